Background: an optimization exercise with open tools, aiming at small area. Do not read the settings as production practice.
In this exercise RTL edits were held to simulation tests only and were not proved equivalent to the original.
Order is by start time. A run may have started before the one above it ended, and the first run may already hold edits.
The series may have gaps, and a smaller design here may also do less where the tests do not look.
Power is estimated from default activity; no workload was simulated.

==> flow/run.sh <==
#!/bin/bash
# synth_recipe.tcl (not shown) runs the flow's synth.tcl, then flattens the netlist and writes it again
# the make line also repeats each setting of config.mk as NAME=value (left out here)
make -C /OpenROAD-flow-scripts/flow DESIGN_CONFIG=/design/flow/config.mk WORK_HOME=/design/flow/orfs CLKGATE_MAP_FILE= SYNTH_SCRIPT=/design/flow/synth_recipe.tcl finish
==> flow/config.mk <==
export PLATFORM = sky130hd
export DESIGN_NAME = workloadClassifier
export DESIGN_NICKNAME = workloadClassifier
export VERILOG_FILES = /design/flow/design.v
export SDC_FILE = /design/flow/constraint.sdc
export NUM_CORES = 4
export LEC_CHECK = 0
export CAP_MARGIN = 20
export CORE_MARGIN = 2
export CORE_UTILIZATION = 40
export SLEW_MARGIN = 20
==> flow/constraint.sdc <==
create_clock -name core_clock -period 50.0 [get_ports {clk}]
set_input_delay 10.0000 -clock core_clock [delete_from_list [all_inputs] [get_ports {clk}]]
set_output_delay 10.0000 -clock core_clock [all_outputs]
set_load 0.01 [all_outputs]
==> flow/design.v <==
package classifierPkg;
    typedef enum logic [2:0] {
        FmtUnknown = 3'd0,
        FmtCompute = 3'd1,
        FmtMemory  = 3'd2,
        FmtControl = 3'd3,
        FmtMixed   = 3'd4,
        FmtIdle    = 3'd5
    } formatT;
    localparam int NumCategories = 3;
    localparam int CatCompute    = 0;
    localparam int CatMemory     = 1;
    localparam int CatControl    = 2;
    localparam int CountWidth    = 8;   
    localparam int ConfWidth     = 4;
    localparam int DecCountWidth = 16;
    localparam int TimerWidth    = 4;
    localparam int RateWidth     = 8;
    localparam int DecideEvery = 8;   
    localparam int ClearEvery  = 16;  
    localparam logic [CountWidth-1:0] CountMax = '1;
    localparam logic [ConfWidth-1:0]  ConfMax  = '1;
    localparam logic [6:0] OpAluReg = 7'b0110011;
    localparam logic [6:0] OpAluImm = 7'b0010011;
    localparam logic [6:0] OpLoad   = 7'b0000011;
    localparam logic [6:0] OpStore  = 7'b0100011;
    localparam logic [6:0] OpBranch = 7'b1100011;
    localparam logic [6:0] OpJal    = 7'b1101111;
    localparam logic [6:0] OpJalr   = 7'b1100111;
    localparam logic [CountWidth-1:0] TollFullScale = 200;
    localparam logic [CountWidth-1:0] TollLowScale  = 100;
    localparam logic [CountWidth-1:0] DominantThreshold = 150;
    localparam logic [CountWidth-1:0] DominantMargin    = 80;
    localparam logic [CountWidth-1:0] MixedFloor        = 50;
    localparam logic [CountWidth-1:0] MixedCtrlFloor    = 40;
    localparam logic [CountWidth-1:0] MixedBalance      = 40;
    localparam logic [CountWidth-1:0] MixedCtrlBalance  = 50;
    localparam logic [CountWidth-1:0] IdleLimit       = 25;
    localparam logic [CountWidth-1:0] MinActiveDecide = 2;
    localparam logic [CountWidth-1:0] MinActiveValid  = 4;
    localparam logic [ConfWidth-1:0] ConfThreshold = 4;
    localparam logic [ConfWidth-1:0] ConfDominant  = 7;
    localparam logic [ConfWidth-1:0] ConfMixed     = 6;
    localparam logic [ConfWidth-1:0] ConfIdle      = 8;
    localparam logic [ConfWidth-1:0] ConfFloor     = 4;
    localparam logic [ConfWidth-1:0] StableBoost   = 2;
    localparam logic [RateWidth-1:0] RateSlow = 8;
    localparam logic [RateWidth-1:0] RateMid  = 16;
    localparam logic [RateWidth-1:0] RateFast = 32;
    localparam logic [CountWidth-1:0] StableHigh  = 15;
    localparam logic [CountWidth-1:0] StableMid   = 6;
    localparam logic [CountWidth-1:0] StableFloor = 2;  
endpackage
module opcodeDecoder (
    input  logic                                        clk,
    input  logic                                        reset,
    input  logic                                        instructionValid,
    input  logic [6:0]                                  opcode,
    output logic [classifierPkg::NumCategories-1:0]     hit,
    output logic [classifierPkg::CountWidth-1:0]        activeCount,
    output logic [classifierPkg::CountWidth-1:0]        idleCount,
    output logic                                        decide,
    output logic                                        windowClear
);
    localparam int DecideBits = $clog2(classifierPkg::DecideEvery);
    localparam int ClearBits  = $clog2(classifierPkg::ClearEvery);
    logic [classifierPkg::TimerWidth-1:0] timer;
    always_ff @(posedge clk) begin
        if (!reset) begin
            timer <= '0;
        end else begin
            timer <= timer + 1'b1;
        end
    end
    assign decide      = (timer[DecideBits-1:0] == '0);
    assign windowClear = (timer[ClearBits-1:0] == '0);
    always_comb begin
        hit = '0;
        if (instructionValid) begin
            case (opcode)
                classifierPkg::OpAluReg, classifierPkg::OpAluImm:
                    hit[classifierPkg::CatCompute] = 1'b1;
                classifierPkg::OpLoad, classifierPkg::OpStore:
                    hit[classifierPkg::CatMemory]  = 1'b1;
                classifierPkg::OpBranch, classifierPkg::OpJal, classifierPkg::OpJalr:
                    hit[classifierPkg::CatControl] = 1'b1;
                default:
                    hit = '0;  
            endcase
        end
    end
    always_ff @(posedge clk) begin
        if (!reset) begin
            activeCount <= '0;
        end else if (windowClear) begin
            activeCount <= '0;  
        end else if (instructionValid && activeCount != classifierPkg::CountMax) begin
            activeCount <= activeCount + 1'b1;
        end
    end
    always_ff @(posedge clk) begin
        if (!reset) begin
            idleCount <= '0;
        end else if (instructionValid) begin
            idleCount <= '0;
        end else if (idleCount != classifierPkg::CountMax) begin
            idleCount <= idleCount + 1'b1;
        end
    end
endmodule
module opcodeShare (
    input  logic                                 clk,
    input  logic                                 reset,
    input  logic                                 windowClear,
    input  logic [classifierPkg::CountWidth-1:0] activeCount,
    input  logic                                 category,
    output logic [classifierPkg::CountWidth-1:0] toll
);
    localparam int CW = classifierPkg::CountWidth;
    logic [CW-1:0]   count;
    logic [2*CW-1:0] product;
    logic [2*CW-1:0] scaled;
    always_ff @(posedge clk) begin
        if (!reset) begin
            count <= '0;
        end else if (windowClear) begin
            count <= '0;
        end else if (category && count != classifierPkg::CountMax) begin
            count <= count + 1'b1;
        end
    end
    always_comb begin
        product = '0;
        scaled  = '0;
        if (activeCount >= classifierPkg::MinActiveValid) begin
            product = (2*CW)'(count) * (2*CW)'(classifierPkg::TollFullScale);
            scaled  = product / (2*CW)'(activeCount);
        end else if (activeCount != '0) begin
            product = (2*CW)'(count) * (2*CW)'(classifierPkg::TollLowScale);
            scaled  = product;
        end
        if (scaled > (2*CW)'(classifierPkg::CountMax)) begin
            toll = classifierPkg::CountMax;
        end else begin
            toll = scaled[CW-1:0];
        end
    end
endmodule
module workloadDecision (
    input  logic                                    clk,
    input  logic                                    reset,
    input  logic [classifierPkg::CountWidth-1:0]    activeCount,
    input  logic [classifierPkg::CountWidth-1:0]    idleCount,
    input  logic                                    decide,
    input  logic [classifierPkg::CountWidth-1:0]    computeToll,
    input  logic [classifierPkg::CountWidth-1:0]    memToll,
    input  logic [classifierPkg::CountWidth-1:0]    controlToll,
    output classifierPkg::formatT                   workloadFormat,
    output logic [classifierPkg::ConfWidth-1:0]     workloadConfidence,
    output logic [classifierPkg::DecCountWidth-1:0] classificationCount,
    output logic [classifierPkg::RateWidth-1:0]     adaptationRate,
    output logic                                    classificationValid
);
    localparam int CW = classifierPkg::CountWidth;
    localparam int FW = classifierPkg::ConfWidth;
    classifierPkg::formatT prevFormat;
    classifierPkg::formatT ruleFormat;
    logic [FW-1:0]         ruleConf;
    logic [FW-1:0]         nextConf;
    logic [CW-1:0]         stability;
    logic                  isMixed;
    function automatic logic dominates(input logic [CW-1:0] a,
                                       input logic [CW-1:0] b,
                                       input logic [CW-1:0] c);
        logic [CW:0] boundB;
        logic [CW:0] boundC;
        boundB = {1'b0, b} + {1'b0, classifierPkg::DominantMargin};
        boundC = {1'b0, c} + {1'b0, classifierPkg::DominantMargin};
        dominates = (a > classifierPkg::DominantThreshold) && ({1'b0, a} > boundB) && ({1'b0, a} > boundC);
    endfunction
    function automatic logic [CW-1:0] absDiff(input logic [CW-1:0] a,
                                              input logic [CW-1:0] b);
        absDiff = (a > b) ? a - b : b - a;
    endfunction
    assign isMixed =
        (computeToll > classifierPkg::MixedFloor && memToll > classifierPkg::MixedFloor &&
         absDiff(computeToll, memToll) < classifierPkg::MixedBalance) ||
        (computeToll > classifierPkg::MixedFloor && controlToll > classifierPkg::MixedCtrlFloor &&
         absDiff(computeToll, controlToll) < classifierPkg::MixedCtrlBalance) ||
        (memToll > classifierPkg::MixedFloor && controlToll > classifierPkg::MixedCtrlFloor &&
         absDiff(memToll, controlToll) < classifierPkg::MixedCtrlBalance);
    always_comb begin
        ruleFormat = classifierPkg::FmtUnknown;
        ruleConf   = classifierPkg::ConfFloor;
        if (classificationCount == '0) begin
            ruleFormat = classifierPkg::FmtUnknown;  
        end else if (idleCount > classifierPkg::IdleLimit) begin
            ruleFormat = classifierPkg::FmtIdle;
            ruleConf   = classifierPkg::ConfIdle;
        end else if (activeCount < classifierPkg::MinActiveDecide) begin
            ruleFormat = classifierPkg::FmtUnknown;
        end else if (dominates(computeToll, memToll, controlToll)) begin
            ruleFormat = classifierPkg::FmtCompute;
            ruleConf   = classifierPkg::ConfDominant;
        end else if (dominates(memToll, computeToll, controlToll)) begin
            ruleFormat = classifierPkg::FmtMemory;
            ruleConf   = classifierPkg::ConfDominant;
        end else if (dominates(controlToll, computeToll, memToll)) begin
            ruleFormat = classifierPkg::FmtControl;
            ruleConf   = classifierPkg::ConfDominant;
        end else if (isMixed) begin
            ruleFormat = classifierPkg::FmtMixed;
            ruleConf   = classifierPkg::ConfMixed;
        end else if (workloadFormat != classifierPkg::FmtUnknown) begin
            ruleFormat = workloadFormat;
            ruleConf   = (workloadConfidence > classifierPkg::ConfFloor) ?
                         workloadConfidence - 1'b1 : classifierPkg::ConfFloor;
        end
    end
    always_comb begin
        nextConf = ruleConf;
        if (workloadFormat == prevFormat && stability > classifierPkg::StableFloor) begin
            if (workloadConfidence > classifierPkg::ConfMax - classifierPkg::StableBoost) begin
                nextConf = classifierPkg::ConfMax;
            end else begin
                nextConf = workloadConfidence + classifierPkg::StableBoost;
            end
        end
    end
    always_ff @(posedge clk) begin
        if (!reset) begin
            workloadFormat      <= classifierPkg::FmtUnknown;
            prevFormat          <= classifierPkg::FmtUnknown;
            workloadConfidence  <= '0;
            classificationCount <= '0;
            stability           <= '0;
        end else if (decide) begin
            workloadFormat      <= ruleFormat;
            workloadConfidence  <= nextConf;
            prevFormat          <= workloadFormat;
            classificationCount <= classificationCount + 1'b1;
            if (workloadFormat != prevFormat) begin
                stability <= '0;
            end else if (stability != classifierPkg::CountMax) begin
                stability <= stability + 1'b1;
            end
        end
    end
    always_comb begin
        if (stability > classifierPkg::StableHigh) begin
            adaptationRate = classifierPkg::RateSlow;
        end else if (stability > classifierPkg::StableMid) begin
            adaptationRate = classifierPkg::RateMid;
        end else begin
            adaptationRate = classifierPkg::RateFast;
        end
    end
    assign classificationValid = (workloadConfidence >= classifierPkg::ConfThreshold) &&
                                 (activeCount >= classifierPkg::MinActiveValid) &&
                                 (classificationCount != '0);
endmodule
module workloadClassifier (
    input  logic                                    clk,
    input  logic                                    reset,
    input  logic                                    instructionValid,
    input  logic [6:0]                              opcode,
    output logic [classifierPkg::CountWidth-1:0]    computeToll,
    output logic [classifierPkg::CountWidth-1:0]    memToll,
    output logic [classifierPkg::CountWidth-1:0]    controlToll,
    output classifierPkg::formatT                   workloadFormat,
    output logic [classifierPkg::ConfWidth-1:0]     workloadConfidence,
    output logic [classifierPkg::DecCountWidth-1:0] classificationCount,
    output logic [classifierPkg::RateWidth-1:0]     adaptationRate,
    output logic                                    classificationValid
);
    localparam int CW = classifierPkg::CountWidth;
    localparam int NC = classifierPkg::NumCategories;
    logic [NC-1:0]    hit;
    logic [CW-1:0]    activeCount;
    logic [CW-1:0]    idleCount;
    logic             decide;
    logic             windowClear;
    logic [NC*CW-1:0] tollVec;
    opcodeDecoder decoderInst (
        .clk              (clk),
        .reset            (reset),
        .instructionValid (instructionValid),
        .opcode           (opcode),
        .hit              (hit),
        .activeCount      (activeCount),
        .idleCount        (idleCount),
        .decide           (decide),
        .windowClear      (windowClear)
    );
    for (genvar i = 0; i < NC; i++) begin : genShare
        opcodeShare shareInst (
            .clk         (clk),
            .reset       (reset),
            .windowClear (windowClear),
            .activeCount (activeCount),
            .category    (hit[i]),
            .toll        (tollVec[i*CW +: CW])
        );
    end
    assign computeToll = tollVec[classifierPkg::CatCompute*CW +: CW];
    assign memToll     = tollVec[classifierPkg::CatMemory*CW +: CW];
    assign controlToll = tollVec[classifierPkg::CatControl*CW +: CW];
    workloadDecision decisionInst (
        .clk                 (clk),
        .reset               (reset),
        .activeCount         (activeCount),
        .idleCount           (idleCount),
        .decide              (decide),
        .computeToll         (computeToll),
        .memToll             (memToll),
        .controlToll         (controlToll),
        .workloadFormat      (workloadFormat),
        .workloadConfidence  (workloadConfidence),
        .classificationCount (classificationCount),
        .adaptationRate      (adaptationRate),
        .classificationValid (classificationValid)
    );
endmodule
==> run summary, run 1 <==
Logic synthesis
The most common cell in the synthesized netlist is sky130_fd_sc_hd__ha_1. The yosys synthesis warning count is 3. After synthesis, the netlist uses 124 different library cells. The cell area that synthesis handed to floorplanning was roughly 0.027 mm^2. Counting flops and latches in the post-synthesis netlist gives 78.

Of all flip-flops after synthesis, the portion carrying an async set or reset was 0. The sequential cell area fraction in the yosys report is 0.0575. Yosys mapped a number of flops with a built-in enable equal to 0. The synthesized design spends more area on one cell type than any other, namely sky130_fd_sc_hd__ha_1. The gate count after technology mapping is around 3700. The main flop type after synthesis is sky130_fd_sc_hd__dfxtp_1.

The area share of the largest cell type after synthesis is 0.220. After synthesis, the cell types taking the most area are sky130_fd_sc_hd__ha_1 22%, sky130_fd_sc_hd__dfxtp_1 5.7%, sky130_fd_sc_hd__nor2_1 4.9%. The average instance area after synthesis is slightly above 7 um^2. By count the netlist is led by 477 x sky130_fd_sc_hd__ha_1, 356 x sky130_fd_sc_hd__nor2_1, 295 x sky130_fd_sc_hd__nand2_1, 252 x sky130_fd_sc_hd__a21oi_1, 199 x sky130_fd_sc_hd__o21ai_0.

Die
The die covers 0.0700 mm^2. The horizontal extent of the die is 265 um. The starting density of the core is 0.405. The core region is 0.0672 mm^2. After floorplanning, the core was divided into 95 placement rows. The y dimension of the die is 265 um. The top-level I/O count is 66.

Setup path
The worst setup path startpoint is genShare[2].shareInst.count[2]$_SDFFE_PP0P_. The cell type of the slowest stage on the worst timing path is sky130_fd_sc_hd__a2111oi_0. The startpoint of the worst register-to-register path is genShare[2].shareInst.count[2]$_SDFFE_PP0P_. The endpoint identified for the worst register-to-register timing path is decisionInst.workloadConfidence[2]$_SDFFE_PN0P_. The setup check on the worst reg-to-reg path leaves a slack of 10.47 ns. The highest fanout seen on the critical path is 22. The worst setup path is of the reg -> out kind. At the worst endpoint, the arrival time is 37.20 ns.

The worst setup path is captured at an output port. The data required time of the critical path is 40.00 ns. Counting stages on the worst path, the most repeated cell is sky130_fd_sc_hd__ha_1. For the worst flop-to-flop path, the logic depth is 174. The startpoint type of the worst setup path is a flop. On the worst path, the slowest cell contributes a delay of 0.55 ns.

Cells and area
The fraction of final layout cells sized beyond drive strength 1 is 0.0663. After routing the design area is 0.0293 mm^2. The area growth from synthesis to layout is 7.69%.

At the end of the flow, the number of nets in the layout was 4267. The non-filler instance count after layout is 4647.

STA
The shortest period the worst path allows is 47.20 ns. The number of setup violations in the final report is 0. The transition time at the pin with the least slew margin is 1.07 ns. The final number of hold-violating endpoints came to 0. The number of max-slew violations in the final report was 0. Setup repair after global routing left no endpoint under its margin. In the final timing run, aggregate negative setup slack is 0 ns. Measured against its own limit, the worst slew margin works out to 0.289. The fraction of the cycle the final worst path needs is 0.944.

The setup skew after layout is 0.0145 ns. Derived from the worst setup path, the maximum achievable clock frequency is around 21 MHz.

Hold path
The end point of the worst hold path is decoderInst.timer[0]$_SDFF_PN0_. The min-delay analysis places its worst path in the category reg -> reg. The startpoint of the lowest-slack hold path is decoderInst.timer[0]$_SDFF_PN0_. The worst hold path stage count is 1.

CTS
The register clock-pin slew on the reported worst setup and hold paths is 0.08 ns. The number of clock sinks is 78. Hold repair after CTS inserted 0 buffers. The maximum buffer depth of the clock tree is 2. Clock tree synthesis selected as its root buffer the cell sky130_fd_sc_hd__clkbuf_16. The number of clock buffers added by TritonCTS is 9. The number of H-tree levels is 3.

The clock latency on the worst-skew pair is about 0.38 ns. TritonCTS built the clock tree.

Route
The post-detailed-route DRC marker count is 0. After detailed routing, the number of vias per cell comes to about 6. The iteration count of the initial detailed-routing pass is 5. The DRC marker count from the first detailed-route iteration is 1871.

After detailed routing, the average wire length per cell comes to between 15 and 20 um. The routed wire length is around 84000 um. Summing over every cut layer, the via total after detailed routing is 27909. The number of nets with antenna violations after detailed routing is 0.

Global routing
In the global route stage, overall resource usage came out at 0.233. Entering global routing, the biggest net connects 40 pins. The total congestion overflow is 0. The number of antenna violations at the first check in global routing is 2. The via count of the first global-routing pass was 26123. The wire length of the first global-routing pass is 136000 um.

Place
After detailed placement, the total cell area comes to between 0.02 and 0.03 mm^2. The half-perimeter wire length of the detailed placement result is 67200 um. Including well taps, the total number of placed cells is 4621. Buffers placed on the I/O ports in this run total 60. The final weighted congestion of routability-driven global placement is 0.959.

Run
The count of maximum capacitance violations is 0.

Outcome
The run finished with no timing, DRC or antenna violations.
==> flip-flops by register name, indices dropped and copies added (netlist names) <==
name and flops:
decisionInst.classificationCount 16, decisionInst.workloadConfidence 4, decoderInst.timer 4, decisionInst.prevFormat 3, decoderInst.activeCount 8, decoderInst.idleCount 8, genShare.shareInst.count 24, decisionInst.workloadFormat 3
decisionInst.stability 8
==> repair_timing <==
item	4_1_cts	5_1_grt
hold endpoints to repair	0	0
setup endpoints to repair	0	4
resized for setup	0	24
setup buffers	0	9
==> per-stage QoR <==
| step | setup slack [ns] | utilization | hold slack, ns |
|---|---|---|---|
| after floorplan | 6.62 | - | 0.437 |
| after global placement | 1.44 | 0.429 | 0.456 |
| after detailed placement | 1.35 | 0.429 | 0.459 |
| after CTS | 0.802 | 0.433 | 0.478 |
| after global routing | 0.00182 | 0.436 | 0.506 |
| final | 2.80 | 0.436 | 0.476 |
==> worst max path at each step <==
stage,to,slack (ns),depth (start not counted)
finish,controlToll[0],2.80,160
CTS,controlToll[0],0.80,159
global placement,controlToll[0],1.44,159
floorplan,computeToll[0],6.62,173
global route,controlToll[0],0.002,161
detailed placement,controlToll[0],1.35,159
==> critical path, delay by kind of cell (launching register included) <==
kind | cells | cell delay [ns]
flops | 1 | 0.51
mux | 2 | 0.73
compound gates | 87 | 19.25
fa+ha+maj | 21 | 6.71
buf+inv | 11 | 1.86
simple gates | 37 | 7.22
xor+xnor | 2 | 0.47
==> layout make-up <==
class / instances / area (um^2)
Antenna cell: 1 / 2.50
Clock buffer: 9 / 225
Clock inverter: 7 / 76.3
Fill cell: 6986 / 37900
Inverter: 188 / 706
Multi-Input combinational cell: 3372 / 24500
Sequential cell: 78 / 1560
Tap cell: 873 / 1090
Timing Repair Buffer: 119 / 1060
==> routing by layer <==
layer,up-vias,global-route usage,part of all wire
li1,14115,-,-
met1,13029,0.321,0.48
met2,638,0.386,0.45
met3,127,0.0200,0.046
met4,0,0.0694,0.027
met5,-,0,0
==> layout by cell type (no fill, tap or decap), drive strengths merged, types with 78 or more instances in the layout <==
cell type	instances
a21o	112
a21oi	257
dfxtp	78
ha	477
inv	190
nand2	296
nand3	106
nor2	358
nor3	152
o21a	134
o21ai	213
xnor2	141
xor2	85
==> cell families (layout without fill, tap and decap cells) <==
kind of cell / after synthesis / in the layout / share of synthesized area
DFF: 78 / 78 / 0.0575
adders and majority gates: 492 / 492 / 0.230
AOI/OAI and AO/OA: 1202 / 1202 / 0.306
other: 1 / 6 / 0.000138
and+or+nand+nor: 1345 / 1345 / 0.248
xor gates and xnor gates: 229 / 229 / 0.0756
muxes: 99 / 99 / 0.0390
buffers and inverters: 296 / 323 / 0.0438
Power of run 1 is not shown: default switching activity piles up to over one toggle a cycle in this logic, so the estimate is an artifact.
==> run 2, diff against run 1 <==
==> flow/design.v (replaced) <==
package classifierPkg;
    typedef enum logic [2:0] {
        FmtUnknown = 3'd0,
        FmtCompute = 3'd1,
        FmtMemory  = 3'd2,
        FmtControl = 3'd3,
        FmtMixed   = 3'd4,
        FmtIdle    = 3'd5
    } formatT;
endpackage
module opcodeDecoder (
    input  logic       clk,
    input  logic       reset,
    input  logic       instructionValid,
    input  logic [6:0] opcode,
    input  logic       count0,
    output logic [2:0] hit,
    output logic [3:0] activeCount,
    output logic       idleOver,
    output logic       decide,
    output logic       windowClear
);
    logic [2:0] timer;
    logic [4:0] idleCount;
    always_ff @(posedge clk) begin
        if (!reset) timer <= '0;
        else        timer <= timer + 1'b1;
    end
    assign decide      = (timer == 3'd0);
    assign windowClear = decide & ~count0;
    always_comb begin
        hit = '0;
        if (instructionValid) begin
            case (opcode)
                7'b0110011, 7'b0010011:             hit[0] = 1'b1;
                7'b0000011, 7'b0100011:             hit[1] = 1'b1;
                7'b1100011, 7'b1101111, 7'b1100111: hit[2] = 1'b1;
                default:                            hit = '0;
            endcase
        end
    end
    always_ff @(posedge clk) begin
        if (!reset || windowClear) activeCount <= '0;
        else if (instructionValid) activeCount <= activeCount + 1'b1;
    end
    assign idleOver = idleCount[4] & idleCount[3] & idleCount[1];
    always_ff @(posedge clk) begin
        if (!reset || instructionValid) idleCount <= '0;
        else if (!idleOver)             idleCount <= idleCount + 1'b1;
    end
endmodule
module opcodeShare (
    input  logic       clk,
    input  logic       reset,
    input  logic       windowClear,
    input  logic [3:0] activeCount,
    input  logic       category,
    output logic [3:0] count,
    output logic [7:0] toll
);
    always_ff @(posedge clk) begin
        if (!reset || windowClear) count <= '0;
        else if (category)         count <= count + 1'b1;
    end
    tollTable tableInst (.count(count), .activeCount(activeCount), .toll(toll));
endmodule
module tollTable (
    input  logic [3:0] count,
    input  logic [3:0] activeCount,
    output logic [7:0] toll
);
    logic n_n17;
    logic n_n18;
    logic n_n19;
    logic n_n20;
    logic n_n21;
    logic n_n22;
    logic n_n23;
    logic n_n24;
    logic n_n25;
    logic n_n26;
    logic n_n27;
    logic n_n28;
    logic n_n29;
    logic n_n30;
    logic n_n31;
    logic n_n32;
    logic n_n33;
    logic n_n34;
    logic n_n35;
    logic n_n36;
    logic n_n37;
    logic n_n38;
    logic n_n39;
    logic n_n40;
    logic n_n41;
    logic n_n42;
    logic n_n43;
    logic n_n44;
    logic n_n45;
    logic n_n46;
    logic n_n47;
    logic n_n48;
    logic n_n49;
    logic n_n50;
    logic n_n51;
    logic n_n52;
    logic n_n53;
    logic n_n54;
    logic n_n55;
    logic n_n56;
    logic n_n57;
    logic n_n58;
    logic n_n59;
    logic n_n60;
    logic n_n61;
    logic n_n62;
    logic n_n63;
    logic n_n64;
    logic n_n65;
    logic n_n66;
    logic n_n67;
    logic n_n68;
    logic n_n69;
    logic n_n70;
    logic n_n71;
    logic n_n73;
    logic n_n74;
    logic n_n75;
    logic n_n76;
    logic n_n77;
    logic n_n78;
    logic n_n79;
    logic n_n80;
    logic n_n81;
    logic n_n82;
    logic n_n84;
    logic n_n85;
    logic n_n86;
    logic n_n87;
    logic n_n88;
    logic n_n89;
    logic n_n90;
    logic n_n91;
    logic n_n92;
    logic n_n93;
    logic n_n94;
    logic n_n95;
    logic n_n96;
    logic n_n97;
    logic n_n98;
    logic n_n99;
    logic n_n100;
    logic n_n101;
    logic n_n102;
    logic n_n103;
    logic n_n104;
    logic n_n105;
    logic n_n106;
    logic n_n107;
    logic n_n108;
    logic n_n109;
    logic n_n110;
    logic n_n111;
    logic n_n112;
    logic n_n113;
    logic n_n114;
    logic n_n115;
    logic n_n116;
    logic n_n117;
    logic n_n118;
    logic n_n119;
    logic n_n120;
    logic n_n121;
    logic n_n122;
    logic n_n123;
    logic n_n124;
    logic n_n125;
    logic n_n126;
    logic n_n127;
    logic n_n128;
    logic n_n129;
    logic n_n130;
    logic n_n132;
    logic n_n133;
    logic n_n134;
    logic n_n135;
    logic n_n136;
    logic n_n137;
    logic n_n138;
    logic n_n139;
    logic n_n140;
    logic n_n141;
    logic n_n142;
    logic n_n143;
    logic n_n144;
    logic n_n145;
    logic n_n146;
    logic n_n147;
    logic n_n148;
    logic n_n149;
    logic n_n150;
    logic n_n151;
    logic n_n152;
    logic n_n153;
    logic n_n154;
    logic n_n155;
    logic n_n156;
    logic n_n157;
    logic n_n158;
    logic n_n159;
    logic n_n160;
    logic n_n161;
    logic n_n162;
    logic n_n163;
    logic n_n164;
    logic n_n165;
    logic n_n166;
    logic n_n167;
    logic n_n168;
    logic n_n169;
    logic n_n170;
    logic n_n171;
    logic n_n172;
    logic n_n173;
    logic n_n174;
    logic n_n175;
    logic n_n176;
    logic n_n177;
    logic n_n178;
    logic n_n180;
    logic n_n181;
    logic n_n182;
    logic n_n183;
    logic n_n184;
    logic n_n185;
    logic n_n186;
    logic n_n187;
    logic n_n188;
    logic n_n189;
    logic n_n190;
    logic n_n191;
    logic n_n192;
    logic n_n193;
    logic n_n194;
    logic n_n195;
    logic n_n196;
    logic n_n197;
    logic n_n198;
    logic n_n199;
    logic n_n200;
    logic n_n201;
    logic n_n202;
    logic n_n203;
    logic n_n204;
    logic n_n205;
    logic n_n206;
    logic n_n207;
    logic n_n208;
    logic n_n209;
    logic n_n210;
    logic n_n211;
    logic n_n212;
    logic n_n213;
    logic n_n214;
    logic n_n215;
    logic n_n216;
    logic n_n217;
    logic n_n219;
    logic n_n220;
    logic n_n221;
    logic n_n222;
    logic n_n223;
    logic n_n224;
    logic n_n225;
    logic n_n226;
    logic n_n227;
    logic n_n228;
    logic n_n229;
    logic n_n230;
    logic n_n231;
    logic n_n232;
    logic n_n233;
    logic n_n234;
    logic n_n235;
    logic n_n236;
    logic n_n237;
    logic n_n238;
    logic n_n239;
    logic n_n240;
    logic n_n241;
    logic n_n242;
    logic n_n243;
    logic n_n244;
    logic n_n245;
    logic n_n246;
    logic n_n247;
    logic n_n248;
    logic n_n249;
    logic n_n251;
    logic n_n252;
    logic n_n253;
    logic n_n254;
    logic n_n255;
    logic n_n256;
    logic n_n257;
    logic n_n258;
    logic n_n259;
    logic n_n260;
    logic n_n261;
    logic n_n262;
    logic n_n263;
    logic n_n264;
    logic n_n265;
    logic n_n266;
    logic n_n267;
    logic n_n268;
    logic n_n269;
    logic n_n270;
    logic n_n271;
    logic n_n272;
    logic n_n273;
    logic n_n274;
    logic n_n275;
    logic n_n276;
    logic n_n277;
    logic n_n278;
    logic n_n279;
    logic n_n280;
    logic n_n281;
    logic n_n282;
    logic n_n283;
    logic n_n285;
    logic n_n286;
    logic n_n287;
    logic n_n288;
    logic n_n289;
    logic n_n290;
    logic n_n291;
    logic n_n292;
    logic n_n293;
    logic n_n294;
    logic n_n295;
    logic n_n296;
    logic n_n297;
    logic n_n298;
    logic n_n299;
    logic n_n300;
    logic n_n301;
    logic n_n302;
    logic n_n303;
    logic n_n304;
    logic n_n305;
    logic n_n306;
    logic n_n307;
    logic n_n308;
    logic n_n309;
    logic n_n310;
    logic n_n311;
    assign n_n17 = ~count[2] & count[1];
    assign n_n18 = count[1] & ~count[0];
    assign n_n19 = ~count[2] & n_n18;
    assign n_n20 = ~activeCount[1] & ~n_n19;
    assign n_n21 = n_n17 & n_n20;
    assign n_n22 = count[2] & ~count[1];
    assign n_n23 = ~activeCount[3] & count[0];
    assign n_n24 = ~n_n22 & ~n_n23;
    assign n_n25 = ~n_n21 & n_n24;
    assign n_n26 = ~activeCount[2] & count[0];
    assign n_n27 = ~activeCount[0] & n_n26;
    assign n_n28 = activeCount[2] & activeCount[0];
    assign n_n29 = count[2] & count[1];
    assign n_n30 = ~n_n28 & n_n29;
    assign n_n31 = ~n_n27 & n_n30;
    assign n_n32 = activeCount[1] & ~count[3];
    assign n_n33 = n_n31 & n_n32;
    assign n_n34 = activeCount[0] & ~count[0];
    assign n_n35 = activeCount[1] & ~count[1];
    assign n_n36 = count[3] & ~n_n35;
    assign n_n37 = ~n_n34 & n_n36;
    assign n_n38 = ~activeCount[3] & count[1];
    assign n_n39 = ~activeCount[2] & ~n_n38;
    assign n_n40 = ~n_n37 & n_n39;
    assign n_n41 = ~n_n33 & n_n40;
    assign n_n42 = n_n25 & n_n41;
    assign n_n43 = ~activeCount[1] & ~activeCount[0];
    assign n_n44 = ~count[1] & ~count[0];
    assign n_n45 = ~n_n43 & n_n44;
    assign n_n46 = activeCount[0] & ~count[1];
    assign n_n47 = activeCount[1] & n_n46;
    assign n_n48 = ~n_n45 & ~n_n47;
    assign n_n49 = activeCount[0] & count[0];
    assign n_n50 = activeCount[1] & count[1];
    assign n_n51 = ~n_n46 & ~n_n50;
    assign n_n52 = n_n49 & n_n51;
    assign n_n53 = ~activeCount[3] & activeCount[1];
    assign n_n54 = n_n34 & n_n53;
    assign n_n55 = ~n_n52 & ~n_n54;
    assign n_n56 = count[2] & ~n_n55;
    assign n_n57 = count[3] & ~count[2];
    assign n_n58 = ~n_n56 & ~n_n57;
    assign n_n59 = ~n_n48 & ~n_n58;
    assign n_n60 = activeCount[3] & ~count[3];
    assign n_n61 = ~n_n59 & ~n_n60;
    assign n_n62 = ~n_n42 & ~n_n61;
    assign n_n63 = count[2] & ~n_n62;
    assign n_n64 = ~count[3] & ~count[1];
    assign n_n65 = count[3] & n_n48;
    assign n_n66 = count[0] & n_n43;
    assign n_n67 = activeCount[2] & ~count[2];
    assign n_n68 = ~n_n66 & n_n67;
    assign n_n69 = ~n_n65 & n_n68;
    assign n_n70 = ~n_n64 & ~n_n69;
    assign n_n71 = ~n_n60 & n_n70;
    assign toll[7] = ~(~n_n63 & ~n_n71);
    assign n_n73 = count[1] & ~n_n34;
    assign n_n74 = activeCount[1] & ~n_n60;
    assign n_n75 = ~n_n73 & n_n74;
    assign n_n76 = ~count[2] & n_n66;
    assign n_n77 = ~count[2] & ~n_n38;
    assign n_n78 = ~n_n76 & ~n_n77;
    assign n_n79 = ~n_n75 & n_n78;
    assign n_n80 = ~n_n45 & n_n79;
    assign n_n81 = activeCount[2] & ~n_n80;
    assign n_n82 = ~n_n59 & n_n81;
    assign toll[6] = ~n_n42 & ~n_n82;
    assign n_n84 = n_n17 & n_n60;
    assign n_n85 = ~n_n31 & ~n_n84;
    assign n_n86 = ~activeCount[2] & ~n_n77;
    assign n_n87 = n_n85 & n_n86;
    assign n_n88 = ~count[2] & ~count[1];
    assign n_n89 = ~n_n29 & ~n_n88;
    assign n_n90 = n_n23 & ~n_n89;
    assign n_n91 = activeCount[3] & activeCount[2];
    assign n_n92 = count[1] & n_n91;
    assign n_n93 = n_n20 & ~n_n92;
    assign n_n94 = ~n_n90 & n_n93;
    assign n_n95 = ~n_n87 & n_n94;
    assign n_n96 = activeCount[2] & count[0];
    assign n_n97 = count[3] & ~count[1];
    assign n_n98 = count[0] & n_n22;
    assign n_n99 = ~n_n97 & ~n_n98;
    assign n_n100 = ~n_n96 & ~n_n99;
    assign n_n101 = activeCount[1] & ~n_n23;
    assign n_n102 = ~n_n100 & n_n101;
    assign n_n103 = ~activeCount[0] & ~n_n102;
    assign n_n104 = count[2] & ~count[0];
    assign n_n105 = activeCount[2] & n_n60;
    assign n_n106 = n_n104 & n_n105;
    assign n_n107 = ~count[3] & ~n_n106;
    assign n_n108 = n_n22 & ~n_n107;
    assign n_n109 = activeCount[2] & ~count[0];
    assign n_n110 = ~n_n85 & ~n_n109;
    assign n_n111 = ~n_n108 & ~n_n110;
    assign n_n112 = ~n_n103 & n_n111;
    assign n_n113 = ~n_n95 & ~n_n112;
    assign n_n114 = n_n48 & ~n_n79;
    assign n_n115 = activeCount[2] & ~n_n114;
    assign n_n116 = ~activeCount[3] & ~n_n115;
    assign n_n117 = ~count[1] & count[0];
    assign n_n118 = activeCount[2] & n_n117;
    assign n_n119 = ~n_n22 & ~n_n96;
    assign n_n120 = ~activeCount[1] & ~n_n119;
    assign n_n121 = ~n_n118 & n_n120;
    assign n_n122 = ~activeCount[2] & ~count[0];
    assign n_n123 = count[3] & n_n104;
    assign n_n124 = ~n_n122 & ~n_n123;
    assign n_n125 = ~n_n121 & n_n124;
    assign n_n126 = ~n_n59 & n_n125;
    assign n_n127 = ~n_n116 & n_n126;
    assign n_n128 = ~n_n36 & n_n122;
    assign n_n129 = activeCount[0] & ~n_n128;
    assign n_n130 = ~n_n127 & n_n129;
    assign toll[5] = ~(~n_n113 & ~n_n130);
    assign n_n132 = ~activeCount[1] & n_n22;
    assign n_n133 = ~count[3] & ~n_n132;
    assign n_n134 = n_n122 & ~n_n133;
    assign n_n135 = ~count[2] & ~n_n60;
    assign n_n136 = ~n_n17 & n_n26;
    assign n_n137 = ~n_n132 & n_n136;
    assign n_n138 = ~n_n135 & n_n137;
    assign n_n139 = ~n_n18 & n_n53;
    assign n_n140 = n_n104 & n_n139;
    assign n_n141 = ~n_n138 & ~n_n140;
    assign n_n142 = ~n_n134 & n_n141;
    assign n_n143 = ~activeCount[1] & activeCount[0];
    assign n_n144 = n_n29 & n_n105;
    assign n_n145 = ~count[3] & count[1];
    assign n_n146 = n_n26 & n_n145;
    assign n_n147 = activeCount[0] & ~n_n146;
    assign n_n148 = ~n_n144 & n_n147;
    assign n_n149 = ~n_n143 & ~n_n148;
    assign n_n150 = ~n_n88 & n_n105;
    assign n_n151 = activeCount[1] & ~n_n29;
    assign n_n152 = count[3] & ~n_n151;
    assign n_n153 = ~n_n150 & ~n_n152;
    assign n_n154 = ~count[0] & ~n_n153;
    assign n_n155 = count[0] & n_n74;
    assign n_n156 = ~n_n38 & ~n_n155;
    assign n_n157 = n_n67 & ~n_n156;
    assign n_n158 = ~n_n154 & ~n_n157;
    assign n_n159 = ~n_n149 & n_n158;
    assign n_n160 = n_n142 & n_n159;
    assign n_n161 = ~n_n97 & ~n_n145;
    assign n_n162 = n_n77 & n_n109;
    assign n_n163 = ~n_n161 & n_n162;
    assign n_n164 = activeCount[3] & ~count[2];
    assign n_n165 = n_n26 & n_n164;
    assign n_n166 = ~n_n163 & ~n_n165;
    assign n_n167 = n_n60 & n_n104;
    assign n_n168 = count[3] & count[0];
    assign n_n169 = ~n_n88 & n_n168;
    assign n_n170 = activeCount[1] & ~activeCount[0];
    assign n_n171 = ~n_n169 & n_n170;
    assign n_n172 = ~n_n167 & n_n171;
    assign n_n173 = n_n166 & n_n172;
    assign n_n174 = ~activeCount[2] & count[1];
    assign n_n175 = ~count[0] & ~n_n174;
    assign n_n176 = ~n_n146 & ~n_n175;
    assign n_n177 = n_n43 & ~n_n176;
    assign n_n178 = ~n_n173 & ~n_n177;
    assign toll[4] = ~n_n160 & n_n178;
    assign n_n180 = ~n_n18 & ~n_n148;
    assign n_n181 = n_n150 & ~n_n180;
    assign n_n182 = ~n_n117 & ~n_n181;
    assign n_n183 = ~n_n143 & ~n_n170;
    assign n_n184 = n_n60 & ~n_n183;
    assign n_n185 = ~n_n182 & n_n184;
    assign n_n186 = activeCount[3] & n_n170;
    assign n_n187 = n_n89 & n_n186;
    assign n_n188 = ~n_n185 & n_n187;
    assign n_n189 = ~count[2] & n_n185;
    assign n_n190 = ~count[3] & ~n_n50;
    assign n_n191 = ~n_n22 & ~n_n190;
    assign n_n192 = ~count[0] & ~n_n191;
    assign n_n193 = ~count[3] & ~count[2];
    assign n_n194 = activeCount[3] & ~n_n97;
    assign n_n195 = ~n_n193 & n_n194;
    assign n_n196 = n_n23 & ~n_n46;
    assign n_n197 = activeCount[0] & ~n_n196;
    assign n_n198 = ~n_n29 & ~n_n197;
    assign n_n199 = ~n_n195 & ~n_n198;
    assign n_n200 = ~n_n192 & n_n199;
    assign n_n201 = ~count[0] & n_n153;
    assign n_n202 = n_n143 & ~n_n201;
    assign n_n203 = activeCount[2] & ~n_n202;
    assign n_n204 = ~n_n200 & n_n203;
    assign n_n205 = ~n_n189 & n_n204;
    assign n_n206 = ~n_n188 & n_n205;
    assign n_n207 = activeCount[0] & ~count[2];
    assign n_n208 = ~n_n51 & ~n_n207;
    assign n_n209 = n_n19 & n_n143;
    assign n_n210 = ~n_n66 & ~n_n209;
    assign n_n211 = ~n_n208 & n_n210;
    assign n_n212 = n_n40 & n_n211;
    assign n_n213 = ~n_n206 & ~n_n212;
    assign n_n214 = ~n_n32 & ~n_n60;
    assign n_n215 = ~n_n49 & ~n_n214;
    assign n_n216 = count[2] & ~n_n46;
    assign n_n217 = ~n_n215 & n_n216;
    assign toll[3] = ~(~n_n213 & ~n_n217);
    assign n_n219 = activeCount[3] & activeCount[0];
    assign n_n220 = ~n_n26 & ~n_n219;
    assign n_n221 = ~n_n89 & n_n96;
    assign n_n222 = n_n22 & n_n109;
    assign n_n223 = ~n_n174 & ~n_n222;
    assign n_n224 = ~n_n221 & n_n223;
    assign n_n225 = ~count[3] & ~n_n224;
    assign n_n226 = activeCount[0] & count[1];
    assign n_n227 = n_n169 & ~n_n226;
    assign n_n228 = activeCount[0] & ~n_n227;
    assign n_n229 = ~n_n225 & n_n228;
    assign n_n230 = ~n_n220 & ~n_n229;
    assign n_n231 = activeCount[1] & n_n230;
    assign n_n232 = activeCount[2] & ~count[1];
    assign n_n233 = ~activeCount[1] & ~n_n232;
    assign n_n234 = ~n_n139 & ~n_n233;
    assign n_n235 = ~n_n77 & ~n_n234;
    assign n_n236 = ~n_n144 & ~n_n235;
    assign n_n237 = ~activeCount[0] & ~n_n236;
    assign n_n238 = activeCount[0] & n_n151;
    assign n_n239 = activeCount[2] & ~n_n238;
    assign n_n240 = n_n23 & ~n_n239;
    assign n_n241 = activeCount[3] & n_n34;
    assign n_n242 = n_n174 & n_n241;
    assign n_n243 = ~n_n49 & n_n67;
    assign n_n244 = ~n_n143 & n_n243;
    assign n_n245 = n_n36 & n_n244;
    assign n_n246 = ~n_n242 & ~n_n245;
    assign n_n247 = ~n_n240 & n_n246;
    assign n_n248 = ~n_n237 & n_n247;
    assign n_n249 = ~n_n185 & n_n248;
    assign toll[2] = ~(~n_n231 & n_n249);
    assign n_n251 = n_n22 & n_n32;
    assign n_n252 = n_n70 & n_n183;
    assign n_n253 = ~n_n184 & ~n_n252;
    assign n_n254 = ~count[2] & ~n_n253;
    assign n_n255 = ~n_n251 & ~n_n254;
    assign n_n256 = n_n96 & ~n_n255;
    assign n_n257 = activeCount[1] & n_n109;
    assign n_n258 = n_n22 & n_n105;
    assign n_n259 = ~n_n257 & ~n_n258;
    assign n_n260 = n_n103 & ~n_n259;
    assign n_n261 = ~count[1] & n_n67;
    assign n_n262 = ~n_n29 & ~n_n261;
    assign n_n263 = ~n_n34 & ~n_n143;
    assign n_n264 = count[3] & ~n_n263;
    assign n_n265 = ~n_n262 & n_n264;
    assign n_n266 = ~n_n23 & ~n_n174;
    assign n_n267 = n_n43 & ~n_n266;
    assign n_n268 = ~n_n265 & ~n_n267;
    assign n_n269 = ~n_n56 & n_n268;
    assign n_n270 = ~activeCount[3] & activeCount[2];
    assign n_n271 = ~n_n57 & ~n_n270;
    assign n_n272 = n_n34 & ~n_n271;
    assign n_n273 = ~activeCount[0] & ~count[3];
    assign n_n274 = ~n_n53 & n_n273;
    assign n_n275 = activeCount[2] & n_n19;
    assign n_n276 = ~n_n274 & n_n275;
    assign n_n277 = ~n_n272 & n_n276;
    assign n_n278 = ~n_n36 & n_n219;
    assign n_n279 = ~n_n38 & ~n_n278;
    assign n_n280 = n_n26 & ~n_n279;
    assign n_n281 = ~n_n277 & ~n_n280;
    assign n_n282 = n_n269 & n_n281;
    assign n_n283 = ~n_n260 & n_n282;
    assign toll[1] = ~(~n_n256 & n_n283);
    assign n_n285 = ~n_n106 & ~n_n222;
    assign n_n286 = activeCount[0] & ~n_n17;
    assign n_n287 = ~n_n64 & n_n286;
    assign n_n288 = ~n_n258 & ~n_n287;
    assign n_n289 = n_n285 & n_n288;
    assign n_n290 = ~n_n28 & ~n_n289;
    assign n_n291 = ~n_n207 & ~n_n261;
    assign n_n292 = n_n196 & ~n_n291;
    assign n_n293 = count[1] & n_n272;
    assign n_n294 = ~n_n227 & ~n_n293;
    assign n_n295 = ~n_n292 & n_n294;
    assign n_n296 = ~n_n290 & n_n295;
    assign n_n297 = ~activeCount[1] & ~n_n134;
    assign n_n298 = n_n296 & ~n_n297;
    assign n_n299 = ~n_n46 & ~n_n145;
    assign n_n300 = activeCount[2] & ~n_n299;
    assign n_n301 = ~activeCount[0] & ~count[0];
    assign n_n302 = ~n_n261 & ~n_n301;
    assign n_n303 = ~n_n300 & n_n302;
    assign n_n304 = n_n166 & ~n_n303;
    assign n_n305 = count[3] & ~n_n117;
    assign n_n306 = n_n207 & ~n_n305;
    assign n_n307 = ~n_n304 & ~n_n306;
    assign n_n308 = ~activeCount[1] & ~n_n307;
    assign n_n309 = ~n_n298 & ~n_n308;
    assign n_n310 = n_n230 & n_n304;
    assign n_n311 = n_n296 & n_n310;
    assign toll[0] = ~(~n_n309 & ~n_n311);
endmodule
module workloadDecision (
    input  logic        clk,
    input  logic        reset,
    input  logic [3:0]  activeCount,
    input  logic        idleOver,
    input  logic        decide,
    input  logic [3:0]  computeCount,
    input  logic [3:0]  memCount,
    input  logic [3:0]  controlCount,
    output logic [2:0]  workloadFormat,
    output logic [3:0]  workloadConfidence,
    output logic [15:0] classificationCount,
    output logic [7:0]  adaptationRate,
    output logic        classificationValid
);
    function automatic logic greater(input logic [3:0] x, input logic [3:0] y);
        logic g;
        g = 1'b0;
        for (int i = 0; i < 4; i++) g = (x[i] & ~y[i]) | (x[i] & g) | (~y[i] & g);
        greater = g;
    endfunction
    function automatic logic near(input logic [3:0] x, input logic [3:0] y,
                                  input logic [1:0] limit);
        logic [4:0] d;
        logic       carry;
        carry = 1'b1;
        for (int i = 0; i < 4; i++) begin
            d[i]  = x[i] ^ ~y[i] ^ carry;
            carry = (x[i] & ~y[i]) | (x[i] & carry) | (~y[i] & carry);
        end
        d[4] = ~carry;  
        if (!d[4]) begin
            near = (d[3:2] == 2'b00) && (!d[1] || limit[1]) && (!d[0] || limit != 2'd0) &&
                   !(d[1] && d[0] && limit != 2'd3);
        end else begin
            near = (d[3:2] == 2'b11) && (
                   (d[1:0] == 2'b11 && limit != 2'd0) ||
                   (d[1:0] == 2'b10 && limit[1]) ||
                   (d[1:0] == 2'b01 && limit == 2'd3));
        end
    endfunction
    logic       sameFormat;
    logic [4:0] stability;
    logic [2:0] ruleFormat;
    logic [3:0] ruleConf;
    logic [3:0] nextConf;
    logic [3:0] confDown;
    logic [3:0] confUp;
    logic       countZero;
    logic       fewActive;
    logic       isMixed;
    logic       domC, domM, domK;
    logic       bigC, bigM, bigK;
    logic [3:0] domLimit;    
    logic [1:0] bigLimit;    
    logic [1:0] closeCM;     
    logic [1:0] closeK;      
    logic       boost;
    logic [15:0] countNext;
    logic [4:0]  stabilityUp;
    logic        carry;
    assign domLimit[0] = (activeCount[2] & activeCount[0]) | (activeCount[2] & ~activeCount[1]) | (~activeCount[3] & ~activeCount[2]) | (~activeCount[2] & activeCount[1] & ~activeCount[0]);
    assign domLimit[1] = (~activeCount[3] & ~activeCount[1]) | (~activeCount[2] & ~activeCount[1]) | (activeCount[3] & activeCount[2] & activeCount[1]) | (activeCount[3] & activeCount[1] & ~activeCount[0]);
    assign domLimit[2] = (~activeCount[2] & ~activeCount[1]) | (~activeCount[3] & activeCount[2] & activeCount[1]) | (activeCount[3] & ~activeCount[2] & ~activeCount[0]);
    assign domLimit[3] = (activeCount[3] & activeCount[2]) | (activeCount[3] & activeCount[1] & activeCount[0]);
    assign bigLimit[0] = (~activeCount[2] & ~activeCount[1]) | (~activeCount[3] & activeCount[2] & activeCount[1]) | (~activeCount[3] & ~activeCount[1] & activeCount[0]) | (activeCount[2] & activeCount[1] & activeCount[0]);
    assign bigLimit[1] = (activeCount[3] & activeCount[1]) | (activeCount[3] & activeCount[2]);
    assign closeCM[0] = (~activeCount[2] & ~activeCount[1]) | (~activeCount[3] & activeCount[2] & activeCount[1]) | (activeCount[3] & ~activeCount[2] & ~activeCount[0]);
    assign closeCM[1] = (activeCount[3] & activeCount[2]) | (activeCount[3] & activeCount[1] & activeCount[0]);
    assign closeK[0] = (activeCount[2] & activeCount[0]) | (activeCount[2] & activeCount[1]) | (~activeCount[2] & ~activeCount[1] & ~activeCount[0]);
    assign closeK[1] = (activeCount[3] & activeCount[1]) | (activeCount[3] & activeCount[0]) | (activeCount[3] & activeCount[2]);
    assign domC = greater(computeCount, domLimit);
    assign domM = greater(memCount, domLimit);
    assign domK = greater(controlCount, domLimit);
    assign bigC = greater(computeCount, {2'b0, activeCount[3:2]});
    assign bigM = greater(memCount, {2'b0, activeCount[3:2]});
    assign bigK = greater(controlCount, {2'b0, bigLimit});
    assign isMixed = (bigC & bigM & near(computeCount, memCount, closeCM)) |
                     (bigK & ((bigC & near(computeCount, controlCount, closeK)) |
                              (bigM & near(memCount, controlCount, closeK))));
    assign countZero = ~|classificationCount;
    assign fewActive = ~|activeCount[3:1];
    assign confDown[0] = (workloadConfidence[3] & ~workloadConfidence[0]) | (workloadConfidence[1] & ~workloadConfidence[0]);
    assign confDown[1] = (workloadConfidence[1] & workloadConfidence[0]) | (workloadConfidence[3] & ~workloadConfidence[1] & ~workloadConfidence[0]);
    assign confDown[2] = ~workloadConfidence[3] | (workloadConfidence[2] & workloadConfidence[0]) | (workloadConfidence[2] & workloadConfidence[1]) | (~workloadConfidence[2] & ~workloadConfidence[1] & ~workloadConfidence[0]);
    assign confDown[3] = (workloadConfidence[3] & workloadConfidence[1]) | (workloadConfidence[3] & workloadConfidence[0]) | (workloadConfidence[3] & workloadConfidence[2]);
    assign confUp[0] = workloadConfidence[0] | (workloadConfidence[3] & workloadConfidence[2] & workloadConfidence[1]);
    assign confUp[1] = ~workloadConfidence[1] | (workloadConfidence[3] & workloadConfidence[2]);
    assign confUp[2] = (workloadConfidence[3] & workloadConfidence[1]) | (workloadConfidence[2] & ~workloadConfidence[1]);
    assign confUp[3] = workloadConfidence[3] | workloadConfidence[1];
    always_comb begin
        ruleFormat = workloadFormat;
        ruleConf   = (workloadFormat != 3'd0) ? confDown : 4'd4;
        if (countZero) begin
            ruleFormat = 3'd0;
            ruleConf   = 4'd4;
        end else if (idleOver) begin
            ruleFormat = 3'd5;
            ruleConf   = 4'd8;
        end else if (fewActive) begin
            ruleFormat = 3'd0;
            ruleConf   = 4'd4;
        end else if (domC | domM | domK) begin
            ruleFormat = {1'b0, domM | domK, domC | domK};
            ruleConf   = 4'd7;
        end else if (isMixed) begin
            ruleFormat = 3'd4;
            ruleConf   = 4'd6;
        end
    end
    assign boost    = sameFormat & (stability[4] | stability[3] | stability[2] |
                                    (stability[1] & stability[0]));
    assign nextConf = boost ? confUp : ruleConf;
    always_comb begin
        carry = decide;
        for (int i = 0; i < 16; i++) begin
            countNext[i] = classificationCount[i] ^ carry;
            carry        = classificationCount[i] & carry;
        end
        carry = 1'b1;
        for (int i = 0; i < 5; i++) begin
            stabilityUp[i] = stability[i] ^ carry;
            carry          = stability[i] & carry;
        end
    end
    always_ff @(posedge clk) begin
        if (!reset) classificationCount <= '0;
        else        classificationCount <= countNext;
    end
    always_ff @(posedge clk) begin
        if (!reset) begin
            workloadFormat     <= 3'd0;
            sameFormat         <= 1'b1;
            workloadConfidence <= '0;
            stability          <= '0;
        end else if (decide) begin
            workloadFormat     <= ruleFormat;
            workloadConfidence <= nextConf;
            sameFormat         <= (ruleFormat == workloadFormat);
            if (!sameFormat)        stability <= '0;
            else if (!stability[4]) stability <= stabilityUp;
        end
    end
    assign adaptationRate = {2'b00, ~stability[4] & ~stability[3] & ~(stability[2] & stability[1] & stability[0]),
                             ~stability[4] & (stability[3] | (stability[2] & stability[1] & stability[0])),
                             stability[4], 3'b000};
    assign classificationValid = (activeCount[3] | activeCount[2]) & ~countZero;
endmodule
module workloadClassifier (
    input  logic                  clk,
    input  logic                  reset,
    input  logic                  instructionValid,
    input  logic [6:0]            opcode,
    output logic [7:0]            computeToll,
    output logic [7:0]            memToll,
    output logic [7:0]            controlToll,
    output classifierPkg::formatT workloadFormat,
    output logic [3:0]            workloadConfidence,
    output logic [15:0]           classificationCount,
    output logic [7:0]            adaptationRate,
    output logic                  classificationValid
);
    logic [2:0]  hit;
    logic [3:0]  activeCount;
    logic        idleOver;
    logic        decide;
    logic        windowClear;
    logic [23:0] tollVec;
    logic [11:0] countVec;
    logic [2:0]  format;
    opcodeDecoder decoderInst (
        .clk              (clk),
        .reset            (reset),
        .instructionValid (instructionValid),
        .opcode           (opcode),
        .count0           (classificationCount[0]),
        .hit              (hit),
        .activeCount      (activeCount),
        .idleOver         (idleOver),
        .decide           (decide),
        .windowClear      (windowClear)
    );
    for (genvar i = 0; i < 3; i++) begin : genShare
        opcodeShare shareInst (
            .clk         (clk),
            .reset       (reset),
            .windowClear (windowClear),
            .activeCount (activeCount),
            .category    (hit[i]),
            .count       (countVec[i*4 +: 4]),
            .toll        (tollVec[i*8 +: 8])
        );
    end
    assign computeToll = tollVec[7:0];
    assign memToll     = tollVec[15:8];
    assign controlToll = tollVec[23:16];
    workloadDecision decisionInst (
        .clk                 (clk),
        .reset               (reset),
        .activeCount         (activeCount),
        .idleOver            (idleOver),
        .decide              (decide),
        .computeCount        (countVec[3:0]),
        .memCount            (countVec[7:4]),
        .controlCount        (countVec[11:8]),
        .workloadFormat      (format),
        .workloadConfidence  (workloadConfidence),
        .classificationCount (classificationCount),
        .adaptationRate      (adaptationRate),
        .classificationValid (classificationValid)
    );
    assign workloadFormat = classifierPkg::formatT'(format);
endmodule
--- a/flow/config.mk
+++ b/flow/config.mk
@@ -7,2 +7,3 @@
 export LEC_CHECK = 0
+export ABC_AREA = 1
 export CAP_MARGIN = 20
==> run summary, run 2 <==
Outcome
The run finished with no timing, DRC or antenna violations.

Setup path
Broken down by cell family, the worst path's largest delay share belongs to buffers and inverters. The data arrival time of the worst path is 3.82 ns (-33.38 ns). The data required time of the critical path came to 40.00 ns (about the same). The longest individual stage delay on the worst path is 0.79 ns (+0.24 ns).

The worst setup path is launched from a flop. The setup path with the least slack is of type reg -> out. The count of buffering cells on the critical path with inverters included came to 3 (-8). The highest fanout seen on the critical path is 17 (-23%).

The worst-case register-to-register setup slack is 45.78 ns (+35.31 ns). The critical path capture point type is an output port. The cell type of the slowest stage on the worst timing path is sky130_fd_sc_hd__dfxtp_1.

Walking the worst path, the cells encountered are clkinv_1, ha_1, inv_1, nor2_1, nor3_1, a21oi_1, a2111oi_0, o21a_1, o21ai_0, clkdlybuf4s50_1.

Logic synthesis
The simple logic cell fraction of the synthesized area is 0.289 (+0.0410). The count of flip-flops with a built-in enable after synthesis came to 0 (unchanged). The sequential cell area fraction in the yosys report is 0.159 (+0.101). The most instantiated library cell after synthesis is sky130_fd_sc_hd__nand2_1. The library cell with the largest summed area after synthesis is sky130_fd_sc_hd__dfxtp_1. The area share of the largest cell type after synthesis is 0.159 (-0.0610). The xor-xnor portion of the synthesized cell area was 0.00262 (-0.0730).

After synthesis, the most frequently instantiated cells are 187 x sky130_fd_sc_hd__nand2_1, 161 x sky130_fd_sc_hd__inv_1, 140 x sky130_fd_sc_hd__nor2_1, 120 x sky130_fd_sc_hd__o21ai_0, 78 x sky130_fd_sc_hd__a21oi_1. The yosys synthesis warning count was 3 (unchanged). The count of unique library cells instantiated by Yosys came to 50 (-60%). After synthesis, the largest family of logic cells by area is simple AND/OR/NAND/NOR gates. The gate count after technology mapping is 1117 (-70%). The number of flip-flops and latches in the synthesized netlist is 53 (-32%). The share of flip-flops with an asynchronous set or reset after synthesis is 0 (unchanged).

The average instance area after synthesis is 5.99 um^2 (-18%). The compound-gate portion of the synthesized area is 0.268 (-0.0384). The share of synthesized area spent on multiplexers was 0 (-0.0390). The post-synth design cell area was 0.00669 mm^2 (-75%). In the synthesized netlist the dominant register cell turns out to be sky130_fd_sc_hd__dfxtp_1.

The adder and majority cell fraction of the synthesized area is 0.143 (-0.0867). By area the synthesized netlist is led by sky130_fd_sc_hd__dfxtp_1 16%, sky130_fd_sc_hd__ha_1 12%, sky130_fd_sc_hd__nand2_1 10%.

Route
The per-cell routed wire length is 18.5 um (+2.4%). The iteration count of the initial detailed-routing pass was 9 (+4). The total via count in the routed design came to 8164 (-71%). The DRC marker count from the first detailed-route iteration is 1367 (-27%). The post-detailed-route DRC marker count was 0 (unchanged). The number of nets with antenna violations after detailed routing is 0 (unchanged). The number of vias per cell is 6.01 (about the same). The routed wire length was 25200 um (-70%).

Cells and area
The area growth from synthesis to layout is 12.1%. The fraction of final layout cells sized beyond drive strength 1 is 0.0272 (-0.0390). The number of flip-flops in the largest register is 16 (-33%).

The commonest non-fill, non-tap cell in the layout is sky130_fd_sc_hd__nand2_1. The multi-input combinational cell area is 0.00472 mm^2 (-81%). The top cell types in the final layout, fill and taps aside, are 187 x sky130_fd_sc_hd__nand2_1, 161 x sky130_fd_sc_hd__inv_1, 140 x sky130_fd_sc_hd__nor2_1.

The largest registers in the layout are decisionInst.classificationCount: 16 flops, genShare.shareInst.count: 12 flops. The number of inserted diodes is 0 (-1). The fill cell instance count of the final layout was 1800 (-74%). The area occupied by registers is 0.00106 mm^2 (-32%). The count of nets after finishing was 1219 (-71%). Counting flops per register, the top entry is decisionInst.classificationCount. The non-filler instance count after layout was 1359 (-71%).

CTS
The post-cts repair resize count was 0 (unchanged). The number of clock sinks was 53 (-32%). TritonCTS built the clock tree.

The number of H-tree levels is 2 (-1). The maximum buffer depth of the clock tree came to 2 (unchanged). The number of buffers inserted for hold repair after clock tree synthesis is 0 (unchanged). The register clock-pin slew on the reported worst setup and hold paths was 0.08 ns (about the same).

The number of buffers added by the clock tree synthesis step is 5 (-4). The cell sitting at the root of the clock tree is a sky130_fd_sc_hd__clkbuf_16. The number of buffers inserted to repair setup after CTS is 0 (unchanged).

The clock latency on the worst-skew pair is 0.30 ns (-0.08 ns).

Power
The power density of the placed cells is 16.2 mW/mm^2. The fraction of power consumed by the clock network is 0.306. The completed layout was analyzed and its total power is 0.121 mW. The total leakage power is roughly 3.4 nW.

The switching part of the total is 0.368. The net switching power is 0.0446 mW. The internal power of the cells totals 0.0765 mW. The part of the total power dissipated in combinational logic is 0.317. The sequential cell fraction of total power is 0.377.

The highest ir drop seen on vdd is 0.0000129 V.

STA
The transition time at the pin with the least slew margin was 0.894 ns (-0.171 ns). The final worst-path setup slack was 36.18 ns (+33.38 ns). The fraction of the cycle the final worst path needs is 0.276 (-0.668). The final number of hold-violating endpoints came to 0 (unchanged).

The number of max-slew violations in the final report was 0 (unchanged). The worst-case headroom to the max-slew limit is 0.403 (+0.114). Setup repair after global routing left no endpoint under its margin.

The number of setup violations in the final report is 0 (unchanged). The setup skew after layout was 0.00484 ns (-0.00963 ns). The shortest period the worst path allows is 13.82 ns (-33.38 ns).

The summed negative setup slack over all endpoints is 0 ns (unchanged). The achievable clock frequency is 72.3 MHz (+240%).

Place
The half-perimeter wire length of the detailed placement result was 17600 um (-74%). The final weighted congestion of routability-driven global placement is 0.982 (+2.4%). The pre-CTS worst setup slack is 36.61 ns (+35.26 ns). The placed instance count is 1351 (-71%). The number of input and output port buffers inserted is 60 (unchanged).

Die
The y dimension of the die is 133 um (-50%). The starting density of the core is 0.406 (+0.00163). The core region area is 0.0165 mm^2 (-75%).

The horizontal extent of the die is 133 um (-50%). The placement row count is 47 (-51%). The top-level I/O count is 66 (unchanged). The die outline area came to 0.0178 mm^2 (-75%).

Global routing
The largest net degree at the start of global routing is 39 (-2.5%). The number of antenna violations at the first check in global routing is 0 (-2). The wire length of the first global-routing pass is 40200 um (-70%). The total global routing track utilization is 0.279 (+0.0460). The via count of the first global-routing pass came to 7695 (-71%). The total congestion overflow was 0 (unchanged).

Run
The count of maximum capacitance violations is 0 (unchanged).

Hold path
The min-delay analysis places its worst path in the category reg -> reg.
## run 2: cell types whose count changed after synthesis, sizes merged, moves of 89 or more
cell,change
ha,-415
nor2,-216
xnor2,-139
nor3,-121
o21a,-131
nand2,-107
a21o,-112
o21ai,-89
a21oi,-179
## run 2: routing by layer
layer  GRT usage  vias up  part of all wire
li1            -     3806                 -
met1       0.373     3669              0.41
met2       0.420      552              0.41
met3      0.0605      137              0.12
met4       0.151        0             0.057
met5           0        -                 0
## run 2: power by group through the flow
stage	clock [mW]	sequential, mW	combinational, mW
floorplan	0	0.0467	0.0241
global placement	0	0.0467	0.0377
detailed placement	0	0.0467	0.0374
CTS	0.0379	0.0457	0.0376
global route	0.0395	0.0460	0.0425
finish	0.0370	0.0457	0.0384
## run 2: worst paths after layout
path | endpoint | startpoint | depth (start not counted)
setup reg to reg | decisionInst.sameFormat$_SDFFE_PN1N_ | genShare[1].shareInst.count[1]$_SDFFE_PP0P_ | 17
setup / recovery | computeToll[0] | genShare[0].shareInst.count[1]$_SDFFE_PP0P_ | 10
hold reg to reg | decoderInst.timer[0]$_SDFF_PN0_ | decoderInst.timer[0]$_SDFF_PN0_ | 1
hold / removal | decoderInst.timer[0]$_SDFF_PN0_ | decoderInst.timer[0]$_SDFF_PN0_ | 1
## run 2: final cells by class
type,instances,share of cell area
Tap cell,220,0.0367
Inverter,174,0.0871
Timing Repair Buffer,65,0.0851
Multi-Input combinational cell,839,0.629
Clock buffer,5,0.0167
Sequential cell,53,0.142
Clock inverter,3,0.00351
## run 2: worst reg2reg max path: stages (launching register included)
cell                       delay, ns
sky130_fd_sc_hd__dfxtp_1        0.77
sky130_fd_sc_hd__clkinv_1       0.66
sky130_fd_sc_hd__fa_1           0.61
sky130_fd_sc_hd__fa_1           0.37
sky130_fd_sc_hd__inv_1          0.07
sky130_fd_sc_hd__fa_1           0.40
sky130_fd_sc_hd__inv_1          0.08
sky130_fd_sc_hd__nor2_1         0.04
sky130_fd_sc_hd__a21boi_1       0.12
sky130_fd_sc_hd__o211ai_1       0.32
sky130_fd_sc_hd__nand2_1        0.18
sky130_fd_sc_hd__o21bai_1       0.15
sky130_fd_sc_hd__nand2_1        0.09
sky130_fd_sc_hd__nand2_1        0.09
sky130_fd_sc_hd__nand2_1        0.06
sky130_fd_sc_hd__nand2_1        0.05
sky130_fd_sc_hd__nand2_1        0.06
sky130_fd_sc_hd__nand2_1        0.06
## run 2: cells by family after synthesis
logic type                 Yosys count
other                                1
AOI/OAI and AO/OA                  302
buffers and inverters              229
xor gates and xnor gates             2
adders and majority gates           71
and+or+nand+nor                    459
DFF                                 53
## run 2: per-stage QoR
step                       util  hold WS, ns  instance area (um^2)
final                     0.455        0.456                  7500
after floorplan               -        0.417                  6700
after CTS                 0.455        0.455                  7500
after detailed placement  0.446        0.437                  7340
after global placement    0.446        0.432                  7340
after global routing      0.455        0.481                  7500
==> run 3, diff against run 2 <==
==> flow/flow/run.sh (new file) <==
#!/bin/bash
# Own layout flow: the standard flow (standard.sh) with three changes, all for area:
#  - synthesis is the standard flow's synthesis script with only the final ABC mapping script replaced
#    (flow/synth.tcl, flow/abc.script: area mapping without delay buffering and upsizing),
#    and without the half/full-adder cell extraction (ADDER_MAP_FILE empty);
#  - the port buffers are buf_1 cells.
# Registers, their names and cell types are those of the standard synthesis.
set -euo pipefail
export OWN_ABC_SCRIPT="$PWD/flow/abc.script"
bash standard.sh SYNTH_SCRIPT="$PWD/flow/synth.tcl" ADDER_MAP_FILE= \
  BUFFER_PORTS_ARGS="-buffer_cell sky130_fd_sc_hd__buf_1" finish > "$PWD/flow_make.log" 2>&1
==> flow/flow/abc.script (new file) <==
strash
dch
map -a
mfs2 -a
topo
==> flow/flow/synth.tcl (new file) <==
# The standard flow's synthesis script (synth_recipe.tcl), with only the final ABC mapping script replaced by
# flow/abc.script (area mapping without the delay-driven buffering and upsizing).
proc synth {args} { yosys synth -nofsm -noshare {*}$args }
proc abc {args} {
  set i [lsearch -exact $args -script]
  if { $i >= 0 } {
    set args [lreplace $args [expr { $i + 1 }] [expr { $i + 1 }] $::env(OWN_ABC_SCRIPT)]
  }
  yosys abc {*}$args
}
source $::env(SCRIPTS_DIR)/synth.tcl
# left out here: clear keep_hierarchy, flatten, clean up, hide names made inside functions, write 1_2_yosys.v
==> flow/standard.sh (new file) <==
#!/bin/bash
# synth_recipe.tcl (not shown) runs the flow's synth.tcl, then flattens the netlist and writes it again
# the make line also repeats each setting of config.mk as NAME=value (left out here)
make -C /OpenROAD-flow-scripts/flow DESIGN_CONFIG=/design/flow/config.mk WORK_HOME=/design/flow/orfs CLKGATE_MAP_FILE= SYNTH_SCRIPT=/design/flow/synth_recipe.tcl "${@:-finish}"
--- a/flow/config.mk
+++ b/flow/config.mk
@@ -11,2 +11,3 @@
 export CORE_UTILIZATION = 40
+export CTS_BUF_LIST = sky130_fd_sc_hd__clkbuf_2 sky130_fd_sc_hd__clkbuf_4
 export SLEW_MARGIN = 20
removed: flow/run.sh
==> run summary, run 3 <==
Outcome
The flow did not finish. The flow stopped in synthesis. The first error in the log reads "ERROR: Found 783 problems in 'check -assert'".

Logic synthesis
The yosys synthesis warning count is 3 (unchanged).
==> run 4, diff against run 3 <==
==> flow/design.v (replaced) <==
package classifierPkg;
    typedef enum logic [2:0] {
        FmtUnknown = 3'd0,
        FmtCompute = 3'd1,
        FmtMemory  = 3'd2,
        FmtControl = 3'd3,
        FmtMixed   = 3'd4,
        FmtIdle    = 3'd5
    } formatT;
endpackage
module opcodeDecoder (
    input  logic       clk,
    input  logic       reset,
    input  logic       instructionValid,
    input  logic [6:0] opcode,
    input  logic       count0,
    output logic [2:0] hit,
    output logic [3:0] activeCount,
    output logic       idleOver,
    output logic       decide,
    output logic       windowClear
);
    logic [2:0] timer;
    logic [4:0] idleCount;
    always_ff @(posedge clk) begin
        if (!reset) timer <= '0;
        else        timer <= timer + 1'b1;
    end
    assign decide      = (timer == 3'd0);
    assign windowClear = decide & ~count0;
    always_comb begin
        hit = '0;
        if (instructionValid) begin
            case (opcode)
                7'b0110011, 7'b0010011:             hit[0] = 1'b1;
                7'b0000011, 7'b0100011:             hit[1] = 1'b1;
                7'b1100011, 7'b1101111, 7'b1100111: hit[2] = 1'b1;
                default:                            hit = '0;
            endcase
        end
    end
    always_ff @(posedge clk) begin
        if (!reset || windowClear) activeCount <= '0;
        else if (instructionValid) activeCount <= activeCount + 1'b1;
    end
    assign idleOver = idleCount[4] & ~idleCount[3] & idleCount[2] & ~idleCount[1];
    always_ff @(posedge clk) begin
        if (!reset || instructionValid) idleCount <= 5'b00001;
        else if (!idleOver)             idleCount <= {idleCount[3:0], idleCount[4] ^ idleCount[2]};
    end
endmodule
module opcodeShare (
    input  logic       clk,
    input  logic       reset,
    input  logic       windowClear,
    input  logic [3:0] activeCount,
    input  logic       category,
    output logic [3:0] count,
    output logic [7:0] toll
);
    always_ff @(posedge clk) begin
        if (!reset || windowClear) count <= '0;
        else if (category)         count <= count + 1'b1;
    end
    tollTable tableInst (.count(count), .activeCount(activeCount), .toll(toll));
endmodule
module tollTable (
    input  logic [3:0] count,
    input  logic [3:0] activeCount,
    output logic [7:0] toll
);
    logic n_n17;
    logic n_n18;
    logic n_n19;
    logic n_n20;
    logic n_n21;
    logic n_n22;
    logic n_n23;
    logic n_n24;
    logic n_n25;
    logic n_n26;
    logic n_n27;
    logic n_n28;
    logic n_n29;
    logic n_n30;
    logic n_n31;
    logic n_n32;
    logic n_n33;
    logic n_n34;
    logic n_n35;
    logic n_n36;
    logic n_n37;
    logic n_n38;
    logic n_n39;
    logic n_n40;
    logic n_n41;
    logic n_n42;
    logic n_n43;
    logic n_n44;
    logic n_n45;
    logic n_n46;
    logic n_n47;
    logic n_n48;
    logic n_n49;
    logic n_n50;
    logic n_n51;
    logic n_n52;
    logic n_n53;
    logic n_n54;
    logic n_n55;
    logic n_n56;
    logic n_n57;
    logic n_n58;
    logic n_n59;
    logic n_n60;
    logic n_n61;
    logic n_n62;
    logic n_n63;
    logic n_n64;
    logic n_n65;
    logic n_n66;
    logic n_n67;
    logic n_n68;
    logic n_n69;
    logic n_n70;
    logic n_n71;
    logic n_n72;
    logic n_n73;
    logic n_n74;
    logic n_n75;
    logic n_n76;
    logic n_n77;
    logic n_n78;
    logic n_n79;
    logic n_n80;
    logic n_n81;
    logic n_n82;
    logic n_n83;
    logic n_n84;
    logic n_n85;
    logic n_n86;
    logic n_n87;
    logic n_n88;
    logic n_n89;
    logic n_n90;
    logic n_n91;
    logic n_n92;
    logic n_n93;
    logic n_n94;
    logic n_n95;
    logic n_n96;
    logic n_n97;
    logic n_n99;
    logic n_n100;
    logic n_n101;
    logic n_n102;
    logic n_n103;
    logic n_n104;
    logic n_n105;
    logic n_n106;
    logic n_n107;
    logic n_n108;
    logic n_n109;
    logic n_n110;
    logic n_n111;
    logic n_n112;
    logic n_n113;
    logic n_n114;
    logic n_n115;
    logic n_n116;
    logic n_n117;
    logic n_n118;
    logic n_n119;
    logic n_n120;
    logic n_n121;
    logic n_n122;
    logic n_n124;
    logic n_n125;
    logic n_n126;
    logic n_n127;
    logic n_n128;
    logic n_n129;
    logic n_n130;
    logic n_n131;
    logic n_n132;
    logic n_n133;
    logic n_n134;
    logic n_n135;
    logic n_n137;
    logic n_n138;
    logic n_n139;
    logic n_n140;
    logic n_n141;
    logic n_n142;
    logic n_n143;
    logic n_n144;
    logic n_n145;
    logic n_n146;
    logic n_n147;
    logic n_n148;
    logic n_n149;
    logic n_n150;
    logic n_n151;
    logic n_n152;
    logic n_n153;
    logic n_n154;
    logic n_n155;
    logic n_n156;
    logic n_n157;
    logic n_n158;
    logic n_n159;
    logic n_n160;
    logic n_n161;
    logic n_n162;
    logic n_n163;
    logic n_n164;
    logic n_n165;
    logic n_n166;
    logic n_n167;
    logic n_n168;
    logic n_n169;
    logic n_n170;
    logic n_n171;
    logic n_n172;
    logic n_n173;
    logic n_n174;
    logic n_n175;
    logic n_n176;
    logic n_n177;
    logic n_n178;
    logic n_n179;
    logic n_n180;
    logic n_n181;
    logic n_n182;
    logic n_n183;
    logic n_n184;
    logic n_n185;
    logic n_n186;
    logic n_n187;
    logic n_n188;
    logic n_n189;
    logic n_n190;
    logic n_n191;
    logic n_n192;
    logic n_n193;
    logic n_n194;
    logic n_n195;
    logic n_n196;
    logic n_n197;
    logic n_n198;
    logic n_n199;
    logic n_n200;
    logic n_n201;
    logic n_n202;
    logic n_n203;
    logic n_n204;
    logic n_n205;
    logic n_n206;
    logic n_n207;
    logic n_n208;
    logic n_n209;
    logic n_n210;
    logic n_n211;
    logic n_n213;
    logic n_n214;
    logic n_n215;
    logic n_n216;
    logic n_n217;
    logic n_n218;
    logic n_n219;
    logic n_n220;
    logic n_n221;
    logic n_n222;
    logic n_n223;
    logic n_n224;
    logic n_n225;
    logic n_n226;
    logic n_n227;
    logic n_n228;
    logic n_n229;
    logic n_n231;
    logic n_n232;
    logic n_n233;
    logic n_n234;
    logic n_n235;
    logic n_n237;
    logic n_n238;
    logic n_n239;
    logic n_n240;
    logic n_n241;
    logic n_n242;
    logic n_n243;
    logic n_n244;
    logic n_n245;
    logic n_n246;
    logic n_n247;
    logic n_n248;
    logic n_n249;
    logic n_n250;
    logic n_n251;
    logic n_n252;
    logic n_n253;
    logic n_n254;
    logic n_n255;
    logic n_n256;
    logic n_n257;
    logic n_n258;
    logic n_n259;
    logic n_n260;
    logic n_n261;
    logic n_n262;
    logic n_n263;
    logic n_n264;
    logic n_n266;
    logic n_n267;
    logic n_n268;
    logic n_n269;
    logic n_n270;
    logic n_n271;
    logic n_n272;
    logic n_n273;
    logic n_n274;
    logic n_n275;
    logic n_n276;
    logic n_n277;
    logic n_n278;
    logic n_n279;
    logic n_n280;
    logic n_n281;
    assign n_n17 = activeCount[2] & ~count[2];
    assign n_n18 = activeCount[3] & count[1];
    assign n_n19 = activeCount[1] & count[1];
    assign n_n20 = ~activeCount[0] & count[0];
    assign n_n21 = ~count[3] & ~count[1];
    assign n_n22 = ~n_n20 & ~n_n21;
    assign n_n23 = ~n_n19 & ~n_n22;
    assign n_n24 = ~n_n18 & ~n_n23;
    assign n_n25 = n_n17 & ~n_n24;
    assign n_n26 = activeCount[0] & ~count[0];
    assign n_n27 = activeCount[1] & ~count[1];
    assign n_n28 = count[3] & ~n_n27;
    assign n_n29 = ~n_n17 & n_n28;
    assign n_n30 = ~activeCount[1] & count[1];
    assign n_n31 = activeCount[2] & ~n_n18;
    assign n_n32 = ~n_n30 & n_n31;
    assign n_n33 = ~n_n29 & ~n_n32;
    assign n_n34 = n_n26 & ~n_n33;
    assign n_n35 = ~n_n25 & n_n34;
    assign n_n36 = activeCount[2] & count[2];
    assign n_n37 = n_n20 & ~n_n36;
    assign n_n38 = ~count[1] & ~n_n26;
    assign n_n39 = ~n_n20 & ~n_n38;
    assign n_n40 = ~activeCount[2] & count[2];
    assign n_n41 = count[3] & n_n40;
    assign n_n42 = n_n39 & ~n_n41;
    assign n_n43 = ~n_n37 & ~n_n42;
    assign n_n44 = ~n_n21 & n_n43;
    assign n_n45 = ~activeCount[3] & count[0];
    assign n_n46 = activeCount[1] & ~n_n45;
    assign n_n47 = activeCount[1] & activeCount[0];
    assign n_n48 = activeCount[2] & n_n47;
    assign n_n49 = ~n_n46 & ~n_n48;
    assign n_n50 = ~n_n44 & ~n_n49;
    assign n_n51 = activeCount[3] & ~count[3];
    assign n_n52 = ~count[2] & n_n51;
    assign n_n53 = activeCount[2] & ~count[0];
    assign n_n54 = count[1] & ~n_n53;
    assign n_n55 = n_n52 & n_n54;
    assign n_n56 = n_n50 & ~n_n55;
    assign n_n57 = ~count[1] & n_n51;
    assign n_n58 = count[2] & n_n57;
    assign n_n59 = n_n53 & n_n58;
    assign n_n60 = count[2] & count[1];
    assign n_n61 = ~n_n20 & n_n60;
    assign n_n62 = ~count[1] & n_n20;
    assign n_n63 = ~n_n61 & ~n_n62;
    assign n_n64 = ~activeCount[2] & ~n_n52;
    assign n_n65 = ~n_n63 & n_n64;
    assign n_n66 = ~n_n59 & ~n_n65;
    assign n_n67 = n_n56 & n_n66;
    assign n_n68 = count[2] & ~n_n45;
    assign n_n69 = n_n17 & n_n47;
    assign n_n70 = activeCount[2] & ~n_n69;
    assign n_n71 = activeCount[0] & ~n_n60;
    assign n_n72 = ~count[2] & ~count[1];
    assign n_n73 = activeCount[2] & ~n_n72;
    assign n_n74 = n_n71 & n_n73;
    assign n_n75 = n_n39 & n_n74;
    assign n_n76 = n_n18 & n_n26;
    assign n_n77 = activeCount[1] & count[0];
    assign n_n78 = ~n_n45 & ~n_n77;
    assign n_n79 = ~n_n76 & n_n78;
    assign n_n80 = ~n_n75 & n_n79;
    assign n_n81 = ~n_n70 & ~n_n80;
    assign n_n82 = ~activeCount[0] & ~count[0];
    assign n_n83 = ~count[2] & ~n_n82;
    assign n_n84 = count[1] & ~n_n83;
    assign n_n85 = ~n_n81 & ~n_n84;
    assign n_n86 = ~n_n68 & ~n_n85;
    assign n_n87 = ~n_n39 & n_n40;
    assign n_n88 = activeCount[2] & count[1];
    assign n_n89 = ~activeCount[3] & ~activeCount[0];
    assign n_n90 = ~n_n26 & ~n_n89;
    assign n_n91 = n_n88 & n_n90;
    assign n_n92 = n_n45 & n_n72;
    assign n_n93 = ~activeCount[1] & ~n_n92;
    assign n_n94 = ~n_n91 & n_n93;
    assign n_n95 = ~n_n87 & n_n94;
    assign n_n96 = ~n_n86 & n_n95;
    assign n_n97 = ~n_n67 & ~n_n96;
    assign toll[5] = ~(~n_n35 & ~n_n97);
    assign n_n99 = ~activeCount[3] & activeCount[1];
    assign n_n100 = count[2] & ~count[1];
    assign n_n101 = ~n_n99 & n_n100;
    assign n_n102 = count[1] & n_n56;
    assign n_n103 = ~n_n101 & ~n_n102;
    assign n_n104 = toll[5] & ~n_n103;
    assign n_n105 = n_n17 & n_n28;
    assign n_n106 = count[2] & n_n99;
    assign n_n107 = ~count[1] & n_n106;
    assign n_n108 = ~n_n105 & ~n_n107;
    assign n_n109 = n_n43 & ~n_n108;
    assign n_n110 = ~n_n104 & ~n_n109;
    assign n_n111 = count[2] & ~n_n110;
    assign n_n112 = ~n_n60 & ~n_n72;
    assign n_n113 = ~toll[5] & n_n112;
    assign n_n114 = ~n_n26 & n_n28;
    assign n_n115 = ~activeCount[3] & count[1];
    assign n_n116 = ~activeCount[2] & ~n_n115;
    assign n_n117 = ~n_n114 & n_n116;
    assign n_n118 = ~n_n45 & n_n117;
    assign n_n119 = ~n_n113 & n_n118;
    assign n_n120 = ~n_n111 & n_n119;
    assign n_n121 = ~n_n25 & ~n_n120;
    assign n_n122 = activeCount[2] & ~n_n110;
    assign toll[6] = n_n121 & ~n_n122;
    assign n_n124 = ~count[1] & n_n17;
    assign n_n125 = toll[6] & n_n124;
    assign n_n126 = ~activeCount[3] & ~n_n17;
    assign n_n127 = n_n121 & ~n_n126;
    assign n_n128 = ~n_n60 & ~n_n115;
    assign n_n129 = ~n_n127 & ~n_n128;
    assign n_n130 = count[2] & ~n_n47;
    assign n_n131 = ~n_n51 & n_n130;
    assign n_n132 = count[2] & n_n45;
    assign n_n133 = ~count[3] & ~n_n132;
    assign n_n134 = ~n_n131 & n_n133;
    assign n_n135 = ~n_n129 & n_n134;
    assign toll[7] = ~n_n125 & ~n_n135;
    assign n_n137 = activeCount[2] & activeCount[1];
    assign n_n138 = ~activeCount[2] & n_n30;
    assign n_n139 = ~n_n137 & ~n_n138;
    assign n_n140 = activeCount[1] & count[2];
    assign n_n141 = ~n_n99 & ~n_n140;
    assign n_n142 = n_n139 & n_n141;
    assign n_n143 = count[3] & ~n_n72;
    assign n_n144 = n_n20 & ~n_n143;
    assign n_n145 = ~n_n142 & n_n144;
    assign n_n146 = activeCount[3] & activeCount[0];
    assign n_n147 = ~count[3] & count[1];
    assign n_n148 = count[0] & ~n_n147;
    assign n_n149 = n_n146 & n_n148;
    assign n_n150 = n_n137 & n_n147;
    assign n_n151 = ~n_n149 & ~n_n150;
    assign n_n152 = n_n80 & n_n151;
    assign n_n153 = n_n51 & ~n_n152;
    assign n_n154 = ~n_n81 & ~n_n153;
    assign n_n155 = activeCount[3] & activeCount[1];
    assign n_n156 = ~n_n77 & ~n_n155;
    assign n_n157 = n_n112 & ~n_n156;
    assign n_n158 = n_n115 & n_n157;
    assign n_n159 = ~activeCount[2] & ~count[1];
    assign n_n160 = n_n51 & ~n_n53;
    assign n_n161 = ~n_n159 & n_n160;
    assign n_n162 = ~n_n112 & n_n161;
    assign n_n163 = ~n_n158 & ~n_n162;
    assign n_n164 = ~n_n80 & ~n_n151;
    assign n_n165 = n_n163 & n_n164;
    assign n_n166 = ~n_n154 & ~n_n165;
    assign n_n167 = n_n51 & n_n140;
    assign n_n168 = n_n82 & ~n_n138;
    assign n_n169 = ~n_n167 & n_n168;
    assign n_n170 = ~n_n166 & n_n169;
    assign n_n171 = ~n_n145 & ~n_n170;
    assign n_n172 = ~n_n125 & ~n_n171;
    assign n_n173 = ~activeCount[1] & ~activeCount[0];
    assign n_n174 = n_n21 & ~n_n173;
    assign n_n175 = n_n131 & ~n_n174;
    assign n_n176 = ~activeCount[1] & ~count[0];
    assign n_n177 = ~n_n27 & ~n_n176;
    assign n_n178 = ~n_n71 & ~n_n177;
    assign n_n179 = count[1] & n_n176;
    assign n_n180 = activeCount[0] & ~count[2];
    assign n_n181 = ~n_n179 & n_n180;
    assign n_n182 = ~n_n178 & ~n_n181;
    assign n_n183 = n_n117 & ~n_n182;
    assign n_n184 = ~n_n17 & n_n27;
    assign n_n185 = ~n_n30 & ~n_n184;
    assign n_n186 = count[3] & ~n_n185;
    assign n_n187 = ~n_n104 & ~n_n186;
    assign n_n188 = ~count[3] & ~count[0];
    assign n_n189 = ~n_n53 & ~n_n188;
    assign n_n190 = n_n51 & n_n73;
    assign n_n191 = ~n_n189 & ~n_n190;
    assign n_n192 = ~n_n115 & n_n191;
    assign n_n193 = ~n_n187 & ~n_n192;
    assign n_n194 = count[0] & ~n_n57;
    assign n_n195 = count[1] & ~n_n51;
    assign n_n196 = n_n140 & ~n_n195;
    assign n_n197 = ~n_n194 & n_n196;
    assign n_n198 = ~n_n18 & n_n188;
    assign n_n199 = ~activeCount[0] & ~n_n155;
    assign n_n200 = ~n_n198 & ~n_n199;
    assign n_n201 = ~n_n197 & n_n200;
    assign n_n202 = ~n_n193 & ~n_n201;
    assign n_n203 = n_n77 & ~n_n110;
    assign n_n204 = activeCount[0] & ~n_n203;
    assign n_n205 = n_n157 & n_n204;
    assign n_n206 = ~n_n157 & ~n_n204;
    assign n_n207 = ~n_n205 & ~n_n206;
    assign n_n208 = ~n_n52 & ~n_n207;
    assign n_n209 = ~n_n202 & ~n_n208;
    assign n_n210 = activeCount[2] & ~n_n209;
    assign n_n211 = ~n_n183 & ~n_n210;
    assign toll[3] = ~(~n_n175 & ~n_n211);
    assign n_n213 = ~n_n27 & ~n_n147;
    assign n_n214 = toll[3] & n_n213;
    assign n_n215 = ~n_n107 & n_n191;
    assign n_n216 = ~n_n214 & n_n215;
    assign n_n217 = ~n_n17 & n_n19;
    assign n_n218 = n_n33 & n_n217;
    assign n_n219 = n_n40 & ~n_n142;
    assign n_n220 = n_n52 & n_n159;
    assign n_n221 = count[0] & ~n_n220;
    assign n_n222 = ~n_n219 & n_n221;
    assign n_n223 = ~n_n218 & n_n222;
    assign n_n224 = ~n_n216 & ~n_n223;
    assign n_n225 = ~n_n77 & ~n_n115;
    assign n_n226 = n_n17 & ~n_n51;
    assign n_n227 = ~n_n225 & n_n226;
    assign n_n228 = activeCount[0] & ~n_n227;
    assign n_n229 = ~n_n224 & n_n228;
    assign toll[4] = ~n_n172 & ~n_n229;
    assign n_n231 = ~n_n40 & n_n128;
    assign n_n232 = ~n_n46 & ~n_n231;
    assign n_n233 = ~activeCount[0] & n_n108;
    assign n_n234 = ~n_n232 & n_n233;
    assign n_n235 = ~n_n204 & ~n_n234;
    assign toll[2] = ~(~n_n166 & ~n_n235);
    assign n_n237 = ~n_n28 & n_n146;
    assign n_n238 = n_n116 & ~n_n237;
    assign n_n239 = n_n21 & n_n140;
    assign n_n240 = ~n_n52 & ~n_n239;
    assign n_n241 = n_n70 & n_n240;
    assign n_n242 = n_n69 & ~n_n213;
    assign n_n243 = count[0] & ~n_n242;
    assign n_n244 = ~n_n241 & n_n243;
    assign n_n245 = ~n_n238 & n_n244;
    assign n_n246 = n_n17 & ~n_n21;
    assign n_n247 = ~n_n195 & n_n246;
    assign n_n248 = n_n60 & ~n_n188;
    assign n_n249 = activeCount[0] & ~n_n106;
    assign n_n250 = ~n_n248 & n_n249;
    assign n_n251 = ~n_n247 & n_n250;
    assign n_n252 = ~n_n77 & ~n_n251;
    assign n_n253 = ~n_n245 & ~n_n252;
    assign n_n254 = ~n_n19 & n_n187;
    assign n_n255 = n_n51 & ~n_n254;
    assign n_n256 = ~n_n45 & ~n_n58;
    assign n_n257 = n_n139 & n_n256;
    assign n_n258 = ~n_n50 & ~n_n257;
    assign n_n259 = ~n_n255 & n_n258;
    assign n_n260 = n_n226 & ~n_n254;
    assign n_n261 = n_n173 & ~n_n246;
    assign n_n262 = ~n_n82 & ~n_n261;
    assign n_n263 = ~n_n260 & ~n_n262;
    assign n_n264 = ~n_n259 & n_n263;
    assign toll[1] = ~n_n253 & ~n_n264;
    assign n_n266 = activeCount[2] & n_n197;
    assign n_n267 = n_n142 & n_n247;
    assign n_n268 = n_n82 & ~n_n267;
    assign n_n269 = ~activeCount[1] & ~n_n17;
    assign n_n270 = ~n_n88 & n_n269;
    assign n_n271 = n_n99 & n_n124;
    assign n_n272 = n_n144 & ~n_n271;
    assign n_n273 = ~n_n270 & n_n272;
    assign n_n274 = ~n_n268 & ~n_n273;
    assign n_n275 = ~n_n266 & ~n_n274;
    assign n_n276 = ~count[0] & n_n28;
    assign n_n277 = n_n66 & ~n_n276;
    assign n_n278 = ~n_n104 & ~n_n277;
    assign n_n279 = activeCount[0] & n_n163;
    assign n_n280 = ~n_n278 & n_n279;
    assign n_n281 = ~n_n193 & n_n280;
    assign toll[0] = ~n_n275 & ~n_n281;
endmodule
module workloadDecision (
    input  logic        clk,
    input  logic        reset,
    input  logic [3:0]  activeCount,
    input  logic        idleOver,
    input  logic        decide,
    input  logic [3:0]  computeCount,
    input  logic [3:0]  memCount,
    input  logic [3:0]  controlCount,
    input  logic [7:0]  computeToll,
    input  logic [7:0]  memToll,
    input  logic [7:0]  controlToll,
    output logic [2:0]  workloadFormat,
    output logic [3:0]  workloadConfidence,
    output logic [15:0] classificationCount,
    output logic [7:0]  adaptationRate,
    output logic        classificationValid
);
    logic       sameFormat;
    logic [4:0] stability;
    logic [2:0] ruleFormat;
    logic [3:0] ruleConf;
    logic [3:0] nextConf;
    logic [3:0] confDown;
    logic [3:0] confUp;
    logic       countZero;
    logic       fewActive;
    logic       isMixed;
    logic       domC, domM, domK;
    logic       nearCM, nearCK, nearMK;
    logic       boost;
    logic [15:0] countNext;
    logic        stableOver2, stableOver6, stableOver15;
    logic        carry;
    function automatic logic over150(input logic [7:0] t);
        over150 = t[7] & (t[6] | t[5] | (t[4] & t[3]));
    endfunction
    function automatic logic over50(input logic [7:0] t);
        over50 = t[7] | t[6] | (t[5] & t[4] & (t[2] | t[0]));
    endfunction
    function automatic logic over40(input logic [7:0] t);
        over40 = t[7] | t[6] | (t[5] & (t[4] | t[1] | (t[3] & t[2])));
    endfunction
    assign domC = over150(computeToll);
    assign domM = over150(memToll);
    assign domK = over150(controlToll);
    nearCM nearCMInst (.a(activeCount), .x(computeCount), .y(memCount),     .o(nearCM));
    nearK  nearCKInst (.a(activeCount), .x(computeCount), .y(controlCount), .o(nearCK));
    nearK  nearMKInst (.a(activeCount), .x(memCount),     .y(controlCount), .o(nearMK));
    assign isMixed = (over50(computeToll) & over50(memToll) & nearCM) |
                     (over40(controlToll) & ((over50(computeToll) & nearCK) |
                                             (over50(memToll) & nearMK)));
    assign countZero = ~|classificationCount;
    assign fewActive = ~|activeCount[3:1];
    assign confDown[0] = (workloadConfidence[3] & ~workloadConfidence[0]) | (workloadConfidence[1] & ~workloadConfidence[0]);
    assign confDown[1] = (workloadConfidence[1] & workloadConfidence[0]) | (workloadConfidence[3] & ~workloadConfidence[1] & ~workloadConfidence[0]);
    assign confDown[2] = ~workloadConfidence[3] | (workloadConfidence[2] & workloadConfidence[0]) | (workloadConfidence[2] & workloadConfidence[1]) | (~workloadConfidence[2] & ~workloadConfidence[1] & ~workloadConfidence[0]);
    assign confDown[3] = (workloadConfidence[3] & workloadConfidence[1]) | (workloadConfidence[3] & workloadConfidence[0]) | (workloadConfidence[3] & workloadConfidence[2]);
    assign confUp[0] = workloadConfidence[0] | (workloadConfidence[3] & workloadConfidence[2] & workloadConfidence[1]);
    assign confUp[1] = ~workloadConfidence[1] | (workloadConfidence[3] & workloadConfidence[2]);
    assign confUp[2] = (workloadConfidence[2] ^ workloadConfidence[1]) | (workloadConfidence[3] & workloadConfidence[2] & workloadConfidence[1]);
    assign confUp[3] = workloadConfidence[3] | workloadConfidence[1];
    always_comb begin
        ruleFormat = workloadFormat;
        ruleConf   = (workloadFormat != 3'd0) ? confDown : 4'd4;
        if (countZero) begin
            ruleFormat = 3'd0;
            ruleConf   = 4'd4;
        end else if (idleOver) begin
            ruleFormat = 3'd5;
            ruleConf   = 4'd8;
        end else if (fewActive) begin
            ruleFormat = 3'd0;
            ruleConf   = 4'd4;
        end else if (domC | domM | domK) begin
            ruleFormat = {1'b0, domM | domK, domC | domK};
            ruleConf   = 4'd7;
        end else if (isMixed) begin
            ruleFormat = 3'd4;
            ruleConf   = 4'd6;
        end
    end
    assign stableOver2  = ~stability[0] | ~stability[1] | ~stability[2];
    assign stableOver6  = (~stability[4] & ~stability[1]) | (~stability[3] & ~stability[0]) |
                          (~stability[2] & ~stability[0]);
    assign stableOver15 = ~stability[4] & ~stability[3] & ~stability[2];
    assign boost    = sameFormat & stableOver2;
    assign nextConf = boost ? confUp : ruleConf;
    always_comb begin
        carry = decide;
        for (int i = 0; i < 16; i++) begin
            countNext[i] = classificationCount[i] ^ carry;
            carry        = classificationCount[i] & carry;
        end
    end
    always_ff @(posedge clk) begin
        if (!reset) classificationCount <= '0;
        else        classificationCount <= countNext;
    end
    always_ff @(posedge clk) begin
        if (!reset) begin
            workloadFormat     <= 3'd0;
            sameFormat         <= 1'b1;
            workloadConfidence <= '0;
            stability          <= 5'b00111;
        end else if (decide) begin
            workloadFormat     <= ruleFormat;
            workloadConfidence <= nextConf;
            sameFormat         <= (ruleFormat == workloadFormat);
            if (!sameFormat)        stability <= 5'b00111;
            else if (!stableOver15) stability <= {stability[3:0], stability[4] ^ stability[1]};
        end
    end
    assign adaptationRate = {2'b00, ~stableOver6, stableOver6 & ~stableOver15, stableOver15, 3'b000};
    assign classificationValid = (activeCount[3] | activeCount[2]) & ~countZero;
endmodule
module nearCM (
    input  logic [3:0] a,
    input  logic [3:0] x,
    input  logic [3:0] y,
    output logic       o
);
    logic n_n14;
    logic n_n15;
    logic n_n16;
    logic n_n17;
    logic n_n18;
    logic n_n19;
    logic n_n20;
    logic n_n21;
    logic n_n22;
    logic n_n23;
    logic n_n24;
    logic n_n25;
    logic n_n26;
    logic n_n27;
    logic n_n28;
    logic n_n29;
    logic n_n30;
    logic n_n31;
    logic n_n32;
    logic n_n33;
    logic n_n34;
    logic n_n35;
    logic n_n36;
    logic n_n37;
    logic n_n38;
    logic n_n39;
    logic n_n40;
    logic n_n41;
    logic n_n42;
    logic n_n43;
    logic n_n44;
    logic n_n45;
    logic n_n46;
    logic n_n47;
    logic n_n48;
    logic n_n49;
    logic n_n50;
    logic n_n51;
    logic n_n52;
    logic n_n53;
    logic n_n54;
    assign n_n14 = x[2] & ~x[0];
    assign n_n15 = ~y[2] & y[0];
    assign n_n16 = n_n14 & n_n15;
    assign n_n17 = ~x[3] & ~y[1];
    assign n_n18 = ~n_n16 & ~n_n17;
    assign n_n19 = ~y[3] & ~n_n18;
    assign n_n20 = ~x[2] & x[0];
    assign n_n21 = n_n19 & n_n20;
    assign n_n22 = a[2] & ~x[0];
    assign n_n23 = ~y[3] & ~n_n22;
    assign n_n24 = x[2] & ~n_n23;
    assign n_n25 = ~n_n21 & ~n_n24;
    assign n_n26 = ~y[0] & ~n_n25;
    assign n_n27 = a[2] & y[1];
    assign n_n28 = a[1] & n_n27;
    assign n_n29 = x[1] & ~n_n28;
    assign n_n30 = ~n_n26 & n_n29;
    assign n_n31 = ~a[2] & a[0];
    assign n_n32 = a[1] & n_n31;
    assign n_n33 = x[2] & y[2];
    assign n_n34 = ~n_n32 & ~n_n33;
    assign n_n35 = x[0] & ~n_n34;
    assign n_n36 = ~x[1] & ~n_n19;
    assign n_n37 = ~n_n35 & n_n36;
    assign n_n38 = ~n_n30 & ~n_n37;
    assign n_n39 = ~y[1] & n_n32;
    assign n_n40 = ~y[2] & n_n20;
    assign n_n41 = y[0] & ~n_n40;
    assign n_n42 = x[1] & n_n33;
    assign n_n43 = x[3] & y[2];
    assign n_n44 = y[1] & n_n43;
    assign n_n45 = ~n_n42 & ~n_n44;
    assign n_n46 = n_n41 & n_n45;
    assign n_n47 = ~n_n39 & n_n46;
    assign n_n48 = ~x[2] & y[1];
    assign n_n49 = ~n_n31 & ~n_n48;
    assign n_n50 = ~x[0] & ~n_n49;
    assign n_n51 = n_n27 & n_n33;
    assign n_n52 = ~y[0] & ~n_n51;
    assign n_n53 = ~n_n50 & n_n52;
    assign n_n54 = ~n_n47 & ~n_n53;
    assign o = ~(~n_n38 & ~n_n54);
endmodule
module nearK (
    input  logic [3:0] a,
    input  logic [3:0] x,
    input  logic [3:0] y,
    output logic       o
);
    logic n_n14;
    logic n_n15;
    logic n_n16;
    logic n_n17;
    logic n_n18;
    logic n_n19;
    logic n_n20;
    logic n_n21;
    logic n_n22;
    logic n_n23;
    logic n_n24;
    logic n_n25;
    logic n_n26;
    logic n_n27;
    logic n_n28;
    logic n_n29;
    logic n_n30;
    logic n_n31;
    logic n_n32;
    logic n_n33;
    logic n_n34;
    logic n_n35;
    logic n_n36;
    logic n_n37;
    logic n_n38;
    logic n_n39;
    logic n_n40;
    logic n_n41;
    logic n_n42;
    logic n_n43;
    logic n_n44;
    logic n_n45;
    logic n_n46;
    logic n_n47;
    logic n_n48;
    logic n_n49;
    logic n_n50;
    logic n_n51;
    logic n_n52;
    logic n_n53;
    logic n_n54;
    logic n_n55;
    logic n_n56;
    logic n_n57;
    logic n_n58;
    logic n_n59;
    logic n_n60;
    assign n_n14 = ~y[2] & y[1];
    assign n_n15 = ~y[1] & ~y[0];
    assign n_n16 = x[0] & n_n15;
    assign n_n17 = ~y[3] & n_n16;
    assign n_n18 = ~n_n14 & ~n_n17;
    assign n_n19 = ~x[2] & ~n_n18;
    assign n_n20 = ~x[1] & ~y[3];
    assign n_n21 = ~y[1] & n_n20;
    assign n_n22 = ~n_n19 & ~n_n21;
    assign n_n23 = ~x[3] & ~n_n22;
    assign n_n24 = x[1] & x[0];
    assign n_n25 = a[2] & a[0];
    assign n_n26 = ~y[2] & n_n25;
    assign n_n27 = a[2] & a[1];
    assign n_n28 = y[1] & ~n_n27;
    assign n_n29 = x[2] & ~n_n28;
    assign n_n30 = ~n_n26 & ~n_n29;
    assign n_n31 = x[1] & ~n_n30;
    assign n_n32 = ~x[1] & ~x[0];
    assign n_n33 = x[3] & n_n32;
    assign n_n34 = y[0] & ~n_n33;
    assign n_n35 = y[2] & ~n_n15;
    assign n_n36 = ~n_n34 & n_n35;
    assign n_n37 = ~n_n31 & ~n_n36;
    assign n_n38 = ~n_n24 & ~n_n37;
    assign n_n39 = ~x[1] & x[0];
    assign n_n40 = ~y[1] & y[0];
    assign n_n41 = ~n_n39 & ~n_n40;
    assign n_n42 = a[1] & ~n_n41;
    assign n_n43 = x[0] & y[0];
    assign n_n44 = ~n_n32 & ~n_n43;
    assign n_n45 = ~a[1] & a[0];
    assign n_n46 = ~n_n44 & n_n45;
    assign n_n47 = ~n_n42 & ~n_n46;
    assign n_n48 = ~a[2] & ~n_n47;
    assign n_n49 = ~a[2] & x[0];
    assign n_n50 = y[0] & n_n20;
    assign n_n51 = ~n_n49 & n_n50;
    assign n_n52 = ~y[2] & ~n_n16;
    assign n_n53 = ~n_n51 & n_n52;
    assign n_n54 = y[2] & ~n_n25;
    assign n_n55 = ~n_n27 & ~n_n43;
    assign n_n56 = n_n54 & n_n55;
    assign n_n57 = x[2] & ~n_n56;
    assign n_n58 = ~n_n53 & n_n57;
    assign n_n59 = ~n_n48 & ~n_n58;
    assign n_n60 = ~n_n38 & n_n59;
    assign o = ~(~n_n23 & n_n60);
endmodule
module workloadClassifier (
    input  logic                  clk,
    input  logic                  reset,
    input  logic                  instructionValid,
    input  logic [6:0]            opcode,
    output logic [7:0]            computeToll,
    output logic [7:0]            memToll,
    output logic [7:0]            controlToll,
    output classifierPkg::formatT workloadFormat,
    output logic [3:0]            workloadConfidence,
    output logic [15:0]           classificationCount,
    output logic [7:0]            adaptationRate,
    output logic                  classificationValid
);
    logic [2:0]  hit;
    logic [3:0]  activeCount;
    logic        idleOver;
    logic        decide;
    logic        windowClear;
    logic [23:0] tollVec;
    logic [11:0] countVec;
    logic [2:0]  format;
    opcodeDecoder decoderInst (
        .clk              (clk),
        .reset            (reset),
        .instructionValid (instructionValid),
        .opcode           (opcode),
        .count0           (classificationCount[0]),
        .hit              (hit),
        .activeCount      (activeCount),
        .idleOver         (idleOver),
        .decide           (decide),
        .windowClear      (windowClear)
    );
    for (genvar i = 0; i < 3; i++) begin : genShare
        opcodeShare shareInst (
            .clk         (clk),
            .reset       (reset),
            .windowClear (windowClear),
            .activeCount (activeCount),
            .category    (hit[i]),
            .count       (countVec[i*4 +: 4]),
            .toll        (tollVec[i*8 +: 8])
        );
    end
    assign computeToll = tollVec[7:0];
    assign memToll     = tollVec[15:8];
    assign controlToll = tollVec[23:16];
    workloadDecision decisionInst (
        .clk                 (clk),
        .reset               (reset),
        .activeCount         (activeCount),
        .idleOver            (idleOver),
        .decide              (decide),
        .computeCount        (countVec[3:0]),
        .memCount            (countVec[7:4]),
        .controlCount        (countVec[11:8]),
        .computeToll         (computeToll),
        .memToll             (memToll),
        .controlToll         (controlToll),
        .workloadFormat      (format),
        .workloadConfidence  (workloadConfidence),
        .classificationCount (classificationCount),
        .adaptationRate      (adaptationRate),
        .classificationValid (classificationValid)
    );
    assign workloadFormat = classifierPkg::formatT'(format);
endmodule
==> flow/flow/run.sh (replaced) <==
#!/bin/bash
# Own layout flow: the standard flow (standard.sh) with two changes, both for area:
#  - synthesis (flow/synth.tcl) is the standard flow's synthesis script with only the combinational
#    mapping changed: ABC runs flow/abc.script (amap area mapping, without the delay-driven
#    buffering and upsizing) and no half/full-adder cells are extracted. Registers, their
#    names and cell types are those of the standard synthesis;
#  - the port buffers are buf_1 cells.
# Each tool's log is under orfs/logs/; make's own output is in flow_make.log.
set -euo pipefail
export OWN_ABC_SCRIPT="$PWD/flow/abc.script"
bash standard.sh SYNTH_SCRIPT="$PWD/flow/synth.tcl" \
  BUFFER_PORTS_ARGS="-buffer_cell sky130_fd_sc_hd__buf_1" finish > "$PWD/flow_make.log" 2>&1
==> flow/flow/abc.script (replaced) <==
strash
dc2
dch
amap
topo
--- a/flow/flow/synth.tcl
+++ b/flow/flow/synth.tcl
@@ -1,4 +1,7 @@
-# The standard flow's synthesis script (synth_recipe.tcl), with only the final ABC mapping script replaced by
-# flow/abc.script (area mapping without the delay-driven buffering and upsizing).
+# The standard flow's synthesis script (synth_recipe.tcl) with two changes, both to the combinational
+# logic only: ABC maps with flow/abc.script (area mapping without the delay-driven buffering
+# and upsizing), and no half/full-adder cells are extracted (extract_fa does nothing).
+# Every other pass, and so every register and its name, is the standard synthesis's.
 proc synth {args} { yosys synth -nofsm -noshare {*}$args }
+proc extract_fa {args} { }
 proc abc {args} {
--- a/flow/config.mk
+++ b/flow/config.mk
@@ -11,3 +11,4 @@
 export CORE_UTILIZATION = 40
-export CTS_BUF_LIST = sky130_fd_sc_hd__clkbuf_2 sky130_fd_sc_hd__clkbuf_4
+export CTS_BUF_LIST = sky130_fd_sc_hd__clkbuf_8
+export GPL_TIMING_DRIVEN = 0
 export SLEW_MARGIN = 20
==> run summary, run 4 <==
Setup path
The worst setup path is captured at an output port. The kind of cell with the highest combined delay on the critical path is compound AO/OA/AOI/OAI gates. The classification of the worst setup path is reg -> out. For the worst setup path, the data arrival time is 7.68 ns. STA classifies the critical path startpoint as a flop.

The count of buffering cells on the critical path with inverters included is 3. The cell type of the slowest stage on the worst timing path is sky130_fd_sc_hd__clkinv_1. The data required time of the critical path is roughly 40 ns. Walking the worst path, the cells encountered are clkinv_1, nor2_1, clkinv_1, nor2_1, nor2_1, a21oi_1, o31ai_1, o32a_1, a31oi_1, nor2_1, a21oi_1, o21ai_0, a21oi_1, nor2_1, a21oi_1, nor2_1, o22ai_1, nand2_1, a31oi_1, o32a_1, buf_1. The longest individual stage delay on the worst path is 1.16 ns.

Of all nets on the critical path, the largest fanout is 27. The logic depth of the worst path, buffers included is 21. Counting stages on the worst path, the most repeated cell is sky130_fd_sc_hd__nor2_1.

The depth of the worst register-to-register path is 29.

Route
The DRC marker count from the first detailed-route iteration is roughly 1400. The iteration count of the initial detailed-routing pass is 8. The per-cell routed wire length is 18.8 um. The routed wire length is roughly 21000 um. The post-detailed-route DRC marker count is 0.

The detail route stage leaves a number of antenna-violating nets equal to 0. Dividing the detail-routed via count by the number of cells gives 6.48. The total via count in the routed design is 7233.

STA
Setup repair after global routing left no endpoint under its margin. The final number of hold-violating endpoints was 0. Setup violations remaining at the end of the flow were counted as 0.

For the pin with the worst max-slew slack, the measured transition is approximately 1.3 ns. The number of max-slew violations in the final report came to 0. Summed over all failing endpoints, the final setup total negative slack is 0 ns.

The setup skew after layout is 0.00719 ns. The final hold slack is around 0.44 ns. The worst-case headroom to the max-slew limit is 0.162.

The shortest period the worst path allows is ~18 ns. The fraction of the cycle the final worst path needs is 0.354. The achievable clock frequency is 56.6 MHz.

Logic synthesis
The share of flip-flops with an asynchronous set or reset after synthesis is 0. The area share of the largest cell type after synthesis is 0.204. The library cell with the largest summed area after synthesis is sky130_fd_sc_hd__dfxtp_1.

The yosys synthesis warning count is 3 (unchanged). In the synthesized netlist, the cells that appear most often are 249 x sky130_fd_sc_hd__nor2_1, 101 x sky130_fd_sc_hd__clkinv_1, 77 x sky130_fd_sc_hd__o21ai_0, 61 x sky130_fd_sc_hd__a21oi_1, 60 x sky130_fd_sc_hd__nand2_1. In this run, synthesis produced a sequential element count of 53. Yosys mapped a number of flops with a built-in enable equal to 0. The count of unique library cells instantiated by Yosys is 46.

The sequential cell area fraction in the yosys report is 0.204. Each instance of the synthesized netlist takes up on average approximately 6.0 um^2. The post-synth design cell area is 0.00520 mm^2. Among all flip-flop cells after synthesis, the most frequent one is sky130_fd_sc_hd__dfxtp_1. The gate count after technology mapping is 870. The most instantiated library cell after synthesis is sky130_fd_sc_hd__nor2_1. By area the synthesized netlist is led by sky130_fd_sc_hd__dfxtp_1 20%, sky130_fd_sc_hd__nor2_1 18%, sky130_fd_sc_hd__o21ai_0 7.4%.

Power
The total chip power is ~0.10 mW. Dividing total power by cell area gives a power density of 17.3 mW/mm^2. The highest ir drop seen on vdd is 0.0000162 V. The total leakage power is 1.75 nW.

Cells and area
The most flop-heavy register is decisionInst.classificationCount. The top cell types in the final layout, fill and taps aside, are 249 x sky130_fd_sc_hd__nor2_1, 100 x sky130_fd_sc_hd__clkinv_1, 76 x sky130_fd_sc_hd__o21ai_0. The count of nets after finishing is ~950.

Relative to the synthesized area, the layout overhead comes to 11.3%. The fraction of final layout cells sized beyond drive strength 1 is 0.0180. The largest registers in the layout are decisionInst.classificationCount: 16 flops, genShare.shareInst.count: 12 flops.

The number of flip-flops in the largest register is 16. The library cell used most frequently in the layout, excluding fill and tap cells, is sky130_fd_sc_hd__nor2_1.

Global routing
Across every metal layer, demand over resource in global routing totals 0.292. The first global-routing pass estimated 33800 um of wire. The largest net degree at the start of global routing is 42. The total congestion overflow is 0. The via count of the first global-routing pass is between 6000 and 7000. The number of antenna violations at the first check in global routing is 0.

Hold path
The worst hold-check path type is reg -> reg. Counting instances, the worst hold path has a depth of 2.

CTS
Hold repair after CTS inserted 0 buffers. The maximum buffer depth of the clock tree is 2. The library cell used as clock root buffer is sky130_fd_sc_hd__clkbuf_8. In this run, CTS created clock tree buffers numbering 5. Post-CTS timing repair inserted 0 buffers for setup. The post-cts repair resize count is 0.

The register clock-pin slew on the reported worst setup and hold paths is 0.10 ns. TritonCTS built the clock tree. For this design, the sink count on the clock tree is 53. The number of H-tree levels is 2. Clock latency on the worst-skew pair, taken at its later pin, is around 0.31 ns.

Outcome
The run finished with no timing, DRC or antenna violations.

Die
The top-level I/O count is 66. The placement row count is 41. The die is approximately 120 um tall. The initial utilization of the core area, before any placement, comes to 0.410. The die outline area is 0.0139 mm^2. The core region area is around 0.013 mm^2. The die is 118 um wide.

Place
The final weighted congestion of routability-driven global placement is between 1 and 1.5. The number of input and output port buffers inserted is 60. Summed over all nets, the half-perimeter wirelength after detailed placement is roughly 15000 um.

Run
Max-cap violations in this run came to 0.
==> run 4: worst paths after layout <==
kind	from	endpoint	slack [ns]
worst max-delay path	decoderInst.activeCount[1]$_SDFFE_PP0P_	controlToll[4]	32.32
worst min-delay path	decoderInst.idleCount[0]$_SDFFE_PP1N_	decoderInst.idleCount[1]$_SDFFE_PP0N_	0.44
worst min register to register	decoderInst.idleCount[0]$_SDFFE_PP1N_	decoderInst.idleCount[1]$_SDFFE_PP0N_	0.44
worst max register to register	decoderInst.activeCount[1]$_SDFFE_PP0P_	decisionInst.sameFormat$_SDFFE_PN1N_	40.44
==> run 4: per-stage QoR <==
| step | area, um^2 | instances | utilization | worst slack, ns |
|---|---|---|---|---|
| finish | 5790 | 1116 | 0.457 | 32.32 |
| global route | 5780 | 1115 | 0.457 | 32.08 |
| CTS | 5780 | 1115 | 0.457 | 32.80 |
| detailed placement | 5670 | 1107 | 0.447 | 33.21 |
| global placement | 5660 | 1106 | 0.446 | 32.98 |
| floorplan | 5220 | 874 | - | 35.56 |
==> run 4: layer usage <==
layer | vias up | track usage | routed length (um)
met5 | - | 0 | 0
met4 | 0 | 0.146 | 935
met3 | 127 | 0.0780 | 2950
met2 | 615 | 0.428 | 8530
met1 | 3155 | 0.393 | 8540
li1 | 3336 | - | -
==> run 4: tightest hold or removal path, delay by kind of cell (launching register included) <==
family	cells	cell delay (ns)
simple gates	2	0.08
flops	1	0.33
==> run 4: power breakdown <==
group,internal [mW],switching (mW)
combinational,0.00787,0.0153
sequential,0.0438,0.00262
clock,0.0154,0.0153
==> run 4: final cells by class <==
type	count	area [um^2]
Fill cell	1426	6880
Multi-Input combinational cell	713	3720
Sequential cell	53	1060
Inverter	101	380
Timing Repair Buffer	61	233
Tap cell	172	215
Clock buffer	5	68.8
Buffer	7	52.6
Clock inverter	3	50.0
Antenna cell	1	2.50
==> run 4: cells by family after synthesis <==
| family | share of synthesized area |
|---|---|
| buf+inv | 0.0830 |
| other cells | 0.000721 |
| flops | 0.204 |
| compound gates | 0.387 |
| simple gates | 0.325 |
==> run 5, diff against run 4 <==
--- a/flow/design.v
+++ b/flow/design.v
@@ -140,3 +140,2 @@
     logic n_n85;
-    logic n_n86;
     logic n_n87;
@@ -152,2 +151,3 @@
     logic n_n97;
+    logic n_n98;
     logic n_n99;
@@ -167,3 +167,2 @@
     logic n_n113;
-    logic n_n114;
     logic n_n115;
@@ -171,3 +170,2 @@
     logic n_n117;
-    logic n_n118;
     logic n_n119;
@@ -176,2 +174,3 @@
     logic n_n122;
+    logic n_n123;
     logic n_n124;
@@ -188,2 +187,3 @@
     logic n_n135;
+    logic n_n136;
     logic n_n137;
@@ -248,3 +248,2 @@
     logic n_n196;
-    logic n_n197;
     logic n_n198;
@@ -263,2 +262,3 @@
     logic n_n211;
+    logic n_n212;
     logic n_n213;
@@ -276,3 +276,2 @@
     logic n_n225;
-    logic n_n226;
     logic n_n227;
@@ -280,2 +279,3 @@
     logic n_n229;
+    logic n_n230;
     logic n_n231;
@@ -283,4 +283,4 @@
     logic n_n233;
-    logic n_n234;
     logic n_n235;
+    logic n_n236;
     logic n_n237;
@@ -309,3 +309,2 @@
     logic n_n260;
-    logic n_n261;
     logic n_n262;
@@ -313,2 +312,3 @@
     logic n_n264;
+    logic n_n265;
     logic n_n266;
@@ -325,272 +325,264 @@
     logic n_n277;
-    logic n_n278;
-    logic n_n279;
-    logic n_n280;
-    logic n_n281;
-    assign n_n17 = activeCount[2] & ~count[2];
-    assign n_n18 = activeCount[3] & count[1];
-    assign n_n19 = activeCount[1] & count[1];
-    assign n_n20 = ~activeCount[0] & count[0];
-    assign n_n21 = ~count[3] & ~count[1];
-    assign n_n22 = ~n_n20 & ~n_n21;
-    assign n_n23 = ~n_n19 & ~n_n22;
-    assign n_n24 = ~n_n18 & ~n_n23;
-    assign n_n25 = n_n17 & ~n_n24;
-    assign n_n26 = activeCount[0] & ~count[0];
-    assign n_n27 = activeCount[1] & ~count[1];
-    assign n_n28 = count[3] & ~n_n27;
-    assign n_n29 = ~n_n17 & n_n28;
-    assign n_n30 = ~activeCount[1] & count[1];
-    assign n_n31 = activeCount[2] & ~n_n18;
-    assign n_n32 = ~n_n30 & n_n31;
+    assign n_n17 = ~count[2] & ~count[1];
+    assign n_n18 = count[3] & ~n_n17;
+    assign n_n19 = activeCount[2] & ~count[2];
+    assign n_n20 = activeCount[1] & count[1];
+    assign n_n21 = ~activeCount[0] & count[0];
+    assign n_n22 = ~n_n20 & n_n21;
+    assign n_n23 = n_n19 & n_n22;
+    assign n_n24 = activeCount[0] & ~count[0];
+    assign n_n25 = count[2] & ~count[1];
+    assign n_n26 = ~activeCount[3] & activeCount[1];
+    assign n_n27 = ~activeCount[2] & ~activeCount[1];
+    assign n_n28 = ~n_n26 & ~n_n27;
+    assign n_n29 = n_n25 & ~n_n28;
+    assign n_n30 = activeCount[1] & ~count[1];
+    assign n_n31 = count[3] & ~n_n30;
+    assign n_n32 = n_n19 & n_n31;
     assign n_n33 = ~n_n29 & ~n_n32;
-    assign n_n34 = n_n26 & ~n_n33;
-    assign n_n35 = ~n_n25 & n_n34;
-    assign n_n36 = activeCount[2] & count[2];
-    assign n_n37 = n_n20 & ~n_n36;
-    assign n_n38 = ~count[1] & ~n_n26;
-    assign n_n39 = ~n_n20 & ~n_n38;
-    assign n_n40 = ~activeCount[2] & count[2];
-    assign n_n41 = count[3] & n_n40;
-    assign n_n42 = n_n39 & ~n_n41;
-    assign n_n43 = ~n_n37 & ~n_n42;
-    assign n_n44 = ~n_n21 & n_n43;
-    assign n_n45 = ~activeCount[3] & count[0];
-    assign n_n46 = activeCount[1] & ~n_n45;
-    assign n_n47 = activeCount[1] & activeCount[0];
-    assign n_n48 = activeCount[2] & n_n47;
-    assign n_n49 = ~n_n46 & ~n_n48;
-    assign n_n50 = ~n_n44 & ~n_n49;
-    assign n_n51 = activeCount[3] & ~count[3];
-    assign n_n52 = ~count[2] & n_n51;
-    assign n_n53 = activeCount[2] & ~count[0];
-    assign n_n54 = count[1] & ~n_n53;
-    assign n_n55 = n_n52 & n_n54;
-    assign n_n56 = n_n50 & ~n_n55;
-    assign n_n57 = ~count[1] & n_n51;
-    assign n_n58 = count[2] & n_n57;
-    assign n_n59 = n_n53 & n_n58;
-    assign n_n60 = count[2] & count[1];
-    assign n_n61 = ~n_n20 & n_n60;
-    assign n_n62 = ~count[1] & n_n20;
-    assign n_n63 = ~n_n61 & ~n_n62;
-    assign n_n64 = ~activeCount[2] & ~n_n52;
-    assign n_n65 = ~n_n63 & n_n64;
-    assign n_n66 = ~n_n59 & ~n_n65;
-    assign n_n67 = n_n56 & n_n66;
-    assign n_n68 = count[2] & ~n_n45;
-    assign n_n69 = n_n17 & n_n47;
-    assign n_n70 = activeCount[2] & ~n_n69;
-    assign n_n71 = activeCount[0] & ~n_n60;
-    assign n_n72 = ~count[2] & ~count[1];
-    assign n_n73 = activeCount[2] & ~n_n72;
-    assign n_n74 = n_n71 & n_n73;
-    assign n_n75 = n_n39 & n_n74;
-    assign n_n76 = n_n18 & n_n26;
-    assign n_n77 = activeCount[1] & count[0];
-    assign n_n78 = ~n_n45 & ~n_n77;
-    assign n_n79 = ~n_n76 & n_n78;
-    assign n_n80 = ~n_n75 & n_n79;
-    assign n_n81 = ~n_n70 & ~n_n80;
-    assign n_n82 = ~activeCount[0] & ~count[0];
-    assign n_n83 = ~count[2] & ~n_n82;
-    assign n_n84 = count[1] & ~n_n83;
-    assign n_n85 = ~n_n81 & ~n_n84;
-    assign n_n86 = ~n_n68 & ~n_n85;
-    assign n_n87 = ~n_n39 & n_n40;
-    assign n_n88 = activeCount[2] & count[1];
-    assign n_n89 = ~activeCount[3] & ~activeCount[0];
-    assign n_n90 = ~n_n26 & ~n_n89;
-    assign n_n91 = n_n88 & n_n90;
-    assign n_n92 = n_n45 & n_n72;
-    assign n_n93 = ~activeCount[1] & ~n_n92;
-    assign n_n94 = ~n_n91 & n_n93;
-    assign n_n95 = ~n_n87 & n_n94;
-    assign n_n96 = ~n_n86 & n_n95;
-    assign n_n97 = ~n_n67 & ~n_n96;
-    assign toll[5] = ~(~n_n35 & ~n_n97);
-    assign n_n99 = ~activeCount[3] & activeCount[1];
-    assign n_n100 = count[2] & ~count[1];
-    assign n_n101 = ~n_n99 & n_n100;
-    assign n_n102 = count[1] & n_n56;
-    assign n_n103 = ~n_n101 & ~n_n102;
-    assign n_n104 = toll[5] & ~n_n103;
-    assign n_n105 = n_n17 & n_n28;
-    assign n_n106 = count[2] & n_n99;
-    assign n_n107 = ~count[1] & n_n106;
-    assign n_n108 = ~n_n105 & ~n_n107;
-    assign n_n109 = n_n43 & ~n_n108;
-    assign n_n110 = ~n_n104 & ~n_n109;
-    assign n_n111 = count[2] & ~n_n110;
-    assign n_n112 = ~n_n60 & ~n_n72;
-    assign n_n113 = ~toll[5] & n_n112;
-    assign n_n114 = ~n_n26 & n_n28;
-    assign n_n115 = ~activeCount[3] & count[1];
-    assign n_n116 = ~activeCount[2] & ~n_n115;
-    assign n_n117 = ~n_n114 & n_n116;
-    assign n_n118 = ~n_n45 & n_n117;
-    assign n_n119 = ~n_n113 & n_n118;
-    assign n_n120 = ~n_n111 & n_n119;
-    assign n_n121 = ~n_n25 & ~n_n120;
-    assign n_n122 = activeCount[2] & ~n_n110;
-    assign toll[6] = n_n121 & ~n_n122;
-    assign n_n124 = ~count[1] & n_n17;
-    assign n_n125 = toll[6] & n_n124;
-    assign n_n126 = ~activeCount[3] & ~n_n17;
-    assign n_n127 = n_n121 & ~n_n126;
-    assign n_n128 = ~n_n60 & ~n_n115;
-    assign n_n129 = ~n_n127 & ~n_n128;
-    assign n_n130 = count[2] & ~n_n47;
-    assign n_n131 = ~n_n51 & n_n130;
-    assign n_n132 = count[2] & n_n45;
-    assign n_n133 = ~count[3] & ~n_n132;
+    assign n_n34 = ~n_n24 & ~n_n33;
+    assign n_n35 = ~count[1] & n_n34;
+    assign n_n36 = count[2] & n_n22;
+    assign n_n37 = ~count[2] & count[1];
+    assign n_n38 = ~count[0] & n_n37;
+    assign n_n39 = ~activeCount[3] & ~activeCount[0];
+    assign n_n40 = activeCount[2] & ~n_n39;
+    assign n_n41 = ~n_n38 & ~n_n40;
+    assign n_n42 = ~n_n36 & n_n41;
+    assign n_n43 = count[2] & n_n21;
+    assign n_n44 = n_n20 & ~n_n43;
+    assign n_n45 = count[1] & ~n_n24;
+    assign n_n46 = ~n_n44 & n_n45;
+    assign n_n47 = ~n_n24 & n_n31;
+    assign n_n48 = ~activeCount[3] & count[1];
+    assign n_n49 = ~activeCount[2] & ~n_n48;
+    assign n_n50 = ~n_n47 & n_n49;
+    assign n_n51 = ~n_n24 & ~n_n30;
+    assign n_n52 = ~count[0] & n_n25;
+    assign n_n53 = ~n_n51 & n_n52;
+    assign n_n54 = ~n_n50 & ~n_n53;
+    assign n_n55 = ~n_n46 & n_n54;
+    assign n_n56 = ~n_n42 & ~n_n55;
+    assign n_n57 = count[3] & ~n_n19;
+    assign n_n58 = count[3] & ~count[1];
+    assign n_n59 = activeCount[1] & n_n48;
+    assign n_n60 = ~n_n58 & ~n_n59;
+    assign n_n61 = ~n_n21 & ~n_n60;
+    assign n_n62 = ~n_n57 & ~n_n61;
+    assign n_n63 = ~activeCount[1] & count[1];
+    assign n_n64 = activeCount[1] & activeCount[0];
+    assign n_n65 = ~n_n63 & ~n_n64;
+    assign n_n66 = activeCount[2] & ~n_n65;
+    assign n_n67 = ~n_n53 & ~n_n66;
+    assign n_n68 = n_n24 & n_n30;
+    assign n_n69 = count[3] & ~n_n68;
+    assign n_n70 = n_n67 & ~n_n69;
+    assign n_n71 = ~n_n51 & ~n_n70;
+    assign n_n72 = ~n_n62 & n_n71;
+    assign n_n73 = ~n_n56 & ~n_n72;
+    assign n_n74 = ~activeCount[2] & count[2];
+    assign n_n75 = count[1] & n_n74;
+    assign n_n76 = activeCount[3] & ~count[3];
+    assign n_n77 = count[0] & n_n76;
+    assign n_n78 = ~count[2] & n_n77;
+    assign n_n79 = ~n_n75 & ~n_n78;
+    assign n_n80 = n_n44 & ~n_n79;
+    assign n_n81 = n_n73 & ~n_n80;
+    assign n_n82 = ~activeCount[3] & count[0];
+    assign n_n83 = ~n_n25 & n_n82;
+    assign n_n84 = ~n_n29 & ~n_n83;
+    assign n_n85 = n_n67 & ~n_n84;
+    assign toll[5] = ~(n_n81 & ~n_n85);
+    assign n_n87 = ~n_n20 & ~n_n76;
+    assign n_n88 = ~activeCount[2] & count[3];
+    assign n_n89 = activeCount[2] & count[0];
+    assign n_n90 = ~n_n88 & ~n_n89;
+    assign n_n91 = ~n_n87 & ~n_n90;
+    assign n_n92 = ~count[2] & ~n_n48;
+    assign n_n93 = activeCount[2] & activeCount[1];
+    assign n_n94 = ~activeCount[3] & ~count[1];
+    assign n_n95 = n_n93 & n_n94;
+    assign n_n96 = ~n_n92 & ~n_n95;
+    assign n_n97 = ~n_n63 & n_n96;
+    assign n_n98 = ~n_n91 & n_n97;
+    assign n_n99 = toll[5] & n_n98;
+    assign n_n100 = ~n_n35 & ~n_n99;
+    assign n_n101 = ~n_n25 & ~n_n37;
+    assign n_n102 = n_n81 & ~n_n101;
+    assign n_n103 = n_n50 & ~n_n82;
+    assign n_n104 = ~n_n102 & n_n103;
+    assign n_n105 = n_n100 & n_n104;
+    assign n_n106 = ~n_n23 & ~n_n105;
+    assign n_n107 = ~n_n19 & ~n_n76;
+    assign n_n108 = ~n_n68 & n_n107;
+    assign n_n109 = n_n106 & ~n_n108;
+    assign n_n110 = ~n_n18 & n_n109;
+    assign n_n111 = ~count[3] & ~n_n96;
+    assign n_n112 = ~n_n110 & ~n_n111;
+    assign n_n113 = n_n34 & ~n_n96;
+    assign toll[7] = ~(~n_n112 & ~n_n113);
+    assign n_n115 = ~n_n58 & n_n92;
+    assign n_n116 = n_n100 & ~n_n115;
+    assign n_n117 = activeCount[2] & ~n_n116;
+    assign toll[6] = n_n106 & ~n_n117;
+    assign n_n119 = activeCount[1] & count[0];
+    assign n_n120 = activeCount[3] & count[1];
+    assign n_n121 = activeCount[2] & ~n_n100;
+    assign n_n122 = ~count[0] & ~n_n121;
+    assign n_n123 = ~n_n120 & n_n122;
+    assign n_n124 = activeCount[3] & ~activeCount[0];
+    assign n_n125 = ~n_n19 & n_n77;
+    assign n_n126 = ~n_n124 & ~n_n125;
+    assign n_n127 = ~n_n123 & n_n126;
+    assign n_n128 = ~n_n119 & ~n_n127;
+    assign n_n129 = activeCount[2] & ~count[3];
+    assign n_n130 = n_n20 & n_n129;
+    assign n_n131 = ~count[3] & count[1];
+    assign n_n132 = activeCount[0] & count[0];
+    assign n_n133 = activeCount[3] & n_n132;
     assign n_n134 = ~n_n131 & n_n133;
-    assign n_n135 = ~n_n129 & n_n134;
-    assign toll[7] = ~n_n125 & ~n_n135;
-    assign n_n137 = activeCount[2] & activeCount[1];
-    assign n_n138 = ~activeCount[2] & n_n30;
-    assign n_n139 = ~n_n137 & ~n_n138;
-    assign n_n140 = activeCount[1] & count[2];
-    assign n_n141 = ~n_n99 & ~n_n140;
-    assign n_n142 = n_n139 & n_n141;
-    assign n_n143 = count[3] & ~n_n72;
-    assign n_n144 = n_n20 & ~n_n143;
-    assign n_n145 = ~n_n142 & n_n144;
-    assign n_n146 = activeCount[3] & activeCount[0];
-    assign n_n147 = ~count[3] & count[1];
-    assign n_n148 = count[0] & ~n_n147;
-    assign n_n149 = n_n146 & n_n148;
-    assign n_n150 = n_n137 & n_n147;
-    assign n_n151 = ~n_n149 & ~n_n150;
-    assign n_n152 = n_n80 & n_n151;
-    assign n_n153 = n_n51 & ~n_n152;
-    assign n_n154 = ~n_n81 & ~n_n153;
-    assign n_n155 = activeCount[3] & activeCount[1];
-    assign n_n156 = ~n_n77 & ~n_n155;
-    assign n_n157 = n_n112 & ~n_n156;
-    assign n_n158 = n_n115 & n_n157;
-    assign n_n159 = ~activeCount[2] & ~count[1];
-    assign n_n160 = n_n51 & ~n_n53;
-    assign n_n161 = ~n_n159 & n_n160;
-    assign n_n162 = ~n_n112 & n_n161;
-    assign n_n163 = ~n_n158 & ~n_n162;
-    assign n_n164 = ~n_n80 & ~n_n151;
-    assign n_n165 = n_n163 & n_n164;
-    assign n_n166 = ~n_n154 & ~n_n165;
-    assign n_n167 = n_n51 & n_n140;
-    assign n_n168 = n_n82 & ~n_n138;
-    assign n_n169 = ~n_n167 & n_n168;
-    assign n_n170 = ~n_n166 & n_n169;
-    assign n_n171 = ~n_n145 & ~n_n170;
-    assign n_n172 = ~n_n125 & ~n_n171;
+    assign n_n135 = ~n_n130 & ~n_n134;
+    assign n_n136 = activeCount[3] & ~n_n101;
+    assign n_n137 = count[2] & ~n_n76;
+    assign n_n138 = n_n91 & ~n_n137;
+    assign n_n139 = ~n_n136 & n_n138;
+    assign n_n140 = ~n_n135 & ~n_n139;
+    assign n_n141 = ~n_n128 & n_n140;
+    assign n_n142 = n_n128 & n_n135;
+    assign n_n143 = activeCount[2] & ~n_n76;
+    assign n_n144 = activeCount[0] & ~count[2];
+    assign n_n145 = activeCount[1] & n_n144;
+    assign n_n146 = n_n143 & ~n_n145;
+    assign n_n147 = ~n_n142 & ~n_n146;
+    assign n_n148 = ~n_n141 & n_n147;
+    assign n_n149 = activeCount[2] & n_n73;
+    assign n_n150 = activeCount[1] & ~n_n149;
+    assign n_n151 = n_n110 & n_n150;
+    assign n_n152 = ~activeCount[2] & n_n63;
+    assign n_n153 = ~activeCount[0] & ~n_n152;
+    assign n_n154 = ~count[0] & n_n153;
+    assign n_n155 = ~n_n151 & n_n154;
+    assign n_n156 = ~n_n148 & n_n155;
+    assign n_n157 = count[0] & ~n_n63;
+    assign n_n158 = n_n31 & ~n_n157;
+    assign n_n159 = ~n_n75 & ~n_n124;
+    assign n_n160 = ~n_n158 & n_n159;
+    assign n_n161 = ~n_n99 & ~n_n160;
+    assign n_n162 = ~n_n119 & ~n_n161;
+    assign n_n163 = n_n25 & ~n_n162;
+    assign n_n164 = n_n129 & n_n163;
+    assign n_n165 = activeCount[3] & n_n164;
+    assign n_n166 = ~n_n48 & n_n143;
+    assign n_n167 = n_n99 & ~n_n166;
+    assign n_n168 = activeCount[3] & n_n115;
+    assign n_n169 = ~activeCount[0] & ~n_n168;
+    assign n_n170 = ~count[3] & ~n_n120;
+    assign n_n171 = ~count[0] & n_n170;
+    assign n_n172 = ~n_n169 & ~n_n171;
     assign n_n173 = ~activeCount[1] & ~activeCount[0];
-    assign n_n174 = n_n21 & ~n_n173;
-    assign n_n175 = n_n131 & ~n_n174;
-    assign n_n176 = ~activeCount[1] & ~count[0];
-    assign n_n177 = ~n_n27 & ~n_n176;
-    assign n_n178 = ~n_n71 & ~n_n177;
-    assign n_n179 = count[1] & n_n176;
-    assign n_n180 = activeCount[0] & ~count[2];
-    assign n_n181 = ~n_n179 & n_n180;
-    assign n_n182 = ~n_n178 & ~n_n181;
-    assign n_n183 = n_n117 & ~n_n182;
-    assign n_n184 = ~n_n17 & n_n27;
-    assign n_n185 = ~n_n30 & ~n_n184;
-    assign n_n186 = count[3] & ~n_n185;
-    assign n_n187 = ~n_n104 & ~n_n186;
-    assign n_n188 = ~count[3] & ~count[0];
-    assign n_n189 = ~n_n53 & ~n_n188;
-    assign n_n190 = n_n51 & n_n73;
-    assign n_n191 = ~n_n189 & ~n_n190;
-    assign n_n192 = ~n_n115 & n_n191;
-    assign n_n193 = ~n_n187 & ~n_n192;
-    assign n_n194 = count[0] & ~n_n57;
-    assign n_n195 = count[1] & ~n_n51;
-    assign n_n196 = n_n140 & ~n_n195;
-    assign n_n197 = ~n_n194 & n_n196;
-    assign n_n198 = ~n_n18 & n_n188;
-    assign n_n199 = ~activeCount[0] & ~n_n155;
-    assign n_n200 = ~n_n198 & ~n_n199;
-    assign n_n201 = ~n_n197 & n_n200;
-    assign n_n202 = ~n_n193 & ~n_n201;
-    assign n_n203 = n_n77 & ~n_n110;
-    assign n_n204 = activeCount[0] & ~n_n203;
-    assign n_n205 = n_n157 & n_n204;
-    assign n_n206 = ~n_n157 & ~n_n204;
-    assign n_n207 = ~n_n205 & ~n_n206;
-    assign n_n208 = ~n_n52 & ~n_n207;
-    assign n_n209 = ~n_n202 & ~n_n208;
-    assign n_n210 = activeCount[2] & ~n_n209;
-    assign n_n211 = ~n_n183 & ~n_n210;
-    assign toll[3] = ~(~n_n175 & ~n_n211);
-    assign n_n213 = ~n_n27 & ~n_n147;
-    assign n_n214 = toll[3] & n_n213;
-    assign n_n215 = ~n_n107 & n_n191;
-    assign n_n216 = ~n_n214 & n_n215;
-    assign n_n217 = ~n_n17 & n_n19;
-    assign n_n218 = n_n33 & n_n217;
-    assign n_n219 = n_n40 & ~n_n142;
-    assign n_n220 = n_n52 & n_n159;
-    assign n_n221 = count[0] & ~n_n220;
-    assign n_n222 = ~n_n219 & n_n221;
-    assign n_n223 = ~n_n218 & n_n222;
-    assign n_n224 = ~n_n216 & ~n_n223;
-    assign n_n225 = ~n_n77 & ~n_n115;
-    assign n_n226 = n_n17 & ~n_n51;
-    assign n_n227 = ~n_n225 & n_n226;
-    assign n_n228 = activeCount[0] & ~n_n227;
-    assign n_n229 = ~n_n224 & n_n228;
-    assign toll[4] = ~n_n172 & ~n_n229;
-    assign n_n231 = ~n_n40 & n_n128;
-    assign n_n232 = ~n_n46 & ~n_n231;
-    assign n_n233 = ~activeCount[0] & n_n108;
-    assign n_n234 = ~n_n232 & n_n233;
-    assign n_n235 = ~n_n204 & ~n_n234;
-    assign toll[2] = ~(~n_n166 & ~n_n235);
-    assign n_n237 = ~n_n28 & n_n146;
-    assign n_n238 = n_n116 & ~n_n237;
-    assign n_n239 = n_n21 & n_n140;
-    assign n_n240 = ~n_n52 & ~n_n239;
-    assign n_n241 = n_n70 & n_n240;
-    assign n_n242 = n_n69 & ~n_n213;
-    assign n_n243 = count[0] & ~n_n242;
-    assign n_n244 = ~n_n241 & n_n243;
-    assign n_n245 = ~n_n238 & n_n244;
-    assign n_n246 = n_n17 & ~n_n21;
-    assign n_n247 = ~n_n195 & n_n246;
-    assign n_n248 = n_n60 & ~n_n188;
-    assign n_n249 = activeCount[0] & ~n_n106;
-    assign n_n250 = ~n_n248 & n_n249;
-    assign n_n251 = ~n_n247 & n_n250;
-    assign n_n252 = ~n_n77 & ~n_n251;
-    assign n_n253 = ~n_n245 & ~n_n252;
-    assign n_n254 = ~n_n19 & n_n187;
-    assign n_n255 = n_n51 & ~n_n254;
-    assign n_n256 = ~n_n45 & ~n_n58;
-    assign n_n257 = n_n139 & n_n256;
-    assign n_n258 = ~n_n50 & ~n_n257;
-    assign n_n259 = ~n_n255 & n_n258;
-    assign n_n260 = n_n226 & ~n_n254;
-    assign n_n261 = n_n173 & ~n_n246;
-    assign n_n262 = ~n_n82 & ~n_n261;
-    assign n_n263 = ~n_n260 & ~n_n262;
-    assign n_n264 = ~n_n259 & n_n263;
-    assign toll[1] = ~n_n253 & ~n_n264;
-    assign n_n266 = activeCount[2] & n_n197;
-    assign n_n267 = n_n142 & n_n247;
-    assign n_n268 = n_n82 & ~n_n267;
-    assign n_n269 = ~activeCount[1] & ~n_n17;
-    assign n_n270 = ~n_n88 & n_n269;
-    assign n_n271 = n_n99 & n_n124;
-    assign n_n272 = n_n144 & ~n_n271;
-    assign n_n273 = ~n_n270 & n_n272;
-    assign n_n274 = ~n_n268 & ~n_n273;
-    assign n_n275 = ~n_n266 & ~n_n274;
-    assign n_n276 = ~count[0] & n_n28;
-    assign n_n277 = n_n66 & ~n_n276;
-    assign n_n278 = ~n_n104 & ~n_n277;
-    assign n_n279 = activeCount[0] & n_n163;
-    assign n_n280 = ~n_n278 & n_n279;
-    assign n_n281 = ~n_n193 & n_n280;
-    assign toll[0] = ~n_n275 & ~n_n281;
+    assign n_n174 = count[3] & count[1];
+    assign n_n175 = ~n_n26 & ~n_n174;
+    assign n_n176 = count[1] & ~n_n175;
+    assign n_n177 = n_n64 & n_n176;
+    assign n_n178 = ~n_n173 & ~n_n177;
+    assign n_n179 = n_n172 & n_n178;
+    assign n_n180 = activeCount[2] & ~n_n179;
+    assign n_n181 = ~n_n167 & n_n180;
+    assign n_n182 = ~activeCount[1] & ~count[0];
+    assign n_n183 = ~n_n30 & ~n_n182;
+    assign n_n184 = activeCount[0] & ~n_n101;
+    assign n_n185 = ~n_n183 & n_n184;
+    assign n_n186 = ~n_n144 & n_n183;
+    assign n_n187 = n_n50 & ~n_n186;
+    assign n_n188 = ~n_n185 & n_n187;
+    assign n_n189 = count[2] & n_n24;
+    assign n_n190 = n_n93 & n_n189;
+    assign n_n191 = ~n_n188 & ~n_n190;
+    assign n_n192 = ~n_n181 & n_n191;
+    assign n_n193 = ~n_n165 & n_n192;
+    assign n_n194 = ~count[3] & n_n30;
+    assign n_n195 = n_n137 & ~n_n194;
+    assign n_n196 = ~n_n184 & n_n195;
+    assign toll[3] = ~(~n_n193 & ~n_n196);
+    assign n_n198 = n_n31 & toll[3];
+    assign n_n199 = ~n_n17 & n_n129;
+    assign n_n200 = n_n109 & n_n199;
+    assign n_n201 = activeCount[2] & count[2];
+    assign n_n202 = ~n_n63 & n_n201;
+    assign n_n203 = count[0] & ~n_n202;
+    assign n_n204 = activeCount[0] & ~n_n88;
+    assign n_n205 = ~n_n29 & n_n204;
+    assign n_n206 = ~n_n203 & n_n205;
+    assign n_n207 = ~n_n200 & n_n206;
+    assign n_n208 = ~n_n198 & n_n207;
+    assign n_n209 = n_n78 & n_n106;
+    assign n_n210 = ~activeCount[1] & ~n_n48;
+    assign n_n211 = ~activeCount[2] & ~count[2];
+    assign n_n212 = ~n_n201 & ~n_n211;
+    assign n_n213 = ~count[3] & n_n20;
+    assign n_n214 = ~n_n212 & ~n_n213;
+    assign n_n215 = ~n_n210 & ~n_n214;
+    assign n_n216 = n_n79 & n_n132;
+    assign n_n217 = ~n_n215 & n_n216;
+    assign n_n218 = ~activeCount[1] & ~n_n152;
+    assign n_n219 = activeCount[3] & n_n211;
+    assign n_n220 = ~n_n18 & n_n21;
+    assign n_n221 = ~n_n219 & n_n220;
+    assign n_n222 = ~n_n218 & n_n221;
+    assign n_n223 = ~n_n217 & ~n_n222;
+    assign n_n224 = ~n_n209 & n_n223;
+    assign n_n225 = ~n_n208 & n_n224;
+    assign toll[4] = ~n_n156 & n_n225;
+    assign n_n227 = activeCount[0] & n_n119;
+    assign n_n228 = ~n_n100 & n_n227;
+    assign n_n229 = ~n_n63 & ~n_n83;
+    assign n_n230 = ~n_n92 & ~n_n229;
+    assign n_n231 = n_n33 & ~n_n230;
+    assign n_n232 = ~activeCount[0] & ~n_n231;
+    assign n_n233 = ~n_n228 & ~n_n232;
+    assign toll[2] = ~(~n_n148 & n_n233);
+    assign n_n235 = activeCount[3] & n_n198;
+    assign n_n236 = n_n19 & n_n176;
+    assign n_n237 = count[3] & n_n30;
+    assign n_n238 = activeCount[2] & n_n237;
+    assign n_n239 = ~n_n82 & n_n153;
+    assign n_n240 = ~n_n238 & n_n239;
+    assign n_n241 = ~n_n236 & n_n240;
+    assign n_n242 = ~activeCount[1] & ~count[1];
+    assign n_n243 = n_n76 & n_n242;
+    assign n_n244 = n_n64 & n_n174;
+    assign n_n245 = ~n_n19 & ~n_n94;
+    assign n_n246 = ~n_n244 & ~n_n245;
+    assign n_n247 = ~n_n243 & n_n246;
+    assign n_n248 = ~n_n241 & ~n_n247;
+    assign n_n249 = n_n241 & n_n247;
+    assign n_n250 = ~n_n248 & ~n_n249;
+    assign n_n251 = n_n203 & ~n_n250;
+    assign n_n252 = ~n_n235 & n_n251;
+    assign n_n253 = n_n19 & ~n_n174;
+    assign n_n254 = ~n_n170 & n_n253;
+    assign n_n255 = count[2] & ~n_n175;
+    assign n_n256 = activeCount[0] & ~n_n255;
+    assign n_n257 = ~n_n254 & n_n256;
+    assign n_n258 = ~n_n119 & ~n_n257;
+    assign n_n259 = ~n_n241 & n_n258;
+    assign n_n260 = ~n_n164 & ~n_n259;
+    assign toll[1] = ~(~n_n252 & n_n260);
+    assign n_n262 = n_n148 & n_n172;
+    assign n_n263 = ~n_n148 & ~n_n172;
+    assign n_n264 = n_n110 & ~n_n263;
+    assign n_n265 = ~n_n262 & n_n264;
+    assign n_n266 = ~activeCount[0] & n_n122;
+    assign n_n267 = ~n_n265 & n_n266;
+    assign n_n268 = ~n_n109 & n_n237;
+    assign n_n269 = activeCount[0] & ~n_n167;
+    assign n_n270 = ~n_n163 & ~n_n269;
+    assign n_n271 = ~n_n139 & ~n_n161;
+    assign n_n272 = ~n_n270 & n_n271;
+    assign n_n273 = ~n_n268 & n_n272;
+    assign n_n274 = ~n_n25 & ~n_n27;
+    assign n_n275 = ~n_n95 & n_n274;
+    assign n_n276 = n_n220 & n_n275;
+    assign n_n277 = ~n_n273 & ~n_n276;
+    assign toll[0] = ~n_n267 & n_n277;
 endmodule
--- a/flow/flow/run.sh
+++ b/flow/flow/run.sh
@@ -3,3 +3,3 @@
 #  - synthesis (flow/synth.tcl) is the standard flow's synthesis script with only the combinational
-#    mapping changed: ABC runs flow/abc.script (amap area mapping, without the delay-driven
+#    mapping changed: ABC runs flow/abc.script (amap area mapping, twice, without the delay-driven
 #    buffering and upsizing) and no half/full-adder cells are extracted. Registers, their
==> flow/flow/abc.script (replaced) <==
strash
dc2
dch
amap
strash
dch
amap
topo
--- a/flow/config.mk
+++ b/flow/config.mk
@@ -10,5 +10,6 @@
 export CORE_MARGIN = 2
-export CORE_UTILIZATION = 40
+export CORE_UTILIZATION = 60
 export CTS_BUF_LIST = sky130_fd_sc_hd__clkbuf_8
 export GPL_TIMING_DRIVEN = 0
+export PLACE_DENSITY = 0.7
 export SLEW_MARGIN = 20
==> run summary, run 5 <==
Logic synthesis
In the synthesized netlist the dominant register cell turns out to be sky130_fd_sc_hd__dfxtp_1. The count of unique library cells instantiated by Yosys is 46 (unchanged). The area share of the largest cell type after synthesis is 0.206 (+0.00208).

The share of flip-flops with an asynchronous set or reset after synthesis is 0 (unchanged). Ranked by total cell area, the synthesized netlist is headed by sky130_fd_sc_hd__dfxtp_1 21%, sky130_fd_sc_hd__nor2_1 17%, sky130_fd_sc_hd__o21ai_0 8.3%. The biggest area contributor in the post-synthesis netlist is sky130_fd_sc_hd__dfxtp_1. By count the netlist is led by 231 x sky130_fd_sc_hd__nor2_1, 102 x sky130_fd_sc_hd__clkinv_1, 85 x sky130_fd_sc_hd__o21ai_0, 72 x sky130_fd_sc_hd__nor3_1, 58 x sky130_fd_sc_hd__nand2_1. The count of flip-flops with a built-in enable after synthesis is 0 (unchanged). The average instance area after synthesis is 5.95 um^2 (-0.44%).

sky130_fd_sc_hd__nor2_1 is the most common cell in the netlist. The sequential cell area fraction in the yosys report came to 0.206 (+0.00208). The yosys synthesis warning count is 3 (unchanged). The gate count after technology mapping was 865 (-0.57%). The post-synth design cell area came to 0.00515 mm^2 (-1.0%). The number of flip-flops and latches in the synthesized netlist is 53 (unchanged).

Cells and area
The number of flip-flops in the largest register is 16 (unchanged). Ranked by flip-flop count, first place goes to decisionInst.classificationCount. The largest registers in the layout are decisionInst.classificationCount: 16 flops, genShare.shareInst.count: 12 flops. The library cell used most frequently in the layout, excluding fill and tap cells, is sky130_fd_sc_hd__nor2_1. The fraction of final layout cells sized beyond drive strength 1 was 0.0203 (+0.00225). In the layout the commonest cells are 231 x sky130_fd_sc_hd__nor2_1, 101 x sky130_fd_sc_hd__clkinv_1, 84 x sky130_fd_sc_hd__o21ai_0. The area growth from synthesis to layout is 9.55%. The fill cell instance count of the final layout was 762 (-47%). The count of nets after finishing came to 946 (-0.63%). The number of inserted diodes is 0 (-1).

Setup path
The data arrival time of the worst path was 7.18 ns (-0.50 ns). STA classifies the critical path endpoint as an output port. The most repeated library cell on the critical path is sky130_fd_sc_hd__o21ai_0.

The longest individual stage delay on the worst path came to 1.22 ns (+0.06 ns). The cell type of the slowest stage on the worst timing path is sky130_fd_sc_hd__clkinv_1. The classification of the worst setup path is reg -> out.

The data required time of the critical path is 40.00 ns (about the same). STA classifies the critical path startpoint as a flop. The highest fanout seen on the critical path was 30 (+11%). Walking the worst path, the cells encountered are clkinv_1, nor2_1, nor2_1, nor3_1, a211oi_1, o21ai_0, a31oi_1, o21ai_0, nor2_1, clkinv_1, o2111ai_1, o21ai_0, clkinv_1, o21ai_0, nor2_1, o21ai_0, o32ai_1, a31oi_1, a2111oi_0, a2111oi_0, buf_1.

CTS
The clock latency on the worst-skew pair is 0.31 ns (about the same). The clock tree from TritonCTS is done. The number of clock sinks came to 53 (unchanged). The library cell used as clock root buffer is sky130_fd_sc_hd__clkbuf_8. The number of H-tree levels is 2 (unchanged). The register clock-pin slew on the reported worst setup and hold paths is 0.10 ns (about the same). The number of buffers inserted for hold repair after clock tree synthesis came to 0 (unchanged). The post-cts repair resize count is 0 (unchanged). The maximum buffer depth of the clock tree is 2 (unchanged). The number of buffers inserted to repair setup after CTS is 0 (unchanged). The number of buffers added by the clock tree synthesis step is 5 (unchanged).

Global routing
The total congestion overflow came to 0 (unchanged). The wire length of the first global-routing pass is 32500 um (-3.7%). The largest net degree at the start of global routing is 43 (+2.4%). The number of antenna violations at the first check in global routing came to 0 (unchanged). The via count of the first global-routing pass came to 6817 (+2.0%). The total global routing track utilization is 0.408 (+0.116).

Outcome
The run finished with no timing, DRC or antenna violations.

Die
The placement row count is 33 (-20%). The y dimension of the die was 96.6 um (-18%). The top-level I/O count was 66 (unchanged). The horizontal extent of the die is 96.6 um (-18%). The die outline area is 0.00934 mm^2 (-33%). The starting density of the core is 0.623 (+0.213). The core region area came to 0.00826 mm^2 (-35%).

Hold path
The worst hold-check path type is reg -> reg.

Route
The number of nets with antenna violations after detailed routing is 0 (unchanged). The number of vias per cell is 7.24 (+12%). The routed wire length is 20400 um (-2.7%).

The iteration count of the initial detailed-routing pass was 13 (+5). The total via count in the routed design was 7548 (+4.4%). The DRC marker count from the first detailed-route iteration is 1470 (+8.9%). The per-cell routed wire length was 19.6 um (+4.2%). The post-detailed-route DRC marker count was 0 (unchanged).

STA
The shortest period the worst path allows is 17.18 ns (-0.499 ns). The worst-case headroom to the max-slew limit came to 0.256 (+0.0945). The setup skew after layout is 0.00846 ns (+0.00127 ns).

The summed negative setup slack over all endpoints is 0 ns (unchanged). Setup repair after global routing left no endpoint under its margin. The fraction of the cycle the final worst path needs was 0.344 (-0.00998). The achievable clock frequency is 58.2 MHz (+2.9%). The number of max-slew violations in the final report was 0 (unchanged). The transition time at the pin with the least slew margin came to 1.11 ns (-0.144 ns). The number of setup violations in the final report was 0 (unchanged). The final number of hold-violating endpoints is 0 (unchanged).

Power
The power density of the placed cells is 16.8 mW/mm^2 (-3.1%). The highest ir drop seen on vdd is 0.0000204 V (+26%). The total chip power is 0.0947 mW (-5.6%). The total leakage power came to 1.74 nW (-0.49%).

Place
The half-perimeter wire length of the detailed placement result is 14200 um (-3.5%). The number of input and output port buffers inserted is 60 (unchanged). The final weighted congestion of routability-driven global placement is 1.10 (+9.2%).

Run
The count of maximum capacitance violations is 0 (unchanged).
## run 5: changes by cell type in the layout (fill, tap and decap cells not counted), sizes merged, moves of 5 or more
cell    change
and3        +7
nor4        -8
o21ai       +8
a311oi      +5
nor2       -18
o32ai       -6
a22oi       -8
a211oi      +5
o21a        -5
nor3       +27
or3         -5
a221oi      +5
## run 5: power by group
group / internal [mW] / switching, mW / leakage (nW)
combinational: 0.00601 / 0.0125 / 1.25
sequential: 0.0438 / 0.00299 / 0.433
clock: 0.0148 / 0.0145 / 0.0595
total: 0.0647 / 0.0300 / 1.74
## run 5: per-stage QoR
step                instance area [um^2]  hold WS, ns  setup WS, ns   util  std cells
floorplan                           5160        0.414         35.16      -        869
global placement                    5520        0.422         33.21  0.668       1034
detailed placement                  5530        0.438         33.69  0.669       1034
CTS                                 5640        0.452         33.30  0.683       1042
global route                        5640        0.482         32.50  0.683       1042
finish                              5640        0.450         32.82  0.683       1042
## run 5: final cells by class
cell class,instances,area [um^2],area share
Buffer,7,52.6,0.00932
Clock buffer,5,68.8,0.0122
Clock inverter,3,42.5,0.00754
Inverter,102,384,0.0681
Multi-Input combinational cell,707,3670,0.651
Sequential cell,53,1060,0.189
Tap cell,105,131,0.0233
Timing Repair Buffer,60,225,0.0399
## run 5: cell families after synthesis
group	Yosys count	share of synthesized area
other	1	0.000728
AO/OA/AOI/OAI	298	0.376
AND/OR/NAND/NOR	404	0.333
buffers and inverters	109	0.0846
flip-flops	53	0.206
## run 5: worst max-delay path: cells and delay by family, from the launching register on
family                 cells  cell delay (ns)
AO/OA/AOI/OAI             12             3.00
buffers and inverters      4             1.67
flip-flops                 1             1.05
AND/OR/NAND/NOR            5             1.12
## run 5: final timing paths
path	from	endpoint	slack (ns)	cells past startpoint
max	decoderInst.activeCount[0]$_SDFFE_PP0P_	memToll[4]	32.82	21
min reg2reg	decoderInst.timer[0]$_SDFF_PN0_	decoderInst.timer[0]$_SDFF_PN0_	0.45	1
min	decoderInst.timer[0]$_SDFF_PN0_	decoderInst.timer[0]$_SDFF_PN0_	0.45	1
max reg2reg	decoderInst.activeCount[0]$_SDFFE_PP0P_	decisionInst.sameFormat$_SDFFE_PN1N_	40.44	31
## run 5: layer usage
metal	global-route usage	wire length [um]	vias up
met5	0	0	-
li1	-	-	3325
met3	0.103	3250	202
met4	0.183	1250	0
met2	0.634	8450	760
met1	0.534	7430	3261
==> run 6, diff against run 5 <==
--- a/flow/flow/run.sh
+++ b/flow/flow/run.sh
@@ -6,3 +6,5 @@
 #    names and cell types are those of the standard synthesis;
-#  - the port buffers are buf_1 cells.
+#  - the port buffers are buf_1 cells, and the buffers synthesis puts on output ports that
+#    share a driver are removed at floorplan (REMOVE_ABC_BUFFERS), as the port buffers
+#    that placement adds take their place.
 # Each tool's log is under orfs/logs/; make's own output is in flow_make.log.
@@ -11,2 +13,2 @@
 bash standard.sh SYNTH_SCRIPT="$PWD/flow/synth.tcl" \
-  BUFFER_PORTS_ARGS="-buffer_cell sky130_fd_sc_hd__buf_1" finish > "$PWD/flow_make.log" 2>&1
+  BUFFER_PORTS_ARGS="-buffer_cell sky130_fd_sc_hd__buf_1" REMOVE_ABC_BUFFERS=1 finish > "$PWD/flow_make.log" 2>&1
==> run summary, run 6 <==
Power
The total leakage power is 1.69 nW (-2.9%). The sequential cell fraction of total power is 0.518 (+0.024). The net switching power was 0.0307 mW (+2.2%). The fraction of power consumed by the clock network is 0.284 (-0.026). The power density of the placed cells is 16.2 mW/mm^2 (-3.5%). The cell-internal power is 0.0597 mW (-7.7%).

The part of the total power dissipated in combinational logic was 0.198 (+0.002). The switching part of the total is 0.340 (+0.0226). The highest ir drop seen on vdd came to 0.0000163 V (-20%). The total chip power is 0.0904 mW (-4.6%).

Cells and area
The library cell used most frequently in the layout, excluding fill and tap cells, is sky130_fd_sc_hd__nor2_1. The number of inserted diodes is 0 (unchanged). In the final layout, the registers with the most flip-flops are decisionInst.classificationCount: 16 flops, genShare.shareInst.count: 12 flops. The post-layout utilization of the core is 0.675 (-0.00788). The fraction of final layout cells sized beyond drive strength 1 is 0.0140 (-0.00631). The number of flip-flops in the largest register is 16 (unchanged). Relative to the synthesized area, the layout overhead comes to 8.29%.

The most flop-heavy register is decisionInst.classificationCount. The count of nets after finishing is 940 (-0.63%). In the layout the commonest cells are 231 x sky130_fd_sc_hd__nor2_1, 101 x sky130_fd_sc_hd__clkinv_1, 84 x sky130_fd_sc_hd__o21ai_0.

Place
The number of input and output port buffers inserted was 60 (unchanged). The final weighted congestion of routability-driven global placement came to 1.07 (-2.4%). The half-perimeter wire length of the detailed placement result is 14400 um (+1.5%).

STA
The worst-case headroom to the max-slew limit is 0.212 (-0.0447). The number of setup violations in the final report is 0 (unchanged). The summed negative setup slack over all endpoints is 0 ns (unchanged). The achievable clock frequency came to 58.5 MHz (+0.41%). The setup skew after layout is 0.00923 ns (+0.000768 ns). The fraction of the cycle the final worst path needs was 0.342 (-0.00140). The number of max-slew violations in the final report is 0 (unchanged). The transition time at the pin with the least slew margin is 1.18 ns (+0.0723 ns). Setup repair after global routing left no endpoint under its margin. The final number of hold-violating endpoints is 0 (unchanged). The shortest period the worst path allows is 17.11 ns (-0.0698 ns).

Setup path
Among all stages on the critical path, the largest delay is contributed by sky130_fd_sc_hd__clkinv_1. The longest individual stage delay on the worst path is 1.18 ns (-0.04 ns). The kind of cell with the highest combined delay on the critical path is compound AO/OA/AOI/OAI gates.

The data required time of the critical path is 40.00 ns (about the same). The setup path with the least slack is of type reg -> out. The worst setup path is launched from a flop. The worst-case register-to-register setup slack is 40.63 ns (+0.19 ns). The critical path capture point type is an output port. The count of buffering cells on the critical path with inverters included is 3 (-1).

Walking the worst path, the cells encountered are clkinv_1, nor2_1, nor2_1, nor3_1, a211oi_1, o21ai_0, a31oi_1, o21ai_0, nor2_1, clkinv_1, o2111ai_1, o21a_1, o21ai_0, nor4_1, o32ai_1, and3_1, nor4b_1, a2111oi_0, buf_1. The highest fanout seen on the critical path is 30 (unchanged). The data arrival time of the worst path is 7.11 ns (-0.07 ns).

Logic synthesis
The yosys synthesis warning count is 3 (unchanged). The count of unique library cells instantiated by Yosys is 46 (unchanged). The sequential cell area fraction in the yosys report is 0.206 (unchanged). sky130_fd_sc_hd__nor2_1 is the most common cell in the netlist. The share of flip-flops with an asynchronous set or reset after synthesis is 0 (unchanged). The count of flip-flops with a built-in enable after synthesis is 0 (unchanged). The number of flip-flops and latches in the synthesized netlist is 53 (unchanged).

The average instance area after synthesis came to 5.95 um^2 (unchanged). By count the netlist is led by 231 x sky130_fd_sc_hd__nor2_1, 102 x sky130_fd_sc_hd__clkinv_1, 85 x sky130_fd_sc_hd__o21ai_0, 72 x sky130_fd_sc_hd__nor3_1, 58 x sky130_fd_sc_hd__nand2_1. By area the synthesized netlist is led by sky130_fd_sc_hd__dfxtp_1 21%, sky130_fd_sc_hd__nor2_1 17%, sky130_fd_sc_hd__o21ai_0 8.3%. The library cell with the largest summed area after synthesis is sky130_fd_sc_hd__dfxtp_1.

The gate count after technology mapping is 865 (unchanged). The post-synth design cell area is 0.00515 mm^2 (unchanged). For this run, the leading register cell type out of synthesis is sky130_fd_sc_hd__dfxtp_1. The area share of the largest cell type after synthesis is 0.206 (unchanged).

CTS
The clock latency on the worst-skew pair is 0.31 ns (about the same). The register clock-pin slew on the reported worst setup and hold paths came to 0.11 ns (about the same). The number of buffers inserted to repair setup after CTS is 0 (unchanged). The number of H-tree levels is 2 (unchanged). The number of buffers added by the clock tree synthesis step is 5 (unchanged).

The post-cts repair resize count is 0 (unchanged). The maximum buffer depth of the clock tree is 2 (unchanged). The number of clock sinks is 53 (unchanged). The library cell used as clock root buffer is sky130_fd_sc_hd__clkbuf_8. The clock tree from TritonCTS is done. The number of buffers inserted for hold repair after clock tree synthesis is 0 (unchanged).

Outcome
The flow ran to the end and the layout has no timing, DRC or antenna violations.

Route
The number of vias per cell is 7.25 (+0.14%). The number of nets with antenna violations after detailed routing is 0 (unchanged). The iteration count of the initial detailed-routing pass is 17 (+4). The DRC marker count from the first detailed-route iteration is 1204 (-18%). The per-cell routed wire length is 19.6 um (+0.47%). The total via count in the routed design is 7515 (-0.44%).

The post-detailed-route DRC marker count is 0 (unchanged). The routed wire length is 20400 um (-0.11%).

Die
The horizontal extent of the die is 96.6 um (unchanged). The top-level I/O count is 66 (unchanged). The core region area was 0.00826 mm^2 (unchanged). The placement row count is 33 (unchanged).

The die outline area is 0.00934 mm^2 (unchanged). The y dimension of the die is 96.6 um (unchanged). The starting density of the core is 0.623 (unchanged).

Global routing
The number of antenna violations at the first check in global routing is 0 (unchanged). The total global routing track utilization is 0.414 (+0.00546). The via count of the first global-routing pass was 6808 (-0.13%). The wire length of the first global-routing pass is 32800 um (+0.74%). The total congestion overflow is 0 (unchanged). The largest net degree at the start of global routing is 43 (unchanged).

Hold path
In this run the worst hold path is classified as reg -> reg.

Run
The count of maximum capacitance violations is 0 (unchanged).
==> run 6: cell counts after synthesis <==
No cell type changed its count.
==> run 6: layer usage <==
metal | track usage | vias up | part of all wire
met1 | 0.548 | 3283 | 0.37
met2 | 0.624 | 712 | 0.41
met3 | 0.102 | 202 | 0.15
li1 | - | 3318 | -
met5 | 0 | - | 0
met4 | 0.209 | 0 | 0.067
==> run 6: area by class of cell <==
cell class / count / area (um^2)
inverters: 102 / 384
clock inverters: 3 / 26.3
repair buffers: 61 / 233
clock buffers: 5 / 68.8
multi-input cells: 707 / 3670
fillers: 770 / 2680
well taps: 105 / 131
flip-flops and latches: 53 / 1060
==> run 6: power by group through the flow <==
stage	clock (mW)	combinational, mW	sequential [mW]
after floorplan	0	0.0116	0.0471
after global placement	0	0.0166	0.0474
after detailed placement	0	0.0173	0.0476
after CTS	0.0256	0.0174	0.0466
after global routing	0.0279	0.0197	0.0471
final	0.0256	0.0179	0.0468
==> run 6: logic make-up (layout without fill, tap and decap cells) <==
kind of cell	after synthesis	after routing	synth area share
other	1	5	0.000728
buffers and inverters	109	171	0.0846
flip-flops	53	53	0.206
AND/OR/NAND/NOR	404	404	0.333
AO/OA/AOI/OAI	298	298	0.376
==> run 6: worst reg2reg max path, delay by kind of cell (launching register included) <==
family | cells | cell delay (ns)
simple gates | 8 | 1.54
flops | 1 | 1.12
compound gates | 16 | 5.01
buf+inv | 4 | 1.60
==> run 6: worst paths after layout <==
kind / startpoint / endpoint / depth (start not counted)
max reg2reg: decoderInst.activeCount[0]$_SDFFE_PP0P_ / decisionInst.sameFormat$_SDFFE_PN1N_ / 28
max: decoderInst.activeCount[0]$_SDFFE_PP0P_ / memToll[4] / 19
min: decoderInst.idleCount[3]$_SDFFE_PP0N_ / decoderInst.idleCount[4]$_SDFFE_PP0N_ / 2
min reg2reg: decoderInst.idleCount[3]$_SDFFE_PP0N_ / decoderInst.idleCount[4]$_SDFFE_PP0N_ / 2
==> run 6: through the flow <==
step                std cells  hold WS [ns]  instance area, um^2  setup slack, ns
detailed placement       1028         0.462                 5480            33.68
finish                   1036         0.471                 5580            32.89
floorplan                 862         0.414                 5110            35.16
CTS                      1036         0.469                 5570            33.31
global placement         1027         0.423                 5470            33.43
global route             1036         0.498                 5580            32.51
==> run 7, diff against run 6 <==
==> flow/flow/run.sh (replaced) <==
#!/bin/bash
set -euo pipefail
export OWN_ABC_SCRIPT="$PWD/flow/abc.script"
bash standard.sh SYNTH_SCRIPT="$PWD/flow/synth.tcl" \
  BUFFER_PORTS_ARGS="-buffer_cell sky130_fd_sc_hd__buf_1" REMOVE_ABC_BUFFERS=1 \
  CTS_ARGS="-sink_clustering_enable -repair_clock_nets -buf_list sky130_fd_sc_hd__clkbuf_8 -dont_use_dummy_load" \
  finish > "$PWD/flow_make.log" 2>&1
==> run summary, run 7 <==
Outcome
The flow ran to the end and the layout has no timing, DRC or antenna violations.

STA
The shortest period the worst path allows is 17.18 ns (+0.0773 ns). The worst-case headroom to the max-slew limit is 0.214 (+0.00252). The achievable clock frequency is 58.2 MHz (-0.45%). The number of max-slew violations in the final report is 0 (unchanged). The final hold slack is 0.459 ns (-0.0122 ns).

The summed negative setup slack over all endpoints is 0 ns (unchanged). The final number of hold-violating endpoints was 0 (unchanged). The final worst-path setup slack is 32.82 ns (-0.0773 ns). The transition time at the pin with the least slew margin is 1.18 ns (-0.00377 ns). The number of setup violations in the final report was 0 (unchanged). The fraction of the cycle the final worst path needs is 0.344 (+0.00155). The setup skew after layout is 0.0322 ns (+0.0229 ns). Setup repair after global routing left no endpoint under its margin.

Cells and area
The largest registers in the layout are decisionInst.classificationCount: 16 flops, genShare.shareInst.count: 12 flops. The post-layout utilization of the core is 0.672 (-0.00318). The fraction of final layout cells sized beyond drive strength 1 is 0.0108 (-0.00319). The library cell used most frequently in the layout, excluding fill and tap cells, is sky130_fd_sc_hd__nor2_1. The number of inserted diodes is 0 (unchanged).

In the layout the commonest cells are 231 x sky130_fd_sc_hd__nor2_1, 101 x sky130_fd_sc_hd__clkinv_1, 84 x sky130_fd_sc_hd__o21ai_0. The most flop-heavy register is decisionInst.classificationCount. The total non-filler cell area in the finished layout came to 0.00555 mm^2 (-0.47%). The number of flip-flops in the largest register is 16 (unchanged).

The count of nets after finishing is 940 (unchanged). The area growth from synthesis to layout is 7.78%. The non-filler instance count after layout is 1033 (-0.29%).

Logic synthesis
The gate count after technology mapping came to 865 (unchanged). The main flop type after synthesis is sky130_fd_sc_hd__dfxtp_1. The number of flip-flops and latches in the synthesized netlist is 53 (unchanged). The commonest cells after synthesis are 231 x sky130_fd_sc_hd__nor2_1, 102 x sky130_fd_sc_hd__clkinv_1, 85 x sky130_fd_sc_hd__o21ai_0, 72 x sky130_fd_sc_hd__nor3_1, 58 x sky130_fd_sc_hd__nand2_1.

The average instance area after synthesis came to 5.95 um^2 (unchanged). The yosys synthesis warning count is 3 (unchanged). The count of unique library cells instantiated by Yosys is 46 (unchanged).

The most instantiated library cell after synthesis is sky130_fd_sc_hd__nor2_1. The sequential cell area fraction in the yosys report is 0.206 (unchanged). The post-synth design cell area was 0.00515 mm^2 (unchanged). The count of flip-flops with a built-in enable after synthesis is 0 (unchanged).

The synthesized design spends more area on one cell type than any other, namely sky130_fd_sc_hd__dfxtp_1. The area share of the largest cell type after synthesis was 0.206 (unchanged). The share of flip-flops with an asynchronous set or reset after synthesis is 0 (unchanged). Ranked by total cell area, the synthesized netlist is headed by sky130_fd_sc_hd__dfxtp_1 21%, sky130_fd_sc_hd__nor2_1 17%, sky130_fd_sc_hd__o21ai_0 8.3%.

Place
The cell area reported after detailed placement is 0.00548 mm^2 (unchanged). The number of input and output port buffers inserted is 60 (unchanged). The half-perimeter wire length of the detailed placement result is 14400 um (unchanged).

The pre-CTS worst setup slack is 33.68 ns (unchanged). The final weighted congestion of routability-driven global placement is 1.07 (unchanged). The placed instance count came to 1028 (unchanged).

Setup path
The endpoint identified for the worst register-to-register timing path is decisionInst.sameFormat$_SDFFE_PN1N_. The critical path capture point is memToll[4]. The data arrival time of the worst path is 7.18 ns (+0.07 ns).

The startpoint of the worst register-to-register path is decoderInst.activeCount[0]$_SDFFE_PP0P_. The highest fanout seen on the critical path is 30 (unchanged). The startpoint type of the worst setup path is a flop.

The data required time of the critical path is 40.00 ns (about the same). The classification of the worst setup path is reg -> out. The worst-case register-to-register setup slack is 40.50 ns (-0.13 ns). The worst setup path is captured at an output port.

The depth of the worst register-to-register path is 28 (unchanged). The critical path starts at decoderInst.activeCount[0]$_SDFFE_PP0P_.

Power
The fraction of power consumed by the clock network was 0.253 (-0.031). The switching part of the total is 0.325 (-0.0150). The cell-internal power was 0.0585 mW (-1.9%).

The total leakage power is 1.69 nW (-0.37%). The net switching power was 0.0281 mW (-8.3%). The sequential cell fraction of total power was 0.540 (+0.022). The highest ir drop seen on vdd is 0.0000134 V (-17%). The part of the total power dissipated in combinational logic came to 0.207 (+0.009). The total chip power is 0.0866 mW (-4.1%). The power density of the placed cells is 15.6 mW/mm^2 (-3.7%).

Run
The count of maximum capacitance violations is 0 (unchanged).

CTS
The number of buffers inserted for hold repair after clock tree synthesis came to 0 (unchanged). The library cell used as clock root buffer is sky130_fd_sc_hd__clkbuf_8. The post-cts repair resize count is 0 (unchanged). The clock latency on the worst-skew pair is 0.32 ns (about the same). The number of H-tree levels came to 2 (unchanged). The number of buffers inserted to repair setup after CTS is 0 (unchanged).

The register clock-pin slew on the reported worst setup and hold paths is 0.11 ns (about the same). The number of buffers added by the clock tree synthesis step is 5 (unchanged). The number of clock sinks is 53 (unchanged). The clock tree from TritonCTS is done. The maximum buffer depth of the clock tree came to 2 (unchanged).

Die
The top-level I/O count came to 66 (unchanged). The horizontal extent of the die is 96.6 um (unchanged). The starting density of the core came to 0.623 (unchanged).

The y dimension of the die is 96.6 um (unchanged). The placement row count is 33 (unchanged). The die outline area came to 0.00934 mm^2 (unchanged). The core region area came to 0.00826 mm^2 (unchanged).

Route
The post-detailed-route DRC marker count is 0 (unchanged). The DRC marker count from the first detailed-route iteration came to 1135 (-5.7%). The iteration count of the initial detailed-routing pass is 9 (-8). The number of vias per cell came to 7.25 (about the same). The routed wire length came to 20300 um (-0.39%). The number of nets with antenna violations after detailed routing is 0 (unchanged).

The per-cell routed wire length is 19.6 um (about the same). The total via count in the routed design came to 7488 (-0.36%).

Global routing
The total global routing track utilization came to 0.414 (about the same). The wire length of the first global-routing pass is 32700 um (-0.15%). The number of antenna violations at the first check in global routing is 0 (unchanged). The total congestion overflow is 0 (unchanged). The via count of the first global-routing pass was 6830 (+0.32%).

The largest net degree at the start of global routing is 43 (unchanged).

Hold path
The worst hold-check path type is reg -> reg.
run 7: cell types whose count changed in the layout (fill, tap and decap cells not counted), sizes merged:
cell / previous run / this run
clkinvlp: 2 / 0
inv: 1 / 0
run 7: critical path, stage by stage, from the launching register on:
cell and delay, ns:
sky130_fd_sc_hd__dfxtp_1 1.11, sky130_fd_sc_hd__clkinv_1 1.21, sky130_fd_sc_hd__nor2_1 0.54, sky130_fd_sc_hd__nor2_1 0.13, sky130_fd_sc_hd__nor3_1 0.21, sky130_fd_sc_hd__a211oi_1 0.10
sky130_fd_sc_hd__o21ai_0 0.13, sky130_fd_sc_hd__a31oi_1 0.16, sky130_fd_sc_hd__o21ai_0 0.15, sky130_fd_sc_hd__nor2_1 0.14, sky130_fd_sc_hd__clkinv_1 0.09, sky130_fd_sc_hd__o2111ai_1 0.16
sky130_fd_sc_hd__o21a_1 0.18, sky130_fd_sc_hd__o21ai_0 0.48, sky130_fd_sc_hd__nor4_1 0.10, sky130_fd_sc_hd__o32ai_1 0.57, sky130_fd_sc_hd__and3_1 0.29, sky130_fd_sc_hd__nor4b_1 0.07
sky130_fd_sc_hd__a2111oi_0 0.84, sky130_fd_sc_hd__buf_1 0.22
run 7: worst min-delay path by stage:
stage | from | to | cells past startpoint
after floorplan | decoderInst.timer[0]$_SDFF_PN0_ | decoderInst.timer[0]$_SDFF_PN0_ | 1
after global placement | decoderInst.timer[0]$_SDFF_PN0_ | decoderInst.timer[0]$_SDFF_PN0_ | 1
after detailed placement | decoderInst.idleCount[3]$_SDFFE_PP0N_ | decoderInst.idleCount[4]$_SDFFE_PP0N_ | 2
after CTS | decoderInst.idleCount[1]$_SDFFE_PP0N_ | decoderInst.idleCount[2]$_SDFFE_PP0N_ | 2
after global routing | decoderInst.idleCount[1]$_SDFFE_PP0N_ | decoderInst.idleCount[2]$_SDFFE_PP0N_ | 2
final | decoderInst.idleCount[1]$_SDFFE_PP0N_ | decoderInst.idleCount[2]$_SDFFE_PP0N_ | 2
run 7: final cells by class:
cell class              count  area (um^2)
clock buffers               5         68.8
fillers                   771         2710
inverters                 102          384
multi-input cells         707         3670
flip-flops and latches     53         1060
well taps                 105          131
repair buffers             61          233
run 7: power groups by stage:
stage               Clock, mW  Sequential (mW)  Combinational [mW]
floorplan                   0           0.0471              0.0116
CTS                    0.0218           0.0466              0.0174
global route           0.0240           0.0470              0.0196
global placement            0           0.0474              0.0166
detailed placement          0           0.0476              0.0173
finish                 0.0219           0.0468              0.0179
run 7: per-layer routing:
layer  GRT usage  up-vias  share of wire
li1            -     3310              -
met1       0.538     3297           0.37
met2       0.634      706           0.41
met3       0.113      175           0.15
met4       0.200        0          0.064
met5           0        -              0
run 7: kinds of logic (layout without fill, tap and decap cells):
logic type | after synthesis | after routing | share of synthesized area
buffers and inverters | 109 | 168 | 0.0846
AO/OA/AOI/OAI | 298 | 298 | 0.376
flip-flops | 53 | 53 | 0.206
AND/OR/NAND/NOR | 404 | 404 | 0.333
other | 1 | 5 | 0.000728
==> run 8, diff against run 7 <==
==> flow/flow/run.sh (replaced) <==
#!/bin/bash
# Own layout flow: the standard flow (standard.sh) with two changes, both for area:
#  - synthesis (flow/synth.tcl) is the standard flow's synthesis script with only the combinational
#    mapping changed: ABC runs flow/abc.script (amap area mapping, twice, without the delay-driven
#    buffering and upsizing) and no half/full-adder cells are extracted. Registers, their
#    names and cell types are those of the standard synthesis;
#  - the port buffers are buf_1 cells, and the buffers synthesis puts on output ports that
#    share a driver are removed at floorplan (REMOVE_ABC_BUFFERS), as the port buffers
#    that placement adds take their place;
#  - clock tree synthesis builds the tree from clkbuf_16 cells with sink clusters of up to 60
#    registers, and inserts no dummy loads.
# Each tool's log is under orfs/logs/; make's own output is in flow_make.log.
set -euo pipefail
export OWN_ABC_SCRIPT="$PWD/flow/abc.script"
bash standard.sh SYNTH_SCRIPT="$PWD/flow/synth.tcl" \
  BUFFER_PORTS_ARGS="-buffer_cell sky130_fd_sc_hd__buf_1" REMOVE_ABC_BUFFERS=1 \
  CTS_ARGS="-sink_clustering_enable -repair_clock_nets -buf_list sky130_fd_sc_hd__clkbuf_16 -sink_clustering_size 60 -sink_clustering_max_diameter 400 -dont_use_dummy_load" \
  finish > "$PWD/flow_make.log" 2>&1
--- a/flow/config.mk
+++ b/flow/config.mk
@@ -11,3 +11,3 @@
 export CORE_UTILIZATION = 60
-export CTS_BUF_LIST = sky130_fd_sc_hd__clkbuf_8
+export CTS_BUF_LIST = sky130_fd_sc_hd__clkbuf_16
 export GPL_TIMING_DRIVEN = 0
==> run summary, run 8 <==
Cells and area
The most flop-heavy register is decisionInst.classificationCount. Leaving out fill and tap cells, the most frequent cells in the layout are 231 x sky130_fd_sc_hd__nor2_1, 101 x sky130_fd_sc_hd__clkinv_1, 84 x sky130_fd_sc_hd__o21ai_0. The largest registers in the layout are decisionInst.classificationCount: 16 flops, genShare.shareInst.count: 12 flops. The number of flip-flops in the largest register is 16 (unchanged).

Leaving out fill and tap cells, the most frequent cell in the layout is sky130_fd_sc_hd__nor2_1. The area growth from synthesis to layout is 8.87%. The total non-filler cell area in the finished layout is 0.00561 mm^2 (+1.0%). The count of nets after finishing came to 940 (unchanged). The fill cell instance count of the final layout came to 752 (-2.5%). The number of inserted diodes is 0 (unchanged). The fraction of final layout cells sized beyond drive strength 1 came to 0.0108 (unchanged).

Logic synthesis
The number of flip-flops and latches in the synthesized netlist is 53 (unchanged). The main flop type after synthesis is sky130_fd_sc_hd__dfxtp_1. The average instance area after synthesis came to 5.95 um^2 (unchanged). The library cell with the largest summed area after synthesis is sky130_fd_sc_hd__dfxtp_1. The most instantiated library cell after synthesis is sky130_fd_sc_hd__nor2_1. The area share of the largest cell type after synthesis is 0.206 (unchanged). The gate count after technology mapping was 865 (unchanged). The count of flip-flops with a built-in enable after synthesis was 0 (unchanged). The count of unique library cells instantiated by Yosys is 46 (unchanged). The share of flip-flops with an asynchronous set or reset after synthesis is 0 (unchanged). The post-synth design cell area was 0.00515 mm^2 (unchanged).

Ranked by instance count, the synthesized netlist is headed by 231 x sky130_fd_sc_hd__nor2_1, 102 x sky130_fd_sc_hd__clkinv_1, 85 x sky130_fd_sc_hd__o21ai_0, 72 x sky130_fd_sc_hd__nor3_1, 58 x sky130_fd_sc_hd__nand2_1. After synthesis, the cell types taking the most area are sky130_fd_sc_hd__dfxtp_1 21%, sky130_fd_sc_hd__nor2_1 17%, sky130_fd_sc_hd__o21ai_0 8.3%. The yosys synthesis warning count is 3 (unchanged). The sequential cell area fraction in the yosys report came to 0.206 (unchanged).

CTS
The library cell used as clock root buffer is sky130_fd_sc_hd__clkbuf_16. The maximum buffer depth of the clock tree came to 2 (unchanged). The number of H-tree levels is 2 (unchanged). The number of clock sinks is 53 (unchanged).

The post-cts repair resize count is 0 (unchanged). The register clock-pin slew on the reported worst setup and hold paths is 0.08 ns (-0.03 ns). The number of buffers inserted to repair setup after CTS was 0 (unchanged). The clock tree from TritonCTS is done. The number of buffers inserted for hold repair after clock tree synthesis is 0 (unchanged).

The clock latency on the worst-skew pair is 0.30 ns (-0.02 ns). The number of buffers added by the clock tree synthesis step is 5 (unchanged).

Die
The starting density of the core was 0.623 (unchanged). The core region area is 0.00826 mm^2 (unchanged). The y dimension of the die was 96.6 um (unchanged).

The horizontal extent of the die was 96.6 um (unchanged). The placement row count came to 33 (unchanged). The die outline area is 0.00934 mm^2 (unchanged). The top-level I/O count was 66 (unchanged).

Setup path
The startpoint type of the worst setup path is a flop. For this design, the slowest cell found on the critical path is sky130_fd_sc_hd__clkinv_1. The data required time of the critical path came to 40.00 ns (about the same).

On the critical path the largest part of the delay comes from compound AO/OA/AOI/OAI gates. The worst-case register-to-register setup slack was 40.38 ns (-0.12 ns). The count of buffering cells on the critical path with inverters included is 5 (+2). The longest individual stage delay on the worst path is 1.28 ns (+0.07 ns). By startpoint and endpoint, the worst setup path is classified as reg -> out.

The startpoint of the worst register-to-register path is decoderInst.activeCount[0]$_SDFFE_PP0P_. The data arrival time of the worst path is 7.26 ns (+0.08 ns). The depth of the worst register-to-register path is 30 (+7.1%). The signal on the critical path passes through clkinv_1, nor2_1, nor2_1, nor3_1, a211oi_1, o21ai_0, a31oi_1, o21ai_0, nor2_1, clkinv_1, o2111ai_1, o21ai_0, clkinv_1, a21oi_1, o31ai_1, nor2_1, clkinv_1, a21oi_1, a2111oi_0, a2111oi_0, buf_1.

The highest fanout seen on the critical path is 30 (unchanged). The endpoint identified for the worst register-to-register timing path is decisionInst.sameFormat$_SDFFE_PN1N_. The critical path capture point type is an output port.

Hold path
The worst hold path stage count is 1 (-1). The end point of the worst hold path is decoderInst.timer[0]$_SDFF_PN0_. The worst hold-check path type is reg -> reg. The startpoint of the lowest-slack hold path is decoderInst.timer[0]$_SDFF_PN0_.

STA
The number of setup violations in the final report is 0 (unchanged). The number of max-slew violations in the final report is 0 (unchanged). The worst-case headroom to the max-slew limit is 0.196 (-0.0183).

The final number of hold-violating endpoints is 0 (unchanged). The shortest period the worst path allows came to 17.26 ns (+0.0780 ns). The summed negative setup slack over all endpoints is 0 ns (unchanged). The setup skew after layout came to 0.0195 ns (-0.0126 ns). The fraction of the cycle the final worst path needs is 0.345 (+0.00156).

Setup repair after global routing left no endpoint under its margin. The achievable clock frequency is 57.9 MHz (-0.45%). The transition time at the pin with the least slew margin is 1.20 ns (+0.0275 ns).

Global routing
The number of antenna violations at the first check in global routing came to 0 (unchanged). The via count of the first global-routing pass was 6881 (+0.75%). The largest net degree at the start of global routing was 43 (unchanged). The total global routing track utilization is 0.419 (+0.00476).

The total congestion overflow is 0 (unchanged). The wire length of the first global-routing pass came to 33300 um (+1.7%).

Power
The switching part of the total is 0.311 (-0.0132). The highest ir drop seen on vdd is 0.0000174 V (+30%). The power density of the placed cells is 17.4 mW/mm^2 (+12%).

The net switching power is 0.0304 mW (+8.1%). The sequential cell fraction of total power was 0.479 (-0.061). The total leakage power is 1.71 nW (+1.5%).

The part of the total power dissipated in combinational logic is 0.187 (-0.020). The cell-internal power came to 0.0672 mW (+15%). The fraction of power consumed by the clock network is 0.334 (+0.081).

Outcome
The run finished with no timing, DRC or antenna violations.

Place
The half-perimeter wire length of the detailed placement result is 14300 um (-0.87%). The number of input and output port buffers inserted was 60 (unchanged). The final weighted congestion of routability-driven global placement was 1.03 (-3.8%). The cell area reported after detailed placement is 0.00548 mm^2 (unchanged).

Route
The iteration count of the initial detailed-routing pass was 7 (-2). The number of nets with antenna violations after detailed routing came to 0 (unchanged). The per-cell routed wire length is 19.8 um (+1.1%). The number of vias per cell was 7.31 (+0.87%).

The routed wire length is 20500 um (+1.1%). The total via count in the routed design is 7553 (+0.87%). The DRC marker count from the first detailed-route iteration is 1094 (-3.6%). The post-detailed-route DRC marker count is 0 (unchanged).

Run
The count of maximum capacitance violations is 0 (unchanged).
## run 8: cell counts after synthesis
Identical to the previous run, type by type.
## run 8: worst max path at each step
| stage | endpoint | slack (ns) | startpoint | cells after the start |
|---|---|---|---|---|
| 2_1_floorplan | memToll[4] | 35.16 | decoderInst.activeCount[1]$_SDFFE_PP0P_ | 19 |
| 3_3_place_gp | memToll[4] | 33.14 | decoderInst.activeCount[2]$_SDFFE_PP0P_ | 17 |
| 3_5_place_dp | memToll[4] | 33.64 | decoderInst.activeCount[3]$_SDFFE_PP0P_ | 19 |
| 4_1_cts | memToll[4] | 33.32 | decoderInst.activeCount[3]$_SDFFE_PP0P_ | 19 |
| 5_1_grt | memToll[4] | 32.68 | decoderInst.activeCount[0]$_SDFFE_PP0P_ | 21 |
| 6_report | memToll[4] | 32.74 | decoderInst.activeCount[0]$_SDFFE_PP0P_ | 21 |
## run 8: cells by family after synthesis
logic type,share of synthesized area
AO/OA/AOI/OAI,0.376
buffers and inverters,0.0846
flip-flops,0.206
other,0.000728
AND/OR/NAND/NOR,0.333
## run 8: metal layers
layer | track usage | wire length (um) | up-vias
met4 | 0.220 | 1390 | 0
li1 | - | - | 3293
met1 | 0.540 | 7430 | 3314
met2 | 0.639 | 8580 | 748
met5 | 0 | 0 | -
met3 | 0.113 | 3110 | 198
## run 8: per-stage QoR
step	std cells	setup WS (ns)	util	hold slack, ns	power, mW
6_report	1033	32.74	0.679	0.452	0.0977
5_1_grt	1033	32.68	0.679	0.486	0.101
4_1_cts	1033	33.32	0.679	0.457	0.0961
3_5_place_dp	1028	33.64	0.663	0.439	0.0650
3_3_place_gp	1027	33.14	0.662	0.422	0.0641
2_1_floorplan	862	35.16	-	0.414	0.0587
## run 8: power groups by stage
stage	clock network [mW]	logic, mW	registers, mW
5_1_grt	0.0338	0.0198	0.0470
3_3_place_gp	0	0.0166	0.0474
4_1_cts	0.0319	0.0176	0.0465
2_1_floorplan	0	0.0116	0.0471
3_5_place_dp	0	0.0175	0.0475
6_report	0.0326	0.0182	0.0468
## run 8: cell type report
class	count	area, um^2	share of cell area
inverters	102	384	0.0685
multi-input cells	707	3670	0.654
flip-flops and latches	53	1060	0.190
repair buffers	61	233	0.0415
well taps	105	131	0.0234
clock buffers	5	125	0.0223
## run 8: worst register-to-register path, delay by kind of cell (launching register included)
family | cells | cell delay [ns]
buffers and inverters | 6 | 2.01
AND/OR/NAND/NOR | 6 | 1.36
AO/OA/AOI/OAI | 18 | 5.01
flip-flops | 1 | 1.12
==> run 9, diff against run 8 <==
==> flow/flow/run.sh (replaced) <==
#!/bin/bash
set -euo pipefail
export OWN_ABC_SCRIPT="$PWD/flow/abc.script"
bash standard.sh SYNTH_SCRIPT="$PWD/flow/synth.tcl" \
  BUFFER_PORTS_ARGS="-buffer_cell sky130_fd_sc_hd__buf_1" REMOVE_ABC_BUFFERS=1 SKIP_REPAIR_TIE_FANOUT=1 \
  CTS_ARGS="-sink_clustering_enable -repair_clock_nets -buf_list sky130_fd_sc_hd__clkbuf_8 -dont_use_dummy_load" \
  finish > "$PWD/flow_make.log" 2>&1
--- a/flow/config.mk
+++ b/flow/config.mk
@@ -11,3 +11,3 @@
 export CORE_UTILIZATION = 60
-export CTS_BUF_LIST = sky130_fd_sc_hd__clkbuf_16
+export CTS_BUF_LIST = sky130_fd_sc_hd__clkbuf_8
 export GPL_TIMING_DRIVEN = 0
==> run summary, run 9 <==
Route
The iteration count of the initial detailed-routing pass is 14 (+7). The DRC marker count from the first detailed-route iteration is 1399 (+28%). The routed wire length is 20300 um (-0.87%). The per-cell routed wire length is 19.8 um (-0.39%).

The number of nets with antenna violations after detailed routing is 0 (unchanged). The total via count in the routed design was 7363 (-2.5%). The number of vias per cell is 7.16 (-2.0%).

The post-detailed-route DRC marker count is 0 (unchanged).

Logic synthesis
The most instantiated library cell after synthesis is sky130_fd_sc_hd__nor2_1. The count of flip-flops with a built-in enable after synthesis is 0 (unchanged). The share of flip-flops with an asynchronous set or reset after synthesis is 0 (unchanged). The average instance area after synthesis is 5.95 um^2 (unchanged). The sequential cell area fraction in the yosys report is 0.206 (unchanged). The gate count after technology mapping is 865 (unchanged).

The library cell with the largest summed area after synthesis is sky130_fd_sc_hd__dfxtp_1. The post-synth design cell area came to 0.00515 mm^2 (unchanged). The area share of the largest cell type after synthesis is 0.206 (unchanged). The number of flip-flops and latches in the synthesized netlist is 53 (unchanged). The count of unique library cells instantiated by Yosys is 46 (unchanged). The yosys synthesis warning count is 3 (unchanged). In the post-synthesis netlist, the biggest area contributors are sky130_fd_sc_hd__dfxtp_1 21%, sky130_fd_sc_hd__nor2_1 17%, sky130_fd_sc_hd__o21ai_0 8.3%. Among all flip-flop cells after synthesis, the most frequent one is sky130_fd_sc_hd__dfxtp_1. Ranked by instance count, the synthesized netlist is headed by 231 x sky130_fd_sc_hd__nor2_1, 102 x sky130_fd_sc_hd__clkinv_1, 85 x sky130_fd_sc_hd__o21ai_0, 72 x sky130_fd_sc_hd__nor3_1, 58 x sky130_fd_sc_hd__nand2_1.

STA
The summed negative setup slack over all endpoints is 0 ns (unchanged). The number of setup violations in the final report is 0 (unchanged). The final hold slack is 0.451 ns (-0.000931 ns). Setup repair after global routing left no endpoint under its margin. The setup skew after layout is 0.0238 ns (+0.00426 ns). The achievable clock frequency is 58.1 MHz (+0.27%). The fraction of the cycle the final worst path needs is 0.344 (-0.000944).

The final number of hold-violating endpoints is 0 (unchanged). The number of max-slew violations in the final report is 0 (unchanged). The transition time at the pin with the least slew margin came to 1.18 ns (-0.0201 ns). The shortest period the worst path allows is 17.22 ns (-0.0472 ns). The final worst-path setup slack is 32.78 ns (+0.0472 ns). The worst-case headroom to the max-slew limit is 0.209 (+0.0134).

Place
The cell area reported after detailed placement is 0.00546 mm^2 (-0.34%). The number of input and output port buffers inserted came to 60 (unchanged). The half-perimeter wire length of the detailed placement result is 14100 um (-1.6%).

The pre-CTS worst setup slack is 33.62 ns (-0.0277 ns). The final weighted congestion of routability-driven global placement is 1.12 (+8.8%). The placed instance count is 1023 (-0.49%).

CTS
The post-cts repair resize count came to 0 (unchanged). The number of buffers inserted to repair setup after CTS is 0 (unchanged). The cell sitting at the root of the clock tree is a sky130_fd_sc_hd__clkbuf_8. The clock latency on the worst-skew pair was 0.31 ns (about the same). The number of buffers added by the clock tree synthesis step came to 5 (unchanged).

The number of clock sinks was 53 (unchanged). TritonCTS built the clock tree. The register clock-pin slew on the reported worst setup and hold paths is 0.10 ns (+0.02 ns). The number of buffers inserted for hold repair after clock tree synthesis came to 0 (unchanged).

The number of H-tree levels is 2 (unchanged). The maximum buffer depth of the clock tree is 2 (unchanged).

Cells and area
The count of nets after finishing is 935 (-0.53%). The fill cell instance count of the final layout is 752 (unchanged). The area growth from synthesis to layout is 7.41%.

The largest registers in the layout are decisionInst.classificationCount: 16 flops, genShare.shareInst.count: 12 flops. The total non-filler cell area in the finished layout is 0.00553 mm^2 (-1.3%). The most flop-heavy register is decisionInst.classificationCount. The number of flip-flops in the largest register is 16 (unchanged). The commonest non-fill, non-tap cell in the layout is sky130_fd_sc_hd__nor2_1. The number of inserted diodes is 0 (unchanged). The non-filler instance count after layout is 1028 (-0.48%). The fraction of final layout cells sized beyond drive strength 1 is 0.0108 (+0.0000584). The library cells used most frequently in the layout, excluding fill and tap cells, are 231 x sky130_fd_sc_hd__nor2_1, 101 x sky130_fd_sc_hd__clkinv_1, 84 x sky130_fd_sc_hd__o21ai_0.

Power
The power density of the placed cells came to 15.7 mW/mm^2 (-9.6%). The highest ir drop seen on vdd is 0.0000181 V (+4.2%). The total leakage power is 1.67 nW (-2.5%).

Hold path
The worst hold path stage count came to 1 (unchanged). The worst hold-check path type is reg -> reg.

Die
The placement row count is 33 (unchanged). The horizontal extent of the die is 96.6 um (unchanged). The starting density of the core came to 0.623 (unchanged). The die outline area is 0.00934 mm^2 (unchanged). The top-level I/O count was 66 (unchanged).

The y dimension of the die came to 96.6 um (unchanged). The core region area came to 0.00826 mm^2 (unchanged).

Global routing
The total global routing track utilization is 0.410 (-0.00865). The number of antenna violations at the first check in global routing is 0 (unchanged). The wire length of the first global-routing pass is 32900 um (-1.2%). The largest net degree at the start of global routing is 43 (unchanged). The total congestion overflow is 0 (unchanged). The via count of the first global-routing pass was 6815 (-0.96%).

Setup path
The data required time of the critical path came to 40.00 ns (about the same). The highest fanout seen on the critical path is 30 (unchanged). The critical path capture point type is an output port. The data arrival time of the worst path came to 7.22 ns (-0.04 ns). The depth of the worst register-to-register path came to 30 (unchanged). The startpoint type of the worst setup path is a flop. The classification of the worst setup path is reg -> out.

Outcome
The flow ran to the end and the layout has no timing, DRC or antenna violations.

Run
The count of maximum capacitance violations is 0 (unchanged).
run 9: cell count changes in the layout (fill, tap and decap cells not counted), sizes merged:
| cell | delta |
|---|---|
| conb | -4 |
| buf | -1 |
run 9: where the power goes:
part / switching [mW] / total (mW) / internal, mW
registers: 0.00295 / 0.0468 / 0.0438
clock network: 0.0132 / 0.0223 / 0.00908
logic: 0.0125 / 0.0180 / 0.00555
run 9: area by class of cell:
cell class | instances | area (um^2) | area share
multi-input cells | 703 | 3660 | 0.661
inverters | 102 | 384 | 0.0695
well taps | 105 | 131 | 0.0238
flip-flops and latches | 53 | 1060 | 0.193
repair buffers | 60 | 225 | 0.0407
clock buffers | 5 | 68.8 | 0.0124
run 9: routing by layer:
metal  wire length [um]  vias up  track usage
met5                  0        -            0
met4               1070        0        0.191
met3               3200      177        0.111
met2               8400      721        0.619
met1               7650     3171        0.545
li1                   -     3294            -
run 9: final timing paths:
| path | endpoint | startpoint | slack, ns |
|---|---|---|---|
| max | memToll[4] | decoderInst.activeCount[0]$_SDFFE_PP0P_ | 32.78 |
| min | decoderInst.timer[0]$_SDFF_PN0_ | decoderInst.timer[0]$_SDFF_PN0_ | 0.45 |
| max reg2reg | decisionInst.sameFormat$_SDFFE_PN1N_ | decoderInst.activeCount[0]$_SDFFE_PP0P_ | 40.37 |
| min reg2reg | decoderInst.timer[0]$_SDFF_PN0_ | decoderInst.timer[0]$_SDFF_PN0_ | 0.45 |
run 9: worst max-delay path: stages, from the launching register on:
cell	delay, ns
sky130_fd_sc_hd__dfxtp_1	1.11
sky130_fd_sc_hd__clkinv_1	1.27
sky130_fd_sc_hd__nor2_1	0.57
sky130_fd_sc_hd__nor2_1	0.13
sky130_fd_sc_hd__nor3_1	0.20
sky130_fd_sc_hd__a211oi_1	0.11
sky130_fd_sc_hd__o21ai_0	0.13
sky130_fd_sc_hd__a31oi_1	0.15
sky130_fd_sc_hd__o21ai_0	0.14
sky130_fd_sc_hd__nor2_1	0.14
sky130_fd_sc_hd__clkinv_1	0.08
sky130_fd_sc_hd__o2111ai_1	0.16
sky130_fd_sc_hd__o21ai_0	0.22
sky130_fd_sc_hd__clkinv_1	0.20
sky130_fd_sc_hd__o21ai_0	0.26
sky130_fd_sc_hd__nor2_1	0.07
sky130_fd_sc_hd__o21ai_0	0.28
sky130_fd_sc_hd__o32ai_1	0.14
sky130_fd_sc_hd__a31oi_1	0.27
sky130_fd_sc_hd__a2111oi_0	0.10
sky130_fd_sc_hd__a2111oi_0	0.94
sky130_fd_sc_hd__buf_1	0.23
run 9: through the flow:
step,util,power [mW]
after floorplan,-,0.0587
after CTS,0.670,0.0860
after global routing,0.670,0.0905
after global placement,0.660,0.0640
after detailed placement,0.661,0.0648
final,0.670,0.0871
run 9: cell families (layout without fill, tap and decap cells):
| family | count (synthesis) | count (layout) | share of synthesized area |
|---|---|---|---|
| AND/OR/NAND/NOR | 404 | 404 | 0.333 |
| AO/OA/AOI/OAI | 298 | 298 | 0.376 |
| buffers and inverters | 109 | 167 | 0.0846 |
| flip-flops | 53 | 53 | 0.206 |
| other | 1 | 1 | 0.000728 |

-- port drivers added, routing unchanged --
No port has a modelled driver above. Below, the same layouts with a new extraction and two added sets of constraints.
Step 1 (the two cells are an assumption about what drives the block):
set clk [get_ports {clk}]
set_driving_cell -lib_cell sky130_fd_sc_hd__clkbuf_16 $clk
set_driving_cell -lib_cell sky130_fd_sc_hd__buf_2 [delete_from_list [all_inputs] $clk]
Step 2 moves the port delays by t, midway between the first and last clock arrival at a register: inputs arrive t later, outputs are due t later. That takes back most of the time a late clock gives input paths.
a / b / c = ideal ports / drivers / drivers and shift; a / b = the first two.
run	t, ns	setup WS [ns]	clock arrival spread, ns	worst slew at a driven data input, ns
run 1	0.416	2.796 / 2.749 / 3.166	0.015 / 0.015	0.03
run 2	0.337	36.176 / 36.137 / 36.474	0.005 / 0.005	0.04
run 4	0.340	32.324 / 32.295 / 32.635	0.007 / 0.008	0.03
run 5	0.340	32.823 / 32.792 / 33.132	0.009 / 0.008	0.03
run 6	0.340	32.893 / 32.863 / 33.202	0.009 / 0.009	0.03
run 7	0.334	32.816 / 32.785 / 33.118	0.033 / 0.033	0.03
run 8	0.323	32.738 / 32.704 / 33.027	0.020 / 0.019	0.03
run 9	0.331	32.785 / 32.751 / 33.082	0.023 / 0.024	0.03
After both steps setup and hold are still met in every run listed.
